What follows belongs to an exercise in optimizing a design on an open flow for small area and a short achievable clock period; a production flow would make more cautious choices.
Only simulation tests tie the RTL to the original design; equivalence was not proved.
Runs are listed by start time; runs that overlapped did not see each other's results, and the first one shown may already differ from the original design.
Some runs may be left out. An edit can pass the tests and still lose a function that they never use.
Power figures rest on the tool's default switching activity, not on a simulated workload.

==> design/flow/design.v <==
package rv_front_pkg;
    typedef enum logic [6:0] {
        OPCODE_RTYPE  = 7'b0110011,  
        OPCODE_ITYPE  = 7'b0010011,  
        OPCODE_LOAD   = 7'b0000011,
        OPCODE_STORE  = 7'b0100011,
        OPCODE_BRANCH = 7'b1100011,  
        OPCODE_JAL    = 7'b1101111,
        OPCODE_JALR   = 7'b1100111,
        OPCODE_LUI    = 7'b0110111,  
        OPCODE_AUIPC  = 7'b0010111   
    } opcode_e;
    localparam logic [2:0] FUNCT3_SLL     = 3'b001;
    localparam logic [2:0] FUNCT3_SRL_SRA = 3'b101;  
    localparam int REG_COUNT  = 32;                   
    localparam int REG_ADDR_W = $clog2(REG_COUNT);    
endpackage
module imem #(
    parameter int DWIDTH     = 32,
    parameter int AWIDTH     = 32,
    parameter int IMEM_DEPTH = 64    
)(
    input  logic                          clk,
    input  logic                          we_i,     
    input  logic [$clog2(IMEM_DEPTH)-1:0] waddr_i,  
    input  logic [DWIDTH-1:0]             wdata_i,
    input  logic [AWIDTH-1:0]             pc_i,     
    output logic [DWIDTH-1:0]             insn_o
);
    localparam int IDX_W = $clog2(IMEM_DEPTH);
    logic [DWIDTH-1:0] mem [IMEM_DEPTH];  
    always_ff @(posedge clk) begin
        if (we_i) begin
            mem[waddr_i] <= wdata_i;
        end
    end
    assign insn_o = mem[pc_i[IDX_W+1:2]];
endmodule
module fetch #(
    parameter int                AWIDTH   = 32,
    parameter logic [AWIDTH-1:0] RESET_PC = '0
)(
    input  logic              clk,
    input  logic              rst_n_i,            
    input  logic              stall_i,            
    input  logic              redirect_i,         
    input  logic [AWIDTH-1:0] redirect_target_i,
    output logic [AWIDTH-1:0] pc_o
);
    logic [AWIDTH-1:0] pc_q;
    logic [AWIDTH-1:0] pc_next;
    always_comb begin
        if (redirect_i) begin
            pc_next = redirect_target_i;
        end else if (stall_i) begin
            pc_next = pc_q;                    
        end else begin
            pc_next = pc_q + AWIDTH'(4);       
        end
    end
    always_ff @(posedge clk) begin
        if (!rst_n_i) begin
            pc_q <= RESET_PC;
        end else begin
            pc_q <= pc_next;
        end
    end
    assign pc_o = pc_q;
endmodule
module igen #(
    parameter int DWIDTH = 32
)(
    input  logic [DWIDTH-1:0] insn_i,
    output logic [DWIDTH-1:0] imm_o
);
    rv_front_pkg::opcode_e opcode;
    logic signed [31:0]    imm32;    
    assign opcode = rv_front_pkg::opcode_e'(insn_i[6:0]);
    always_comb begin
        case (opcode)
            rv_front_pkg::OPCODE_ITYPE,
            rv_front_pkg::OPCODE_LOAD,
            rv_front_pkg::OPCODE_JALR:
                imm32 = {{20{insn_i[31]}}, insn_i[31:20]};
            rv_front_pkg::OPCODE_STORE:
                imm32 = {{20{insn_i[31]}}, insn_i[31:25], insn_i[11:7]};
            rv_front_pkg::OPCODE_BRANCH:
                imm32 = {{19{insn_i[31]}}, insn_i[31], insn_i[7],
                         insn_i[30:25], insn_i[11:8], 1'b0};
            rv_front_pkg::OPCODE_LUI,
            rv_front_pkg::OPCODE_AUIPC:
                imm32 = {insn_i[31:12], 12'b0};
            rv_front_pkg::OPCODE_JAL:
                imm32 = {{11{insn_i[31]}}, insn_i[31], insn_i[19:12],
                         insn_i[20], insn_i[30:21], 1'b0};
            default:
                imm32 = '0;    
        endcase
    end
    assign imm_o = DWIDTH'(imm32);
endmodule
module decode #(
    parameter int DWIDTH = 32,
    parameter int AWIDTH = 32
)(
    input  logic [DWIDTH-1:0]                   insn_i,
    input  logic [AWIDTH-1:0]                   pc_i,
    output logic [AWIDTH-1:0]                   pc_o,
    output logic [DWIDTH-1:0]                   insn_o,
    output logic [6:0]                          opcode_o,    
    output logic [rv_front_pkg::REG_ADDR_W-1:0] rd_o,
    output logic [rv_front_pkg::REG_ADDR_W-1:0] rs1_o,
    output logic [rv_front_pkg::REG_ADDR_W-1:0] rs2_o,
    output logic [6:0]                          funct7_o,
    output logic [2:0]                          funct3_o,
    output logic [4:0]                          shamt_o,     
    output logic [DWIDTH-1:0]                   imm_o
);
    rv_front_pkg::opcode_e opcode;
    logic                  is_shift;    
    assign opcode = rv_front_pkg::opcode_e'(insn_i[6:0]);
    assign is_shift = (insn_i[14:12] == rv_front_pkg::FUNCT3_SLL) ||
                      (insn_i[14:12] == rv_front_pkg::FUNCT3_SRL_SRA);
    igen #(
        .DWIDTH (DWIDTH)
    ) u_igen (
        .insn_i (insn_i),
        .imm_o  (imm_o)
    );
    assign pc_o     = pc_i;
    assign insn_o   = insn_i;
    assign opcode_o = insn_i[6:0];
    always_comb begin
        rd_o     = '0;
        rs1_o    = '0;
        rs2_o    = '0;
        funct7_o = '0;
        funct3_o = '0;
        shamt_o  = '0;
        case (opcode)
            rv_front_pkg::OPCODE_RTYPE: begin
                rd_o     = insn_i[11:7];
                rs1_o    = insn_i[19:15];
                rs2_o    = insn_i[24:20];
                funct3_o = insn_i[14:12];
                funct7_o = insn_i[31:25];    
            end
            rv_front_pkg::OPCODE_ITYPE,
            rv_front_pkg::OPCODE_LOAD,
            rv_front_pkg::OPCODE_JALR: begin
                rd_o     = insn_i[11:7];
                rs1_o    = insn_i[19:15];    
                funct3_o = insn_i[14:12];
                if (opcode == rv_front_pkg::OPCODE_ITYPE && is_shift) begin
                    funct7_o = insn_i[31:25];
                    shamt_o  = insn_i[24:20];
                end
            end
            rv_front_pkg::OPCODE_STORE,
            rv_front_pkg::OPCODE_BRANCH: begin
                rs1_o    = insn_i[19:15];    
                rs2_o    = insn_i[24:20];    
                funct3_o = insn_i[14:12];    
            end
            rv_front_pkg::OPCODE_LUI,
            rv_front_pkg::OPCODE_AUIPC,
            rv_front_pkg::OPCODE_JAL: begin
                rd_o = insn_i[11:7];         
            end
            default: begin
                rd_o     = insn_i[11:7];
                rs1_o    = insn_i[19:15];
                rs2_o    = insn_i[24:20];
                funct3_o = insn_i[14:12];
                funct7_o = insn_i[31:25];
                shamt_o  = insn_i[24:20];
            end
        endcase
    end
endmodule
module register_file #(
    parameter int DWIDTH = 32
)(
    input  logic                                clk,
    input  logic                                rst_n_i,
    input  logic [rv_front_pkg::REG_ADDR_W-1:0] rs1_i,
    input  logic [rv_front_pkg::REG_ADDR_W-1:0] rs2_i,
    output logic [DWIDTH-1:0]                   rs1_data_o,
    output logic [DWIDTH-1:0]                   rs2_data_o,
    input  logic                                wb_en_i,      
    input  logic [rv_front_pkg::REG_ADDR_W-1:0] wb_rd_i,
    input  logic [DWIDTH-1:0]                   wb_data_i
);
    logic [DWIDTH-1:0] regs [1:rv_front_pkg::REG_COUNT-1];
    always_ff @(posedge clk) begin
        if (!rst_n_i) begin
            for (int i = 1; i < rv_front_pkg::REG_COUNT; i++) begin
                regs[i] <= '0;
            end
        end else if (wb_en_i && (wb_rd_i != '0)) begin
            regs[wb_rd_i] <= wb_data_i;    
        end
    end
    function automatic logic [DWIDTH-1:0] read_port(
        input logic [rv_front_pkg::REG_ADDR_W-1:0] idx
    );
        if (idx == '0) begin
            read_port = '0;
        end else if (wb_en_i && (wb_rd_i == idx)) begin
            read_port = wb_data_i;         
        end else begin
            read_port = regs[idx];
        end
    endfunction
    always_comb begin
        rs1_data_o = read_port(rs1_i);
        rs2_data_o = read_port(rs2_i);
    end
endmodule
module rv_front_top #(
    parameter int                DWIDTH     = 32,
    parameter int                AWIDTH     = 32,
    parameter logic [AWIDTH-1:0] RESET_PC   = '0,
    parameter int                IMEM_DEPTH = 64
)(
    input  logic                                clk,
    input  logic                                rst_n_i,
    input  logic                                imem_we_i,
    input  logic [$clog2(IMEM_DEPTH)-1:0]       imem_waddr_i,
    input  logic [DWIDTH-1:0]                   imem_wdata_i,
    input  logic                                stall_i,
    input  logic                                redirect_i,
    input  logic [AWIDTH-1:0]                   redirect_target_i,
    input  logic                                wb_en_i,
    input  logic [rv_front_pkg::REG_ADDR_W-1:0] wb_rd_i,
    input  logic [DWIDTH-1:0]                   wb_data_i,
    output logic [AWIDTH-1:0]                   pc_o,
    output logic [DWIDTH-1:0]                   insn_o,
    output logic [6:0]                          opcode_o,
    output logic [rv_front_pkg::REG_ADDR_W-1:0] rd_o,
    output logic [rv_front_pkg::REG_ADDR_W-1:0] rs1_o,
    output logic [rv_front_pkg::REG_ADDR_W-1:0] rs2_o,
    output logic [6:0]                          funct7_o,
    output logic [2:0]                          funct3_o,
    output logic [4:0]                          shamt_o,
    output logic [DWIDTH-1:0]                   imm_o,
    output logic [DWIDTH-1:0]                   rs1_data_o,
    output logic [DWIDTH-1:0]                   rs2_data_o
);
    logic [AWIDTH-1:0] pc;      
    logic [DWIDTH-1:0] insn;    
    fetch #(
        .AWIDTH   (AWIDTH),
        .RESET_PC (RESET_PC)
    ) u_fetch (
        .clk               (clk),
        .rst_n_i           (rst_n_i),
        .stall_i           (stall_i),
        .redirect_i        (redirect_i),
        .redirect_target_i (redirect_target_i),
        .pc_o              (pc)
    );
    imem #(
        .DWIDTH     (DWIDTH),
        .AWIDTH     (AWIDTH),
        .IMEM_DEPTH (IMEM_DEPTH)
    ) u_imem (
        .clk     (clk),
        .we_i    (imem_we_i),
        .waddr_i (imem_waddr_i),
        .wdata_i (imem_wdata_i),
        .pc_i    (pc),
        .insn_o  (insn)
    );
    decode #(
        .DWIDTH (DWIDTH),
        .AWIDTH (AWIDTH)
    ) u_decode (
        .insn_i   (insn),
        .pc_i     (pc),
        .pc_o     (pc_o),
        .insn_o   (insn_o),
        .opcode_o (opcode_o),
        .rd_o     (rd_o),
        .rs1_o    (rs1_o),
        .rs2_o    (rs2_o),
        .funct7_o (funct7_o),
        .funct3_o (funct3_o),
        .shamt_o  (shamt_o),
        .imm_o    (imm_o)
    );
    register_file #(
        .DWIDTH (DWIDTH)
    ) u_register_file (
        .clk        (clk),
        .rst_n_i    (rst_n_i),
        .rs1_i      (rs1_o),
        .rs2_i      (rs2_o),
        .rs1_data_o (rs1_data_o),
        .rs2_data_o (rs2_data_o),
        .wb_en_i    (wb_en_i),
        .wb_rd_i    (wb_rd_i),
        .wb_data_i  (wb_data_i)
    );
endmodule
==> design/flow/run.sh <==
#!/bin/bash
# synth_recipe.tcl (not shown) runs the flow's synth.tcl, then flattens the netlist and writes it again
# the make line also repeats each setting of config.mk as NAME=value (left out here)
make -C /OpenROAD-flow-scripts/flow DESIGN_CONFIG=/design/flow/config.mk WORK_HOME=/design/flow/orfs CLKGATE_MAP_FILE= SYNTH_SCRIPT=/design/flow/synth_recipe.tcl finish
==> design/flow/config.mk <==
export PLATFORM = sky130hd
export DESIGN_NAME = rv_front_top
export DESIGN_NICKNAME = rv_front_top
export VERILOG_FILES = /design/flow/design.v
export SDC_FILE = /design/flow/constraint.sdc
export NUM_CORES = 4
export LEC_CHECK = 0
export CAP_MARGIN = 20
export CORE_MARGIN = 2
export CORE_UTILIZATION = 45
export SETUP_SLACK_MARGIN = 0.3
export SLEW_MARGIN = 20
==> design/flow/constraint.sdc <==
create_clock -name core_clock -period 8.5 [get_ports {clk}]
set_input_delay 1.7000 -clock core_clock [delete_from_list [all_inputs] [get_ports {clk}]]
set_output_delay 1.7000 -clock core_clock [all_outputs]
set_load 0.01 [all_outputs]
==> flow_summary.toml, run 1 <==
[status]
status = "complete, no violations"

[setup_path]
crit_end = "rs2_data_o[21]"
cp-end-kind = "output port"
cp_max_fo = 36
r2r_end = "u_fetch.pc_q[31]"
arrival_ps = 6490
worstReg2RegStart = "u_fetch.pc_q[12]"
worstSetupPathType = "flop to output port"
worstPathRequired_ps = 6800
startpoint_type = "flop"
r2r_cells = 11
r2r_slack_ps = 5790

[power_and_ir_drop]
power_frac_seq_pct = 45.5
combPwrFrac_pct = 17.7
p_sw_share_pct = 27.8
total_power_w = 0.0383
vdd.ir_drop.worst_mv = 0.153
leakage_nw = 51.4
powerDensity_nw_per_um2 = 243
internal-power_w = 0.0276
power_frac_clock_pct = 36.8
switchingPower_w = 0.0106

[logic_synthesis]
synth_comb_area_leader = "multiplexers"
synthArstFlopShare_pct = 0
synthSimpleGateAreaFrac_pct = 9.22
ys_seq_area_share_pct = 68.5
synthesis.area_sq_um = 136000
yosys_register_bits = 3110
syn_area_per_cell_sq_um = 15.4
ys_warn_count = 5
synth_most_common_cell = "edfxtp_1"
synth-xor-area-share_pct = 0.219
synth_common_cells = "edfxtp_1, and2_1, nand2_1"
syn_inst = 8808
synth-compound-area-share_pct = 8.24
yosys.cell_types.count = 95
synth_top_cell_by_area = "edfxtp_1"
yosys-top-cells-area = "edfxtp_1, mux4_2, and2_1, nand2_1, mux2i_1"
ys.flop_type = "edfxtp_1"
synthAdderAreaFrac_pct = 0.00921
synthMuxAreaShare_pct = 11.1
synth_top_area_share_pct = 67.9
synth_edf_count = 3072

[clocking]
cts_root_buf = "clkbuf_16"
clkTransAtPathRegs_ps = 60
cts_buffer_depth = 4
clock_latency_ps = 930
cts_tree = "built"
cts_hold_buf = 0
cts_inserted_buffers = 331
cts.sinks = 3110
htreeDepth = 5

[timing]
worst_pin_slew_ps = 1250
maxSlewHeadroom_pct = 16.4
finalSetupViolations = 0
grt_setup_unrepaired = "true"
finClkSkew_ps = 12.5
fin_crit_sh_pct = 96.4
hold_viol = 0
min_period_ps = 8190
timing.setup.tns_ps = 0
slew_violations = 0
finalHoldWorstSlack_ps = 539
fmax_mhz = 122

[layout]
nets = 9338
fin_area_sq_um = 157000
synthToLayoutAreaGrowth_pct = 15.7
final_layout_size_suffix_gt1_share_pct = 18.8

[placed_design]
io_buffers = 309
place_area_sq_um = 146000
gp_congestion = 0.912
dp_hpwl_um = 279000

[global_routing]
antenna_found_initial = 32
grt.total_usage_pct = 30.8
grt_pass1_vias = 86200
grt_max_degree = 111
grt_pass1_wl_um = 668000
overflow = 0

[die]
initial_core_util_pct = 45.3
die_height_um = 553
num_rows = 201
die_w_um = 553
fp.coreArea_sq_um = 300000
ios = 310
die_area_sq_um = 306000

[detailed_routing]
dr.pass1.iters = 9
vias = 89400
drt_iter0_drc = 14900
vias_per_cell = 6.64
wl_per_cell_um = 36.0
wirelength_um = 484000
ant_nets = 0
drc_errors = 0

[flow_run]
max_cap_violations = 0

[hold_path]
min_path_type = "flop to flop"
## layout by cell type, fill, tap and decap left out, drive strengths merged, types with 138 or more instances in the layout
master         instances
a21oi                225
nand2                852
edfxtp              3072
and2                1030
a31oi                233
clkbuf               420
a221oi               138
o221ai               222
nor2                 270
o21ai                255
buf                  527
clkdlybuf4s50        265
mux2i                229
mux4                 547
## layer usage
metal,vias to the layer above,wire [um],track usage (%)
met5,-,109,0
met4,16,26800,14.9
met3,1157,58400,6.79
met2,6738,213000,45.5
met1,46100,186000,43.2
li1,35400,-,-
## worst min-delay path by stage
stage          slack (ps)             from  cells after the start         endpoint
3_5_place_dp          530  u_fetch.pc_q[1]                      2  u_fetch.pc_q[1]
4_1_cts               540  u_fetch.pc_q[1]                      2  u_fetch.pc_q[1]
2_1_floorplan         540  u_fetch.pc_q[0]                      2  u_fetch.pc_q[0]
6_report              540  u_fetch.pc_q[1]                      2  u_fetch.pc_q[1]
5_1_grt               560  u_fetch.pc_q[1]                      2  u_fetch.pc_q[1]
3_3_place_gp          500  u_fetch.pc_q[1]                      2  u_fetch.pc_q[1]
## cell type report
cell class                      instances  area, sq um
Sequential cell                      3110        93000
Clock inverter                        174         1530
Fill cell                           24000       143000
Timing Repair Buffer                  809         8090
Antenna cell                           19         47.5
Tap cell                             3958         4950
Clock buffer                          412         8760
Inverter                               67          285
Multi-Input combinational cell       4905        40600
## logic make-up after synthesis
family | count (synthesis)
xor+xnor | 34
mux | 817
buf+inv | 824
other cells | 1
fa+ha+maj | 1
flops | 3110
compound gates | 1571
simple gates | 2450
## repair_timing
action,CTS,global route
endpoints found under the setup margin,83,65
cloned,6,7
resized for setup,56,55
setup buffers,20,22
pin swaps,9,17
## flip-flops by register name (all words and copies together), names as in the netlist, named ones only
name / count
u_imem.mem: 2048
u_register_file.regs: 1024
u_fetch.pc_q: 32
## power by group through the flow
| stage | clock network, W | registers [W] | logic (W) |
|---|---|---|---|
| after floorplan | 0 | 0.0177 | 0.00327 |
| after global placement | 0 | 0.0177 | 0.00631 |
| after detailed placement | 0 | 0.0177 | 0.00635 |
| after CTS | 0.0142 | 0.0174 | 0.00646 |
| after global routing | 0.0148 | 0.0174 | 0.00693 |
| final | 0.0141 | 0.0174 | 0.00675 |
## critical path, stage by stage (launching register included)
cell	delay, ps
dfxtp_4	430
buf_12	120
buf_12	100
buf_4	150
bufbuf_16	360
mux4_2	540
a221oi_2	260
nand2_1	80
o311ai_1	150
a211o_2	310
inv_1	120
nand2_1	150
a31oi_4	60
buf_12	180
nor2_4	280
buf_12	330
o221ai_1	200
o211ai_1	680
and3_1	270
a32o_1	200
clkdlybuf4s50_1	550
## per-stage QoR
step / setup WS [ps] / cells / utilization (%)
after floorplan: 2440 / 8839 / -
after global placement: 560 / 12800 / 48.5
after detailed placement: 616 / 12800 / 48.5
after CTS: 265 / 13400 / 52.2
after global routing: 250 / 13400 / 52.4
final: 306 / 13500 / 52.4
==> run 2: changes to the inputs <==
==> design/flow/design.v (replaced) <==
package rv_front_pkg;
    typedef enum logic [6:0] {
        OPCODE_RTYPE  = 7'b0110011,  
        OPCODE_ITYPE  = 7'b0010011,  
        OPCODE_LOAD   = 7'b0000011,
        OPCODE_STORE  = 7'b0100011,
        OPCODE_BRANCH = 7'b1100011,  
        OPCODE_JAL    = 7'b1101111,
        OPCODE_JALR   = 7'b1100111,
        OPCODE_LUI    = 7'b0110111,  
        OPCODE_AUIPC  = 7'b0010111   
    } opcode_e;
    localparam logic [2:0] FUNCT3_SLL     = 3'b001;
    localparam logic [2:0] FUNCT3_SRL_SRA = 3'b101;  
    localparam int REG_COUNT  = 32;                   
    localparam int REG_ADDR_W = $clog2(REG_COUNT);    
endpackage
module rv_front_top #(
    parameter int                DWIDTH     = 32,
    parameter int                AWIDTH     = 32,
    parameter logic [AWIDTH-1:0] RESET_PC   = '0,
    parameter int                IMEM_DEPTH = 64
)(
    input  logic                                clk,
    input  logic                                rst_n_i,
    input  logic                                imem_we_i,
    input  logic [$clog2(IMEM_DEPTH)-1:0]       imem_waddr_i,
    input  logic [DWIDTH-1:0]                   imem_wdata_i,
    input  logic                                stall_i,
    input  logic                                redirect_i,
    input  logic [AWIDTH-1:0]                   redirect_target_i,
    input  logic                                wb_en_i,
    input  logic [rv_front_pkg::REG_ADDR_W-1:0] wb_rd_i,
    input  logic [DWIDTH-1:0]                   wb_data_i,
    output logic [AWIDTH-1:0]                   pc_o,
    output logic [DWIDTH-1:0]                   insn_o,
    output logic [6:0]                          opcode_o,
    output logic [rv_front_pkg::REG_ADDR_W-1:0] rd_o,
    output logic [rv_front_pkg::REG_ADDR_W-1:0] rs1_o,
    output logic [rv_front_pkg::REG_ADDR_W-1:0] rs2_o,
    output logic [6:0]                          funct7_o,
    output logic [2:0]                          funct3_o,
    output logic [4:0]                          shamt_o,
    output logic [DWIDTH-1:0]                   imm_o,
    output logic [DWIDTH-1:0]                   rs1_data_o,
    output logic [DWIDTH-1:0]                   rs2_data_o
);
    localparam int IDX_W = $clog2(IMEM_DEPTH);
    localparam int NREG  = rv_front_pkg::REG_COUNT;
    localparam int RA_W  = rv_front_pkg::REG_ADDR_W;
    logic [AWIDTH-1:0]                  pc_q;
    logic [IMEM_DEPTH-1:0][DWIDTH-1:0]  mem_q;      
    logic [DWIDTH-1:0]                  insn_q;     
    logic [RA_W-1:0]                    rs1_q;      
    logic [RA_W-1:0]                    rs2_q;      
    logic                               rs1_nz_q;   
    logic                               rs2_nz_q;   
    logic [NREG-1:1][DWIDTH-1:0]        regs_q;     
    logic [NREG-1:1]                    valid_q;    
    logic [AWIDTH-1:0] pc_next;
    always_comb begin
        if (!rst_n_i)        pc_next = RESET_PC;
        else if (redirect_i) pc_next = redirect_target_i;
        else if (stall_i)    pc_next = pc_q;
        else                 pc_next = pc_q + AWIDTH'(4);
    end
    always_ff @(posedge clk) begin
        pc_q <= pc_next;
    end
    logic [IDX_W-1:0]      ridx;
    logic [IMEM_DEPTH-1:0] rsel;      
    logic [IMEM_DEPTH-1:0] wsel;      
    logic [DWIDTH-1:0]     rword;
    logic [DWIDTH-1:0]     insn_next;
    logic                  fwd;
    assign ridx = pc_next[IDX_W+1:2];
    always_comb begin
        for (int i = 0; i < IMEM_DEPTH; i++) begin
            rsel[i] = (ridx == IDX_W'(i));
            wsel[i] = imem_we_i && (imem_waddr_i == IDX_W'(i));
        end
    end
    always_comb begin
        rword = '0;
        for (int i = 0; i < IMEM_DEPTH; i++) begin
            rword = rword | (mem_q[i] & {DWIDTH{rsel[i]}});
        end
    end
    assign fwd       = imem_we_i && (imem_waddr_i == ridx);
    assign insn_next = fwd ? imem_wdata_i : rword;
    always_ff @(posedge clk) begin
        for (int i = 0; i < IMEM_DEPTH; i++) begin
            if (wsel[i]) mem_q[i] <= imem_wdata_i;
        end
    end
    logic [6:0]      op_n;
    logic            no_rs1_n;    
    logic            no_rs2_n;    
    logic [RA_W-1:0] rs1_next;
    logic [RA_W-1:0] rs2_next;
    assign op_n = insn_next[6:0];
    always_comb begin
        no_rs1_n = (op_n == rv_front_pkg::OPCODE_LUI)   ||
                   (op_n == rv_front_pkg::OPCODE_AUIPC) ||
                   (op_n == rv_front_pkg::OPCODE_JAL);
        no_rs2_n = no_rs1_n ||
                   (op_n == rv_front_pkg::OPCODE_ITYPE) ||
                   (op_n == rv_front_pkg::OPCODE_LOAD)  ||
                   (op_n == rv_front_pkg::OPCODE_JALR);
        rs1_next = no_rs1_n ? '0 : insn_next[19:15];
        rs2_next = no_rs2_n ? '0 : insn_next[24:20];
    end
    always_ff @(posedge clk) begin
        insn_q   <= insn_next;
        rs1_q    <= rs1_next;
        rs2_q    <= rs2_next;
        rs1_nz_q <= (rs1_next != '0);
        rs2_nz_q <= (rs2_next != '0);
    end
    logic [6:0] op;
    logic       is_shift;
    assign op       = insn_q[6:0];
    assign is_shift = (insn_q[14:12] == rv_front_pkg::FUNCT3_SLL) ||
                      (insn_q[14:12] == rv_front_pkg::FUNCT3_SRL_SRA);
    assign pc_o     = pc_q;
    assign insn_o   = insn_q;
    assign opcode_o = op;
    assign rs1_o    = rs1_q;
    assign rs2_o    = rs2_q;
    always_comb begin
        rd_o     = '0;
        funct7_o = '0;
        funct3_o = '0;
        shamt_o  = '0;
        imm_o    = '0;
        case (op)
            rv_front_pkg::OPCODE_RTYPE: begin
                rd_o     = insn_q[11:7];
                funct3_o = insn_q[14:12];
                funct7_o = insn_q[31:25];
            end
            rv_front_pkg::OPCODE_ITYPE: begin
                rd_o     = insn_q[11:7];
                funct3_o = insn_q[14:12];
                if (is_shift) begin
                    funct7_o = insn_q[31:25];
                    shamt_o  = insn_q[24:20];
                end
                imm_o    = {{20{insn_q[31]}}, insn_q[31:20]};
            end
            rv_front_pkg::OPCODE_LOAD,
            rv_front_pkg::OPCODE_JALR: begin
                rd_o     = insn_q[11:7];
                funct3_o = insn_q[14:12];
                imm_o    = {{20{insn_q[31]}}, insn_q[31:20]};
            end
            rv_front_pkg::OPCODE_STORE: begin
                funct3_o = insn_q[14:12];
                imm_o    = {{20{insn_q[31]}}, insn_q[31:25], insn_q[11:7]};
            end
            rv_front_pkg::OPCODE_BRANCH: begin
                funct3_o = insn_q[14:12];
                imm_o    = {{19{insn_q[31]}}, insn_q[31], insn_q[7],
                            insn_q[30:25], insn_q[11:8], 1'b0};
            end
            rv_front_pkg::OPCODE_LUI,
            rv_front_pkg::OPCODE_AUIPC: begin
                rd_o     = insn_q[11:7];
                imm_o    = {insn_q[31:12], 12'b0};
            end
            rv_front_pkg::OPCODE_JAL: begin
                rd_o     = insn_q[11:7];
                imm_o    = {{11{insn_q[31]}}, insn_q[31], insn_q[19:12],
                            insn_q[20], insn_q[30:21], 1'b0};
            end
            default: begin
                rd_o     = insn_q[11:7];
                funct3_o = insn_q[14:12];
                funct7_o = insn_q[31:25];
                shamt_o  = insn_q[24:20];
            end
        endcase
    end
    logic [NREG-1:1] wb_sel;
    always_comb begin
        for (int i = 1; i < NREG; i++) begin
            wb_sel[i] = wb_en_i && (wb_rd_i == RA_W'(i));
        end
    end
    always_ff @(posedge clk) begin
        for (int i = 1; i < NREG; i++) begin
            if (wb_sel[i]) regs_q[i] <= wb_data_i;
        end
    end
    always_ff @(posedge clk) begin
        if (!rst_n_i) valid_q <= '0;
        else          valid_q <= valid_q | wb_sel;
    end
    logic [NREG-1:1]   sel1, sel2;
    logic [DWIDTH-1:0] rd1, rd2;
    logic              byp1, byp2;
    always_comb begin
        for (int i = 1; i < NREG; i++) begin
            sel1[i] = (rs1_q == RA_W'(i)) && valid_q[i];
            sel2[i] = (rs2_q == RA_W'(i)) && valid_q[i];
        end
        rd1 = '0;
        rd2 = '0;
        for (int i = 1; i < NREG; i++) begin
            rd1 = rd1 | (regs_q[i] & {DWIDTH{sel1[i]}});
            rd2 = rd2 | (regs_q[i] & {DWIDTH{sel2[i]}});
        end
    end
    assign byp1 = wb_en_i && rs1_nz_q && (wb_rd_i == rs1_q);
    assign byp2 = wb_en_i && rs2_nz_q && (wb_rd_i == rs2_q);
    assign rs1_data_o = byp1 ? wb_data_i : rd1;
    assign rs2_data_o = byp2 ? wb_data_i : rd2;
endmodule
==> flow_summary.toml, run 2 <==
[detailed_routing]
wl_met1_um = 178000
dr.pass1.iters = 12
drc_errors = 0
wirelength_um = 537000
drt_iter0_drc = 21100
vias = 88200
ant_nets = 0
wl_met2_um = 233000
dr_wl_met3_um = 86200
wl_per_cell_um = 46.1
highest_layer = "met5"
vias_per_cell = 7.57

[timing]
slew_violations = 0
worst_pin_slew_ps = 1390
min_period_ps = 7430
grt_setup_unrepaired = "false"
hold_viol = 0
fmax_mhz = 135
timing.setup.tns_ps = 0
maxSlewHeadroom_pct = 7.47
finalSetupViolations = 0
finClkSkew_ps = 74.3
fin_crit_sh_pct = 87.4

[flow_run]
max_cap_violations = 0

[layout]
final_layout_size_suffix_gt1_share_pct = 13.8
nets = 7937
fin_util_pct = 52.6
synthToLayoutAreaGrowth_pct = 16.2
layout_common_cells = "edfxtp_1, a22oi_1, a22o_1"
largest_reg_flops = 2048
largest_register = "mem_q"
largest_registers = "mem_q x2048, regs_q x992"
final_common_cell = "edfxtp_1"

[hold_path]
hp-start = "valid_q[3]"
min_path_type = "flop to flop"
hold_path_end = "valid_q[3]"
min_path_cells = 2

[power_and_ir_drop]
leakage_nw = 44.2
vdd.ir_drop.worst_mv = 0.170
powerDensity_nw_per_um2 = 239

[placed_design]
dp_hpwl_um = 284000
io_buffers = 309
gp_congestion = 0.982

[clocking]
cts.sinks = 3147
cts_inserted_buffers = 324
cts_root_buf = "clkbuf_16"
htreeDepth = 5
clkTransAtPathRegs_ps = 70
cts_setup_buffers = 0
cts_tree = "built"
cts_hold_buf = 0
cts_buffer_depth = 4
clock_latency_ps = 920
post_cts.resized_instances = 0

[setup_path]
r2r_end = "rs1_q[2]"
cp-end-kind = "output port"
worstReg2RegStart = "pc_q[2]"
worstPathRequired_ps = 6800
cp_max_fo = 19
r2r_slack_ps = 2530
worstSetupPathType = "flop to output port"
r2r_cells = 13
startpoint_type = "flop"
arrival_ps = 5730

[logic_synthesis]
ys_warn_count = 1
yosys_register_bits = 3147
yosys-top-cells-area = "edfxtp_1, a22oi_1, a22o_1, a221oi_1, dfxtp_1"
synthArstFlopShare_pct = 0
synth_top_cell_by_area = "edfxtp_1"
ys.flop_type = "edfxtp_1"
syn_area_per_cell_sq_um = 16.4
synth_edf_count = 3040
yosys.cell_types.count = 93
syn_inst = 7402
synth_most_common_cell = "edfxtp_1"
synth_top_area_share_pct = 75.1
synthesis.area_sq_um = 121000
ys_seq_area_share_pct = 76.9
synth_common_cells = "edfxtp_1, a22oi_1, a22o_1"

[die]
initial_core_util_pct = 45.3
die_height_um = 524
die_w_um = 524
num_rows = 190
fp.coreArea_sq_um = 268000
die_area_sq_um = 274000
ios = 310

[global_routing]
grt_pass1_vias = 82300
grt_max_degree = 77
grt.total_usage_pct = 38.2
antenna_found_initial = 27
overflow = 0
grt_pass1_wl_um = 713000

[status]
status = "complete, no violations"
==> run 2: worst max-delay path, cell delays in order, from the launching register on <==
cell,delay (ps)
dfxtp_1,700
nor2b_1,670
and3_2,1020
buf_4,570
a22o_1,220
a221oi_1,50
nand4_1,160
nor3_1,60
a21oi_1,640
clkdlybuf4s50_1,680
==> run 2: cell type report <==
type | instances | area (sq um)
antenna | 18 | 45.0
timing repair buffer | 634 | 5510
inverter | 23 | 97.6
fill | 21500 | 127000
sequential | 3147 | 93400
tap | 3552 | 4440
clock inverter | 171 | 1720
clock buffer | 412 | 8650
multi-input combinational | 3693 | 27200
==> run 2: kinds of logic after synthesis <==
group	count (synthesis)	share of synthesized area (%)
flops	3147	76.9
xor+xnor	38	0.274
simple gates	1446	6.20
buf+inv	562	1.87
fa+ha+maj	1	0.0103
mux	43	0.382
compound gates	2165	14.4
==> run 2: report_power, final <==
| group | internal, W | switching (W) | leakage (nW) | total (W) |
|---|---|---|---|---|
| clock network | 0.00812 | 0.00614 | 5.05 | 0.0143 |
| logic | 0.000640 | 0.00139 | 10.9 | 0.00203 |
| registers | 0.0172 | 0.000294 | 28.2 | 0.0175 |
==> run 2: stage by stage <==
step | cell area (sq um) | setup WS [ps] | hold WS (ps) | total power (W) | cells
floorplan | 121000 | 3460 | 446 | 0.0184 | 7402
global placement | 131000 | 935 | 455 | 0.0198 | 11000
detailed placement | 131000 | 1040 | 475 | 0.0198 | 11000
CTS | 141000 | 1460 | 492 | 0.0337 | 11600
global route | 141000 | 1170 | 510 | 0.0343 | 11600
finish | 141000 | 1070 | 508 | 0.0338 | 11700
==> run 2: how the worst max path moves through the flow <==
stage | startpoint | endpoint | depth (start not counted)
after floorplan | stall_i | rs1_nz_q | 15
after global placement | rst_n_i | insn_q[27] | 14
after detailed placement | rst_n_i | rs1_q[3] | 15
after CTS | rs2_q[3] | rs2_data_o[0] | 9
after global routing | rs2_q[4] | rs2_data_o[0] | 9
final | rs2_q[3] | rs2_data_o[0] | 9
==> run 2: layer usage <==
metal / global-route usage, % / vias to the layer above
met5: 0.0866 / -
met4: 22.2 / 26
met3: 13.2 / 2368
met2: 57.1 / 9643
met1: 48.3 / 43900
li1: - / 32200
==> run 3: changes to the inputs <==
--- a/design/flow/design.v
+++ b/design/flow/design.v
@@ -54,6 +54,4 @@
     logic [RA_W-1:0]                    rs1_q;      
     logic [RA_W-1:0]                    rs2_q;      
-    logic                               rs1_nz_q;   
-    logic                               rs2_nz_q;   
     logic [NREG-1:1][DWIDTH-1:0]        regs_q;     
     logic [NREG-1:1]                    valid_q;    
@@ -115,71 +113,59 @@
         rs1_q    <= rs1_next;
         rs2_q    <= rs2_next;
-        rs1_nz_q <= (rs1_next != '0);
-        rs2_nz_q <= (rs2_next != '0);
-    end
-    logic [6:0] op;
-    logic       is_shift;
-    assign op       = insn_q[6:0];
-    assign is_shift = (insn_q[14:12] == rv_front_pkg::FUNCT3_SLL) ||
-                      (insn_q[14:12] == rv_front_pkg::FUNCT3_SRL_SRA);
+    end
+    logic is_op_n, is_opimm_n, is_load_n, is_jalr_n, is_store_n;
+    logic is_branch_n, is_lui_n, is_auipc_n, is_jal_n, is_other_n;
+    logic shift_n;
+    always_comb begin
+        is_op_n     = (op_n == rv_front_pkg::OPCODE_RTYPE);
+        is_opimm_n  = (op_n == rv_front_pkg::OPCODE_ITYPE);
+        is_load_n   = (op_n == rv_front_pkg::OPCODE_LOAD);
+        is_jalr_n   = (op_n == rv_front_pkg::OPCODE_JALR);
+        is_store_n  = (op_n == rv_front_pkg::OPCODE_STORE);
+        is_branch_n = (op_n == rv_front_pkg::OPCODE_BRANCH);
+        is_lui_n    = (op_n == rv_front_pkg::OPCODE_LUI);
+        is_auipc_n  = (op_n == rv_front_pkg::OPCODE_AUIPC);
+        is_jal_n    = (op_n == rv_front_pkg::OPCODE_JAL);
+        is_other_n  = !(is_op_n || is_opimm_n || is_load_n || is_jalr_n ||
+                        is_store_n || is_branch_n || is_lui_n ||
+                        is_auipc_n || is_jal_n);
+        shift_n     = (insn_next[14:12] == rv_front_pkg::FUNCT3_SLL) ||
+                      (insn_next[14:12] == rv_front_pkg::FUNCT3_SRL_SRA);
+    end
+    logic fmt_i_q, fmt_s_q, fmt_b_q, fmt_u_q, fmt_j_q;    
+    logic rd_en_q, f3_en_q, f7_en_q, sh_en_q;            
+    always_ff @(posedge clk) begin
+        fmt_i_q <= is_opimm_n || is_load_n || is_jalr_n;
+        fmt_s_q <= is_store_n;
+        fmt_b_q <= is_branch_n;
+        fmt_u_q <= is_lui_n || is_auipc_n;
+        fmt_j_q <= is_jal_n;
+        rd_en_q <= !(is_store_n || is_branch_n);
+        f3_en_q <= !(is_lui_n || is_auipc_n || is_jal_n);
+        f7_en_q <= is_op_n || (is_opimm_n && shift_n) || is_other_n;
+        sh_en_q <= (is_opimm_n && shift_n) || is_other_n;
+    end
+    logic [DWIDTH-1:0] imm_i, imm_s, imm_b, imm_u, imm_j;
     assign pc_o     = pc_q;
     assign insn_o   = insn_q;
-    assign opcode_o = op;
+    assign opcode_o = insn_q[6:0];
     assign rs1_o    = rs1_q;
     assign rs2_o    = rs2_q;
-    always_comb begin
-        rd_o     = '0;
-        funct7_o = '0;
-        funct3_o = '0;
-        shamt_o  = '0;
-        imm_o    = '0;
-        case (op)
-            rv_front_pkg::OPCODE_RTYPE: begin
-                rd_o     = insn_q[11:7];
-                funct3_o = insn_q[14:12];
-                funct7_o = insn_q[31:25];
-            end
-            rv_front_pkg::OPCODE_ITYPE: begin
-                rd_o     = insn_q[11:7];
-                funct3_o = insn_q[14:12];
-                if (is_shift) begin
-                    funct7_o = insn_q[31:25];
-                    shamt_o  = insn_q[24:20];
-                end
-                imm_o    = {{20{insn_q[31]}}, insn_q[31:20]};
-            end
-            rv_front_pkg::OPCODE_LOAD,
-            rv_front_pkg::OPCODE_JALR: begin
-                rd_o     = insn_q[11:7];
-                funct3_o = insn_q[14:12];
-                imm_o    = {{20{insn_q[31]}}, insn_q[31:20]};
-            end
-            rv_front_pkg::OPCODE_STORE: begin
-                funct3_o = insn_q[14:12];
-                imm_o    = {{20{insn_q[31]}}, insn_q[31:25], insn_q[11:7]};
-            end
-            rv_front_pkg::OPCODE_BRANCH: begin
-                funct3_o = insn_q[14:12];
-                imm_o    = {{19{insn_q[31]}}, insn_q[31], insn_q[7],
-                            insn_q[30:25], insn_q[11:8], 1'b0};
-            end
-            rv_front_pkg::OPCODE_LUI,
-            rv_front_pkg::OPCODE_AUIPC: begin
-                rd_o     = insn_q[11:7];
-                imm_o    = {insn_q[31:12], 12'b0};
-            end
-            rv_front_pkg::OPCODE_JAL: begin
-                rd_o     = insn_q[11:7];
-                imm_o    = {{11{insn_q[31]}}, insn_q[31], insn_q[19:12],
-                            insn_q[20], insn_q[30:21], 1'b0};
-            end
-            default: begin
-                rd_o     = insn_q[11:7];
-                funct3_o = insn_q[14:12];
-                funct7_o = insn_q[31:25];
-                shamt_o  = insn_q[24:20];
-            end
-        endcase
-    end
+    assign rd_o     = insn_q[11:7]  & {5{rd_en_q}};
+    assign funct3_o = insn_q[14:12] & {3{f3_en_q}};
+    assign funct7_o = insn_q[31:25] & {7{f7_en_q}};
+    assign shamt_o  = insn_q[24:20] & {5{sh_en_q}};
+    assign imm_i = {{20{insn_q[31]}}, insn_q[31:20]};
+    assign imm_s = {{20{insn_q[31]}}, insn_q[31:25], insn_q[11:7]};
+    assign imm_b = {{19{insn_q[31]}}, insn_q[31], insn_q[7],
+                    insn_q[30:25], insn_q[11:8], 1'b0};
+    assign imm_u = {insn_q[31:12], 12'b0};
+    assign imm_j = {{11{insn_q[31]}}, insn_q[31], insn_q[19:12],
+                    insn_q[20], insn_q[30:21], 1'b0};
+    assign imm_o = (imm_i & {DWIDTH{fmt_i_q}}) |
+                   (imm_s & {DWIDTH{fmt_s_q}}) |
+                   (imm_b & {DWIDTH{fmt_b_q}}) |
+                   (imm_u & {DWIDTH{fmt_u_q}}) |
+                   (imm_j & {DWIDTH{fmt_j_q}});
     logic [NREG-1:1] wb_sel;
     always_comb begin
@@ -197,21 +183,32 @@
         else          valid_q <= valid_q | wb_sel;
     end
-    logic [NREG-1:1]   sel1, sel2;
+    logic [NREG-1:1]   valid_next;
+    logic [NREG-1:1]   sel1_next, sel2_next;
+    logic [NREG-1:1]   sel1_q, sel2_q;
     logic [DWIDTH-1:0] rd1, rd2;
+    logic              wb_nz;
     logic              byp1, byp2;
-    always_comb begin
-        for (int i = 1; i < NREG; i++) begin
-            sel1[i] = (rs1_q == RA_W'(i)) && valid_q[i];
-            sel2[i] = (rs2_q == RA_W'(i)) && valid_q[i];
-        end
+    assign valid_next = rst_n_i ? (valid_q | wb_sel) : '0;
+    always_comb begin
+        for (int i = 1; i < NREG; i++) begin
+            sel1_next[i] = (rs1_next == RA_W'(i)) && valid_next[i];
+            sel2_next[i] = (rs2_next == RA_W'(i)) && valid_next[i];
+        end
+    end
+    always_ff @(posedge clk) begin
+        sel1_q <= sel1_next;
+        sel2_q <= sel2_next;
+    end
+    always_comb begin
         rd1 = '0;
         rd2 = '0;
         for (int i = 1; i < NREG; i++) begin
-            rd1 = rd1 | (regs_q[i] & {DWIDTH{sel1[i]}});
-            rd2 = rd2 | (regs_q[i] & {DWIDTH{sel2[i]}});
-        end
-    end
-    assign byp1 = wb_en_i && rs1_nz_q && (wb_rd_i == rs1_q);
-    assign byp2 = wb_en_i && rs2_nz_q && (wb_rd_i == rs2_q);
+            rd1 = rd1 | (regs_q[i] & {DWIDTH{sel1_q[i]}});
+            rd2 = rd2 | (regs_q[i] & {DWIDTH{sel2_q[i]}});
+        end
+    end
+    assign wb_nz = (wb_rd_i != '0);
+    assign byp1  = wb_en_i && wb_nz && (wb_rd_i == rs1_q);
+    assign byp2  = wb_en_i && wb_nz && (wb_rd_i == rs2_q);
     assign rs1_data_o = byp1 ? wb_data_i : rd1;
     assign rs2_data_o = byp2 ? wb_data_i : rd2;
--- a/design/flow/config.mk
+++ b/design/flow/config.mk
@@ -8,5 +8,5 @@
 export CAP_MARGIN = 20
 export CORE_MARGIN = 2
-export CORE_UTILIZATION = 45
-export SETUP_SLACK_MARGIN = 0.3
+export CORE_UTILIZATION = 50
+export SETUP_SLACK_MARGIN = 3.0
 export SLEW_MARGIN = 20
==> flow_summary.toml, run 3 <==
[status]
status = "complete, no violations"

[placed_design]
post-place-cells = 10900
dp_slack_ps = 659
dp_hpwl_um = 310000
gp_congestion = 0.985
io_buffers = 309

[setup_path]
r2r_cells = 16
worstReg2RegStart = "pc_q[2]"
worstSetupPathType = "input pin to flop"
critPathLaunch = "stall_i"
cp_max_fo = 37
worstPathRequired_ps = 9300
arrival_ps = 6370
startpoint_type = "input pin"
cp-end-kind = "flop"

[die]
ios = 310
initial_core_util_pct = 50.3
die_w_um = 501
die_height_um = 501
die_area_sq_um = 251000
fp.coreArea_sq_um = 246000
num_rows = 182

[logic_synthesis]
synth_most_common_cell = "edfxtp_1"
synth_common_cells = "edfxtp_1, a22oi_1, a221oi_1"
syn_area_per_cell_sq_um = 16.5
yosys_register_bits = 3216
synth_top_area_share_pct = 73.8
ys_seq_area_share_pct = 76.6
synthArstFlopShare_pct = 0
ys.flop_type = "edfxtp_1"
syn_inst = 7520
synth_top_cell_by_area = "edfxtp_1"
synth_edf_count = 3040
synthesis.area_sq_um = 124000
yosys.cell_types.count = 112
yosys-top-cells-area = "edfxtp_1, a22oi_1, dfxtp_1, a221oi_1, a22o_1"
ys_warn_count = 1

[detailed_routing]
drt_iter0_drc = 20900
vias_per_cell = 7.80
drc_errors = 0
dr.pass1.iters = 11
wl_per_cell_um = 48.5
vias = 91100
ant_nets = 0
wirelength_um = 567000

[layout]
largest_register = "mem_q"
nets = 8298
fin_util_pct = 59.1
layout_common_cells = "edfxtp_1, a22oi_1, buf_4"
final_common_cell = "edfxtp_1"
instances_no_fill = 11700
largest_registers = "mem_q x2048, regs_q x992"
final_layout_size_suffix_gt1_share_pct = 16.8
synthToLayoutAreaGrowth_pct = 17.6
largest_reg_flops = 2048

[timing]
timing.setup.tns_ps = 0
worst_pin_slew_ps = 1310
finClkSkew_ps = 75.8
fmax_mhz = 180
maxSlewHeadroom_pct = 12.5
finalWorstSetupSlack_ps = 2930
finalSetupViolations = 0
min_period_ps = 5570
grt_setup_unrepaired = "true"
fin_crit_sh_pct = 65.5
slew_violations = 0
hold_viol = 0

[hold_path]
min_path_cells = 2
hp-start = "pc_q[1]"
min_path_type = "flop to flop"

[power_and_ir_drop]
switchingPower_w = 0.00830
power_frac_seq_pct = 51.0
power_frac_clock_pct = 41.5
vdd.ir_drop.worst_mv = 0.230
internal-power_w = 0.0266
combPwrFrac_pct = 7.4
powerDensity_nw_per_um2 = 240
leakage_nw = 46.4
total_power_w = 0.0349
p_sw_share_pct = 23.8

[clocking]
clock_latency_ps = 1010
cts_tree = "built"
htreeDepth = 5
cts_hold_buf = 0
cts_buffer_depth = 4
cts_root_buf = "clkbuf_16"
cts_inserted_buffers = 344
cts.sinks = 3216
clkTransAtPathRegs_ps = 60

[global_routing]
antenna_found_initial = 33
grt.total_usage_pct = 44.2
grt_pass1_wl_um = 748000
grt_pass1_vias = 84600
grt_max_degree = 67
overflow = 0

[flow_run]
max_cap_violations = 0
run 3: layout make-up:
| cell class | count | area, sq um |
|---|---|---|
| Antenna cell | 20 | 50.0 |
| Multi-Input combinational cell | 3768 | 28500 |
| Tap cell | 3220 | 4030 |
| Timing Repair inverter | 3 | 26.3 |
| Clock buffer | 426 | 9180 |
| Sequential cell | 3216 | 95000 |
| Clock inverter | 176 | 1440 |
| Fill cell | 18500 | 100000 |
| Inverter | 55 | 251 |
| Timing Repair Buffer | 796 | 7020 |
run 3: final timing paths:
check	end	slack (ps)
max reg2reg	sel1_q[31]	3070
max	sel1_q[3]	2930
min	pc_q[1]	520
min reg2reg	pc_q[1]	520
run 3: power by group through the flow:
stage | Sequential (W) | Combinational, W | Clock (W)
after CTS | 0.0178 | 0.00242 | 0.0144
final | 0.0178 | 0.00259 | 0.0145
after floorplan | 0.0180 | 0.000877 | 0
after detailed placement | 0.0182 | 0.00220 | 0
after global routing | 0.0178 | 0.00261 | 0.0150
after global placement | 0.0181 | 0.00219 | 0
run 3: cells by family (layout without fill, tap and decap cells):
| kind of cell | after synthesis | count (layout) | share of synthesized area (%) |
|---|---|---|---|
| flip-flops | 3216 | 3216 | 76.6 |
| other | 0 | 20 | 0 |
| AO/OA/AOI/OAI | 2287 | 2287 | 14.8 |
| AND/OR/NAND/NOR | 1368 | 1375 | 5.79 |
| buffers and inverters | 543 | 1456 | 1.91 |
| multiplexers | 69 | 69 | 0.602 |
| XOR/XNOR | 36 | 36 | 0.255 |
| adder cells (fa/ha/maj) | 1 | 1 | 0.0101 |
run 3: timing repair:
action,CTS,global route
setup buffers,77,31
endpoints found under the setup margin,175,111
pin swaps,34,18
cloned,11,1
gates resized for setup,244,62
hold endpoints to repair,0,0
run 3: stage by stage:
stage,instance area (sq um),hold WS [ps]
6_report,145000,525
5_1_grt,145000,559
4_1_cts,145000,522
3_5_place_dp,133000,509
3_3_place_gp,133000,477
2_1_floorplan,124000,474
run 3: per-layer routing:
| layer | GRT usage [%] | wire [um] | vias to the layer above |
|---|---|---|---|
| li1 | - | - | 33200 |
| met1 | 54.8 | 178000 | 45000 |
| met2 | 63.6 | 238000 | 10000 |
| met3 | 16.4 | 96100 | 2802 |
| met4 | 32.3 | 54900 | 26 |
| met5 | 0 | 251 | - |
run 3: worst max-delay path: stages:
cell	delay [ps]
clkbuf_4	220
nand3b_1	300
or3_4	560
nand3_4	120
buf_12	190
buf_4	220
buf_6	270
nor3_2	90
nand2_1	140
o211ai_1	170
or4_1	690
o32a_1	450
or4_1	630
a21oi_4	210
buf_12	220
nor4_1	100
==> run 4: changes to the inputs <==
==> design/flow/flow/run.sh (new file) <==
#!/bin/bash
# Layout flow: the standard flow (standard.sh), with the port buffers
# that global placement inserts made plain buf_4 cells instead of the
# default pick, so the sizing repair can resize them. Every port still
# gets its buffer.
set -euo pipefail
cat >> config.mk <<'EOC'
export BUFFER_PORTS_ARGS = -buffer_cell sky130_fd_sc_hd__buf_4
EOC
bash standard.sh > standard_flow.log 2>&1
==> design/flow/standard.sh (new file) <==
#!/bin/bash
# synth_recipe.tcl (not shown) runs the flow's synth.tcl, then flattens the netlist and writes it again
# the make line also repeats each setting of config.mk as NAME=value (left out here)
make -C /OpenROAD-flow-scripts/flow DESIGN_CONFIG=/design/flow/config.mk WORK_HOME=/design/flow/orfs CLKGATE_MAP_FILE= SYNTH_SCRIPT=/design/flow/synth_recipe.tcl "${@:-finish}"
--- a/design/flow/config.mk
+++ b/design/flow/config.mk
@@ -11,2 +11,3 @@
 export SETUP_SLACK_MARGIN = 3.0
 export SLEW_MARGIN = 20
+export BUFFER_PORTS_ARGS = -buffer_cell sky130_fd_sc_hd__buf_4
removed: design/flow/run.sh
==> flow_summary.toml, run 4 <==
[power_and_ir_drop]
power_frac_seq_pct = 51.2
combPwrFrac_pct = 6.8
switchingPower_w = 0.00818
leakage_nw = 46.0
internal-power_w = 0.0267
p_sw_share_pct = 23.5
power_frac_clock_pct = 42.0
powerDensity_nw_per_um2 = 242
vdd.ir_drop.worst_mv = 0.283

[clocking]
cts_tree = "built"
clock_latency_ps = 1000
htreeDepth = 5
cts.sinks = 3216
clkTransAtPathRegs_ps = 60
cts_root_buf = "clkbuf_16"
cts_inserted_buffers = 344
cts_hold_buf = 0
cts_buffer_depth = 4

[die]
die_area_sq_um = 251000
ios = 310
fp.coreArea_sq_um = 246000
die_w_um = 501
num_rows = 182
die_height_um = 501
initial_core_util_pct = 50.3

[setup_path]
slowest_delay_ps = 860
startpoint_type = "flop"
worstSetupPathType = "flop to output port"
cp_slowest_cell = "nor3_1"
cp-end-kind = "output port"
worstPathRequired_ps = 6800
cpMostUsedCell = "buf_4"
arrival_ps = 3900
cp_max_fo = 20
worstPathCellList = "buf_4 > a221oi_1 > nand4_1 > nor3_1 > a21oi_1 > buf_4"

[logic_synthesis]
synth_common_cells = "edfxtp_1, a22oi_1, a221oi_1"
yosys_register_bits = 3216
yosys-top-cells-area = "edfxtp_1, a22oi_1, dfxtp_1, a221oi_1, a22o_1"
synth-xor-area-share_pct = 0.255
synth-compound-area-share_pct = 14.8
ys_warn_count = 1
ys_seq_area_share_pct = 76.6
yosys.cell_types.count = 112
synthMuxAreaShare_pct = 0.602
synth_comb_area_leader = "compound AO/OA/AOI/OAI gates"
ys.flop_type = "edfxtp_1"
synthArstFlopShare_pct = 0
synth_edf_count = 3040
synth_top_area_share_pct = 73.8
synth_most_common_cell = "edfxtp_1"
synthAdderAreaFrac_pct = 0.0101
syn_inst = 7520
syn_area_per_cell_sq_um = 16.5
synthSimpleGateAreaFrac_pct = 5.79
synth_top_cell_by_area = "edfxtp_1"
synthesis.area_sq_um = 124000

[timing]
timing.setup.tns_ps = 0
finClkSkew_ps = 63.4
slew_violations = 0
hold_viol = 0
maxSlewHeadroom_pct = 12.9
finalSetupViolations = 0
worst_pin_slew_ps = 1300
min_period_ps = 5600
fmax_mhz = 179
fin_crit_sh_pct = 65.9
grt_setup_unrepaired = "false"
finalWorstSetupSlack_ps = 2900

[layout]
largest_registers = "mem_q x2048, regs_q x992"
fin_util_pct = 58.5
synthToLayoutAreaGrowth_pct = 16.3
instances_no_fill = 11600
largest_register = "mem_q"
final_common_cell = "edfxtp_1"
final_layout_size_suffix_gt1_share_pct = 18.5
fin_area_sq_um = 144000
largest_reg_flops = 2048
layout_common_cells = "edfxtp_1, a22oi_1, buf_4"
nets = 8197

[detailed_routing]
vias_per_cell = 7.81
dr.pass1.iters = 10
ant_nets = 0
drt_iter0_drc = 19000
drc_errors = 0
wl_per_cell_um = 48.4
wirelength_um = 560000
vias = 90300

[placed_design]
place_area_sq_um = 132000
gp_congestion = 0.949
dp_hpwl_um = 302000
post-place-cells = 10900
dp_slack_ps = 1120
io_buffers = 309

[status]
status = "complete, no violations"

[global_routing]
grt_pass1_vias = 84200
overflow = 0
grt.total_usage_pct = 43.7
antenna_found_initial = 28
grt_max_degree = 67
grt_pass1_wl_um = 739000

[flow_run]
max_cap_violations = 0

[hold_path]
min_path_type = "flop to flop"
run 4: cell counts after synthesis:
No cell type changed its count.
run 4: path summary, 6_finish.rpt:
kind              start  slack (ps)             end  cells past startpoint
max          sel2_q[10]        2900  rs2_data_o[11]                      6
min             pc_q[0]         510         pc_q[0]                      2
max reg2reg     pc_q[3]        3110      sel2_q[15]                     17
min reg2reg     pc_q[0]         510         pc_q[0]                      2
run 4: layout make-up:
type / count / area, sq um
Fill cell: 18600 / 102000
Sequential cell: 3216 / 95000
Multi-Input combinational cell: 3766 / 28300
Clock buffer: 445 / 9280
Timing Repair Buffer: 698 / 5550
Tap cell: 3220 / 4030
Clock inverter: 148 / 1410
Inverter: 55 / 254
Antenna cell: 21 / 52.6
Timing Repair inverter: 2 / 17.5
run 4: logic make-up after synthesis:
kind of cell | after synthesis
compound gates | 2287
xor+xnor | 36
fa+ha+maj | 1
buf+inv | 543
flops | 3216
mux | 69
simple gates | 1368
run 4: power groups by stage:
| stage | Clock [W] | Combinational (W) | Sequential, W |
|---|---|---|---|
| finish | 0.0146 | 0.00237 | 0.0178 |
| global route | 0.0152 | 0.00240 | 0.0178 |
| CTS | 0.0146 | 0.00222 | 0.0178 |
| detailed placement | 0 | 0.00207 | 0.0182 |
| global placement | 0 | 0.00204 | 0.0182 |
| floorplan | 0 | 0.000877 | 0.0180 |
run 4: critical path, delay by kind of cell (launching register included):
kind            cells  cell delay (ps)
compound gates      2              580
flops               1              660
buf+inv             2              670
simple gates        2              990
run 4: what timing repair did:
item / 4_1_cts / 5_1_grt
pin swaps: 22 / 24
setup endpoints to repair: 159 / 81
resized for setup: 70 / 45
cloned: 4 / 3
setup buffers: 39 / 43
run 4: per-layer routing:
layer	GRT usage (%)	wire, um
met5	0	113
met2	63.5	237000
met4	33.2	55100
met3	14.9	88500
met1	53.9	180000
run 4: stage by stage:
stage / power (W) / hold slack, ps
5_1_grt: 0.0354 / 540
6_report: 0.0348 / 510
2_1_floorplan: 0.0189 / 474
3_5_place_dp: 0.0202 / 503
4_1_cts: 0.0346 / 514
3_3_place_gp: 0.0202 / 481
==> run 5: changes to the inputs <==
--- a/design/flow/design.v
+++ b/design/flow/design.v
@@ -16,4 +16,81 @@
     localparam int REG_ADDR_W = $clog2(REG_COUNT);    
 endpackage
+module rvf_aoi222 (
+    input  logic a0, b0, a1, b1, a2, b2,
+    output logic y
+);
+    assign y = ~((a0 & b0) | (a1 & b1) | (a2 & b2));
+endmodule
+module rvf_nand4 (
+    input  logic a, b, c, d,
+    output logic y
+);
+    assign y = ~(a & b & c & d);
+endmodule
+module rvf_nor3 (
+    input  logic a, b, c,
+    output logic y
+);
+    assign y = ~(a | b | c);
+endmodule
+module rvf_nand2 (
+    input  logic a, b,
+    output logic y
+);
+    assign y = ~(a & b);
+endmodule
+module rvf_sel66 (
+    input  logic [65:0] s,
+    input  logic [65:0] d,
+    output logic        y
+);
+    logic [21:0] l1;    
+    logic [5:0]  l2;    
+    logic [1:0]  l3;    
+    logic [23:0] l1p;
+    for (genvar i = 0; i < 22; i++) begin : g_l1
+        rvf_aoi222 u (.a0(s[3*i]), .b0(d[3*i]), .a1(s[3*i+1]), .b1(d[3*i+1]),
+                      .a2(s[3*i+2]), .b2(d[3*i+2]), .y(l1[i]));
+    end
+    assign l1p = {2'b11, l1};
+    for (genvar i = 0; i < 6; i++) begin : g_l2
+        rvf_nand4 u (.a(l1p[4*i]), .b(l1p[4*i+1]), .c(l1p[4*i+2]),
+                     .d(l1p[4*i+3]), .y(l2[i]));
+    end
+    rvf_nor3  u_l3a (.a(l2[0]), .b(l2[1]), .c(l2[2]), .y(l3[0]));
+    rvf_nor3  u_l3b (.a(l2[3]), .b(l2[4]), .c(l2[5]), .y(l3[1]));
+    rvf_nand2 u_l4  (.a(l3[0]), .b(l3[1]), .y(y));
+endmodule
+module rvf_sel33n (
+    input  logic [32:0] s,
+    input  logic [32:0] d,
+    output logic        y_n
+);
+    logic [10:0] l1;
+    logic [11:0] l1p;
+    logic [2:0]  l2;
+    for (genvar i = 0; i < 11; i++) begin : g_l1
+        rvf_aoi222 u (.a0(s[3*i]), .b0(d[3*i]), .a1(s[3*i+1]), .b1(d[3*i+1]),
+                      .a2(s[3*i+2]), .b2(d[3*i+2]), .y(l1[i]));
+    end
+    assign l1p = {1'b1, l1};
+    for (genvar i = 0; i < 3; i++) begin : g_l2
+        rvf_nand4 u (.a(l1p[4*i]), .b(l1p[4*i+1]), .c(l1p[4*i+2]),
+                     .d(l1p[4*i+3]), .y(l2[i]));
+    end
+    rvf_nor3 u_l3 (.a(l2[0]), .b(l2[1]), .c(l2[2]), .y(y_n));
+endmodule
+module rvf_byp8 (
+    input  logic [4:0] wb_rd,
+    input  logic [4:0] rs,
+    input  logic       wb_act,      
+    input  logic [7:0] wb_data,
+    input  logic [7:0] rd_n,        
+    output logic [7:0] y
+);
+    logic hit;
+    assign hit = wb_act && (wb_rd == rs);
+    assign y   = hit ? wb_data : ~rd_n;
+endmodule
 module rv_front_top #(
     parameter int                DWIDTH     = 32,
@@ -69,5 +146,4 @@
     logic [IMEM_DEPTH-1:0] rsel;      
     logic [IMEM_DEPTH-1:0] wsel;      
-    logic [DWIDTH-1:0]     rword;
     logic [DWIDTH-1:0]     insn_next;
     logic                  fwd;
@@ -79,12 +155,18 @@
         end
     end
-    always_comb begin
-        rword = '0;
-        for (int i = 0; i < IMEM_DEPTH; i++) begin
-            rword = rword | (mem_q[i] & {DWIDTH{rsel[i]}});
-        end
-    end
-    assign fwd       = imem_we_i && (imem_waddr_i == ridx);
-    assign insn_next = fwd ? imem_wdata_i : rword;
+    logic [IMEM_DEPTH-1:0] rsel_m;    
+    assign fwd    = imem_we_i && (imem_waddr_i == ridx);
+    assign rsel_m = rsel & ~wsel;
+    for (genvar b = 0; b < DWIDTH; b++) begin : g_rd
+        logic [IMEM_DEPTH-1:0] col;
+        for (genvar i = 0; i < IMEM_DEPTH; i++) begin : g_col
+            assign col[i] = mem_q[i][b];
+        end
+        rvf_sel66 u_sel (
+            .s ({1'b0, fwd, rsel_m}),
+            .d ({1'b0, imem_wdata_i[b], col}),
+            .y (insn_next[b])
+        );
+    end
     always_ff @(posedge clk) begin
         for (int i = 0; i < IMEM_DEPTH; i++) begin
@@ -186,7 +268,4 @@
     logic [NREG-1:1]   sel1_next, sel2_next;
     logic [NREG-1:1]   sel1_q, sel2_q;
-    logic [DWIDTH-1:0] rd1, rd2;
-    logic              wb_nz;
-    logic              byp1, byp2;
     assign valid_next = rst_n_i ? (valid_q | wb_sel) : '0;
     always_comb begin
@@ -200,16 +279,26 @@
         sel2_q <= sel2_next;
     end
-    always_comb begin
-        rd1 = '0;
-        rd2 = '0;
-        for (int i = 1; i < NREG; i++) begin
-            rd1 = rd1 | (regs_q[i] & {DWIDTH{sel1_q[i]}});
-            rd2 = rd2 | (regs_q[i] & {DWIDTH{sel2_q[i]}});
-        end
-    end
-    assign wb_nz = (wb_rd_i != '0);
-    assign byp1  = wb_en_i && wb_nz && (wb_rd_i == rs1_q);
-    assign byp2  = wb_en_i && wb_nz && (wb_rd_i == rs2_q);
-    assign rs1_data_o = byp1 ? wb_data_i : rd1;
-    assign rs2_data_o = byp2 ? wb_data_i : rd2;
-endmodule
+    logic [DWIDTH-1:0] rd1_n, rd2_n;    
+    logic              wb_act;
+    for (genvar b = 0; b < DWIDTH; b++) begin : g_rf
+        logic [NREG-1:1] col;
+        for (genvar i = 1; i < NREG; i++) begin : g_col
+            assign col[i] = regs_q[i][b];
+        end
+        rvf_sel33n u_sel1 (.s({2'b00, sel1_q}), .d({2'b00, col}), .y_n(rd1_n[b]));
+        rvf_sel33n u_sel2 (.s({2'b00, sel2_q}), .d({2'b00, col}), .y_n(rd2_n[b]));
+    end
+    assign wb_act = wb_en_i && (wb_rd_i != '0);
+    for (genvar k = 0; k < DWIDTH / 8; k++) begin : g_byp
+        rvf_byp8 u_byp1 (
+            .wb_rd (wb_rd_i), .rs (rs1_q), .wb_act (wb_act),
+            .wb_data (wb_data_i[8*k +: 8]), .rd_n (rd1_n[8*k +: 8]),
+            .y (rs1_data_o[8*k +: 8])
+        );
+        rvf_byp8 u_byp2 (
+            .wb_rd (wb_rd_i), .rs (rs2_q), .wb_act (wb_act),
+            .wb_data (wb_data_i[8*k +: 8]), .rd_n (rd2_n[8*k +: 8]),
+            .y (rs2_data_o[8*k +: 8])
+        );
+    end
+endmodule
--- a/design/flow/config.mk
+++ b/design/flow/config.mk
@@ -11,3 +11,5 @@
 export SETUP_SLACK_MARGIN = 3.0
 export SLEW_MARGIN = 20
+export SYNTH_HIERARCHICAL = 1
+export SYNTH_MINIMUM_KEEP_SIZE = 0
 export BUFFER_PORTS_ARGS = -buffer_cell sky130_fd_sc_hd__buf_4
==> flow_summary.toml, run 5 <==
[timing]
grt_setup_unrepaired = "true"
finClkSkew_ps = 63.5
finalSetupViolations = 0
hold_viol = 0
maxSlewHeadroom_pct = 27.9
min_period_ps = 5500
worst_pin_slew_ps = 1080
fmax_mhz = 182
fin_crit_sh_pct = 64.8
timing.setup.tns_ps = 0
slew_violations = 0

[logic_synthesis]
yosys_register_bits = 3216
synth_top_cell_by_area = "edfxtp_1"
syn_area_per_cell_sq_um = 19.1
syn_inst = 6198
yosys-top-cells-area = "edfxtp_1, a222oi_1, dfxtp_1, nand4_1, nor3_2"
ys_seq_area_share_pct = 79.9
ys_warn_count = 7
yosys.cell_types.count = 68
synthesis.area_sq_um = 119000
synth_edf_count = 3040
synth_most_common_cell = "edfxtp_1"
synth_top_area_share_pct = 77.0
synth_common_cells = "edfxtp_1, a222oi_1, nand4_1"
synthArstFlopShare_pct = 0
ys.flop_type = "edfxtp_1"

[setup_path]
worstPathRequired_ps = 9300
r2r_end = "sel2_q[25]"
startpoint_type = "input pin"
cp_max_fo = 32
r2r_slack_ps = 3210
worstSetupPathType = "input pin to flop"
cp-end-kind = "flop"
crit_end = "sel2_q[25]"
worstReg2RegStart = "pc_q[4]"
arrival_ps = 6300
critPathLaunch = "rst_n_i"
r2r_cells = 16

[power_and_ir_drop]
power_frac_clock_pct = 42.7
powerDensity_nw_per_um2 = 237
vdd.ir_drop.worst_mv = 0.182
power_frac_seq_pct = 52.8
internal-power_w = 0.0262
p_sw_share_pct = 21.5
switchingPower_w = 0.00717
combPwrFrac_pct = 4.5
leakage_nw = 45.2

[detailed_routing]
wl_per_cell_um = 38.7
dr.pass1.iters = 13
drc_errors = 0
wirelength_um = 421000
ant_nets = 0
vias = 77600
drt_iter0_drc = 17500
vias_per_cell = 7.13

[placed_design]
gp_congestion = 0.924
dp_hpwl_um = 250000
io_buffers = 309
place_area_sq_um = 129000

[layout]
final_common_cell = "edfxtp_1"
largest_register = "mem_q"
fin_area_sq_um = 141000
largest_reg_flops = 2048
largest_registers = "mem_q x2048, regs_q x992"
fin_util_pct = 59.8
nFillCells = 17400
nets = 7581
layout_common_cells = "edfxtp_1, a222oi_1, buf_4"
synthToLayoutAreaGrowth_pct = 18.8
final_layout_size_suffix_gt1_share_pct = 19.7

[clocking]
cts_inserted_buffers = 338
cts.sinks = 3216
clock_latency_ps = 950
clkTransAtPathRegs_ps = 60
cts_buffer_depth = 4
cts_tree = "built"
htreeDepth = 5
cts_root_buf = "clkbuf_16"
cts_hold_buf = 0

[die]
die_height_um = 491
fp.coreArea_sq_um = 236000
die_area_sq_um = 241000
die_w_um = 491
num_rows = 178
ios = 310
initial_core_util_pct = 50.3

[global_routing]
overflow = 0
grt.total_usage_pct = 33.9
antenna_found_initial = 19
grt_pass1_vias = 73700
grt_pass1_wl_um = 574000
grt_max_degree = 66

[hold_path]
min_path_type = "flop to flop"

[status]
status = "complete, no violations"

[flow_run]
max_cap_violations = 0
[run 5: metal layers]
metal	vias up	part of all wire [%]	track usage, %
met5	-	0.014	0
met4	6	7.3	20.7
met3	1258	13	7.46
met2	6156	46	52.8
met1	39200	34	43.6
li1	31000	-	-
[run 5: modules after synthesis, one instance, submodules excluded]
module	flip-flops and latches	times used	cells	cell area, sq um
rv_front_top	3216	1	3958	98900
rvf_byp8	0	8	24	178
rvf_aoi222	0	1408	1	10.0
rvf_nor3	0	128	1	10.0
rvf_nand4	0	384	1	6.26
rvf_nand2	0	32	1	3.75
rvf_sel33n	0	64	1	3.75
rvf_sel66	0	32	1	3.75
[run 5: worst min path at each step]
stage                startpoint          end  cells after the start
floorplan           valid_q[31]  valid_q[31]                      2
global placement        pc_q[1]      pc_q[1]                      2
detailed placement      pc_q[0]      pc_q[0]                      2
CTS                     pc_q[0]      pc_q[0]                      2
global route            pc_q[0]      pc_q[0]                      2
finish                  pc_q[0]      pc_q[0]                      2
[run 5: cell families after synthesis]
kind of cell	after synthesis	share of synthesized area, %
flip-flops	3216	79.9
AO/OA/AOI/OAI	1537	12.6
AND/OR/NAND/NOR	1044	5.46
buffers and inverters	162	0.601
other	97	0.307
multiplexers	74	0.630
XOR/XNOR	67	0.495
adder cells (fa/ha/maj)	1	0.0105
[run 5: power by group through the flow]
stage / logic, W / clock network (W) / registers (W)
finish: 0.00150 / 0.0143 / 0.0176
global route: 0.00155 / 0.0149 / 0.0176
CTS: 0.00147 / 0.0143 / 0.0176
detailed placement: 0.00143 / 0 / 0.0180
global placement: 0.00141 / 0 / 0.0179
floorplan: 0.000536 / 0 / 0.0179
[run 5: area by class of cell]
type / instances / area (sq um) / area share [%]
sequential: 3216 / 94800 / 67.3
multi-input combinational: 3171 / 26300 / 18.7
clock buffer: 405 / 8910 / 6.32
timing repair buffer: 633 / 4860 / 3.45
tap: 3150 / 3940 / 2.80
clock inverter: 179 / 1620 / 1.15
inverter: 107 / 409 / 0.290
antenna: 18 / 45.0 / 0.0320
[run 5: timing repair]
item,CTS,global route
setup buffers,37,26
cloned,0,0
setup endpoints to repair,141,90
resized for setup,79,21
pin swaps,18,21
[run 5: per-stage QoR]
| stage | cells | hold slack [ps] | power [W] | setup WS (ps) |
|---|---|---|---|---|
| after floorplan | 6549 | 486 | 0.0184 | 3010 |
| after global routing | 10900 | 552 | 0.0341 | 2950 |
| final | 10900 | 514 | 0.0334 | 3000 |
| after detailed placement | 10200 | 510 | 0.0194 | 1080 |
| after CTS | 10800 | 524 | 0.0334 | 3000 |
| after global placement | 10200 | 507 | 0.0194 | 1110 |
[run 5: worst max-delay path, stage by stage]
cell and delay, ps:
buf_4 270, inv_4 200, a2111oi_4 340, buf_4 220
o21ba_2 230, nand2_2 310, nor3_4 60, buf_4 290
a222oi_1 390, nand4_1 310, nor3_4 290, nand2_1 270
or2_2 390, a211o_1 320, a21oi_4 340, or3_4 260
nor3_1 60
==> run 6: changes to the inputs <==
--- a/design/flow/design.v
+++ b/design/flow/design.v
@@ -22,4 +22,10 @@
     assign y = ~((a0 & b0) | (a1 & b1) | (a2 & b2));
 endmodule
+module rvf_aoi22 (
+    input  logic a0, b0, a1, b1,
+    output logic y
+);
+    assign y = ~((a0 & b0) | (a1 & b1));
+endmodule
 module rvf_nand4 (
     input  logic a, b, c, d,
@@ -28,4 +34,10 @@
     assign y = ~(a & b & c & d);
 endmodule
+module rvf_nand3 (
+    input  logic a, b, c,
+    output logic y
+);
+    assign y = ~(a & b & c);
+endmodule
 module rvf_nor3 (
     input  logic a, b, c,
@@ -40,44 +52,52 @@
     assign y = ~(a & b);
 endmodule
-module rvf_sel66 (
-    input  logic [65:0] s,
-    input  logic [65:0] d,
+module rvf_sel65 (
+    input  logic [64:0] s,
+    input  logic [64:0] d,
     output logic        y
 );
     logic [21:0] l1;    
-    logic [5:0]  l2;    
-    logic [1:0]  l3;    
-    logic [23:0] l1p;
-    for (genvar i = 0; i < 22; i++) begin : g_l1
+    logic [5:0]  l2;
+    logic [1:0]  l3;
+    for (genvar i = 0; i < 21; i++) begin : g_l1
         rvf_aoi222 u (.a0(s[3*i]), .b0(d[3*i]), .a1(s[3*i+1]), .b1(d[3*i+1]),
                       .a2(s[3*i+2]), .b2(d[3*i+2]), .y(l1[i]));
     end
-    assign l1p = {2'b11, l1};
-    for (genvar i = 0; i < 6; i++) begin : g_l2
-        rvf_nand4 u (.a(l1p[4*i]), .b(l1p[4*i+1]), .c(l1p[4*i+2]),
-                     .d(l1p[4*i+3]), .y(l2[i]));
+    rvf_aoi22 u_l1_last (.a0(s[63]), .b0(d[63]), .a1(s[64]), .b1(d[64]), .y(l1[21]));
+    for (genvar i = 0; i < 4; i++) begin : g_l2
+        rvf_nand4 u (.a(l1[4*i]), .b(l1[4*i+1]), .c(l1[4*i+2]),
+                     .d(l1[4*i+3]), .y(l2[i]));
     end
+    rvf_nand3 u_l2_4 (.a(l1[16]), .b(l1[17]), .c(l1[18]), .y(l2[4]));
+    rvf_nand3 u_l2_5 (.a(l1[19]), .b(l1[20]), .c(l1[21]), .y(l2[5]));
     rvf_nor3  u_l3a (.a(l2[0]), .b(l2[1]), .c(l2[2]), .y(l3[0]));
     rvf_nor3  u_l3b (.a(l2[3]), .b(l2[4]), .c(l2[5]), .y(l3[1]));
     rvf_nand2 u_l4  (.a(l3[0]), .b(l3[1]), .y(y));
 endmodule
-module rvf_sel33n (
-    input  logic [32:0] s,
-    input  logic [32:0] d,
+module rvf_sel31n (
+    input  logic [30:0] s,
+    input  logic [30:0] d,
     output logic        y_n
 );
     logic [10:0] l1;
-    logic [11:0] l1p;
     logic [2:0]  l2;
-    for (genvar i = 0; i < 11; i++) begin : g_l1
+    for (genvar i = 0; i < 10; i++) begin : g_l1
         rvf_aoi222 u (.a0(s[3*i]), .b0(d[3*i]), .a1(s[3*i+1]), .b1(d[3*i+1]),
                       .a2(s[3*i+2]), .b2(d[3*i+2]), .y(l1[i]));
     end
-    assign l1p = {1'b1, l1};
-    for (genvar i = 0; i < 3; i++) begin : g_l2
-        rvf_nand4 u (.a(l1p[4*i]), .b(l1p[4*i+1]), .c(l1p[4*i+2]),
-                     .d(l1p[4*i+3]), .y(l2[i]));
-    end
-    rvf_nor3 u_l3 (.a(l2[0]), .b(l2[1]), .c(l2[2]), .y(y_n));
+    rvf_nand2 u_l1_last (.a(s[30]), .b(d[30]), .y(l1[10]));
+    rvf_nand4 u_l2_0 (.a(l1[0]), .b(l1[1]), .c(l1[2]), .d(l1[3]), .y(l2[0]));
+    rvf_nand4 u_l2_1 (.a(l1[4]), .b(l1[5]), .c(l1[6]), .d(l1[7]), .y(l2[1]));
+    rvf_nand3 u_l2_2 (.a(l1[8]), .b(l1[9]), .c(l1[10]), .y(l2[2]));
+    rvf_nor3  u_l3   (.a(l2[0]), .b(l2[1]), .c(l2[2]), .y(y_n));
+endmodule
+module rvf_rsel (
+    input  logic a, a_d,
+    input  logic b, b_d,
+    input  logic c, c_d,
+    input  logic w,
+    output logic y
+);
+    assign y = ((a & a_d) | (b & b_d) | (c & c_d)) & ~w;
 endmodule
 module rvf_byp8 (
@@ -86,5 +106,17 @@
     input  logic       wb_act,      
     input  logic [7:0] wb_data,
-    input  logic [7:0] rd_n,        
+    input  logic [7:0] rd,
+    output logic [7:0] y
+);
+    logic hit;
+    assign hit = wb_act && (wb_rd == rs);
+    assign y   = hit ? wb_data : rd;
+endmodule
+module rvf_byp8n (
+    input  logic [4:0] wb_rd,
+    input  logic [4:0] rs,
+    input  logic       wb_act,      
+    input  logic [7:0] wb_data,
+    input  logic [7:0] rd_n,
     output logic [7:0] y
 );
@@ -143,19 +175,45 @@
         pc_q <= pc_next;
     end
-    logic [IDX_W-1:0]      ridx;
-    logic [IMEM_DEPTH-1:0] rsel;      
+    localparam logic [IDX_W-1:0] RST_IDX = RESET_PC[IDX_W+1:2];
+    logic [IDX_W-1:0]      cur_idx;
+    logic [IMEM_DEPTH-1:0] dec_tgt, dec_cur, dec_inc;
     logic [IMEM_DEPTH-1:0] wsel;      
+    logic [IMEM_DEPTH-1:0] rsel;      
+    logic                  c_rst, c_tgt, c_cur, c_inc;
+    logic                  fwd;       
     logic [DWIDTH-1:0]     insn_next;
-    logic                  fwd;
-    assign ridx = pc_next[IDX_W+1:2];
+    assign cur_idx = pc_q[IDX_W+1:2];
+    assign c_rst = !rst_n_i;
+    assign c_tgt = rst_n_i && redirect_i;
+    assign c_cur = rst_n_i && !redirect_i && stall_i;
+    assign c_inc = rst_n_i && !redirect_i && !stall_i;
     always_comb begin
         for (int i = 0; i < IMEM_DEPTH; i++) begin
-            rsel[i] = (ridx == IDX_W'(i));
-            wsel[i] = imem_we_i && (imem_waddr_i == IDX_W'(i));
+            dec_tgt[i] = (redirect_target_i[IDX_W+1:2] == IDX_W'(i));
+            dec_cur[i] = (cur_idx == IDX_W'(i));
+            wsel[i]    = imem_we_i && (imem_waddr_i == IDX_W'(i));
+        end
+        dec_inc = {dec_cur[IMEM_DEPTH-2:0], dec_cur[IMEM_DEPTH-1]};
+    end
+    for (genvar i = 0; i < IMEM_DEPTH; i++) begin : g_rsel
+        if (i == RST_IDX) begin : g_r
+            assign rsel[i] = ((c_rst) || (c_tgt && dec_tgt[i]) ||
+                              (c_cur && dec_cur[i]) || (c_inc && dec_inc[i])) &&
+                             !wsel[i];
+        end else begin : g_n
+            rvf_rsel u_rsel (
+                .a (c_tgt), .a_d (dec_tgt[i]),
+                .b (c_cur), .b_d (dec_cur[i]),
+                .c (c_inc), .c_d (dec_inc[i]),
+                .w (wsel[i]),
+                .y (rsel[i])
+            );
         end
     end
-    logic [IMEM_DEPTH-1:0] rsel_m;    
-    assign fwd    = imem_we_i && (imem_waddr_i == ridx);
-    assign rsel_m = rsel & ~wsel;
+    assign fwd = imem_we_i &&
+                 ((c_rst && (imem_waddr_i == RST_IDX)) ||
+                  (c_tgt && (imem_waddr_i == redirect_target_i[IDX_W+1:2])) ||
+                  (c_cur && (imem_waddr_i == cur_idx)) ||
+                  (c_inc && (imem_waddr_i == cur_idx + IDX_W'(1))));
     for (genvar b = 0; b < DWIDTH; b++) begin : g_rd
         logic [IMEM_DEPTH-1:0] col;
@@ -163,7 +221,7 @@
             assign col[i] = mem_q[i][b];
         end
-        rvf_sel66 u_sel (
-            .s ({1'b0, fwd, rsel_m}),
-            .d ({1'b0, imem_wdata_i[b], col}),
+        rvf_sel65 u_sel (
+            .s ({fwd, rsel}),
+            .d ({imem_wdata_i[b], col}),
             .y (insn_next[b])
         );
@@ -271,6 +329,6 @@
     always_comb begin
         for (int i = 1; i < NREG; i++) begin
-            sel1_next[i] = (rs1_next == RA_W'(i)) && valid_next[i];
-            sel2_next[i] = (rs2_next == RA_W'(i)) && valid_next[i];
+            sel1_next[i] = (insn_next[19:15] == RA_W'(i)) && !no_rs1_n && valid_next[i];
+            sel2_next[i] = (insn_next[24:20] == RA_W'(i)) && !no_rs2_n && valid_next[i];
         end
     end
@@ -286,15 +344,15 @@
             assign col[i] = regs_q[i][b];
         end
-        rvf_sel33n u_sel1 (.s({2'b00, sel1_q}), .d({2'b00, col}), .y_n(rd1_n[b]));
-        rvf_sel33n u_sel2 (.s({2'b00, sel2_q}), .d({2'b00, col}), .y_n(rd2_n[b]));
+        rvf_sel31n u_sel1 (.s(sel1_q), .d(col), .y_n(rd1_n[b]));
+        rvf_sel31n u_sel2 (.s(sel2_q), .d(col), .y_n(rd2_n[b]));
     end
     assign wb_act = wb_en_i && (wb_rd_i != '0);
     for (genvar k = 0; k < DWIDTH / 8; k++) begin : g_byp
-        rvf_byp8 u_byp1 (
+        rvf_byp8n u_byp1 (
             .wb_rd (wb_rd_i), .rs (rs1_q), .wb_act (wb_act),
             .wb_data (wb_data_i[8*k +: 8]), .rd_n (rd1_n[8*k +: 8]),
             .y (rs1_data_o[8*k +: 8])
         );
-        rvf_byp8 u_byp2 (
+        rvf_byp8n u_byp2 (
             .wb_rd (wb_rd_i), .rs (rs2_q), .wb_act (wb_act),
             .wb_data (wb_data_i[8*k +: 8]), .rd_n (rd2_n[8*k +: 8]),
==> flow_summary.toml, run 6 <==
[status]
status = "complete, no violations"

[clocking]
htreeDepth = 5
cts_root_buf = "clkbuf_16"
cts_inserted_buffers = 340
cts_hold_buf = 0
cts_buffer_depth = 4
clkTransAtPathRegs_ps = 60
cts.sinks = 3216
clock_latency_ps = 950
cts_tree = "built"

[placed_design]
gp_congestion = 0.979
io_buffers = 309
post-place-cells = 9983
place_area_sq_um = 128000
dp_slack_ps = 1290
dp_hpwl_um = 247000

[logic_synthesis]
ys_warn_count = 7
ys.flop_type = "edfxtp_1"
syn_inst = 6323
synth_top_area_share_pct = 76.8
yosys-top-cells-area = "edfxtp_1, a222oi_1, dfxtp_1, nand4_1, nor3_2"
syn_area_per_cell_sq_um = 18.8
synthesis.area_sq_um = 119000
synth_most_common_cell = "edfxtp_1"
synthArstFlopShare_pct = 0
synth_top_cell_by_area = "edfxtp_1"
yosys.cell_types.count = 55
synth_edf_count = 3040
ys_seq_area_share_pct = 79.7
yosys_register_bits = 3216
synth_common_cells = "edfxtp_1, a222oi_1, nor2_1"

[layout]
largest_register = "mem_q"
synthToLayoutAreaGrowth_pct = 17.1
largest_reg_flops = 2048
final_layout_size_suffix_gt1_share_pct = 19.5
layout_common_cells = "edfxtp_1, a222oi_1, buf_4"
final_common_cell = "edfxtp_1"
instances_no_fill = 10600
largest_registers = "mem_q x2048, regs_q x992"
fin_area_sq_um = 139000
nets = 7286

[timing]
maxSlewHeadroom_pct = 23.0
finalHoldWorstSlack_ps = 548
fmax_mhz = 179
grt_setup_unrepaired = "false"
min_period_ps = 5580
fin_crit_sh_pct = 65.6
finClkSkew_ps = 49.5
worst_pin_slew_ps = 1150
slew_violations = 0
hold_viol = 0
timing.setup.tns_ps = 0
finalWorstSetupSlack_ps = 2920
finalSetupViolations = 0

[detailed_routing]
dr.pass1.iters = 13
ant_nets = 0
vias = 77000
wl_per_cell_um = 39.2
drc_errors = 0
drt_iter0_drc = 17000
wirelength_um = 415000
vias_per_cell = 7.27

[setup_path]
worstPathRequired_ps = 9320
arrival_ps = 6400
crit_family = "simple AND/OR/NAND/NOR gates"
cp_max_fo = 39
slowest_delay_ps = 640
cp-end-kind = "flop"
cp_slowest_cell = "nor3_4"
path_buf_inv = 4
worstSetupPathType = "input pin to flop"
startpoint_type = "input pin"
worstPathCellList = "buf_8 > clkinv_1 > and3_4 > buf_6 > a222oi_1 > nor2_4 > buf_6 > a222oi_1 > nand4_1 > nor3_4 > nand2_4 > or3b_2 > nor3_1"

[global_routing]
overflow = 0
grt.total_usage_pct = 33.3
antenna_found_initial = 18
grt_pass1_vias = 73100
grt_pass1_wl_um = 569000
grt_max_degree = 66

[power_and_ir_drop]
leakage_nw = 44.1
powerDensity_nw_per_um2 = 239
vdd.ir_drop.worst_mv = 0.201

[die]
fp.coreArea_sq_um = 237000
die_area_sq_um = 242000
num_rows = 179
die_w_um = 492
ios = 310
initial_core_util_pct = 50.1
die_height_um = 492

[flow_run]
max_cap_violations = 0

[hold_path]
min_path_type = "flop to flop"
run 6: cell count changes after synthesis, moves of 7 or more:
cell,delta
nor3_2,-7
xor2_1,+23
nor3_1,-69
a22oi_2,+32
nand4_1,-119
a222oi_1,-33
and2_1,+11
nand3_1,+133
clkbuf_1,+19
conb_1,-97
nand2_1,+74
nor2_1,+188
run 6: worst register-to-register path: cells and delay by family, from the launching register on:
| kind | cells | cell delay (ps) |
|---|---|---|
| and+or+nand+nor | 8 | 3200 |
| AOI/OAI and AO/OA | 2 | 1290 |
| DFF | 1 | 610 |
| buffers and inverters | 1 | 270 |
run 6: repair_timing:
action / CTS / global route
setup buffers: 2 / 6
setup endpoints to repair: 129 / 89
gates resized for setup: 80 / 43
gates cloned: 2 / 1
pin swaps: 9 / 22
run 6: worst paths after layout:
path / endpoint / cells after the start / from / slack (ps)
min reg2reg: pc_q[1] / 2 / pc_q[1] / 550
min: pc_q[1] / 2 / pc_q[1] / 550
max: sel2_q[14] / 13 / redirect_i / 2920
max reg2reg: sh_en_q / 11 / pc_q[7] / 3070
run 6: logic make-up (layout without fill, tap and decap cells):
logic type	after synthesis	count (layout)	synth area share, %
flip-flops	3216	3216	79.7
AO/OA/AOI/OAI	1515	1515	12.5
AND/OR/NAND/NOR	1260	1263	5.94
buffers and inverters	176	1271	0.637
XOR/XNOR	85	85	0.626
multiplexers	67	67	0.564
adder cells (fa/ha/maj)	4	4	0.0421
other	0	11	0
run 6: layer usage:
metal	up-vias	routed length, um	GRT usage (%)
met5	-	58	0
met4	10	27300	18.6
met3	1096	51900	7.80
met2	6034	192000	52.1
met1	39100	144000	43.2
li1	30800	-	-
run 6: per-stage QoR:
step           utilization [%]  total power [W]
6_report                  58.7           0.0332
3_3_place_gp              54.0           0.0192
5_1_grt                   58.7           0.0340
2_1_floorplan                -           0.0184
4_1_cts                   58.6           0.0333
3_5_place_dp              54.0           0.0192
run 6: layout make-up:
type	count	area, sq um
fillers	17700	98000
flip-flops and latches	3216	94800
multi-input cells	2934	25000
clock buffers	429	9010
repair buffers	573	4470
well taps	3167	3960
clock inverters	165	1560
inverters	104	390
diodes	11	27.5
run 6: report_power, final:
| group | total [W] | switching (W) | internal (W) |
|---|---|---|---|
| logic | 0.00129 | 0.000942 | 0.000344 |
| registers | 0.0176 | 0.000145 | 0.0175 |
| clock network | 0.0143 | 0.00595 | 0.00833 |
run 6: modules after synthesis (local to each module, per instance), a selection:
| module | cell area [sq um] | cells | flip-flops and latches |
|---|---|---|---|
| rvf_nor3 | 10.0 | 1 | 0 |
| rvf_nand2 | 3.75 | 1 | 0 |
| rvf_nand3 | 5.00 | 1 | 0 |
| rvf_nand4 | 6.26 | 1 | 0 |
| rv_front_top | 99200 | 4053 | 3216 |
| rvf_rsel | 13.8 | 2 | 0 |
| rvf_byp8n | 178 | 24 | 0 |
| rvf_aoi222 | 10.0 | 1 | 0 |
| rvf_aoi22 | 12.5 | 1 | 0 |
==> run 7: changes to the inputs <==
--- a/design/flow/design.v
+++ b/design/flow/design.v
@@ -101,4 +101,14 @@
     assign y = ((a & a_d) | (b & b_d) | (c & c_d)) & ~w;
 endmodule
+module rvf_rsel_r (
+    input  logic r,
+    input  logic a, a_d,
+    input  logic b, b_d,
+    input  logic c, c_d,
+    input  logic w,
+    output logic y
+);
+    assign y = (r | (a & a_d) | (b & b_d) | (c & c_d)) & ~w;
+endmodule
 module rvf_byp8 (
     input  logic [4:0] wb_rd,
@@ -113,8 +123,24 @@
     assign y   = hit ? wb_data : rd;
 endmodule
+module rvf_mux2 (
+    input  logic a, b, s,
+    output logic y
+);
+    assign y = s ? b : a;
+endmodule
+module rvf_hit (
+    input  logic [4:0] wb_rd,
+    input  logic [4:0] rs,
+    input  logic       wb_act,
+    output logic       hit
+);
+    logic [4:0] eq;
+    assign eq  = ~(wb_rd ^ rs);
+    assign hit = &{eq, wb_act};
+endmodule
 module rvf_byp8n (
     input  logic [4:0] wb_rd,
     input  logic [4:0] rs,
-    input  logic       wb_act,      
+    input  logic       wb_act,
     input  logic [7:0] wb_data,
     input  logic [7:0] rd_n,
@@ -122,6 +148,8 @@
 );
     logic hit;
-    assign hit = wb_act && (wb_rd == rs);
-    assign y   = hit ? wb_data : ~rd_n;
+    rvf_hit u_hit (.wb_rd(wb_rd), .rs(rs), .wb_act(wb_act), .hit(hit));
+    for (genvar i = 0; i < 8; i++) begin : g_m
+        rvf_mux2 u_m (.a(~rd_n[i]), .b(wb_data[i]), .s(hit), .y(y[i]));
+    end
 endmodule
 module rv_front_top #(
@@ -163,4 +191,6 @@
     logic [RA_W-1:0]                    rs1_q;      
     logic [RA_W-1:0]                    rs2_q;      
+    logic                               rs1_nz_q;   
+    logic                               rs2_nz_q;   
     logic [NREG-1:1][DWIDTH-1:0]        regs_q;     
     logic [NREG-1:1]                    valid_q;    
@@ -198,7 +228,12 @@
     for (genvar i = 0; i < IMEM_DEPTH; i++) begin : g_rsel
         if (i == RST_IDX) begin : g_r
-            assign rsel[i] = ((c_rst) || (c_tgt && dec_tgt[i]) ||
-                              (c_cur && dec_cur[i]) || (c_inc && dec_inc[i])) &&
-                             !wsel[i];
+            rvf_rsel_r u_rsel (
+                .r (c_rst),
+                .a (c_tgt), .a_d (dec_tgt[i]),
+                .b (c_cur), .b_d (dec_cur[i]),
+                .c (c_inc), .c_d (dec_inc[i]),
+                .w (wsel[i]),
+                .y (rsel[i])
+            );
         end else begin : g_n
             rvf_rsel u_rsel (
@@ -253,4 +288,6 @@
         rs1_q    <= rs1_next;
         rs2_q    <= rs2_next;
+        rs1_nz_q <= (rs1_next != '0);
+        rs2_nz_q <= (rs2_next != '0);
     end
     logic is_op_n, is_opimm_n, is_load_n, is_jalr_n, is_store_n;
@@ -338,5 +375,5 @@
     end
     logic [DWIDTH-1:0] rd1_n, rd2_n;    
-    logic              wb_act;
+    logic              act1, act2;    
     for (genvar b = 0; b < DWIDTH; b++) begin : g_rf
         logic [NREG-1:1] col;
@@ -347,13 +384,14 @@
         rvf_sel31n u_sel2 (.s(sel2_q), .d(col), .y_n(rd2_n[b]));
     end
-    assign wb_act = wb_en_i && (wb_rd_i != '0);
+    assign act1 = wb_en_i && rs1_nz_q;
+    assign act2 = wb_en_i && rs2_nz_q;
     for (genvar k = 0; k < DWIDTH / 8; k++) begin : g_byp
         rvf_byp8n u_byp1 (
-            .wb_rd (wb_rd_i), .rs (rs1_q), .wb_act (wb_act),
+            .wb_rd (wb_rd_i), .rs (rs1_q), .wb_act (act1),
             .wb_data (wb_data_i[8*k +: 8]), .rd_n (rd1_n[8*k +: 8]),
             .y (rs1_data_o[8*k +: 8])
         );
         rvf_byp8n u_byp2 (
-            .wb_rd (wb_rd_i), .rs (rs2_q), .wb_act (wb_act),
+            .wb_rd (wb_rd_i), .rs (rs2_q), .wb_act (act2),
             .wb_data (wb_data_i[8*k +: 8]), .rd_n (rd2_n[8*k +: 8]),
             .y (rs2_data_o[8*k +: 8])
--- a/design/flow/config.mk
+++ b/design/flow/config.mk
@@ -9,5 +9,5 @@
 export CORE_MARGIN = 2
 export CORE_UTILIZATION = 50
-export SETUP_SLACK_MARGIN = 3.0
+export SETUP_SLACK_MARGIN = 3.6
 export SLEW_MARGIN = 20
 export SYNTH_HIERARCHICAL = 1
==> flow_summary.toml, run 7 <==
[flow_run]
max_cap_violations = 0

[layout]
fin_util_pct = 60.7
layout_common_cells = "edfxtp_1, a222oi_1, buf_4"
largest_reg_flops = 2048
final_common_cell = "edfxtp_1"
largest_register = "mem_q"
final_layout_size_suffix_gt1_share_pct = 24.6
nets = 7573
synthToLayoutAreaGrowth_pct = 20.9
nFillCells = 17100
instances_no_fill = 10900
largest_registers = "mem_q x2048, regs_q x992"

[die]
fp.coreArea_sq_um = 237000
die_area_sq_um = 242000
die_w_um = 492
ios = 310
die_height_um = 492
num_rows = 179
initial_core_util_pct = 50.2

[setup_path]
worstSetupPathType = "input pin to flop"
critPathLaunch = "rst_n_i"
worstPathRequired_ps = 9330
r2r_end = "sel2_q[21]"
crit_end = "sel2_q[21]"
cp_max_fo = 12
r2r_cells = 17
cp-end-kind = "flop"
startpoint_type = "input pin"
arrival_ps = 6300
worstReg2RegStart = "pc_q[2]"
r2r_slack_ps = 3060

[logic_synthesis]
yosys_register_bits = 3218
ys.flop_type = "edfxtp_1"
synth_edf_count = 3040
yosys.cell_types.count = 57
ys_warn_count = 7
synth_common_cells = "edfxtp_1, a222oi_1, nor2_1"
synthesis.area_sq_um = 119000
syn_area_per_cell_sq_um = 18.8
synthArstFlopShare_pct = 0
yosys-top-cells-area = "edfxtp_1, a222oi_1, dfxtp_1, nand4_1, nor3_2"
synth_top_cell_by_area = "edfxtp_1"
ys_seq_area_share_pct = 79.6
syn_inst = 6339
synth_most_common_cell = "edfxtp_1"
synth_top_area_share_pct = 76.6

[global_routing]
grt_pass1_vias = 74900
overflow = 0
grt.total_usage_pct = 34.5
antenna_found_initial = 21
grt_max_degree = 66
grt_pass1_wl_um = 586000

[timing]
finClkSkew_ps = 70.9
finalSetupViolations = 0
worst_pin_slew_ps = 1290
maxSlewHeadroom_pct = 13.4
grt_setup_unrepaired = "true"
hold_viol = 0
fmax_mhz = 183
timing.setup.tns_ps = 0
min_period_ps = 5470
fin_crit_sh_pct = 64.3
slew_violations = 0
finalHoldWorstSlack_ps = 518

[placed_design]
gp_congestion = 0.944
post-place-cells = 9989
io_buffers = 309
dp_hpwl_um = 245000

[power_and_ir_drop]
powerDensity_nw_per_um2 = 232
internal-power_w = 0.0262
vdd.ir_drop.worst_mv = 0.207
combPwrFrac_pct = 4.5
leakage_nw = 46.6
power_frac_clock_pct = 42.7
total_power_w = 0.0334
p_sw_share_pct = 21.5
switchingPower_w = 0.00719
power_frac_seq_pct = 52.8

[detailed_routing]
drc_errors = 0
wirelength_um = 440000
drt_iter0_drc = 18300
dr_wl_met3_um = 59300
wl_met2_um = 200000
vias_per_cell = 7.34
highest_layer = "met5"
wl_per_cell_um = 40.4
vias = 79900
dr.pass1.iters = 11
wl_met1_um = 146000
ant_nets = 0

[clocking]
clock_latency_ps = 980
cts.sinks = 3218
cts_root_buf = "clkbuf_16"
cts_hold_buf = 0
htreeDepth = 5
cts_tree = "built"
clkTransAtPathRegs_ps = 60
cts_buffer_depth = 4
cts_inserted_buffers = 341

[hold_path]
min_path_type = "flop to flop"

[status]
status = "complete, no violations"
run 7: cell types whose count changed after synthesis, moves of 9 or more:
cell,change
and2_1,-19
mux2_4,+64
mux2i_1,-63
nand3_1,+9
nor2_1,+22
nor2b_1,+18
nor3_1,+15
nor3_2,-14
run 7: final cells by class:
cell class | count | area [sq um] | share of cell area [%]
Clock inverter | 169 | 1520 | 1.06
Multi-Input combinational cell | 2968 | 26200 | 18.2
Timing Repair Buffer | 820 | 8070 | 5.60
Clock buffer | 423 | 9040 | 6.27
Tap cell | 3167 | 3960 | 2.75
Sequential cell | 3218 | 94900 | 65.9
Inverter | 107 | 412 | 0.286
Antenna cell | 14 | 35.0 | 0.0243
run 7: worst max-delay path, cell delays in order:
cell and delay (ps):
buf_16 120, clkinvlp_4 80, buf_8 160, nor2_4 120, a222oi_1 420, buf_4 200
nor2_4 90, a222oi_1 540, nand4_1 640, nor3_4 750, nand2_4 210, buf_4 210
nor2b_4 130, nand3_4 70, a21oi_4 120, or3b_4 520, nor3_2 160
run 7: worst min-delay path by stage:
stage | depth (start not counted) | from | slack (ps) | endpoint
floorplan | 2 | valid_q[31] | 490 | valid_q[31]
global placement | 2 | pc_q[0] | 490 | pc_q[0]
detailed placement | 2 | pc_q[0] | 510 | pc_q[0]
CTS | 2 | pc_q[0] | 520 | pc_q[0]
global route | 2 | pc_q[1] | 540 | pc_q[1]
finish | 2 | pc_q[0] | 520 | pc_q[0]
run 7: modules after synthesis, one instance, submodules excluded, a selection:
module | area (sq um) | copies in the design | flip-flops and latches | cells
rvf_rsel_r | 17.5 | 1 | 0 | 3
rvf_mux2 | 15.0 | 64 | 0 | 1
rvf_aoi22 | 12.5 | 32 | 0 | 1
rvf_nor3 | 10.0 | 128 | 0 | 1
rvf_aoi222 | 10.0 | 1312 | 0 | 1
rvf_nand4 | 6.26 | 256 | 0 | 1
rvf_nand3 | 5.00 | 128 | 0 | 1
run 7: cell families after synthesis:
group | synth area share, %
AND/OR/NAND/NOR | 5.83
multiplexers | 0.840
flip-flops | 79.6
buffers and inverters | 0.604
XOR/XNOR | 0.603
AO/OA/AOI/OAI | 12.5
adder cells (fa/ha/maj) | 0.0420
run 7: through the flow:
step                area (sq um)  setup slack, ps
floorplan                 120000             3000
global placement          128000             1050
detailed placement        128000             1040
CTS                       141000             3460
global route              144000             3210
finish                    144000             3030
run 7: power groups by stage:
stage	clock [W]	combinational (W)	sequential [W]
6_report	0.0143	0.00151	0.0176
5_1_grt	0.0150	0.00154	0.0176
4_1_cts	0.0144	0.00136	0.0176
3_5_place_dp	0	0.00126	0.0180
3_3_place_gp	0	0.00124	0.0180
2_1_floorplan	0	0.000449	0.0179
run 7: routing by layer:
metal,vias up,track usage (%)
li1,31400,-
met1,40300,43.7
met2,6773,53.5
met3,1484,8.83
met4,12,21.3
met5,-,0.176
run 7: timing repair:
action	in CTS	in global routing
cloned	26	26
setup endpoints to repair	175	142
pin swaps	172	150
hold endpoints to repair	0	0
setup buffers	112	127
resized for setup	304	265
==> run 8: changes to the inputs <==
--- a/design/flow/design.v
+++ b/design/flow/design.v
@@ -129,26 +129,29 @@
     assign y = s ? b : a;
 endmodule
-module rvf_hit (
-    input  logic [4:0] wb_rd,
-    input  logic [4:0] rs,
-    input  logic       wb_act,
-    output logic       hit
+module rvf_xor2 (
+    input  logic a, b,
+    output logic y
 );
-    logic [4:0] eq;
-    assign eq  = ~(wb_rd ^ rs);
-    assign hit = &{eq, wb_act};
+    assign y = a ^ b;
 endmodule
 module rvf_byp8n (
     input  logic [4:0] wb_rd,
     input  logic [4:0] rs,
-    input  logic       wb_act,
+    input  logic       act_n,
     input  logic [7:0] wb_data,
     input  logic [7:0] rd_n,
     output logic [7:0] y
 );
-    logic hit;
-    rvf_hit u_hit (.wb_rd(wb_rd), .rs(rs), .wb_act(wb_act), .hit(hit));
+    logic [4:0] dif;
+    logic [1:0] same;
+    logic       hit_n;
+    for (genvar i = 0; i < 5; i++) begin : g_x
+        rvf_xor2 u_x (.a(wb_rd[i]), .b(rs[i]), .y(dif[i]));
+    end
+    rvf_nor3  u_s0 (.a(dif[0]), .b(dif[1]), .c(dif[2]), .y(same[0]));
+    rvf_nor3  u_s1 (.a(dif[3]), .b(dif[4]), .c(act_n), .y(same[1]));
+    rvf_nand2 u_h  (.a(same[0]), .b(same[1]), .y(hit_n));
     for (genvar i = 0; i < 8; i++) begin : g_m
-        rvf_mux2 u_m (.a(~rd_n[i]), .b(wb_data[i]), .s(hit), .y(y[i]));
+        rvf_mux2 u_m (.a(wb_data[i]), .b(~rd_n[i]), .s(hit_n), .y(y[i]));
     end
 endmodule
@@ -375,5 +378,5 @@
     end
     logic [DWIDTH-1:0] rd1_n, rd2_n;    
-    logic              act1, act2;    
+    logic              act1_n, act2_n;    
     for (genvar b = 0; b < DWIDTH; b++) begin : g_rf
         logic [NREG-1:1] col;
@@ -384,14 +387,14 @@
         rvf_sel31n u_sel2 (.s(sel2_q), .d(col), .y_n(rd2_n[b]));
     end
-    assign act1 = wb_en_i && rs1_nz_q;
-    assign act2 = wb_en_i && rs2_nz_q;
+    assign act1_n = !(wb_en_i && rs1_nz_q);
+    assign act2_n = !(wb_en_i && rs2_nz_q);
     for (genvar k = 0; k < DWIDTH / 8; k++) begin : g_byp
         rvf_byp8n u_byp1 (
-            .wb_rd (wb_rd_i), .rs (rs1_q), .wb_act (act1),
+            .wb_rd (wb_rd_i), .rs (rs1_q), .act_n (act1_n),
             .wb_data (wb_data_i[8*k +: 8]), .rd_n (rd1_n[8*k +: 8]),
             .y (rs1_data_o[8*k +: 8])
         );
         rvf_byp8n u_byp2 (
-            .wb_rd (wb_rd_i), .rs (rs2_q), .wb_act (act2),
+            .wb_rd (wb_rd_i), .rs (rs2_q), .act_n (act2_n),
             .wb_data (wb_data_i[8*k +: 8]), .rd_n (rd2_n[8*k +: 8]),
             .y (rs2_data_o[8*k +: 8])
--- a/design/flow/config.mk
+++ b/design/flow/config.mk
@@ -9,4 +9,6 @@
 export CORE_MARGIN = 2
 export CORE_UTILIZATION = 50
+export CTS_CLUSTER_DIAMETER = 60
+export CTS_CLUSTER_SIZE = 16
 export SETUP_SLACK_MARGIN = 3.6
 export SLEW_MARGIN = 20
==> flow_summary.toml, run 8 <==
[status]
status = "complete, no violations"

[die]
initial_core_util_pct = 50.2
fp.coreArea_sq_um = 237000
die_height_um = 492
die_w_um = 492
num_rows = 179
die_area_sq_um = 242000
ios = 310

[timing]
finalSetupViolations = 0
min_period_ps = 5240
fmax_mhz = 191
worst_pin_slew_ps = 1110
grt_setup_unrepaired = "true"
hold_viol = 0
slew_violations = 0
fin_crit_sh_pct = 61.6
finalWorstSetupSlack_ps = 3260
timing.setup.tns_ps = 0
maxSlewHeadroom_pct = 25.7
finClkSkew_ps = 52.8

[layout]
multi_input_area_sq_um = 26200
regArea_sq_um = 94900
instances_no_fill = 10700
largest_reg_flops = 2048
final_common_cell = "edfxtp_1"
nFillCells = 17700
final_layout_size_suffix_gt1_share_pct = 23.0
largest_register = "mem_q"
synthToLayoutAreaGrowth_pct = 17.7
nets = 7499
layout_common_cells = "edfxtp_1, a222oi_1, buf_4"
fin_area_sq_um = 140000
largest_registers = "mem_q x2048, regs_q x992"

[placed_design]
dp_slack_ps = 1300
post-place-cells = 10000
gp_congestion = 0.990
place_area_sq_um = 128000
io_buffers = 309
dp_hpwl_um = 250000

[logic_synthesis]
synth_common_cells = "edfxtp_1, a222oi_1, nor2_1"
syn_inst = 6347
yosys_register_bits = 3218
synth_edf_count = 3040
ys_seq_area_share_pct = 79.6
synth_top_area_share_pct = 76.6
synth_top_cell_by_area = "edfxtp_1"
synthArstFlopShare_pct = 0
syn_area_per_cell_sq_um = 18.8
ys_warn_count = 7
yosys-top-cells-area = "edfxtp_1, a222oi_1, dfxtp_1, nand4_1, nor3_2"
ys.flop_type = "edfxtp_1"
synthesis.area_sq_um = 119000
yosys.cell_types.count = 57
synth_most_common_cell = "edfxtp_1"

[global_routing]
grt_max_degree = 66
antenna_found_initial = 22
overflow = 0
grt_pass1_wl_um = 582000
grt.total_usage_pct = 34.3
grt_pass1_vias = 73500

[detailed_routing]
vias = 79200
wl_per_cell_um = 41.2
wirelength_um = 439000
drt_iter0_drc = 18600
ant_nets = 0
vias_per_cell = 7.43
dr.pass1.iters = 13
drc_errors = 0

[setup_path]
worstSetupPathType = "input pin to flop"
cp_max_fo = 9
path_buf_inv = 2
startpoint_type = "input pin"
cp-end-kind = "flop"
slowest_delay_ps = 570
critPathLaunch = "redirect_target_i[2]"
crit_family = "simple AND/OR/NAND/NOR gates"
worstPathCellList = "buf_6 > nor2b_1 > nand2_2 > nor2_1 > a222oi_1 > buf_4 > nor2_4 > a222oi_1 > nand4_1 > nor3_4 > nand2_4 > and2_4 > o21ai_4 > a21oi_4 > or3b_4 > nor3_1"
cp_slowest_cell = "nor3_4"
worstPathRequired_ps = 9310
worstReg2RegStart = "pc_q[2]"
arrival_ps = 6050
cpMostUsedCell = "a222oi_1"

[clocking]
cts_inserted_buffers = 229
clock_latency_ps = 910
cts_buffer_depth = 3
clkTransAtPathRegs_ps = 70
cts.sinks = 3218
cts_root_buf = "clkbuf_16"
cts_tree = "built"
htreeDepth = 4
cts_hold_buf = 0

[power_and_ir_drop]
powerDensity_nw_per_um2 = 210
vdd.ir_drop.worst_mv = 0.180
leakage_nw = 45.1

[flow_run]
max_cap_violations = 0

[hold_path]
hp-start = "pc_q[0]"
min_path_type = "flop to flop"
==> run 8: path summary, 6_finish.rpt <==
| kind | endpoint | slack [ps] | depth (start not counted) |
|---|---|---|---|
| worst max register to register | sel2_q[18] | 3440 | 16 |
| worst max-delay path | sel2_q[18] | 3260 | 16 |
| worst min register to register | pc_q[0] | 510 | 2 |
| worst min-delay path | pc_q[0] | 510 | 2 |
==> run 8: cell families (layout without fill, tap and decap cells) <==
kind of cell,after synthesis,after routing,synth area share (%)
AO/OA/AOI/OAI,1519,1521,12.5
XOR/XNOR,82,82,0.602
adder cells (fa/ha/maj),4,4,0.0420
buffers and inverters,178,1268,0.603
flip-flops,3218,3218,79.6
multiplexers,68,68,0.840
other,0,15,0
AND/OR/NAND/NOR,1278,1318,5.90
==> run 8: worst min-delay path: stages (launching register included) <==
cell and delay [ps]:
dfxtp_1 330, mux2i_1 70, nor2_1 70
==> run 8: timing repair <==
action                                  4_1_cts  5_1_grt
gates cloned                                 39       39
endpoints found under the setup margin      174      108
resized for setup                           314      220
setup buffers                                97      143
pin swaps                                   180      179
==> run 8: per-stage QoR <==
stage	hold slack, ps	power (W)	util, %
2_1_floorplan	486	0.0184	-
3_3_place_gp	484	0.0192	54.1
3_5_place_dp	495	0.0193	54.1
4_1_cts	511	0.0294	57.9
5_1_grt	537	0.0301	59.1
6_report	506	0.0295	59.1
==> run 8: power breakdown <==
group	total [W]	internal, W	leakage [nW]	switching, W
registers	0.0176	0.0175	28.8	0.000157
logic	0.00149	0.000430	13.1	0.00106
clock network	0.0103	0.00504	3.13	0.00529
total	0.0295	0.0230	45.1	0.00650
==> run 8: final cells by class <==
| class | count | share of cell area [%] |
|---|---|---|
| Clock buffer | 283 | 4.26 |
| Inverter | 107 | 0.294 |
| Antenna cell | 15 | 0.0267 |
| Sequential cell | 3218 | 67.6 |
| Tap cell | 3167 | 2.82 |
| Timing Repair Buffer | 833 | 5.95 |
| Multi-Input combinational cell | 2993 | 18.6 |
| Clock inverter | 45 | 0.379 |
==> run 8: modules after synthesis, one instance, submodules excluded, excerpt <==
module / flip-flops and latches / copies in the design / cell area, sq um
rvf_rsel: 0 / 63 / 13.8
rvf_nor3: 0 / 144 / 10.0
rvf_nand4: 0 / 256 / 6.26
rvf_nand3: 0 / 128 / 5.00
rvf_xor2: 0 / 40 / 8.76
rvf_rsel_r: 0 / 1 / 17.5
rvf_aoi222: 0 / 1312 / 10.0
rvf_aoi22: 0 / 32 / 12.5
rvf_byp8n: 0 / 8 / 30.0
rvf_nand2: 0 / 104 / 3.75
rvf_mux2: 0 / 64 / 15.0
rv_front_top: 3218 / 1 / 99200
==> run 8: routing by layer <==
layer,vias to the layer above,share of wire (%),GRT usage [%]
li1,31100,-,-
met2,6403,47,54.9
met1,40400,34,43.6
met5,-,0.013,0
met4,8,7.0,17.9
met3,1278,13,8.20
==> run 9: changes to the inputs <==
--- a/design/flow/design.v
+++ b/design/flow/design.v
@@ -129,4 +129,16 @@
     assign y = s ? b : a;
 endmodule
+module rvf_and4 (
+    input  logic a, b, c, d,
+    output logic y
+);
+    assign y = a & b & c & d;
+endmodule
+module rvf_mux2i (
+    input  logic a, b, s,
+    output logic y
+);
+    assign y = ~(s ? b : a);
+endmodule
 module rvf_xor2 (
     input  logic a, b,
@@ -139,5 +151,5 @@
     input  logic [4:0] rs,
     input  logic       act_n,
-    input  logic [7:0] wb_data,
+    input  logic [7:0] wb_data_n,   
     input  logic [7:0] rd_n,
     output logic [7:0] y
@@ -153,5 +165,5 @@
     rvf_nand2 u_h  (.a(same[0]), .b(same[1]), .y(hit_n));
     for (genvar i = 0; i < 8; i++) begin : g_m
-        rvf_mux2 u_m (.a(wb_data[i]), .b(~rd_n[i]), .s(hit_n), .y(y[i]));
+        rvf_mux2i u_m (.a(wb_data_n[i]), .b(rd_n[i]), .s(hit_n), .y(y[i]));
     end
 endmodule
@@ -367,9 +379,21 @@
     logic [NREG-1:1]   sel1_q, sel2_q;
     assign valid_next = rst_n_i ? (valid_q | wb_sel) : '0;
+    logic [3:0] lo1, lo2;    
+    logic [7:0] hi1, hi2;    
     always_comb begin
-        for (int i = 1; i < NREG; i++) begin
-            sel1_next[i] = (insn_next[19:15] == RA_W'(i)) && !no_rs1_n && valid_next[i];
-            sel2_next[i] = (insn_next[24:20] == RA_W'(i)) && !no_rs2_n && valid_next[i];
+        for (int j = 0; j < 4; j++) begin
+            lo1[j] = (insn_next[16:15] == 2'(j));
+            lo2[j] = (insn_next[21:20] == 2'(j));
         end
+        for (int j = 0; j < 8; j++) begin
+            hi1[j] = (insn_next[19:17] == 3'(j));
+            hi2[j] = (insn_next[24:22] == 3'(j));
+        end
+    end
+    for (genvar i = 1; i < NREG; i++) begin : g_sel
+        rvf_and4 u_s1 (.a(lo1[i % 4]), .b(hi1[i / 4]), .c(!no_rs1_n),
+                       .d(valid_next[i]), .y(sel1_next[i]));
+        rvf_and4 u_s2 (.a(lo2[i % 4]), .b(hi2[i / 4]), .c(!no_rs2_n),
+                       .d(valid_next[i]), .y(sel2_next[i]));
     end
     always_ff @(posedge clk) begin
@@ -387,4 +411,6 @@
         rvf_sel31n u_sel2 (.s(sel2_q), .d(col), .y_n(rd2_n[b]));
     end
+    logic [DWIDTH-1:0] wb_data_n;
+    assign wb_data_n = ~wb_data_i;
     assign act1_n = !(wb_en_i && rs1_nz_q);
     assign act2_n = !(wb_en_i && rs2_nz_q);
@@ -392,10 +418,10 @@
         rvf_byp8n u_byp1 (
             .wb_rd (wb_rd_i), .rs (rs1_q), .act_n (act1_n),
-            .wb_data (wb_data_i[8*k +: 8]), .rd_n (rd1_n[8*k +: 8]),
+            .wb_data_n (wb_data_n[8*k +: 8]), .rd_n (rd1_n[8*k +: 8]),
             .y (rs1_data_o[8*k +: 8])
         );
         rvf_byp8n u_byp2 (
             .wb_rd (wb_rd_i), .rs (rs2_q), .act_n (act2_n),
-            .wb_data (wb_data_i[8*k +: 8]), .rd_n (rd2_n[8*k +: 8]),
+            .wb_data_n (wb_data_n[8*k +: 8]), .rd_n (rd2_n[8*k +: 8]),
             .y (rs2_data_o[8*k +: 8])
         );
==> flow_summary.toml, run 9 <==
[layout]
largest_register = "mem_q"
largest_reg_flops = 2048
largest_registers = "mem_q x2048, regs_q x992"
nFillCells = 17700
nets = 7344
instances_no_fill = 10500
synthToLayoutAreaGrowth_pct = 16.3
final_common_cell = "edfxtp_1"
final_layout_size_suffix_gt1_share_pct = 20.6
fin_util_pct = 58.3
layout_common_cells = "edfxtp_1, a222oi_1, buf_4"

[detailed_routing]
wl_per_cell_um = 41.1
wirelength_um = 433000
dr.pass1.iters = 14
vias = 78600
vias_per_cell = 7.46
ant_nets = 0
drc_errors = 0
drt_iter0_drc = 18200

[setup_path]
cp_slowest_cell = "a222oi_1"
slowest_delay_ps = 570
worstPathCellList = "buf_16 > clkinvlp_4 > buf_6 > nor2_4 > a222oi_1 > nor2_4 > buf_12 > buf_4 > a222oi_1 > nand4_1 > nor3_4 > nand2_2 > nor2b_4 > nand3_2 > a21oi_4 > buf_12 > clkinvlp_4 > and4_1"
path_depth = 18
cp_max_fo = 14
startpoint_type = "input pin"
cp-end-kind = "flop"
worstSetupPathType = "input pin to flop"
worstPathRequired_ps = 9280
r2r_cells = 16
arrival_ps = 5860
crit_family = "simple AND/OR/NAND/NOR gates"
path_buf_inv = 7

[logic_synthesis]
yosys-top-cells-area = "edfxtp_1, a222oi_1, dfxtp_1, nand4_1, nor3_2"
yosys_register_bits = 3218
ys_seq_area_share_pct = 79.8
ys.flop_type = "edfxtp_1"
synth_top_cell_by_area = "edfxtp_1"
syn_inst = 6301
synthesis.area_sq_um = 119000
syn_area_per_cell_sq_um = 18.9
synth_top_area_share_pct = 76.8
synth_edf_count = 3040
yosys.cell_types.count = 57
synth_most_common_cell = "edfxtp_1"
ys_warn_count = 7
synthArstFlopShare_pct = 0
synth_common_cells = "edfxtp_1, a222oi_1, nor2_1"

[die]
die_height_um = 492
die_w_um = 492
ios = 310
fp.coreArea_sq_um = 237000
die_area_sq_um = 242000
initial_core_util_pct = 50.1
num_rows = 179

[global_routing]
grt_max_degree = 66
antenna_found_initial = 35
grt_pass1_vias = 73700
overflow = 0
grt.total_usage_pct = 34.3
grt_pass1_wl_um = 584000

[placed_design]
dp_slack_ps = 1440
dp_hpwl_um = 244000
gp_congestion = 0.941
io_buffers = 309
post-place-cells = 9942

[power_and_ir_drop]
vdd.ir_drop.worst_mv = 0.191
internal-power_w = 0.0230
switchingPower_w = 0.00655
combPwrFrac_pct = 4.7
powerDensity_nw_per_um2 = 214
p_sw_share_pct = 22.2
power_frac_clock_pct = 35.6
power_frac_seq_pct = 59.7
leakage_nw = 43.7

[clocking]
htreeDepth = 4
clkTransAtPathRegs_ps = 70
cts_root_buf = "clkbuf_16"
cts_buffer_depth = 3
cts.sinks = 3218
cts_inserted_buffers = 230
cts_tree = "built"
cts_hold_buf = 0
clock_latency_ps = 930

[timing]
finalHoldWorstSlack_ps = 512
slew_violations = 0
fin_crit_sh_pct = 59.8
hold_viol = 0
timing.setup.tns_ps = 0
worst_pin_slew_ps = 1270
min_period_ps = 5080
fmax_mhz = 197
finClkSkew_ps = 57.4
finalWorstSetupSlack_ps = 3420
grt_setup_unrepaired = "true"
finalSetupViolations = 0
maxSlewHeadroom_pct = 15.2

[flow_run]
max_cap_violations = 0

[hold_path]
min_path_cells = 2
min_path_type = "flop to flop"

[status]
status = "complete, no violations"
[run 9: modules after synthesis, one instance, submodules excluded, a selection]
module        times used  flip-flops and latches  area (sq um)
rvf_nand3            128                       0          5.00
rvf_aoi222          1312                       0          10.0
rvf_mux2i             64                       0          10.0
rvf_nor3             144                       0          10.0
rvf_xor2              40                       0          8.76
rvf_and4              62                       0          8.76
rvf_rsel              63                       0          13.8
rvf_rsel_r             1                       0          17.5
rvf_nand4            256                       0          6.26
rvf_aoi22             32                       0          12.5
rv_front_top           1                    3218         98900
rvf_nand2            104                       0          3.75
[run 9: power by group through the flow]
stage | logic, W | registers, W | clock network [W]
finish | 0.00139 | 0.0176 | 0.0105
global route | 0.00143 | 0.0176 | 0.0111
CTS | 0.00131 | 0.0176 | 0.0106
detailed placement | 0.00124 | 0.0180 | 0
global placement | 0.00122 | 0.0180 | 0
floorplan | 0.000431 | 0.0179 | 0
[run 9: final timing paths]
kind,startpoint,slack [ps],to
worst max-delay path,redirect_i,3420,sel2_q[1]
worst min-delay path,valid_q[13],510,valid_q[13]
worst max register to register,pc_q[7],3610,sel2_q[1]
worst min register to register,valid_q[13],510,valid_q[13]
[run 9: worst register-to-register path, stage by stage (launching register included)]
cell        delay [ps]
dfxtp_1            440
buf_4              270
or2_2              400
nor2_1             140
a222oi_1           670
nor2_4             100
buf_12             190
a222oi_1           360
nand4_1            340
nor3_4             320
nand2_2             90
or2_4              270
a211o_1            300
a21oi_4            220
buf_12             180
clkinvlp_4         200
and4_1             250
[run 9: cell families (layout without fill, tap and decap cells)]
group                      count (synthesis)  in the layout  share of synthesized area, %
DFF                                     3218           3218                          79.8
other                                      0             19                             0
AOI/OAI and AO/OA                       1494           1495                          12.4
and+or+nand+nor                         1327           1360                          6.27
xor gates and xnor gates                  83             83                         0.611
muxes                                     68             68                         0.572
buffers and inverters                    107           1115                         0.392
adders and majority gates                  4              4                        0.0421
[run 9: per-layer routing]
metal	GRT usage (%)	vias to the layer above	part of all wire, %
li1	-	30900	-
met2	53.5	6727	46
met3	7.14	1176	13
met4	17.8	4	6.4
met1	45.8	39800	34
met5	0	-	0.0062
[run 9: timing repair]
action                                  CTS  global route
endpoints found under the hold margin     0             0
pin swaps                               110            99
setup buffers                            96            70
gates cloned                             38            16
resized for setup                       217           125
endpoints found under the setup margin  158           103
[run 9: final cells by class]
type                    instances  area [sq um]  share of cell area [%]
flip-flops and latches       3218         94900                    68.6
diodes                         19          47.5                  0.0344
inverters                      42           183                   0.132
clock inverters                48           689                   0.498
repair buffers                722          6530                    4.72
multi-input cells            3010         25900                    18.8
well taps                    3167          3960                    2.87
repair inverters                3          22.5                  0.0163
clock buffers                 300          6070                    4.39
[run 9: metrics by stage]
step                instance area, sq um  total power [W]
floorplan                         120000           0.0184
global placement                  128000           0.0192
detailed placement                128000           0.0192
CTS                               137000           0.0295
global route                      138000           0.0302
finish                            138000           0.0296
==> run 10: changes to the inputs <==
--- a/design/flow/config.mk
+++ b/design/flow/config.mk
@@ -9,6 +9,6 @@
 export CORE_MARGIN = 2
 export CORE_UTILIZATION = 50
-export CTS_CLUSTER_DIAMETER = 60
-export CTS_CLUSTER_SIZE = 16
+export CTS_CLUSTER_DIAMETER = 75
+export CTS_CLUSTER_SIZE = 22
 export SETUP_SLACK_MARGIN = 3.6
 export SLEW_MARGIN = 20
==> flow_summary.toml, run 10 <==
[global_routing]
overflow = 0
grt.total_usage_pct = 34.3
grt_max_degree = 66
grt_pass1_vias = 73200
grt_pass1_wl_um = 582000
antenna_found_initial = 34

[layout]
final_layout_size_suffix_gt1_share_pct = 20.4
instances_no_fill = 10500
final_common_cell = "edfxtp_1"
largest_register = "mem_q"
largest_reg_flops = 2048
largest_registers = "mem_q x2048, regs_q x992"
synthToLayoutAreaGrowth_pct = 15.4
nets = 7314
layout_common_cells = "edfxtp_1, a222oi_1, buf_4"
fin_area_sq_um = 137000

[logic_synthesis]
yosys_register_bits = 3218
ys_warn_count = 7
synth_top_area_share_pct = 76.8
synth_common_cells = "edfxtp_1, a222oi_1, nor2_1"
synth_edf_count = 3040
syn_area_per_cell_sq_um = 18.9
synthArstFlopShare_pct = 0
yosys.cell_types.count = 57
yosys-top-cells-area = "edfxtp_1, a222oi_1, dfxtp_1, nand4_1, nor3_2"
ys_seq_area_share_pct = 79.8
ys.flop_type = "edfxtp_1"
syn_inst = 6301
synthesis.area_sq_um = 119000
synth_top_cell_by_area = "edfxtp_1"
synth_most_common_cell = "edfxtp_1"

[setup_path]
slowest_delay_ps = 610
crit_family = "simple AND/OR/NAND/NOR gates"
cp-end-kind = "flop"
cpMostUsedCell = "buf_4"
critPathLaunch = "redirect_target_i[3]"
worstReg2RegStart = "pc_q[6]"
cp_max_fo = 9
worstSetupPathType = "input pin to flop"
worstPathRequired_ps = 9260
arrival_ps = 5840
cp_slowest_cell = "nand4_1"
startpoint_type = "input pin"
worstPathCellList = "buf_4 > nor2b_1 > nand2_1 > nor2_1 > a222oi_1 > buf_4 > nor2_4 > buf_4 > a222oi_1 > nand4_1 > nor3_4 > nand2_2 > and2_1 > and4_1"
path_buf_inv = 3

[detailed_routing]
wirelength_um = 432000
dr_wl_met3_um = 58400
vias_per_cell = 7.46
ant_nets = 0
vias = 78200
wl_met1_um = 148000
highest_layer = "met5"
dr.pass1.iters = 13
drt_iter0_drc = 18100
wl_per_cell_um = 41.2
drc_errors = 0
wl_met2_um = 199000

[die]
die_w_um = 492
ios = 310
fp.coreArea_sq_um = 237000
num_rows = 179
initial_core_util_pct = 50.1
die_area_sq_um = 242000
die_height_um = 492

[clocking]
cts_tree = "built"
clkTransAtPathRegs_ps = 90
clock_latency_ps = 880
cts.sinks = 3218
cts_buffer_depth = 3
cts_root_buf = "clkbuf_16"
cts_hold_buf = 0
htreeDepth = 4
cts_inserted_buffers = 175

[hold_path]
min_path_type = "flop to flop"
hp-start = "valid_q[13]"

[timing]
fmax_mhz = 197
finClkSkew_ps = 30.8
min_period_ps = 5080
fin_crit_sh_pct = 59.7
finalSetupViolations = 0
finalWorstSetupSlack_ps = 3420
maxSlewHeadroom_pct = 12.2
timing.setup.tns_ps = 0
slew_violations = 0
hold_viol = 0
worst_pin_slew_ps = 1320
grt_setup_unrepaired = "true"

[placed_design]
io_buffers = 309
gp_congestion = 0.941
post-place-cells = 9942
dp_slack_ps = 1440
place_area_sq_um = 128000
dp_hpwl_um = 244000

[power_and_ir_drop]
powerDensity_nw_per_um2 = 206
vdd.ir_drop.worst_mv = 0.194
leakage_nw = 43.1
total_power_w = 0.0282

[status]
status = "complete, no violations"

[flow_run]
max_cap_violations = 0
-- run 10: path summary, 6_finish.rpt --
path,endpoint,slack (ps),cells past startpoint
min reg2reg,valid_q[13],510,2
max,sel2_q[19],3420,14
max reg2reg,sel2_q[10],3460,16
min,valid_q[13],510,2
-- run 10: modules after synthesis, one instance, submodules excluded, excerpt --
module | flip-flops and latches | times used
rv_front_top | 3218 | 1
rvf_rsel_r | 0 | 1
rvf_rsel | 0 | 63
rvf_aoi22 | 0 | 32
rvf_aoi222 | 0 | 1312
rvf_mux2i | 0 | 64
rvf_nor3 | 0 | 144
rvf_and4 | 0 | 62
rvf_xor2 | 0 | 40
rvf_nand4 | 0 | 256
rvf_nand3 | 0 | 128
rvf_nand2 | 0 | 104
-- run 10: through the flow --
step	hold WS, ps	util (%)
after floorplan	467	-
after global placement	494	53.9
after detailed placement	499	53.9
after CTS	514	57.2
after global routing	525	57.9
final	512	57.9
-- run 10: cell families after synthesis --
| family | synth area share, % |
|---|---|
| AND/OR/NAND/NOR | 6.27 |
| XOR/XNOR | 0.611 |
| adder cells (fa/ha/maj) | 0.0421 |
| multiplexers | 0.572 |
| AO/OA/AOI/OAI | 12.4 |
| buffers and inverters | 0.392 |
| flip-flops | 79.8 |
-- run 10: repair_timing --
action	CTS	global route
pin swaps	124	83
gates resized for setup	243	136
endpoints found under the setup margin	161	101
setup buffers	113	76
gates cloned	40	16
-- run 10: cell type report --
cell class	count	area (sq um)
clock inverter	46	612
antenna	20	50.0
multi-input combinational	3010	26000
fill	17800	99900
timing repair inverter	3	22.5
clock buffer	227	4690
sequential	3218	94900
tap	3167	3960
timing repair buffer	747	6880
inverter	42	183
-- run 10: report_power, final --
group / switching, W / internal (W)
combinational: 0.00101 / 0.000401
sequential: 0.000149 / 0.0175
clock: 0.00507 / 0.00411
-- run 10: metal layers --
layer | vias to the layer above | track usage, %
li1 | 30800 | -
met1 | 39800 | 45.4
met2 | 6563 | 53.6
met3 | 1080 | 7.79
met4 | 8 | 17.0
met5 | - | 0
-- run 10: tightest hold or removal path: cells and delay by family, from the launching register on --
family           cells  cell delay [ps]
flip-flops           1              310
AND/OR/NAND/NOR      2              160
==> run 11: changes to the inputs <==
--- a/design/flow/design.v
+++ b/design/flow/design.v
@@ -129,9 +129,9 @@
     assign y = s ? b : a;
 endmodule
-module rvf_and4 (
-    input  logic a, b, c, d,
+module rvf_and3 (
+    input  logic a, b, c,
     output logic y
 );
-    assign y = a & b & c & d;
+    assign y = a & b & c;
 endmodule
 module rvf_mux2i (
@@ -387,13 +387,13 @@
         end
         for (int j = 0; j < 8; j++) begin
-            hi1[j] = (insn_next[19:17] == 3'(j));
-            hi2[j] = (insn_next[24:22] == 3'(j));
+            hi1[j] = (insn_next[19:17] == 3'(j)) && !no_rs1_n;
+            hi2[j] = (insn_next[24:22] == 3'(j)) && !no_rs2_n;
         end
     end
     for (genvar i = 1; i < NREG; i++) begin : g_sel
-        rvf_and4 u_s1 (.a(lo1[i % 4]), .b(hi1[i / 4]), .c(!no_rs1_n),
-                       .d(valid_next[i]), .y(sel1_next[i]));
-        rvf_and4 u_s2 (.a(lo2[i % 4]), .b(hi2[i / 4]), .c(!no_rs2_n),
-                       .d(valid_next[i]), .y(sel2_next[i]));
+        rvf_and3 u_s1 (.a(lo1[i % 4]), .b(hi1[i / 4]), .c(valid_next[i]),
+                       .y(sel1_next[i]));
+        rvf_and3 u_s2 (.a(lo2[i % 4]), .b(hi2[i / 4]), .c(valid_next[i]),
+                       .y(sel2_next[i]));
     end
     always_ff @(posedge clk) begin
--- a/design/flow/config.mk
+++ b/design/flow/config.mk
@@ -11,5 +11,5 @@
 export CTS_CLUSTER_DIAMETER = 75
 export CTS_CLUSTER_SIZE = 22
-export SETUP_SLACK_MARGIN = 3.6
+export SETUP_SLACK_MARGIN = 3.8
 export SLEW_MARGIN = 20
 export SYNTH_HIERARCHICAL = 1
==> flow_summary.toml, run 11 <==
[detailed_routing]
wl_per_cell_um = 40.4
wirelength_um = 427000
vias = 78300
ant_nets = 0
drc_errors = 0
dr.pass1.iters = 14
vias_per_cell = 7.40
drt_iter0_drc = 17900

[power_and_ir_drop]
switchingPower_w = 0.00627
power_frac_seq_pct = 62.4
power_frac_clock_pct = 32.2
powerDensity_nw_per_um2 = 203
vdd.ir_drop.worst_mv = 0.186
p_sw_share_pct = 22.2
leakage_nw = 44.4
internal-power_w = 0.0220
combPwrFrac_pct = 5.4

[clocking]
cts_root_buf = "clkbuf_16"
clkTransAtPathRegs_ps = 80
htreeDepth = 4
cts_inserted_buffers = 174
cts.sinks = 3218
clock_latency_ps = 890
cts_hold_buf = 0
cts_tree = "built"
cts_buffer_depth = 3

[setup_path]
cpMostUsedCell = "a222oi_1"
arrival_ps = 5690
worstSetupPathType = "input pin to flop"
cp-end-kind = "flop"
cp_slowest_cell = "a222oi_1"
r2r_slack_ps = 3650
startpoint_type = "input pin"
worstPathCellList = "buf_16 > and2_4 > buf_6 > a222oi_1 > nor2_4 > a222oi_1 > nand4_1 > nor3_2 > nand2_2 > or2_4 > a211o_1 > a21oi_4 > buf_12 > nand2b_4 > nor3b_4 > and3_1"
worstPathRequired_ps = 9260
slowest_delay_ps = 570
cp_max_fo = 8

[logic_synthesis]
ys_warn_count = 7
synthesis.area_sq_um = 119000
synth_edf_count = 3040
synth_top_cell_by_area = "edfxtp_1"
yosys_register_bits = 3218
syn_area_per_cell_sq_um = 18.8
yosys.cell_types.count = 52
ys.flop_type = "edfxtp_1"
yosys-top-cells-area = "edfxtp_1, a222oi_1, dfxtp_1, nand4_1, nor3_2"
syn_inst = 6305
synth_most_common_cell = "edfxtp_1"
synth_common_cells = "edfxtp_1, a222oi_1, nor2_1"
synth_top_area_share_pct = 76.9
synthArstFlopShare_pct = 0
ys_seq_area_share_pct = 79.9

[layout]
largest_reg_flops = 2048
final_common_cell = "edfxtp_1"
largest_register = "mem_q"
synthToLayoutAreaGrowth_pct = 17.3
final_layout_size_suffix_gt1_share_pct = 22.6
fin_util_pct = 59.1
layout_common_cells = "edfxtp_1, a222oi_1, buf_4"
nets = 7438
multi_input_area_sq_um = 26500
nFillCells = 17500
largest_registers = "mem_q x2048, regs_q x992"
regArea_sq_um = 94900
fin_area_sq_um = 139000

[die]
die_area_sq_um = 241000
ios = 310
initial_core_util_pct = 50.4
die_height_um = 491
num_rows = 178
fp.coreArea_sq_um = 236000
die_w_um = 491

[placed_design]
dp_hpwl_um = 251000
place_area_sq_um = 128000
gp_congestion = 0.988
io_buffers = 309
dp_slack_ps = 1360

[timing]
slew_violations = 0
finClkSkew_ps = 35.3
hold_viol = 0
finalSetupViolations = 0
worst_pin_slew_ps = 1150
finalWorstSetupSlack_ps = 3570
min_period_ps = 4930
fin_crit_sh_pct = 58.0
timing.setup.tns_ps = 0
finalHoldWorstSlack_ps = 504
fmax_mhz = 203
grt_setup_unrepaired = "true"
maxSlewHeadroom_pct = 22.3

[global_routing]
grt_pass1_wl_um = 574000
antenna_found_initial = 24
grt_max_degree = 66
overflow = 0
grt_pass1_vias = 73100
grt.total_usage_pct = 33.7

[status]
status = "complete, no violations"

[hold_path]
min_path_type = "flop to flop"

[flow_run]
max_cap_violations = 0
==> run 11: area by class of cell <==
type | instances | area share, %
inverters | 43 | 0.125
well taps | 3150 | 2.83
clock inverters | 48 | 0.401
multi-input cells | 3004 | 19.0
clock buffers | 226 | 3.33
flip-flops and latches | 3218 | 68.1
diodes | 16 | 0.0287
repair buffers | 880 | 6.15
==> run 11: layer usage <==
layer | GRT usage [%] | vias up | part of all wire (%)
li1 | - | 30900 | -
met1 | 44.3 | 39900 | 35
met2 | 54.4 | 6294 | 47
met3 | 6.79 | 1151 | 12
met4 | 15.2 | 6 | 5.7
met5 | 0 | - | 0.049
==> run 11: cells by family after synthesis <==
logic type	Yosys count	share of synthesized area (%)
mux	70	0.590
buf+inv	110	0.379
xor+xnor	85	0.627
flops	3218	79.9
simple gates	1327	6.12
fa+ha+maj	4	0.0421
compound gates	1491	12.4
==> run 11: power by group through the flow <==
stage | sequential [W] | combinational [W] | clock (W)
after detailed placement | 0.0180 | 0.00125 | 0
after CTS | 0.0176 | 0.00139 | 0.00914
final | 0.0176 | 0.00154 | 0.00910
after global placement | 0.0180 | 0.00123 | 0
after floorplan | 0.0179 | 0.000431 | 0
after global routing | 0.0176 | 0.00157 | 0.00966
==> run 11: what timing repair did <==
action / CTS / global route
gates cloned: 26 / 32
resized for setup: 385 / 205
setup endpoints to repair: 171 / 115
pin swaps: 227 / 247
setup buffers: 155 / 115
==> run 11: modules after synthesis, one instance, submodules excluded, a selection <==
module / cell area [sq um] / flops+latches / cells inside / copies in the design
rv_front_top: 98900 / 3218 / 4034 / 1
rvf_aoi22: 12.5 / 0 / 1 / 32
rvf_and3: 6.26 / 0 / 1 / 62
rvf_mux2i: 10.0 / 0 / 1 / 64
rvf_nand2: 3.75 / 0 / 1 / 104
rvf_rsel: 13.8 / 0 / 2 / 63
rvf_rsel_r: 17.5 / 0 / 3 / 1
rvf_nand4: 6.26 / 0 / 1 / 256
rvf_nand3: 5.00 / 0 / 1 / 128
rvf_aoi222: 10.0 / 0 / 1 / 1312
rvf_nor3: 10.0 / 0 / 1 / 144
rvf_xor2: 8.76 / 0 / 1 / 40
==> run 11: critical path: cells and delay by family <==
family,cells,cell delay (ps)
simple gates,9,2030
compound gates,4,1460
buf+inv,3,460
==> run 11: final timing paths <==
kind,endpoint,cells after the start,from
max,sel2_q[23],16,redirect_i
max reg2reg,sel2_q[23],17,pc_q[2]
min reg2reg,pc_q[0],2,pc_q[0]
min,pc_q[0],2,pc_q[0]
==> run 11: metrics by stage <==
step                      std cells  power, W
after floorplan                6305    0.0184
after global placement         9967    0.0192
after detailed placement       9967    0.0192
after CTS                     10400    0.0282
after global routing          10600    0.0289
final                         10600    0.0283
==> run 12: changes to the inputs <==
--- a/design/flow/config.mk
+++ b/design/flow/config.mk
@@ -8,5 +8,5 @@
 export CAP_MARGIN = 20
 export CORE_MARGIN = 2
-export CORE_UTILIZATION = 50
+export CORE_UTILIZATION = 58
 export CTS_CLUSTER_DIAMETER = 75
 export CTS_CLUSTER_SIZE = 22
==> flow_summary.toml, run 12 <==
[placed_design]
gp_congestion = 0.972
place_area_sq_um = 127000
dp_slack_ps = 1530
dp_hpwl_um = 243000
io_buffers = 309
post-place-cells = 9498

[detailed_routing]
drc_errors = 0
vias_per_cell = 7.88
drt_iter0_drc = 18900
ant_nets = 0
wl_per_cell_um = 42.6
dr.pass1.iters = 15
wirelength_um = 426000
vias = 78800

[layout]
final_layout_size_suffix_gt1_share_pct = 20.8
synthToLayoutAreaGrowth_pct = 15.3
regArea_sq_um = 94900
largest_registers = "mem_q x2048, regs_q x992"
nFillCells = 13700
multi_input_area_sq_um = 26000
fin_area_sq_um = 137000
nets = 7317
largest_register = "mem_q"
final_common_cell = "edfxtp_1"
largest_reg_flops = 2048
fin_util_pct = 67.0
instances_no_fill = 10000
layout_common_cells = "edfxtp_1, a222oi_1, buf_4"

[setup_path]
r2r_end = "sel1_q[27]"
r2r_slack_ps = 3570
cp_max_fo = 32
arrival_ps = 5760
worstPathRequired_ps = 9260
cp-end-kind = "flop"
worstReg2RegStart = "pc_q[7]"
critPathLaunch = "redirect_target_i[7]"
startpoint_type = "input pin"
worstSetupPathType = "input pin to flop"
r2r_cells = 16

[hold_path]
min_path_type = "flop to flop"
min_path_cells = 2
hold_path_end = "valid_q[13]"
hp-start = "valid_q[13]"

[clocking]
cts_tree = "built"
cts_inserted_buffers = 170
cts_root_buf = "clkbuf_16"
cts_buffer_depth = 3
htreeDepth = 4
cts_hold_buf = 0
clock_latency_ps = 870
clkTransAtPathRegs_ps = 90
cts.sinks = 3218

[logic_synthesis]
synth_edf_count = 3040
synth_common_cells = "edfxtp_1, a222oi_1, nor2_1"
ys_seq_area_share_pct = 79.9
ys.flop_type = "edfxtp_1"
syn_area_per_cell_sq_um = 18.8
yosys-top-cells-area = "edfxtp_1, a222oi_1, dfxtp_1, nand4_1, nor3_2"
synth_top_area_share_pct = 76.9
synth_most_common_cell = "edfxtp_1"
yosys.cell_types.count = 52
synthesis.area_sq_um = 119000
syn_inst = 6305
ys_warn_count = 7
yosys_register_bits = 3218
synthArstFlopShare_pct = 0
synth_top_cell_by_area = "edfxtp_1"

[power_and_ir_drop]
vdd.ir_drop.worst_mv = 0.240
powerDensity_nw_per_um2 = 204
leakage_nw = 43.5

[die]
num_rows = 166
die_w_um = 456
die_height_um = 456
fp.coreArea_sq_um = 204000
die_area_sq_um = 208000
ios = 310
initial_core_util_pct = 58.2

[timing]
hold_viol = 0
timing.setup.tns_ps = 0
min_period_ps = 4990
finalSetupViolations = 0
fin_crit_sh_pct = 58.8
slew_violations = 0
worst_pin_slew_ps = 1150
grt_setup_unrepaired = "true"
maxSlewHeadroom_pct = 22.6
finalWorstSetupSlack_ps = 3510
fmax_mhz = 200
finClkSkew_ps = 29.1

[global_routing]
antenna_found_initial = 22
grt_pass1_wl_um = 580000
grt_max_degree = 66
grt.total_usage_pct = 40.0
overflow = 0
grt_pass1_vias = 74500

[status]
status = "complete, no violations"

[flow_run]
max_cap_violations = 0
## run 12: how the worst max path moves through the flow
stage	slack (ps)	to
global placement	1560	sel2_q[21]
detailed placement	1530	sel2_q[17]
CTS	3800	rs2_data_o[11]
floorplan	2400	sel1_q[12]
finish	3510	sel2_q[19]
global route	3540	sel2_q[20]
## run 12: cells by family after synthesis
family	count (synthesis)	synth area share [%]
flops	3218	79.9
compound gates	1491	12.4
simple gates	1327	6.12
buf+inv	110	0.379
xor+xnor	85	0.627
mux	70	0.590
fa+ha+maj	4	0.0421
## run 12: layer usage
metal	vias up	GRT usage [%]	share of wire (%)
met3	1367	9.77	13
met5	-	0	0
met2	6696	61.5	46
met4	0	24.1	7.0
met1	40100	52.0	34
li1	30700	-	-
## run 12: per-stage QoR
step | hold slack, ps | power [W]
6_report | 512 | 0.0279
3_3_place_gp | 476 | 0.0192
5_1_grt | 544 | 0.0285
4_1_cts | 511 | 0.0279
3_5_place_dp | 497 | 0.0192
2_1_floorplan | 467 | 0.0184
## run 12: report_power, final
part	internal, W	switching, W	total [W]
logic	0.000454	0.00103	0.00148
clock network	0.00389	0.00494	0.00884
registers	0.0175	0.000125	0.0176
total	0.0218	0.00609	0.0279
## run 12: worst max-delay path, cell delays in order
cell and delay (ps):
buf_4 240, nand2b_2 360, buf_4 170, nor2_1 40, a222oi_1 560, nor2_4 40
buf_6 210, a222oi_1 520, nand4_1 540, nor3_4 590, nand2_4 220, and2_2 340
and3_1 200
## run 12: per-module statistics from Yosys, one instance, submodules excluded, a selection
| module | cell area, sq um | cells inside | flip-flops and latches |
|---|---|---|---|
| rvf_nand2 | 3.75 | 1 | 0 |
| rvf_nand3 | 5.00 | 1 | 0 |
| rvf_nor3 | 10.0 | 1 | 0 |
| rvf_aoi22 | 12.5 | 1 | 0 |
| rvf_rsel | 13.8 | 2 | 0 |
| rvf_rsel_r | 17.5 | 3 | 0 |
| rvf_and3 | 6.26 | 1 | 0 |
| rv_front_top | 98900 | 4034 | 3218 |
| rvf_aoi222 | 10.0 | 1 | 0 |
| rvf_mux2i | 10.0 | 1 | 0 |
| rvf_nand4 | 6.26 | 1 | 0 |
## run 12: layout make-up
cell class | instances | share of cell area, %
inverter | 43 | 0.118
tap | 2688 | 2.46
clock buffer | 232 | 3.36
clock inverter | 31 | 0.238
sequential | 3218 | 69.3
timing repair buffer | 774 | 5.44
multi-input combinational | 2993 | 19.0
antenna | 24 | 0.0439
## run 12: what timing repair did
action                     4_1_cts  5_1_grt
setup buffers                  146       37
hold endpoints to repair         0        0
pin swaps                      216      126
setup endpoints to repair      170      119
resized for setup              377      139
gates cloned                    29        6
==> run 13: changes to the inputs <==
--- a/design/flow/design.v
+++ b/design/flow/design.v
@@ -75,7 +75,14 @@
     rvf_nand2 u_l4  (.a(l3[0]), .b(l3[1]), .y(y));
 endmodule
+module rvf_o31ai (
+    input  logic a, b, c, en,
+    output logic y
+);
+    assign y = ~((a | b | c) & en);
+endmodule
 module rvf_sel31n (
     input  logic [30:0] s,
     input  logic [30:0] d,
+    input  logic        en,
     output logic        y_n
 );
@@ -90,5 +97,5 @@
     rvf_nand4 u_l2_1 (.a(l1[4]), .b(l1[5]), .c(l1[6]), .d(l1[7]), .y(l2[1]));
     rvf_nand3 u_l2_2 (.a(l1[8]), .b(l1[9]), .c(l1[10]), .y(l2[2]));
-    rvf_nor3  u_l3   (.a(l2[0]), .b(l2[1]), .c(l2[2]), .y(y_n));
+    rvf_o31ai u_l3   (.a(l2[0]), .b(l2[1]), .c(l2[2]), .en(en), .y(y_n));
 endmodule
 module rvf_rsel (
@@ -381,4 +388,5 @@
     logic [3:0] lo1, lo2;    
     logic [7:0] hi1, hi2;    
+    logic       use1_q, use2_q;
     always_comb begin
         for (int j = 0; j < 4; j++) begin
@@ -387,6 +395,6 @@
         end
         for (int j = 0; j < 8; j++) begin
-            hi1[j] = (insn_next[19:17] == 3'(j)) && !no_rs1_n;
-            hi2[j] = (insn_next[24:22] == 3'(j)) && !no_rs2_n;
+            hi1[j] = (insn_next[19:17] == 3'(j));
+            hi2[j] = (insn_next[24:22] == 3'(j));
         end
     end
@@ -400,4 +408,6 @@
         sel1_q <= sel1_next;
         sel2_q <= sel2_next;
+        use1_q <= !no_rs1_n;
+        use2_q <= !no_rs2_n;
     end
     logic [DWIDTH-1:0] rd1_n, rd2_n;    
@@ -408,6 +418,6 @@
             assign col[i] = regs_q[i][b];
         end
-        rvf_sel31n u_sel1 (.s(sel1_q), .d(col), .y_n(rd1_n[b]));
-        rvf_sel31n u_sel2 (.s(sel2_q), .d(col), .y_n(rd2_n[b]));
+        rvf_sel31n u_sel1 (.s(sel1_q), .d(col), .en(use1_q), .y_n(rd1_n[b]));
+        rvf_sel31n u_sel2 (.s(sel2_q), .d(col), .en(use2_q), .y_n(rd2_n[b]));
     end
     logic [DWIDTH-1:0] wb_data_n;
--- a/design/flow/config.mk
+++ b/design/flow/config.mk
@@ -8,5 +8,5 @@
 export CAP_MARGIN = 20
 export CORE_MARGIN = 2
-export CORE_UTILIZATION = 58
+export CORE_UTILIZATION = 50
 export CTS_CLUSTER_DIAMETER = 75
 export CTS_CLUSTER_SIZE = 22
==> flow_summary.toml, run 13 <==
[die]
die_area_sq_um = 242000
num_rows = 179
ios = 310
fp.coreArea_sq_um = 237000
die_height_um = 492
die_w_um = 492
initial_core_util_pct = 50.1

[layout]
nets = 7377
largest_registers = "mem_q x2048, regs_q x992"
synthToLayoutAreaGrowth_pct = 17.6
final_layout_size_suffix_gt1_share_pct = 22.1
largest_register = "mem_q"
layout_common_cells = "edfxtp_1, a222oi_1, buf_4"
final_common_cell = "edfxtp_1"
largest_reg_flops = 2048

[global_routing]
grt_use_met2_pct = 54.9
antenna_found_initial = 32
grt_max_degree = 66
grt_pass1_vias = 74600
overflow = 0
grt.total_usage_pct = 35.1
grt_util_met3_pct = 8.82
met1_usage_pct = 44.8
grt_pass1_wl_um = 593000
gr-max-usage-layer = "met2"

[setup_path]
worstPathRequired_ps = 9230
startpoint_type = "input pin"
cp_slowest_cell = "nand4_1"
worstSetupPathType = "input pin to flop"
cp_max_fo = 7
worstPathCellList = "buf_16 > clkinvlp_4 > buf_6 > buf_6 > buf_6 > nor2_4 > a222oi_1 > nor2_4 > buf_12 > buf_4 > buf_4 > a222oi_1 > nand4_1 > nor3_2 > nand2_1"
arrival_ps = 5690
cp-end-kind = "flop"
slowest_delay_ps = 640
cpMostUsedCell = "buf_6"

[logic_synthesis]
synth_common_cells = "edfxtp_1, a222oi_1, nor2_1"
ys_warn_count = 7
syn_inst = 6302
yosys_register_bits = 3219
ys_seq_area_share_pct = 79.8
synth_top_cell_by_area = "edfxtp_1"
synth_most_common_cell = "edfxtp_1"
synth_top_area_share_pct = 76.7
synth_edf_count = 3040
yosys-top-cells-area = "edfxtp_1, a222oi_1, dfxtp_1, nand4_1, nor2_1"
ys.flop_type = "edfxtp_1"
syn_area_per_cell_sq_um = 18.9
synthesis.area_sq_um = 119000
synthArstFlopShare_pct = 0
yosys.cell_types.count = 58

[clocking]
htreeDepth = 4
cts.sinks = 3219
clock_latency_ps = 890
cts_inserted_buffers = 175
cts_tree = "built"
cts_hold_buf = 0
clkTransAtPathRegs_ps = 90
cts_buffer_depth = 3
cts_root_buf = "clkbuf_16"

[flow_run]
max_cap_violations = 0

[timing]
worst_pin_slew_ps = 1180
timing.setup.tns_ps = 0
finalHoldWorstSlack_ps = 509
fmax_mhz = 202
finalSetupViolations = 0
finalWorstSetupSlack_ps = 3540
hold_viol = 0
fin_crit_sh_pct = 58.3
slew_violations = 0
maxSlewHeadroom_pct = 21.0
grt_setup_unrepaired = "true"
finClkSkew_ps = 31.9
min_period_ps = 4960

[detailed_routing]
vias = 79100
drc_errors = 0
ant_nets = 0
wl_per_cell_um = 42.2
dr.pass1.iters = 12
vias_per_cell = 7.49
drt_iter0_drc = 19100
wirelength_um = 446000

[placed_design]
dp_slack_ps = 1480
gp_congestion = 0.967
io_buffers = 309
dp_hpwl_um = 250000

[power_and_ir_drop]
powerDensity_nw_per_um2 = 204
leakage_nw = 44.3
vdd.ir_drop.worst_mv = 0.213
total_power_w = 0.0285

[status]
status = "complete, no violations"

[hold_path]
min_path_type = "flop to flop"
-- run 13: critical path, delay by kind of cell --
family	cells	cell delay [ps]
AO/OA/AOI/OAI	2	1260
AND/OR/NAND/NOR	5	1670
buffers and inverters	8	1020
-- run 13: what timing repair did --
action	4_1_cts	5_1_grt
setup buffers	136	97
pin swaps	217	240
gates cloned	33	27
setup endpoints to repair	175	139
endpoints found under the hold margin	0	0
resized for setup	431	269
-- run 13: metal layers --
layer	share of wire, %	up-vias
met5	0.0076	-
met2	46	6627
li1	-	30900
met1	33	40200
met3	13	1347
met4	7.4	6
-- run 13: kinds of logic (layout without fill, tap and decap cells) --
group	Yosys count	count (layout)	share of synthesized area [%]
buffers and inverters	107	1149	0.392
adder cells (fa/ha/maj)	4	4	0.0421
AO/OA/AOI/OAI	1558	1558	13.0
flip-flops	3219	3219	79.8
other	0	28	0
multiplexers	68	68	0.572
XOR/XNOR	83	83	0.611
AND/OR/NAND/NOR	1263	1291	5.60
-- run 13: path summary, 6_finish.rpt --
path | from | end | slack, ps | cells after the start
worst max-delay path | redirect_i | insn_q[10] | 3540 | 15
worst min-delay path | valid_q[28] | valid_q[28] | 510 | 2
worst max register to register | pc_q[4] | sh_en_q | 3610 | 13
worst min register to register | valid_q[28] | valid_q[28] | 510 | 2
-- run 13: where the power goes --
| group | leakage [nW] | total, W | switching, W | internal [W] |
|---|---|---|---|---|
| Sequential | 28.8 | 0.0177 | 0.000184 | 0.0175 |
| Clock | 2.60 | 0.00930 | 0.00517 | 0.00414 |
| Combinational | 12.8 | 0.00151 | 0.00104 | 0.000463 |
-- run 13: stage by stage --
step                      instances  util (%)  area, sq um
after floorplan                6302         -       120000
after global placement         9956      54.0       128000
after detailed placement       9956      54.0       128000
after CTS                     10400      57.8       137000
after global routing          10600      59.0       140000
final                         10600      59.0       140000
-- run 13: area by class of cell --
| cell class | instances | area, sq um |
|---|---|---|
| flip-flops and latches | 3219 | 95000 |
| clock buffers | 239 | 4700 |
| well taps | 3167 | 3960 |
| multi-input cells | 3004 | 26700 |
| repair buffers | 818 | 8570 |
| clock inverters | 50 | 689 |
| diodes | 28 | 70.1 |
| fillers | 17500 | 97300 |
| inverters | 42 | 174 |
-- run 13: per-module statistics from Yosys (local to each module, per instance), a selection --
module        times used  flops+latches  cell area (sq um)  cells inside
rvf_nand2            104              0               3.75             1
rvf_nand3            128              0               5.00             1
rv_front_top           1           3219              98900          4031
rvf_nand4            256              0               6.26             1
rvf_and3              62              0               6.26             1
rvf_o31ai             64              0               12.5             1
==> run 14: changes to the inputs <==
--- a/design/flow/design.v
+++ b/design/flow/design.v
@@ -211,8 +211,8 @@
     logic [IMEM_DEPTH-1:0][DWIDTH-1:0]  mem_q;      
     logic [DWIDTH-1:0]                  insn_q;     
-    logic [RA_W-1:0]                    rs1_q;      
-    logic [RA_W-1:0]                    rs2_q;      
-    logic                               rs1_nz_q;   
-    logic                               rs2_nz_q;   
+    logic                               use1_q;     
+    logic                               use2_q;     
+    logic                               f1nz_q;     
+    logic                               f2nz_q;     
     logic [NREG-1:1][DWIDTH-1:0]        regs_q;     
     logic [NREG-1:1]                    valid_q;    
@@ -289,9 +289,7 @@
         end
     end
-    logic [6:0]      op_n;
-    logic            no_rs1_n;    
-    logic            no_rs2_n;    
-    logic [RA_W-1:0] rs1_next;
-    logic [RA_W-1:0] rs2_next;
+    logic [6:0] op_n;
+    logic       no_rs1_n;    
+    logic       no_rs2_n;    
     assign op_n = insn_next[6:0];
     always_comb begin
@@ -303,56 +301,51 @@
                    (op_n == rv_front_pkg::OPCODE_LOAD)  ||
                    (op_n == rv_front_pkg::OPCODE_JALR);
-        rs1_next = no_rs1_n ? '0 : insn_next[19:15];
-        rs2_next = no_rs2_n ? '0 : insn_next[24:20];
     end
     always_ff @(posedge clk) begin
-        insn_q   <= insn_next;
-        rs1_q    <= rs1_next;
-        rs2_q    <= rs2_next;
-        rs1_nz_q <= (rs1_next != '0);
-        rs2_nz_q <= (rs2_next != '0);
-    end
-    logic is_op_n, is_opimm_n, is_load_n, is_jalr_n, is_store_n;
-    logic is_branch_n, is_lui_n, is_auipc_n, is_jal_n, is_other_n;
-    logic shift_n;
-    always_comb begin
-        is_op_n     = (op_n == rv_front_pkg::OPCODE_RTYPE);
-        is_opimm_n  = (op_n == rv_front_pkg::OPCODE_ITYPE);
-        is_load_n   = (op_n == rv_front_pkg::OPCODE_LOAD);
-        is_jalr_n   = (op_n == rv_front_pkg::OPCODE_JALR);
-        is_store_n  = (op_n == rv_front_pkg::OPCODE_STORE);
-        is_branch_n = (op_n == rv_front_pkg::OPCODE_BRANCH);
-        is_lui_n    = (op_n == rv_front_pkg::OPCODE_LUI);
-        is_auipc_n  = (op_n == rv_front_pkg::OPCODE_AUIPC);
-        is_jal_n    = (op_n == rv_front_pkg::OPCODE_JAL);
-        is_other_n  = !(is_op_n || is_opimm_n || is_load_n || is_jalr_n ||
-                        is_store_n || is_branch_n || is_lui_n ||
-                        is_auipc_n || is_jal_n);
-        shift_n     = (insn_next[14:12] == rv_front_pkg::FUNCT3_SLL) ||
-                      (insn_next[14:12] == rv_front_pkg::FUNCT3_SRL_SRA);
-    end
-    logic fmt_i_q, fmt_s_q, fmt_b_q, fmt_u_q, fmt_j_q;    
-    logic rd_en_q, f3_en_q, f7_en_q, sh_en_q;            
-    always_ff @(posedge clk) begin
-        fmt_i_q <= is_opimm_n || is_load_n || is_jalr_n;
-        fmt_s_q <= is_store_n;
-        fmt_b_q <= is_branch_n;
-        fmt_u_q <= is_lui_n || is_auipc_n;
-        fmt_j_q <= is_jal_n;
-        rd_en_q <= !(is_store_n || is_branch_n);
-        f3_en_q <= !(is_lui_n || is_auipc_n || is_jal_n);
-        f7_en_q <= is_op_n || (is_opimm_n && shift_n) || is_other_n;
-        sh_en_q <= (is_opimm_n && shift_n) || is_other_n;
+        insn_q <= insn_next;
+        f1nz_q <= (insn_next[19:15] != '0);
+        f2nz_q <= (insn_next[24:20] != '0);
+    end
+    logic [6:0] op;
+    logic is_op, is_opimm, is_load, is_jalr, is_store;
+    logic is_branch, is_lui, is_auipc, is_jal, is_other;
+    logic shift;
+    logic fmt_i, fmt_s, fmt_b, fmt_u, fmt_j;    
+    logic rd_en, f3_en, f7_en, sh_en;           
+    assign op = insn_q[6:0];
+    always_comb begin
+        is_op     = (op == rv_front_pkg::OPCODE_RTYPE);
+        is_opimm  = (op == rv_front_pkg::OPCODE_ITYPE);
+        is_load   = (op == rv_front_pkg::OPCODE_LOAD);
+        is_jalr   = (op == rv_front_pkg::OPCODE_JALR);
+        is_store  = (op == rv_front_pkg::OPCODE_STORE);
+        is_branch = (op == rv_front_pkg::OPCODE_BRANCH);
+        is_lui    = (op == rv_front_pkg::OPCODE_LUI);
+        is_auipc  = (op == rv_front_pkg::OPCODE_AUIPC);
+        is_jal    = (op == rv_front_pkg::OPCODE_JAL);
+        is_other  = !(is_op || is_opimm || is_load || is_jalr || is_store ||
+                      is_branch || is_lui || is_auipc || is_jal);
+        shift     = (insn_q[14:12] == rv_front_pkg::FUNCT3_SLL) ||
+                    (insn_q[14:12] == rv_front_pkg::FUNCT3_SRL_SRA);
+        fmt_i     = is_opimm || is_load || is_jalr;
+        fmt_s     = is_store;
+        fmt_b     = is_branch;
+        fmt_u     = is_lui || is_auipc;
+        fmt_j     = is_jal;
+        rd_en     = !(is_store || is_branch);
+        f3_en     = !(is_lui || is_auipc || is_jal);
+        f7_en     = is_op || (is_opimm && shift) || is_other;
+        sh_en     = (is_opimm && shift) || is_other;
     end
     logic [DWIDTH-1:0] imm_i, imm_s, imm_b, imm_u, imm_j;
     assign pc_o     = pc_q;
     assign insn_o   = insn_q;
-    assign opcode_o = insn_q[6:0];
-    assign rs1_o    = rs1_q;
-    assign rs2_o    = rs2_q;
-    assign rd_o     = insn_q[11:7]  & {5{rd_en_q}};
-    assign funct3_o = insn_q[14:12] & {3{f3_en_q}};
-    assign funct7_o = insn_q[31:25] & {7{f7_en_q}};
-    assign shamt_o  = insn_q[24:20] & {5{sh_en_q}};
+    assign opcode_o = op;
+    assign rs1_o    = insn_q[19:15] & {5{use1_q}};
+    assign rs2_o    = insn_q[24:20] & {5{use2_q}};
+    assign rd_o     = insn_q[11:7]  & {5{rd_en}};
+    assign funct3_o = insn_q[14:12] & {3{f3_en}};
+    assign funct7_o = insn_q[31:25] & {7{f7_en}};
+    assign shamt_o  = insn_q[24:20] & {5{sh_en}};
     assign imm_i = {{20{insn_q[31]}}, insn_q[31:20]};
     assign imm_s = {{20{insn_q[31]}}, insn_q[31:25], insn_q[11:7]};
@@ -362,9 +355,9 @@
     assign imm_j = {{11{insn_q[31]}}, insn_q[31], insn_q[19:12],
                     insn_q[20], insn_q[30:21], 1'b0};
-    assign imm_o = (imm_i & {DWIDTH{fmt_i_q}}) |
-                   (imm_s & {DWIDTH{fmt_s_q}}) |
-                   (imm_b & {DWIDTH{fmt_b_q}}) |
-                   (imm_u & {DWIDTH{fmt_u_q}}) |
-                   (imm_j & {DWIDTH{fmt_j_q}});
+    assign imm_o = (imm_i & {DWIDTH{fmt_i}}) |
+                   (imm_s & {DWIDTH{fmt_s}}) |
+                   (imm_b & {DWIDTH{fmt_b}}) |
+                   (imm_u & {DWIDTH{fmt_u}}) |
+                   (imm_j & {DWIDTH{fmt_j}});
     logic [NREG-1:1] wb_sel;
     always_comb begin
@@ -388,5 +381,4 @@
     logic [3:0] lo1, lo2;    
     logic [7:0] hi1, hi2;    
-    logic       use1_q, use2_q;
     always_comb begin
         for (int j = 0; j < 4; j++) begin
@@ -423,14 +415,14 @@
     logic [DWIDTH-1:0] wb_data_n;
     assign wb_data_n = ~wb_data_i;
-    assign act1_n = !(wb_en_i && rs1_nz_q);
-    assign act2_n = !(wb_en_i && rs2_nz_q);
+    assign act1_n = !(wb_en_i && use1_q && f1nz_q);
+    assign act2_n = !(wb_en_i && use2_q && f2nz_q);
     for (genvar k = 0; k < DWIDTH / 8; k++) begin : g_byp
         rvf_byp8n u_byp1 (
-            .wb_rd (wb_rd_i), .rs (rs1_q), .act_n (act1_n),
+            .wb_rd (wb_rd_i), .rs (insn_q[19:15]), .act_n (act1_n),
             .wb_data_n (wb_data_n[8*k +: 8]), .rd_n (rd1_n[8*k +: 8]),
             .y (rs1_data_o[8*k +: 8])
         );
         rvf_byp8n u_byp2 (
-            .wb_rd (wb_rd_i), .rs (rs2_q), .act_n (act2_n),
+            .wb_rd (wb_rd_i), .rs (insn_q[24:20]), .act_n (act2_n),
             .wb_data_n (wb_data_n[8*k +: 8]), .rd_n (rd2_n[8*k +: 8]),
             .y (rs2_data_o[8*k +: 8])
--- a/design/flow/config.mk
+++ b/design/flow/config.mk
@@ -8,5 +8,5 @@
 export CAP_MARGIN = 20
 export CORE_MARGIN = 2
-export CORE_UTILIZATION = 50
+export CORE_UTILIZATION = 58
 export CTS_CLUSTER_DIAMETER = 75
 export CTS_CLUSTER_SIZE = 22
==> flow_summary.toml, run 14 <==
[placed_design]
io_buffers = 309
gp_congestion = 0.999
dp_slack_ps = 2000
dp_hpwl_um = 241000

[setup_path]
slowest_delay_ps = 870
cp_max_fo = 34
arrival_ps = 5480
cp-end-kind = "flop"
worstPathRequired_ps = 9200
cp_slowest_cell = "nor3_2"
worstPathCellList = "buf_4 > nand3_4 > nor2_4 > buf_6 > nor2_2 > a222oi_1 > nand3_1 > nor3_2 > nand2_1"
startpoint_type = "input pin"
worstSetupPathType = "input pin to flop"

[layout]
layout_common_cells = "edfxtp_1, a222oi_1, buf_4"
largest_reg_flops = 2048
largest_registers = "mem_q x2048, regs_q x992"
synthToLayoutAreaGrowth_pct = 14.0
nets = 7179
regArea_sq_um = 94500
nFillCells = 13600
largest_register = "mem_q"
multi_input_area_sq_um = 26100
final_common_cell = "edfxtp_1"
final_layout_size_suffix_gt1_share_pct = 19.2

[clocking]
clock_latency_ps = 870
cts_inserted_buffers = 170
cts_buffer_depth = 3
htreeDepth = 4
cts.sinks = 3201
cts_root_buf = "clkbuf_16"
cts_tree = "built"
clkTransAtPathRegs_ps = 90

[logic_synthesis]
synth_top_cell_by_area = "edfxtp_1"
synth_most_common_cell = "edfxtp_1"
synthesis.area_sq_um = 119000
yosys-top-cells-area = "edfxtp_1, a222oi_1, dfxtp_1, nand4_1, nor2_1"
synth_common_cells = "edfxtp_1, a222oi_1, nor2_1"
synth_edf_count = 3040
syn_inst = 6275
synthArstFlopShare_pct = 0
ys_warn_count = 7
ys_seq_area_share_pct = 79.7
yosys_register_bits = 3201
syn_area_per_cell_sq_um = 18.9
synth_top_area_share_pct = 77.0
yosys.cell_types.count = 59
ys.flop_type = "edfxtp_1"

[detailed_routing]
vias_per_cell = 7.96
ant_nets = 0
drt_iter0_drc = 18400
drc_errors = 0
wirelength_um = 427000
vias = 78400
dr.pass1.iters = 15
wl_per_cell_um = 43.4

[timing]
fmax_mhz = 209
fin_crit_sh_pct = 56.3
maxSlewHeadroom_pct = 23.6
finalWorstSetupSlack_ps = 3720
finClkSkew_ps = 35.4
worst_pin_slew_ps = 1140
timing.setup.tns_ps = 0
slew_violations = 0
finalSetupViolations = 0
grt_setup_unrepaired = "true"
min_period_ps = 4780
hold_viol = 0
finalHoldWorstSlack_ps = 514

[power_and_ir_drop]
leakage_nw = 42.4
vdd.ir_drop.worst_mv = 0.238
total_power_w = 0.0279
powerDensity_nw_per_um2 = 206

[flow_run]
max_cap_violations = 0

[hold_path]
min_path_type = "flop to flop"

[global_routing]
antenna_found_initial = 31
grt.total_usage_pct = 40.0
overflow = 0
grt_pass1_wl_um = 580000
grt_pass1_vias = 73600
grt_max_degree = 66

[status]
status = "complete, no violations"

[die]
num_rows = 165
initial_core_util_pct = 58.5
ios = 310
die_w_um = 456
die_height_um = 456
die_area_sq_um = 208000
fp.coreArea_sq_um = 203000
-- run 14: stage by stage --
step,cell area [sq um],cells,util [%]
after floorplan,119000,6275,-
after global placement,127000,9433,62.6
after detailed placement,127000,9436,62.7
after CTS,134000,9781,66.0
after global routing,135000,9848,66.7
final,135000,9853,66.7
-- run 14: path summary, 6_finish.rpt --
path	startpoint	endpoint	slack [ps]	cells after the start
max reg2reg	pc_q[2]	sel1_q[15]	3790	14
max	imem_waddr_i[4]	insn_q[13]	3720	9
min reg2reg	valid_q[9]	valid_q[9]	510	2
min	valid_q[9]	valid_q[9]	510	2
-- run 14: kinds of logic (layout without fill, tap and decap cells) --
| family | after synthesis | after routing | share of synthesized area, % |
|---|---|---|---|
| DFF | 3201 | 3201 | 79.7 |
| buffers and inverters | 107 | 967 | 0.392 |
| other | 0 | 20 | 0 |
| adders and majority gates | 4 | 4 | 0.0422 |
| AOI/OAI and AO/OA | 1566 | 1567 | 13.1 |
| xor gates and xnor gates | 82 | 82 | 0.606 |
| muxes | 68 | 68 | 0.574 |
| and+or+nand+nor | 1247 | 1272 | 5.55 |
-- run 14: critical path, delay by kind of cell --
| kind | cells | cell delay, ps |
|---|---|---|
| and+or+nand+nor | 6 | 2570 |
| AOI/OAI and AO/OA | 1 | 470 |
| buffers and inverters | 2 | 630 |
-- run 14: final cells by class --
| type | instances | share of cell area (%) |
|---|---|---|
| Inverter | 44 | 0.133 |
| Clock buffer | 230 | 3.38 |
| Antenna cell | 20 | 0.0370 |
| Sequential cell | 3201 | 69.9 |
| Tap cell | 2672 | 2.47 |
| Clock inverter | 41 | 0.367 |
| Multi-Input combinational cell | 2993 | 19.3 |
| Timing Repair Buffer | 652 | 4.35 |
-- run 14: Yosys stat by module (local to each module, per instance), excerpt --
module	flops+latches	cell area, sq um	cells inside	times used
rv_front_top	3201	98500	4004	1
rvf_rsel	0	13.8	2	63
rvf_o31ai	0	12.5	1	64
rvf_aoi22	0	12.5	1	32
rvf_aoi222	0	10.0	1	1312
rvf_nor3	0	10.0	1	80
rvf_nand3	0	5.00	1	128
rvf_nand2	0	3.75	1	104
-- run 14: repair_timing --
item,in CTS,in global routing
cloned,25,8
resized for setup,230,193
hold buffers,0,0
pin swaps,102,82
setup buffers,49,44
endpoints found under the hold margin,0,0
endpoints found under the setup margin,197,144
-- run 14: per-layer routing --
layer,wire (um),global-route usage [%],vias to the layer above
li1,-,-,30500
met1,140000,51.5,39700
met2,193000,60.7,6875
met3,59800,10.5,1390
met4,34400,26.0,6
met5,34,0,-
-- run 14: power by group --
group | leakage [nW] | internal, W | switching (W)
logic | 11.3 | 0.000403 | 0.00100
clock network | 2.44 | 0.00395 | 0.00495
registers | 28.7 | 0.0174 | 0.000161
==> run 15: changes to the inputs <==
--- a/design/flow/config.mk
+++ b/design/flow/config.mk
@@ -11,5 +11,5 @@
 export CTS_CLUSTER_DIAMETER = 75
 export CTS_CLUSTER_SIZE = 22
-export SETUP_SLACK_MARGIN = 3.8
+export SETUP_SLACK_MARGIN = 4.0
 export SLEW_MARGIN = 20
 export SYNTH_HIERARCHICAL = 1
==> flow_summary.toml, run 15 <==
[die]
die_w_um = 456
die_height_um = 456
die_area_sq_um = 208000
ios = 310
fp.coreArea_sq_um = 203000
initial_core_util_pct = 58.5
num_rows = 165

[setup_path]
arrival_ps = 3150
worstPathRequired_ps = 6800
cp_slowest_cell = "mux2i_4"
r2r_slack_ps = 3890
worstReg2RegStart = "pc_q[2]"
r2r_cells = 15
worstSetupPathType = "input pin to output port"
r2r_end = "use2_q"
worstPathCellList = "buf_16 > xor2_4 > nor3_4 > nand2_8 > mux2i_4 > buf_6"
cp_max_fo = 8
startpoint_type = "input pin"
slowest_delay_ps = 420
cp-end-kind = "output port"

[clocking]
cts_inserted_buffers = 169
htreeDepth = 4
cts.sinks = 3201
cts_hold_buf = 0
cts_buffer_depth = 3
cts_root_buf = "clkbuf_16"
clkTransAtPathRegs_ps = 80
clock_latency_ps = 890
cts_tree = "built"

[logic_synthesis]
yosys.cell_types.count = 59
synthArstFlopShare_pct = 0
ys_seq_area_share_pct = 79.7
synth_top_cell_by_area = "edfxtp_1"
yosys_register_bits = 3201
synth_top_area_share_pct = 77.0
ys.flop_type = "edfxtp_1"
synth-compound-area-share_pct = 13.1
synthSimpleGateAreaFrac_pct = 5.55
synth_comb_area_leader = "compound AO/OA/AOI/OAI gates"
syn_inst = 6275
synthesis.area_sq_um = 119000
synthAdderAreaFrac_pct = 0.0422
synthMuxAreaShare_pct = 0.574
synth_most_common_cell = "edfxtp_1"
yosys-top-cells-area = "edfxtp_1, a222oi_1, dfxtp_1, nand4_1, nor2_1"
synth-xor-area-share_pct = 0.606
synth_common_cells = "edfxtp_1, a222oi_1, nor2_1"
ys_warn_count = 7
syn_area_per_cell_sq_um = 18.9
synth_edf_count = 3040

[power_and_ir_drop]
combPwrFrac_pct = 5.4
internal-power_w = 0.0218
power_frac_clock_pct = 31.8
power_frac_seq_pct = 62.8
powerDensity_nw_per_um2 = 203
leakage_nw = 43.7
switchingPower_w = 0.00615
total_power_w = 0.0280
p_sw_share_pct = 22.0
vdd.ir_drop.worst_mv = 0.249

[flow_run]
max_cap_violations = 0

[global_routing]
overflow = 0
grt.total_usage_pct = 40.9
grt_pass1_wl_um = 588000
grt_pass1_vias = 73500
grt_max_degree = 66
antenna_found_initial = 28

[detailed_routing]
dr.pass1.iters = 14
vias_per_cell = 7.96
vias = 79600
wl_per_cell_um = 44.2
drc_errors = 0
ant_nets = 0
drt_iter0_drc = 19700
wirelength_um = 442000

[layout]
synthToLayoutAreaGrowth_pct = 16.3
nets = 7311
final_common_cell = "edfxtp_1"
fin_util_pct = 68.0
final_layout_size_suffix_gt1_share_pct = 21.3
largest_reg_flops = 2048
instances_no_fill = 10000
largest_registers = "mem_q x2048, regs_q x992"
largest_register = "mem_q"
layout_common_cells = "edfxtp_1, a222oi_1, buf_4"

[timing]
maxSlewHeadroom_pct = 21.9
min_period_ps = 4850
timing.setup.tns_ps = 0
grt_setup_unrepaired = "true"
hold_viol = 0
fin_crit_sh_pct = 57.1
finClkSkew_ps = 49.0
slew_violations = 0
fmax_mhz = 206
worst_pin_slew_ps = 1170
finalSetupViolations = 0

[placed_design]
io_buffers = 309
gp_congestion = 0.945
post-place-cells = 9446
dp_hpwl_um = 245000

[hold_path]
hold_path_end = "pc_q[1]"
min_path_type = "flop to flop"
hp-start = "pc_q[1]"
min_path_cells = 2

[status]
status = "complete, no violations"
## run 15: cell counts after synthesis
Identical to the previous run, type by type.
## run 15: per-layer routing
metal  GRT usage, %  part of all wire [%]
met1           51.4                    32
met2           61.7                    45
met3           11.3                    14
met4           29.6                   8.8
met5              0                 0.014
## run 15: cells by family after synthesis
group / Yosys count
flops: 3201
compound gates: 1566
mux: 68
fa+ha+maj: 4
simple gates: 1247
xor+xnor: 82
buf+inv: 107
## run 15: area by class of cell
type                            instances  area [sq um]
Sequential cell                      3201         94600
Fill cell                           13400         64900
Multi-Input combinational cell       2998         26700
Timing Repair Buffer                  780          7950
Clock buffer                          260          4740
Tap cell                             2672          3340
Clock inverter                         31           303
Inverter                               44           183
Antenna cell                           19          47.5
## run 15: through the flow
step	hold slack, ps	setup slack, ps	cell area (sq um)
final	514	3650	138000
after global routing	531	3670	138000
after CTS	514	3700	136000
after detailed placement	498	2180	127000
after global placement	490	1960	127000
after floorplan	467	3510	119000
## run 15: Yosys stat by module (local to each module, per instance), a selection
module	copies in the design	cells inside	flip-flops and latches
rv_front_top	1	4004	3201
rvf_rsel_r	1	3	0
rvf_rsel	63	2	0
rvf_aoi22	32	1	0
rvf_o31ai	64	1	0
rvf_aoi222	1312	1	0
rvf_mux2i	64	1	0
rvf_nor3	80	1	0
rvf_xor2	40	1	0
rvf_and3	62	1	0
rvf_nand4	256	1	0
rvf_nand3	128	1	0
rvf_nand2	104	1	0
## run 15: power groups by stage
stage / clock network [W] / registers [W] / logic (W)
final: 0.00889 / 0.0176 / 0.00152
after floorplan: 0 / 0.0179 / 0.000437
after global placement: 0 / 0.0179 / 0.00123
after CTS: 0.00891 / 0.0176 / 0.00140
after detailed placement: 0 / 0.0179 / 0.00125
after global routing: 0.00948 / 0.0176 / 0.00155
## run 15: worst max-delay path by stage
stage	from	end	slack (ps)	cells after the start
2_1_floorplan	redirect_i	sel1_q[20]	3510	10
3_3_place_gp	imem_waddr_i[2]	sel1_q[12]	1960	12
3_5_place_dp	imem_waddr_i[5]	sel2_q[16]	2180	11
4_1_cts	wb_rd_i[4]	rs2_data_o[19]	3700	6
5_1_grt	wb_rd_i[4]	rs2_data_o[19]	3670	6
6_report	wb_rd_i[4]	rs2_data_o[19]	3650	6
## run 15: worst max-delay path, delay by kind of cell
kind | cells | cell delay (ps)
buffers and inverters | 2 | 300
XOR/XNOR | 1 | 150
multiplexers | 1 | 420
AND/OR/NAND/NOR | 2 | 560
## run 15: repair_timing
item                                    4_1_cts  5_1_grt
cloned                                       31       23
endpoints found under the setup margin      205      170
resized for setup                           443      217
pin swaps                                   158      148
setup buffers                                85      110
==> run 16: changes to the inputs <==
--- a/design/flow/config.mk
+++ b/design/flow/config.mk
@@ -8,8 +8,8 @@
 export CAP_MARGIN = 20
 export CORE_MARGIN = 2
-export CORE_UTILIZATION = 58
+export CORE_UTILIZATION = 62
 export CTS_CLUSTER_DIAMETER = 75
 export CTS_CLUSTER_SIZE = 22
-export SETUP_SLACK_MARGIN = 4.0
+export SETUP_SLACK_MARGIN = 3.8
 export SLEW_MARGIN = 20
 export SYNTH_HIERARCHICAL = 1
==> flow_summary.toml, run 16 <==
[status]
status = "complete, no violations"

[placed_design]
dp_hpwl_um = 233000
gp_congestion = 0.939
io_buffers = 309

[timing]
worst_pin_slew_ps = 1200
fin_crit_sh_pct = 56.7
slew_violations = 0
fmax_mhz = 208
grt_setup_unrepaired = "true"
hold_viol = 0
min_period_ps = 4820
finClkSkew_ps = 26.5
maxSlewHeadroom_pct = 20.0
finalSetupViolations = 0
timing.setup.tns_ps = 0

[setup_path]
cp_max_fo = 25
arrival_ps = 5560
cp_slowest_cell = "a222oi_1"
worstSetupPathType = "input pin to flop"
r2r_end = "use1_q"
worstReg2RegStart = "pc_q[7]"
worstPathCellList = "buf_4 > inv_2 > and3_4 > buf_4 > a222oi_1 > nor2_4 > a222oi_1 > nand4_1 > nor3_4 > nand2_1 > nor2_1 > a22o_1 > nand4_1"
cp-end-kind = "flop"
crit_end = "use1_q"
r2r_slack_ps = 3790
critPathLaunch = "redirect_i"
startpoint_type = "input pin"
worstPathRequired_ps = 9250
slowest_delay_ps = 610
r2r_cells = 12

[logic_synthesis]
ys_seq_area_share_pct = 79.7
yosys.cell_types.count = 59
synth_top_area_share_pct = 77.0
synthesis.area_sq_um = 119000
synthArstFlopShare_pct = 0
synth_top_cell_by_area = "edfxtp_1"
yosys_register_bits = 3201
yosys-top-cells-area = "edfxtp_1, a222oi_1, dfxtp_1, nand4_1, nor2_1"
syn_area_per_cell_sq_um = 18.9
synth_common_cells = "edfxtp_1, a222oi_1, nor2_1"
ys.flop_type = "edfxtp_1"
synth_most_common_cell = "edfxtp_1"
synth_edf_count = 3040
ys_warn_count = 7
syn_inst = 6275

[detailed_routing]
wl_per_cell_um = 43.5
vias = 78700
drt_iter0_drc = 19400
drc_errors = 0
vias_per_cell = 8.11
dr.pass1.iters = 13
wirelength_um = 422000
ant_nets = 0

[clocking]
cts_root_buf = "clkbuf_16"
cts.sinks = 3201
clkTransAtPathRegs_ps = 90
clock_latency_ps = 870
cts_buffer_depth = 3
cts_tree = "built"
cts_inserted_buffers = 166
htreeDepth = 4
cts_hold_buf = 0

[layout]
layout_common_cells = "edfxtp_1, a222oi_1, buf_4"
nets = 7177
final_layout_size_suffix_gt1_share_pct = 19.1
largest_register = "mem_q"
synthToLayoutAreaGrowth_pct = 13.8
largest_reg_flops = 2048
largest_registers = "mem_q x2048, regs_q x992"
final_common_cell = "edfxtp_1"
nFillCells = 12000
fin_util_pct = 71.0

[global_routing]
grt_max_degree = 66
grt_pass1_vias = 73000
grt_pass1_wl_um = 571000
antenna_found_initial = 30
grt.total_usage_pct = 42.5
overflow = 0

[die]
initial_core_util_pct = 62.4
num_rows = 160
die_height_um = 441
die_w_um = 441
die_area_sq_um = 195000
fp.coreArea_sq_um = 190000
ios = 310

[power_and_ir_drop]
leakage_nw = 42.4
vdd.ir_drop.worst_mv = 0.233
powerDensity_nw_per_um2 = 205

[hold_path]
min_path_type = "flop to flop"

[flow_run]
max_cap_violations = 0
run 16: cell counts after synthesis:
No cell type changed its count.
run 16: repair_timing:
action | in CTS | in global routing
cloned | 23 | 25
setup buffers | 63 | 48
resized for setup | 244 | 169
pin swaps | 88 | 119
endpoints found under the setup margin | 189 | 141
run 16: worst min-delay path by stage:
stage                      from           to  slack (ps)  depth (start not counted)
floorplan           valid_q[10]  valid_q[10]         470                          2
global placement        pc_q[1]      pc_q[1]         480                          2
detailed placement      pc_q[1]      pc_q[1]         490                          2
CTS                     pc_q[1]      pc_q[1]         510                          2
global route        valid_q[22]  valid_q[22]         530                          2
finish                  pc_q[1]      pc_q[1]         510                          2
run 16: stage by stage:
step / setup slack, ps / instances / hold WS, ps / total power [W] / cell area, sq um
floorplan: 3490 / 6275 / 467 / 0.0183 / 119000
detailed placement: 2090 / 9244 / 491 / 0.0191 / 127000
global placement: 2070 / 9240 / 481 / 0.0191 / 127000
finish: 3680 / 9712 / 508 / 0.0277 / 135000
CTS: 3680 / 9618 / 511 / 0.0276 / 133000
global route: 3760 / 9705 / 530 / 0.0282 / 135000
run 16: final cells by class:
cell class                      count  area (sq um)  share of cell area [%]
Sequential cell                  3201         94500                    70.1
Antenna cell                       21          52.6                  0.0390
Multi-Input combinational cell   3009         26200                    19.4
Timing Repair Buffer              638          5820                    4.31
Clock inverter                     24           280                   0.208
Clock buffer                      264          4640                    3.44
Tap cell                         2511          3140                    2.33
Inverter                           44           166                   0.123
run 16: per-module statistics from Yosys, one instance, submodules excluded, excerpt:
module	cells	area, sq um	flip-flops and latches	copies in the design
rv_front_top	4004	98500	3201	1
rvf_rsel_r	3	17.5	0	1
rvf_rsel	2	13.8	0	63
rvf_o31ai	1	12.5	0	64
rvf_nor3	1	10.0	0	80
rvf_mux2i	1	10.0	0	64
rvf_xor2	1	8.76	0	40
rvf_nand4	1	6.26	0	256
rvf_and3	1	6.26	0	62
rvf_nand3	1	5.00	0	128
rvf_nand2	1	3.75	0	104
run 16: critical path: cells and delay by family:
kind                   cells  cell delay [ps]
AO/OA/AOI/OAI              3             1170
AND/OR/NAND/NOR            7             2000
buffers and inverters      3              630
run 16: per-layer routing:
| metal | GRT usage (%) | vias up | wire [um] |
|---|---|---|---|
| met3 | 12.0 | 1477 | 60900 |
| li1 | - | 30500 | - |
| met4 | 28.4 | 14 | 35100 |
| met2 | 64.1 | 7366 | 192000 |
| met5 | 0.855 | - | 187 |
| met1 | 54.3 | 39400 | 135000 |
run 16: cell families (layout without fill, tap and decap cells):
kind of cell,count (synthesis),in the layout,share of synthesized area [%]
buffers and inverters,107,970,0.392
AOI/OAI and AO/OA,1566,1567,13.1
xor gates and xnor gates,82,82,0.606
and+or+nand+nor,1247,1288,5.55
adders and majority gates,4,4,0.0422
muxes,68,68,0.574
DFF,3201,3201,79.7
other,0,21,0
run 16: power breakdown:
group          internal [W]  total (W)  switching (W)
logic              0.000389    0.00136       0.000971
clock network       0.00389    0.00875        0.00486
registers            0.0174     0.0176       0.000167
total                0.0217     0.0277        0.00599

port drivers added, routing unchanged:
Ports are ideal in the flow. The routed layouts listed here were re-timed in OpenROAD. Step 1 sets driving cells, clkbuf_16 on the clock port and buf_2 on the other inputs (assumed; they add their load-dependent delay and slew). Step 2 adds t to the input delays and takes it off the output delays; t is the mean of the earliest and latest rising clock arrival at the registers after step 1. Input paths then give back, and output paths get back, about the clock's delay inside the block. Slacks: ideal / step 1 / step 2; pairs: ideal / step 1.
run	shift t [ns]	setup slack, ns	hold slack, ns	worst setup path after step 2	cell pins on the clock port's net
run 1	1.012	0.306 / 0.197 / 1.208	0.539 / 0.539 / 0.539	register to output	1
run 2	0.982	1.073 / 0.974 / 0.722	0.508 / 0.508 / 0.508	input to register	1
run 3	1.067	2.934 / 2.844 / 1.944	0.525 / 0.525 / 0.525	input to register	1
run 4	1.068	2.901 / 2.800 / 2.004	0.510 / 0.510 / 0.510	input to register	1
run 5	1.026	2.995 / 2.908 / 1.939	0.514 / 0.514 / 0.514	input to register	1
run 6	1.028	2.920 / 2.971 / 1.942	0.548 / 0.548 / 0.548	input to register	1
run 7	1.042	3.035 / 2.890 / 1.848	0.518 / 0.518 / 0.518	input to register	1
run 8	0.980	3.265 / 3.129 / 2.149	0.506 / 0.506 / 0.506	input to register	1
run 9	0.998	3.419 / 3.327 / 2.329	0.512 / 0.512 / 0.512	input to register	1
run 10	0.955	3.424 / 3.325 / 2.371	0.512 / 0.512 / 0.512	input to register	1
run 11	0.974	3.567 / 3.476 / 2.502	0.504 / 0.504 / 0.504	input to register	1
run 12	0.956	3.506 / 3.527 / 2.571	0.512 / 0.512 / 0.512	input to register	1
run 13	0.977	3.543 / 3.443 / 2.466	0.509 / 0.509 / 0.509	input to register	1
run 14	0.955	3.718 / 3.628 / 2.704	0.514 / 0.514 / 0.514	input to register	1
run 15	0.972	3.647 / 3.522 / 2.866	0.514 / 0.514 / 0.514	input to register	1
run 16	0.952	3.683 / 3.604 / 2.769	0.508 / 0.508 / 0.508	input to register	1
After both steps every run listed still meets setup and hold. The setup slack of run 7, which loses most, moves by -0.145 ns with the drivers and by -1.187 ns with both steps.
